This is an optimization exercise on Yosys and OpenROAD, whose aim is small area, not a production implementation.
Function was checked by simulation only, so behaviour that the tests miss may differ from the original.
Runs are listed by start time; runs that overlapped did not see each other's results, and the first one shown may already differ from the original design.
Some runs may be left out. An edit can pass the tests and still lose a function that they never use.

==> flow/run.sh <==
#!/bin/bash
# synth_recipe.tcl (not shown) runs the flow's synth.tcl, then flattens the netlist and writes it again
# the make line also repeats each setting of config.mk as NAME=value (left out here)
make -C /OpenROAD-flow-scripts/flow DESIGN_CONFIG=/design/flow/config.mk WORK_HOME=/design/flow/orfs CLKGATE_MAP_FILE= SYNTH_SCRIPT=/design/flow/synth_recipe.tcl finish
==> flow/config.mk <==
export PLATFORM = sky130hd
export DESIGN_NAME = dtwBacktrace
export DESIGN_NICKNAME = dtwBacktrace
export VERILOG_FILES = /design/flow/design.v
export SDC_FILE = /design/flow/constraint.sdc
export NUM_CORES = 4
export LEC_CHECK = 0
export CAP_MARGIN = 20
export CORE_MARGIN = 2
export CORE_UTILIZATION = 40
export SLEW_MARGIN = 20
==> flow/constraint.sdc <==
create_clock -name core_clock -period 6.0 [get_ports {clk}]
set_input_delay 1.2000 -clock core_clock [delete_from_list [all_inputs] [get_ports {clk}]]
set_output_delay 1.2000 -clock core_clock [all_outputs]
set_load 0.01 [all_outputs]
==> flow/design.v <==
`timescale 1ns/1ps
package dtwPkg;
    localparam int SEQ_LEN  = 20;                  
    localparam int IDX_W    = 5;                   
    localparam int NUM_PE   = 6;                   
    localparam int PE_W     = 3;
    localparam int START_PE = 2;                   
    localparam int NUM_DIAG = 2 * SEQ_LEN - 1;     
    localparam int DIAG_W   = 6;
    localparam int PATH_W = 2;
    localparam int ROW_W  = NUM_PE * PATH_W;       
    localparam int DIST_W = 16;
    localparam int DATA_W = 32;
    typedef enum logic [PATH_W-1:0] {
        PATH_NONE = 2'd0,
        PATH_LEFT = 2'd1,                          
        PATH_UP   = 2'd2,                          
        PATH_DIAG = 2'd3                           
    } pathDir_e;
    typedef enum logic [1:0] {
        ST_LOAD  = 2'd0,
        ST_TRACE = 2'd1,
        ST_DONE  = 2'd2
    } btState_e;
endpackage
`timescale 1ns/1ps
module btControl (
    input  logic clk,
    input  logic nrst,
    input  logic i_btEna,
    input  logic i_atOrigin,
    output logic o_load,
    output logic o_step,
    output logic o_restart
);
    dtwPkg::btState_e state;
    dtwPkg::btState_e stateNext;
    always_comb begin
        stateNext = state;
        if (!i_btEna) begin
            stateNext = dtwPkg::ST_LOAD;                   
        end else begin
            case (state)
                dtwPkg::ST_LOAD: begin
                    stateNext = dtwPkg::ST_TRACE;
                end
                dtwPkg::ST_TRACE: begin
                    if (i_atOrigin) begin
                        stateNext = dtwPkg::ST_DONE;       
                    end
                end
                dtwPkg::ST_DONE: begin
                    stateNext = dtwPkg::ST_DONE;
                end
                default: begin
                    stateNext = dtwPkg::ST_LOAD;
                end
            endcase
        end
    end
    always_ff @(posedge clk or negedge nrst) begin
        if (!nrst) begin
            state <= dtwPkg::ST_LOAD;
        end else begin
            state <= stateNext;
        end
    end
    assign o_load    = (stateNext == dtwPkg::ST_LOAD);
    assign o_restart = (stateNext == dtwPkg::ST_LOAD);
    assign o_step = (state == dtwPkg::ST_TRACE) && (stateNext == dtwPkg::ST_TRACE);
endmodule
`timescale 1ns/1ps
module btCursor (
    input  logic                     clk,
    input  logic                     nrst,
    input  logic                     i_step,
    input  logic                     i_restart,
    input  dtwPkg::pathDir_e         i_dir,
    output logic [dtwPkg::DIAG_W-1:0] o_nit,
    output logic [dtwPkg::PE_W-1:0]   o_npe,
    output logic [dtwPkg::IDX_W-1:0]  o_tIndex,
    output logic [dtwPkg::IDX_W-1:0]  o_rIndex,
    output logic                     o_atOrigin
);
    logic [dtwPkg::DIAG_W-1:0] nit;                        
    logic [dtwPkg::PE_W-1:0]   npe;                        
    logic              samePe;                     
    logic [dtwPkg::IDX_W-1:0]  tIndex;
    logic [dtwPkg::IDX_W-1:0]  rIndex;
    always_ff @(posedge clk or negedge nrst) begin
        if (!nrst) begin
            nit    <= dtwPkg::DIAG_W'(dtwPkg::NUM_DIAG - 1);
            npe    <= dtwPkg::PE_W'(dtwPkg::START_PE);
            samePe <= 1'b1;
            tIndex <= dtwPkg::IDX_W'(dtwPkg::SEQ_LEN - 1);
            rIndex <= dtwPkg::IDX_W'(dtwPkg::SEQ_LEN - 1);
        end else if (i_restart) begin
            nit    <= dtwPkg::DIAG_W'(dtwPkg::NUM_DIAG - 1);
            npe    <= dtwPkg::PE_W'(dtwPkg::START_PE);
            samePe <= 1'b1;
            tIndex <= dtwPkg::IDX_W'(dtwPkg::SEQ_LEN - 1);
            rIndex <= dtwPkg::IDX_W'(dtwPkg::SEQ_LEN - 1);
        end else if (i_step) begin
            case (i_dir)
                dtwPkg::PATH_DIAG: begin
                    nit    <= nit - dtwPkg::DIAG_W'(2);    
                    tIndex <= tIndex - dtwPkg::IDX_W'(1);
                    rIndex <= rIndex - dtwPkg::IDX_W'(1);
                end
                dtwPkg::PATH_UP: begin
                    nit    <= nit - dtwPkg::DIAG_W'(1);
                    tIndex <= tIndex - dtwPkg::IDX_W'(1);
                    if (!samePe) begin
                        npe <= npe - dtwPkg::PE_W'(1);
                    end
                    samePe <= ~samePe;
                end
                dtwPkg::PATH_LEFT: begin
                    nit    <= nit - dtwPkg::DIAG_W'(1);
                    rIndex <= rIndex - dtwPkg::IDX_W'(1);
                    if (samePe) begin
                        npe <= npe + dtwPkg::PE_W'(1);
                    end
                    samePe <= ~samePe;
                end
                default: begin
                    nit <= nit - dtwPkg::DIAG_W'(1);       
                end
            endcase
        end
    end
    assign o_nit      = nit;
    assign o_npe      = npe;
    assign o_tIndex   = tIndex;
    assign o_rIndex   = rIndex;
    assign o_atOrigin = (tIndex == '0) && (rIndex == '0);
endmodule
`timescale 1ns/1ps
module pathStore (
    input  logic                      clk,
    input  logic                      nrst,
    input  logic                      i_load,
    input  logic [dtwPkg::ROW_W-1:0]  i_row,
    input  logic [dtwPkg::DIAG_W-1:0] i_nit,
    input  logic [dtwPkg::PE_W-1:0]   i_npe,
    output dtwPkg::pathDir_e          o_dir
);
    logic [dtwPkg::ROW_W-1:0]  mem [dtwPkg::NUM_DIAG];             
    logic [dtwPkg::ROW_W-1:0]  selRow;
    logic [dtwPkg::PATH_W-1:0] selBits;
    always_ff @(posedge clk or negedge nrst) begin
        if (!nrst) begin
            for (int k = 0; k < dtwPkg::NUM_DIAG; k++) begin
                mem[k] <= '1;                      
            end
        end else if (i_load) begin
            for (int k = 0; k < dtwPkg::NUM_DIAG - 1; k++) begin
                mem[k] <= mem[k+1];
            end
            mem[dtwPkg::NUM_DIAG-1] <= i_row;
        end
    end
    always_comb begin
        selRow  = '0;
        selBits = dtwPkg::PATH_NONE;
        if (int'(i_nit) < dtwPkg::NUM_DIAG) begin
            selRow = mem[i_nit];
            if (int'(i_npe) < dtwPkg::NUM_PE) begin
                selBits = selRow[(dtwPkg::NUM_PE - 1 - int'(i_npe)) * dtwPkg::PATH_W +: dtwPkg::PATH_W];
            end
        end
    end
    assign o_dir = dtwPkg::pathDir_e'(selBits);
endmodule
`timescale 1ns/1ps
module traceOutput (
    input  logic                      clk,
    input  logic                      nrst,
    input  logic                      i_btEna,
    input  logic [dtwPkg::DIST_W-1:0] i_finalDist,
    input  logic [dtwPkg::IDX_W-1:0]  i_tIndex,
    input  logic [dtwPkg::IDX_W-1:0]  i_rIndex,
    output logic [dtwPkg::DATA_W-1:0] o_data
);
    logic [dtwPkg::DIST_W-1:0] distReg;
    logic              enaQ;                       
    logic              enaQQ;
    logic              startPulse;
    logic [dtwPkg::DIST_W-1:0] distField;
    always_ff @(posedge clk) begin
        if (!i_btEna) begin
            distReg <= i_finalDist;                
        end
    end
    always_ff @(posedge clk or negedge nrst) begin
        if (!nrst) begin
            enaQ  <= 1'b0;
            enaQQ <= 1'b0;
        end else begin
            enaQ  <= i_btEna;
            enaQQ <= enaQ;
        end
    end
    assign startPulse = enaQ & ~enaQQ;
    assign distField  = startPulse ? distReg : '0;
    assign o_data = {3'b000, i_tIndex, 3'b000, i_rIndex, distField};
endmodule
`timescale 1ns/1ps
module dtwBacktrace (
    input  logic                      clk,
    input  logic                      nrst,
    input  logic                      i_btEna,
    input  logic [dtwPkg::ROW_W-1:0]  i_pathRow,
    input  logic [dtwPkg::DIST_W-1:0] i_finalDist,
    output logic                      o_btEnd,
    output logic [dtwPkg::DATA_W-1:0] o_data
);
    logic              ctlLoad;
    logic              ctlStep;
    logic              ctlRestart;
    logic [dtwPkg::DIAG_W-1:0] nit;
    logic [dtwPkg::PE_W-1:0]   npe;
    logic [dtwPkg::IDX_W-1:0]  tIndex;
    logic [dtwPkg::IDX_W-1:0]  rIndex;
    logic              atOrigin;
    dtwPkg::pathDir_e          dirSel;
    btControl btControl_i (
        .clk        (clk),
        .nrst       (nrst),
        .i_btEna    (i_btEna),
        .i_atOrigin (atOrigin),
        .o_load     (ctlLoad),
        .o_step     (ctlStep),
        .o_restart  (ctlRestart)
    );
    btCursor btCursor_i (
        .clk        (clk),
        .nrst       (nrst),
        .i_step     (ctlStep),
        .i_restart  (ctlRestart),
        .i_dir      (dirSel),
        .o_nit      (nit),
        .o_npe      (npe),
        .o_tIndex   (tIndex),
        .o_rIndex   (rIndex),
        .o_atOrigin (atOrigin)
    );
    pathStore pathStore_i (
        .clk    (clk),
        .nrst   (nrst),
        .i_load (ctlLoad),
        .i_row  (i_pathRow),
        .i_nit  (nit),
        .i_npe  (npe),
        .o_dir  (dirSel)
    );
    traceOutput traceOutput_i (
        .clk         (clk),
        .nrst        (nrst),
        .i_btEna     (i_btEna),
        .i_finalDist (i_finalDist),
        .i_tIndex    (tIndex),
        .i_rIndex    (rIndex),
        .o_data      (o_data)
    );
    assign o_btEnd = atOrigin;
endmodule
==> summary.md, run 1 <==
The top-level I/O count was 64. The number of antenna violations at the first check in global routing is 1, and the clock insertion delay at the later pin of the skew report is 0.64 ns. At the pin with the least slew margin, the transition time is 1.14 ns.

Number of global-route vias before repair: 19100. The worst setup path is launched from a register. The run finished with no timing, DRC or antenna violations.

The first global-routing pass estimated 121 mm of wire. The share of synthesized area occupied by flip-flops and latches came out at 0.563. Area inside the core boundary: 58900 um2.

Summed over all layers, the global routing overflow is 0. The post-route clock period utilization works out to 0.936. In this run the post-CTS setup repair buffer count came out at 0. The number of enable-type register cells in the synthesized netlist is 16, and the timing-limited maximum frequency is 0.178 GHz. For this block, the routed nets add up to 80.8 mm of wire. The starting density of the core is 0.404.

The weighted congestion at the end of routability-driven global placement is 0.955, and the total of endpoints with negative setup slack in the final report is 0. Fraction of synthesized cell area taken by the top area cell type: 0.529. Post-CTS repair changed the size of 0 cells. Counting flops and latches in the post-synthesis netlist gives 508. For the number of nets with antenna violations after detailed routing, the log shows 0.

The floorplan step set the die width to 248 um. The first routing iteration left 2224 violations. After synthesis, the mean cell area works out to 8.73 um2.

The layout overhead on the synthesized area is 13.7%, and the global-route usage over all layers is 0.264. The number of CTS-inserted buffers is 54, and the pin count of the biggest net entering global routing is 183. In this run the core area contains 89 standard-cell rows.

Clock root buffer: clkbuf_16. The startpoint identified for the worst hold timing path is traceOutput_i.enaQ. TritonCTS built the clock tree. Source of the critical timing path: btCursor_i.nit[2].

The detailed router placed 19900 vias in this run. Of all cell types, the one taking the most synthesized area is dfstp_2. The time the worst path needs with I/O delays and setup was 5.62 ns; the largest buffer count on any clock path was 3. In the post-synthesis netlist, the biggest area contributors are dfstp_2 53%, nand2_1 23%, a22oi_1 3.5%. The async set or reset register ratio after synthesis came out at 0.969.

The required arrival time at the worst endpoint was 6.53 ns; the netlist area before placement was 23800 um2. The clock net in this run drives a total of 508 sinks. The synthesized instance count is 2724, and the die area is 61400 um2.

Startpoint of the worst-slack reg-to-reg timing path: btCursor_i.nit[2]. Of all nets on the critical path, the largest fanout is 36. Yosys printed 5 warnings.

The worst-case headroom to the max-slew limit was 0.239; the die height was 248 um. In the routed design, unresolved DRC markers number 0. The netlist uses 73 different library cells. Setup repair after global routing left no endpoint under its margin. The final number of max-transition violations came out at 0.

For the level count of the clock H-tree, the log shows 2. The element type at the critical path end was a register. Among all flip-flop cells after synthesis, the most frequent one is dfstp_2.

The pre-antenna-repair detailed-routing pass consisted of 7 iterations. Max-cap violations in this run came to 0. The quantity of I/O buffers inserted on ports works out to 57. After clock tree synthesis, the clock-pin slew on the worst setup and hold paths is 0.06 ns. The start-to-end type of the worst setup path was register to register. Final-report hold violation count: 0. Dividing the detail-routed via count by the number of cells gives 5.61. The final-stage net count came out at 2779. The proportion of layout cells with a drive suffix above 1 is 0.239. The run gives 0 as the number of hold buffers added after CTS. After routing, the total negative slack on setup checks comes to 0 ns. Dividing the detail-routed wire length by the instance count gives 22.8 um. The worst min-delay path class was register to register.

The clock arrives with 0.0252 ns of skew. Detailed placement ended at an HPWL of 53.7 mm. For the worst setup path, the data arrival time is 6.14 ns.
-- cell usage after synthesis, types with 5 or more instances --
cell / n
a2111oi_0: 14
a211oi_1: 5
a21oi_1: 28
a221oi_1: 13
a22o_1: 8
a22oi_1: 111
a31oi_1: 6
a32oi_1: 39
and2_1: 32
and3_1: 54
buf_2: 11
buf_4: 13
clkbuf_1: 145
dfrtp_1: 13
dfstp_2: 479
edfxtp_1: 16
ha_1: 13
inv_1: 16
mux2i_1: 9
nand2_1: 1439
nand2b_1: 7
nand3_1: 30
nand3b_1: 7
nand4_1: 36
nor2_1: 43
nor2b_1: 7
nor3_1: 10
nor3b_1: 6
nor4_1: 6
o21ai_0: 11
o22ai_1: 5
or3_1: 5
or4_1: 11
xnor2_1: 6
-- cell families (layout without fill, tap and decap cells) --
| group | Yosys count | after routing | share of synthesized area |
|---|---|---|---|
| buffers and inverters | 190 | 237 | 0.0339 |
| XOR/XNOR | 10 | 10 | 0.00368 |
| multiplexers | 13 | 13 | 0.00568 |
| flip-flops | 508 | 508 | 0.563 |
| AND/OR/NAND/NOR | 1719 | 1719 | 0.299 |
| AO/OA/AOI/OAI | 269 | 269 | 0.0874 |
| other | 1 | 7 | 0.000158 |
| adder cells (fa/ha/maj) | 14 | 14 | 0.00768 |
-- metrics by stage --
stage	hold WS, ns	setup slack [ns]	util	std cells	area [um2]
2_1_floorplan	0.347	1.67	-	2729	23800
3_3_place_gp	0.354	0.590	0.429	3451	25300
3_5_place_dp	0.364	0.596	0.429	3451	25300
4_1_cts	0.376	0.584	0.459	3549	27000
5_1_grt	0.384	0.120	0.459	3549	27000
6_report	0.368	0.383	0.459	3550	27000
-- cells in the final DEF (no fill, tap or decap), types with 7 or more instances in the layout --
cell             instances
or4_1                   11
inv_1                   16
nor3_1                  10
clkbuf_1                 8
ha_1                    13
mux2i_1                  9
nand3_1                 30
clkbuf_16               54
and3_1                  54
nand2_1               1438
a221oi_1                13
nand2b_1                 7
a22oi_1                111
buf_4                   57
nand3b_1                 7
edfxtp_1                16
a21oi_1                 27
and2_1                  32
dfstp_2                479
clkdlybuf4s50_1         56
a22o_1                   8
clkbuf_8                17
buf_12                   9
a2111oi_0               14
a32oi_1                 39
nor2_1                  43
clkinv_2                13
nand4_1                 36
o21ai_0                 11
dfrtp_1                 13
-- final cells by class --
type | count | area, um2
clock buffers | 79 | 1620
diodes | 1 | 2.50
fillers | 5564 | 31900
well taps | 773 | 967
repair buffers | 123 | 1180
inverters | 16 | 60.1
clock inverters | 19 | 169
flip-flops and latches | 508 | 13400
multi-input cells | 2031 | 9660
-- state kept, by name, summed over array words and instances (netlist names) --
signal / cells
btControl_i.state: 2
btCursor_i.rIndex: 5
pathStore_i.mem: 468
traceOutput_i.enaQQ: 1
traceOutput_i.enaQ: 1
btCursor_i.npe: 3
traceOutput_i.distReg: 16
btCursor_i.nit: 6
btCursor_i.samePe: 1
btCursor_i.tIndex: 5
-- worst paths after layout --
path | slack (ns) | end | cells after the start
max in group asynchronous | 4.30 | pathStore_i.mem[30][9] | 2
worst max-delay path | 0.38 | btCursor_i.tIndex[4] | 16
worst max register to register | 0.38 | btCursor_i.tIndex[4] | 16
worst min register to register | 0.37 | traceOutput_i.enaQQ | 0
worst min-delay path | 0.37 | traceOutput_i.enaQQ | 0
min in group asynchronous | 0.50 | btCursor_i.rIndex[3] | 1
-- critical path, stage by stage (launching register included) --
cell and delay (ns):
dfstp_2 1.08, nor4bb_1 0.90, and2_1 0.83, a22oi_1 0.22, nand4_1 0.14, or4_1 0.19
o221ai_1 0.15, a32oi_1 0.47, a21o_1 0.22, ha_1 0.36, nor2_1 0.13, o21ai_0 0.15
buf_4 0.16, nand2_1 0.08, nor3_1 0.18, xnor2_1 0.15, nand2_1 0.07
-- metal layers --
layer / part of all wire / vias up / track usage
met5: 0.00051 / - / 0.00556
met4: 0.041 / 2 / 0.0993
met3: 0.082 / 206 / 0.0599
met2: 0.45 / 833 / 0.406
met1: 0.43 / 9875 / 0.362
li1: - / 8988 / -
Power of run 1 is not shown: the default activity estimate is doubtful for this run.
==> run 2, diff against run 1 <==
==> flow/design.v (replaced) <==
`timescale 1ns/1ps
package dtwPkg;
    localparam int SEQ_LEN  = 20;                  
    localparam int IDX_W    = 5;                   
    localparam int NUM_PE   = 6;                   
    localparam int NUM_DIAG = 2 * SEQ_LEN - 1;     
    localparam int PATH_W = 2;
    localparam int ROW_W  = NUM_PE * PATH_W;       
    localparam int GRP_W  = 5;                     
    localparam int DIST_W = 16;
    localparam int DATA_W = 32;
endpackage
`timescale 1ns/1ps
module btControl (
    input  logic                        clk,
    input  logic                        nrst,
    input  logic                        i_btEna,
    input  logic                        i_atOrigin,
    input  logic [5:0]                  i_row,
    input  logic [2:0]                  i_pe,
    input  logic [dtwPkg::GRP_W-1:0]    i_grpA,
    input  logic [dtwPkg::GRP_W-1:0]    i_grpB,
    output logic                        o_load,
    output logic                        o_step,
    output logic [dtwPkg::NUM_DIAG-1:1] o_rowSel,
    output logic [1:0]                  o_dir,
    output logic                        o_start
);
    localparam int ND = dtwPkg::NUM_DIAG;
    localparam int GW = dtwPkg::GRP_W;
    logic       en1;                               
    logic       en2;
    logic [5:0] low;                               
    always_ff @(posedge clk or negedge nrst) begin
        if (!nrst) begin
            en1 <= 1'b0;
            en2 <= 1'b0;
        end else begin
            en1 <= i_btEna;
            en2 <= en1;
        end
    end
    always_ff @(posedge clk or negedge nrst) begin
        if (!nrst) begin
            low <= 6'(ND);
        end else if (!i_btEna && low != 6'd1) begin
            low <= low - 6'd1;
        end
    end
    assign o_load  = ~i_btEna;
    assign o_step  = en1 & ~i_atOrigin;
    assign o_start = en1 & ~en2;
    logic [7:0] selLo;
    logic [4:0] selHi;
    always_comb begin
        for (int i = 0; i < 8; i++) selLo[i] = (i_row[2:0] == 3'(i));
        for (int i = 0; i < 5; i++) selHi[i] = (i_row[5:3] == 3'(i));
        for (int k = 1; k < ND; k++) o_rowSel[k] = selHi[k/8] & selLo[k%8];
    end
    logic [GW-1:0] grp;
    logic [1:0]    pos;
    logic          zB;
    logic          zC;
    logic [1:0]    code;
    always_comb begin
        case (i_pe)
            3'd1:    begin grp = i_grpA; pos = 2'd0; end
            3'd2:    begin grp = i_grpA; pos = 2'd1; end
            3'd3:    begin grp = i_grpA; pos = 2'd2; end
            3'd0:    begin grp = i_grpB; pos = 2'd0; end
            3'd4:    begin grp = i_grpB; pos = 2'd1; end
            default: begin grp = i_grpB; pos = 2'd2; end
        endcase
        zB = (grp[3:2] == 2'b00);
        zC = (grp[1:0] == 2'b00);
        case (pos)
            2'd0:    code = (zB | zC) ? 2'd3 : {grp[4], ~grp[4]};
            2'd1:    code = zB ? grp[1:0] : grp[3:2];
            default: code = zB ? 2'd3 : (zC ? {grp[4], ~grp[4]} : grp[1:0]);
        endcase
        o_dir = (i_row >= low) ? code : 2'd3;
    end
endmodule
`timescale 1ns/1ps
module btCursor (
    input  logic                        clk,
    input  logic                        nrst,
    input  logic                        i_restart,
    input  logic                        i_step,
    input  logic [1:0]                  i_dir,
    output logic [dtwPkg::IDX_W-1:0]    o_tIndex,
    output logic [dtwPkg::IDX_W-1:0]    o_rIndex,
    output logic [5:0]                  o_row,
    output logic [2:0]                  o_pe,
    output logic                        o_atOrigin
);
    logic [4:0] tIdx;
    logic [4:0] rIdx;
    logic [3:0] v;                                 
    always_ff @(posedge clk or negedge nrst) begin
        if (!nrst) begin
            tIdx <= 5'd19;
            rIdx <= 5'd19;
        end else if (i_restart) begin
            tIdx <= 5'd19;
            rIdx <= 5'd19;
        end else if (i_step) begin
            if (i_dir[1]) tIdx <= tIdx - 5'd1;     
            if (i_dir[0]) rIdx <= rIdx - 5'd1;     
        end
    end
    assign v          = 4'(5 + tIdx - rIdx);
    assign o_row      = {1'b0, tIdx} + {1'b0, rIdx};
    assign o_pe       = v[3:1];
    assign o_tIndex   = tIdx;
    assign o_rIndex   = rIdx;
    assign o_atOrigin = (tIdx == 5'd0) && (rIdx == 5'd0);
endmodule
`timescale 1ns/1ps
module pathStore (
    input  logic                           clk,
    input  logic                           i_load,
    input  logic [dtwPkg::ROW_W-1:0]       i_row,
    input  logic [dtwPkg::NUM_DIAG-1:1]    i_rowSel,   
    output logic [dtwPkg::GRP_W-1:0]       o_grpA,
    output logic [dtwPkg::GRP_W-1:0]       o_grpB
);
    localparam int ND = dtwPkg::NUM_DIAG;
    localparam int GW = dtwPkg::GRP_W;
    function automatic logic [1:0] clean(input logic [1:0] c);
        clean = (c == 2'd0) ? 2'd3 : c;
    endfunction
    function automatic logic [GW-1:0] pack(input logic [1:0] a0, input logic [1:0] b0, input logic [1:0] c0);
        logic [1:0] a, b, c;
        a = clean(a0);
        b = clean(b0);
        c = clean(c0);
        if (a != 2'd3)      pack = {a[1], b, c};
        else if (c != 2'd3) pack = {c[1], b, 2'b00};
        else                pack = {1'b0, 2'b00, b};
    endfunction
    logic [2*GW-1:0] rows [3:ND-1];
    logic [GW-1:0]   row2;
    logic [GW-1:0]   row1;
    always_ff @(posedge clk) begin
        if (i_load) begin
            rows[ND-1] <= {pack(i_row[11:10], i_row[3:2], i_row[1:0]),
                           pack(i_row[9:8], i_row[7:6], i_row[5:4])};
            for (int k = 3; k < ND - 1; k++) begin
                rows[k] <= rows[k+1];
            end
            row2 <= rows[3][GW-1:0];
            row1 <= row2;
        end
    end
    always_comb begin
        o_grpA = ({GW{i_rowSel[2]}} & row2) | ({GW{i_rowSel[1]}} & row1);
        o_grpB = '0;
        for (int k = 3; k < ND; k++) begin
            o_grpA = o_grpA | ({GW{i_rowSel[k]}} & rows[k][GW-1:0]);
            o_grpB = o_grpB | ({GW{i_rowSel[k]}} & rows[k][2*GW-1:GW]);
        end
    end
endmodule
`timescale 1ns/1ps
module traceOutput (
    input  logic                      clk,
    input  logic                      i_btEna,
    input  logic                      i_start,
    input  logic [dtwPkg::DIST_W-1:0] i_finalDist,
    input  logic [dtwPkg::IDX_W-1:0]  i_tIndex,
    input  logic [dtwPkg::IDX_W-1:0]  i_rIndex,
    output logic [dtwPkg::DATA_W-1:0] o_data
);
    logic [dtwPkg::DIST_W-1:0] distReg;
    always_ff @(posedge clk) begin
        if (!i_btEna) begin
            distReg <= i_finalDist;                
        end
    end
    assign o_data = {3'b000, i_tIndex, 3'b000, i_rIndex, i_start ? distReg : 16'd0};
endmodule
`timescale 1ns/1ps
module dtwBacktrace (
    input  logic                      clk,
    input  logic                      nrst,
    input  logic                      i_btEna,
    input  logic [dtwPkg::ROW_W-1:0]  i_pathRow,
    input  logic [dtwPkg::DIST_W-1:0] i_finalDist,
    output logic                      o_btEnd,
    output logic [dtwPkg::DATA_W-1:0] o_data
);
    logic                        load;
    logic                        step;
    logic                        start;
    logic [dtwPkg::NUM_DIAG-1:1] rowSel;
    logic [1:0]                  dir;
    logic [dtwPkg::IDX_W-1:0]    tIndex;
    logic [dtwPkg::IDX_W-1:0]    rIndex;
    logic [5:0]                  row;
    logic [2:0]                  pe;
    logic                        atOrigin;
    logic [dtwPkg::GRP_W-1:0]    grpA;
    logic [dtwPkg::GRP_W-1:0]    grpB;
    btControl btControl_i (
        .clk        (clk),
        .nrst       (nrst),
        .i_btEna    (i_btEna),
        .i_atOrigin (atOrigin),
        .i_row      (row),
        .i_pe       (pe),
        .i_grpA     (grpA),
        .i_grpB     (grpB),
        .o_load     (load),
        .o_step     (step),
        .o_rowSel   (rowSel),
        .o_dir      (dir),
        .o_start    (start)
    );
    btCursor btCursor_i (
        .clk        (clk),
        .nrst       (nrst),
        .i_restart  (load),
        .i_step     (step),
        .i_dir      (dir),
        .o_tIndex   (tIndex),
        .o_rIndex   (rIndex),
        .o_row      (row),
        .o_pe       (pe),
        .o_atOrigin (atOrigin)
    );
    pathStore pathStore_i (
        .clk      (clk),
        .i_load   (load),
        .i_row    (i_pathRow),
        .i_rowSel (rowSel),
        .o_grpA   (grpA),
        .o_grpB   (grpB)
    );
    traceOutput traceOutput_i (
        .clk         (clk),
        .i_btEna     (i_btEna),
        .i_start     (start),
        .i_finalDist (i_finalDist),
        .i_tIndex    (tIndex),
        .i_rIndex    (rIndex),
        .o_data      (o_data)
    );
    assign o_btEnd = atOrigin;
endmodule
==> summary.md, run 2 <==
The total area inside the core boundary comes to 43000 um2. The largest individual stage delay along the critical path comes from the cell fa_2. The logs give 0 for the final number of max-transition violations and 31.2 mm for the half-perimeter wire length after detailed placement. The fraction of synthesized cell area taken by the top area cell type is 0.666, and the number of maximum-capacitance constraint violations is 0. The post-synthesis share of cell area spent on xor and xnor gates was 0.00755. Required arrival time at the worst endpoint: 6.50 ns.

Timing-limited maximum frequency: 0.190 GHz. The share of synthesized cell area in full adder, half adder and majority cells is 0.0227. In the routed design, unresolved DRC markers number 0. The run finished with no timing, DRC or antenna violations.

The clock period could shrink to 5.27 ns. After clock tree synthesis, the repair step resized 0 gates. The H-tree generated during clock tree synthesis spans 2 levels. Setup repair after global routing left no endpoint under its margin. Detailed routing inserted a total of 11400 vias. The initialized floorplan defines 76 standard-cell rows. The number of vias per cell is 5.96. Counting along the longest clock path gives a buffer depth of 3.

The top cell types in the final layout, fill and taps aside, are 386 x edfxtp_1, 98 x nand2_1, 64 x nand3_1. The die height works out to 213 um. The run gives 0.469 as the utilization after layout. The largest registers in the layout are pathStore_i.rows (360), traceOutput_i.distReg (16), btControl_i.low (6).

From synthesis to final layout, the design area changed by 15.9%. The finished layout holds 1914 standard cells, fillers aside. In the synthesized netlist, the number of instances is 1216. The signal on the critical path passes through ha_1 -> fa_2 -> and2_1 -> a22oi_1 -> mux2_2 -> o32ai_1 -> nor4_1 -> a32o_1 -> a21boi_2 -> o41ai_4 -> nor4_2 -> mux2_1. The async set or reset register ratio after synthesis works out to 0.0446. The finished cells cover 20200 um2. The worst-case headroom to the max-slew limit is 0.256, and the peak fanout along the critical path is 30. The tools report the starting density of the core as 0.405. Ranked by total cell area, the synthesized netlist is headed by edfxtp_1 67%, mux2i_1 2.6%, ha_1 2.2%. Number of global-route vias before repair: 11300. The fraction of the mapped netlist area in simple logic gates is 0.103. After clock tree synthesis, the clock-pin slew on the worst setup and hold paths is 0.06 ns. The count of buffers added on input and output ports is 57. The worst setup path is launched from a register.

The post-route clock period utilization was 0.878; the DRC marker count from the first detailed-route iteration was 1704. The path class of the tightest hold or removal check is register to register. The run gives 83 as the number of distinct standard cells referenced by the synthesized netlist. The tools report the final-report hold violation count as 0.

The first global-routing pass estimated 72.5 mm of wire. For this design, the CTS-stage hold fixing added 0 buffers. For the pin with the worst max-slew slack, the measured transition is 1.11 ns. In the final timing run, aggregate negative setup slack is 0 ns. For the number of optimization iterations in the first detailed-route pass, the log shows 6.

The logs give 4930 um2 for the multi-input combinational cell area and 64 for the top-level I/O count. The critical path is of the register to register type. The number of CTS-inserted buffers was 44; the total wirelength of the detailed-routed design was 48.6 mm. Clock root buffer: clkbuf_16.

The most used flip-flop cell after synthesis is edfxtp_1. The run gives 5.76 ns as the worst endpoint data arrival time. The most instantiated library cell after synthesis is edfxtp_1. STA classifies the critical path endpoint as a register.

The clock skew is 0.0177 ns, and the worst stage delay on the critical path is 1.12 ns. In this run, synthesis produced a sequential element count of 404. Wire length per cell after detailed routing: 25.4 um. The share of synthesized area occupied by flip-flops and latches was 0.692; the count of warnings emitted by yosys was 5. Leaving out fill and tap cells, the most frequent cell in the layout is edfxtp_1. More flip-flops sit in one register than any other, and that register is pathStore_i.rows. The combinational family with the most area after synthesis was simple AND/OR/NAND/NOR gates. For the pin count of the biggest net entering global routing, the log shows 179.

In the final layout, flip-flops and latches occupy 12100 um2. The synthesized design contains 386 enable-type register cells. Summing all placed instances gives a cell area of 18700 um2. The run gives 17400 um2 as the netlist area before placement. The floorplan step defined a die boundary enclosing 45200 um2.

The logs give 0 for the number of antenna violations at the first check in global routing and 0 for the number of nets with antenna violations after detailed routing. TritonCTS built the clock tree. The proportion of layout cells with a drive suffix above 1 is 0.129. The compound-cell area share of the yosys netlist is 0.101. Each instance of the synthesized netlist takes up on average 14.3 um2. From left edge to right edge, the die measures 213 um. The remaining global-route overflow came out at 0. Of all cell types, the one taking the most synthesized area is edfxtp_1.

The global-route usage over all layers was 0.218; the weighted congestion at the end of routability-driven global placement was 0.964. Ranked by instance count, the synthesized netlist is headed by 386 x edfxtp_1, 98 x nand2_1, 64 x nand3_1, 54 x a21oi_1, 46 x mux2i_1. Buffers added to address setup during post-CTS repair amount to 0.

The portion of netlist area occupied by mux cells is 0.0433. Setup violations remaining at the end of the flow were counted as 0. At the end of the flow, the number of nets in the layout was 1359.

After filler insertion, the fill cell instance count of the layout stands at 3869. The clock sink count is 404, and the flip-flop count of the largest register, all copies and words added is 360. The post-placement cell count is 1836, and the number of antenna cells inserted is 0.

The clock insertion delay at the later pin of the skew report came out at 0.57 ns.
-- run 2: changes by cell type in the layout (fill, tap and decap cells not counted), moves of 34 or more --
cell	delta
nand2_1	-1340
dfstp_2	-469
a22oi_1	-86
nand3_1	+34
mux2i_1	+37
edfxtp_1	+370
-- run 2: final cells by class --
cell class                 count  area share
tap                          585      0.0363
clock inverter                24      0.0133
inverter                      26     0.00502
clock buffer                  54      0.0575
sequential                   404       0.598
timing repair buffer         101      0.0459
multi-input combinational    720       0.244
-- run 2: logic make-up (layout without fill, tap and decap cells) --
kind of cell,Yosys count,count (layout)
buf+inv,97,205
mux,70,70
fa+ha+maj,31,31
other cells,1,6
compound gates,248,248
xor+xnor,12,12
simple gates,353,353
flops,404,404
-- run 2: critical path, delay by kind of cell, from the launching register on --
family | cells | cell delay, ns
AO/OA/AOI/OAI | 5 | 1.59
adder cells (fa/ha/maj) | 2 | 1.35
AND/OR/NAND/NOR | 3 | 1.16
multiplexers | 2 | 0.66
flip-flops | 1 | 0.40
-- run 2: final timing paths --
path | depth (start not counted) | start | end | slack (ns)
max | 12 | btCursor_i.tIdx[0] | btCursor_i.tIdx[4] | 0.73
min reg2reg | 0 | btControl_i.en1 | btControl_i.en2 | 0.37
max in group asynchronous | 1 | nrst | btCursor_i.tIdx[2] | 4.35
min | 0 | btControl_i.en1 | btControl_i.en2 | 0.37
min in group asynchronous | 1 | nrst | btControl_i.en2 | 1.12
max reg2reg | 12 | btCursor_i.tIdx[0] | btCursor_i.tIdx[4] | 0.73
-- run 2: layer usage --
| layer | vias up | share of wire | track usage |
|---|---|---|---|
| met3 | 115 | 0.11 | 0.0511 |
| met1 | 5697 | 0.41 | 0.308 |
| met2 | 685 | 0.45 | 0.323 |
| met5 | - | 0 | 0 |
| met4 | 0 | 0.036 | 0.0907 |
| li1 | 4920 | - | - |
-- run 2: per-stage QoR --
step	setup WS [ns]	hold WS, ns
floorplan	-1.78	0.354
global placement	0.913	0.359
detailed placement	0.807	0.360
CTS	0.812	0.373
global route	0.608	0.375
finish	0.733	0.371
Power of run 2 is not shown: the default activity estimate is doubtful for this run.
==> run 3, diff against run 2 <==
--- a/flow/config.mk
+++ b/flow/config.mk
@@ -9,3 +9,4 @@
 export CORE_MARGIN = 2
 export CORE_UTILIZATION = 40
 export SLEW_MARGIN = 20
+export SYNTH_HIERARCHICAL = 1
==> summary.md, run 3 <==
Netlist area before placement: 15900 um2. The leading cell type in the layout, fill and taps excluded is edfxtp_1. The portion of netlist area occupied by mux cells works out to 0.00401. The synthesized design contains 404 register bits.

The compound-cell area share of the yosys netlist is 0.107. The number of hold buffers added after CTS was 0. The number of CTS-inserted buffers is 42.

In the final layout, the registers with the most flip-flops are pathStore_i.rows (360), traceOutput_i.distReg (16), btControl_i.low (6). Among all flip-flop cells after synthesis, the most frequent one is edfxtp_1. The share of synthesized cell area in full adder, half adder and majority cells came out at 0.0229. The number of cells upsized or downsized after cts was 0. Most instantiated library cell after synthesis: edfxtp_1. 0 antenna diodes ended up in the layout. The pin count of the biggest net entering global routing is 210. TritonCTS built the clock tree. Along the worst path, the maximum fanout reaches 7.

The smallest clock period supported by the final layout is computed as 5.47 ns. The number of fill cells is 3329. Global routing finished with a remaining overflow of 0. The number of antenna violations at the first check in global routing was 0; the flip-flop count of the largest register, all copies and words added was 360.

Counting flops with a built-in enable in the synthesized netlist gives 386. In the post-synthesis netlist, the biggest area contributors are edfxtp_1 73%, a22oi_1 7.1%, ha_1 2.0%. The cell count after synthesis came out at 953. In this run the critical register-to-register path is captured at btCursor_i.tIdx[4]. Prior to clock tree synthesis, the placed netlist has a worst setup slack of 0.661 ns. The most area-hungry cell type in the Yosys netlist is edfxtp_1. With fillers left out, the area of the finished cells amounts to 18600 um2. The share of synthesized area occupied by flip-flops and latches was 0.757; the async set or reset register ratio after synthesis was 0.0446. After layout, the worst setup slack is 0.528 ns. Setup repair after global routing left no endpoint under its margin. The startpoint of the worst-slack reg-to-reg timing path is btCursor_i.tIdx[1].

The Yosys step of the flow raised 11 warnings. The tools report the endpoint with the worst hold slack as btControl_i.en2. The tools report the required arrival time at the worst endpoint as 6.47 ns. After floorplanning, the core was sized to cover 39500 um2. The run finished with no timing, DRC or antenna violations. The commonest cells after synthesis are 386 x edfxtp_1, 151 x a22oi_1, 50 x nor2_1, 35 x nand4_1.

Dividing the detail-routed wire length by the instance count gives 26.2 um. The detail route stage leaves a number of antenna-violating nets equal to 0. The post-synthesis share of cell area spent on xor and xnor gates was 0.00880; the clock sink count was 404.

The first global-routing pass estimated 61.2 mm of wire. The tools report the worst-case headroom to the max-slew limit as 0.258. In this run the worst hold path is classified as register to register. STA classifies the critical path startpoint as a register.

Detailed routing inserted a total of 9592 vias. The die extent in x is 204 um. The later pin in the worst-skew pair is clocked with a latency of 0.55 ns. Top-level I/O count: 64. The routed design has 42.2 mm of wire. Starting density of the core: 0.403. The first routing iteration left 1374 violations. For the pin with the worst max-slew slack, the measured transition is 1.11 ns.

The proportion of layout cells with a drive suffix above 1 was 0.137; the clock skew was 0.0107 ns. The post-route clock period utilization was 0.912; the clock-pin slew reported for the worst setup and hold paths after clock tree synthesis was 0.06 ns. The run gives 0.183 GHz as the timing-limited maximum frequency. Counting flops per register, the top entry is pathStore_i.rows. The clock passes through at most 3 buffers. Combinational family with the most area after synthesis: compound AO/OA/AOI/OAI gates. The run gives 0 as the final number of max-transition violations. The clock tree synthesis step divided the H-tree into 2 levels.

In the layout the commonest cells are 386 x edfxtp_1, 151 x a22oi_1, 57 x clkdlybuf4s50_1. Across all register-to-register paths, the minimum setup slack is 0.53 ns. The run gives 26.9 mm as the half-perimeter wire length after detailed placement. Number of optimization iterations in the first detailed-route pass: 6. The tree is rooted in a clkbuf_16. The area growth from synthesis to layout is 16.9%.

The synthesized area per cell was 16.7 um2. The number of vias per cell was 5.95. The number of global-route vias before repair was 9385. Fraction of synthesized cell area taken by the top area cell type: 0.728. The run gives 17100 um2 as the cell area after placement. The number of different library cells used by synthesis comes to 50. The logic depth of the worst register-to-register path came out at 19.

The fraction of the mapped netlist area in simple logic gates was 0.0648; the quantity of I/O buffers inserted on ports was 57. The logs give 73 for the number of rows created at floorplan and 0 for the remaining routing DRC violations. The run gives 0 as the number of maximum-capacitance constraint violations. The worst setup path is captured at a register.

At the end of routability-driven placement, the weighted congestion stood at 0.879. The setup path with the least slack is of type register to register. Setup violations remaining at the end of the flow were counted as 0. The post-CTS setup repair buffer count was 0.

For the worst setup path, the data arrival time is 5.94 ns. In this run the vertical extent of the chip is 204 um. The beginning of the worst hold path was btControl_i.en1.

The run gives 0.202 as the global-route usage over all layers. The final-stage net count is 1111. Along the worst hold path, the cell count comes to 0. The floorplan step defined a die boundary enclosing 41400 um2.

Final-report hold violation count: 0.
run 3: worst max-delay path: stages (launching register included):
cell	delay (ns)
dfstp_2	0.57
inv_1	0.10
ha_1	0.34
nor2b_1	0.07
o311ai_0	0.31
a21oi_1	0.22
or3_1	0.53
nor2_1	0.83
a22oi_1	0.27
nand4_1	0.15
nor4_1	0.06
nand4_1	0.21
o22ai_1	0.14
mux2i_1	0.22
nand2_1	0.08
a21o_1	0.18
or3b_1	0.43
nand2_1	0.22
nor3_1	0.07
or3b_1	0.37
run 3: cells by family (layout without fill, tap and decap cells):
| family | after synthesis | after routing |
|---|---|---|
| AOI/OAI and AO/OA | 226 | 226 |
| buffers and inverters | 83 | 211 |
| DFF | 404 | 404 |
| other | 1 | 6 |
| muxes | 5 | 5 |
| and+or+nand+nor | 190 | 190 |
| adders and majority gates | 28 | 28 |
| xor gates and xnor gates | 16 | 16 |
run 3: per-module statistics from Yosys (local to each module, per instance), a selection:
| module | flops+latches | times used | cell area, um2 |
|---|---|---|---|
| btCursor | 10 | 1 | 795 |
| pathStore | 370 | 1 | 13400 |
| btControl | 8 | 1 | 957 |
| traceOutput | 16 | 1 | 734 |
run 3: per-stage QoR:
stage | instances | hold WS, ns | TNS (ns) | utilization
after floorplan | 958 | 0.360 | -401.99 | -
after CTS | 1610 | 0.448 | 0 | 0.470
after global placement | 1532 | 0.419 | 0 | 0.432
after global routing | 1611 | 0.452 | 0 | 0.471
final | 1611 | 0.446 | 0 | 0.471
after detailed placement | 1532 | 0.433 | 0 | 0.432
run 3: worst max path at each step:
stage / start / end / slack, ns / depth (start not counted)
after detailed placement: btCursor_i.tIdx[0] / btCursor_i.tIdx[4] / 0.66 / 21
after CTS: btCursor_i.tIdx[0] / btCursor_i.tIdx[4] / 0.63 / 21
after global routing: btCursor_i.tIdx[0] / btCursor_i.tIdx[4] / 0.33 / 21
final: btCursor_i.tIdx[1] / btCursor_i.tIdx[4] / 0.53 / 19
after floorplan: i_btEna / pathStore_i.row1[0] / -1.07 / 1
after global placement: btCursor_i.tIdx[0] / btCursor_i.tIdx[3] / 0.68 / 21
run 3: routing by layer:
| layer | track usage | part of all wire | up-vias |
|---|---|---|---|
| met1 | 0.282 | 0.39 | 4812 |
| met4 | 0.0704 | 0.038 | 0 |
| met3 | 0.0460 | 0.11 | 128 |
| met5 | 0 | 0 | - |
| met2 | 0.311 | 0.46 | 642 |
| li1 | - | - | 4010 |
run 3: area by class of cell:
class                   instances  area, um2  share of cell area
flip-flops and latches        404      12100               0.648
multi-input cells             471       3340               0.179
clock buffers                  53       1180              0.0632
repair buffers                107        982              0.0528
well taps                     525        657              0.0353
clock inverters                25        305              0.0164
inverters                      26        101             0.00544
Power of run 3 is not shown: the default activity estimate is doubtful for this run.
==> run 4, diff against run 3 <==
--- a/flow/config.mk
+++ b/flow/config.mk
@@ -8,5 +8,6 @@
 export CAP_MARGIN = 20
 export CORE_MARGIN = 2
 export CORE_UTILIZATION = 40
+export CTS_BUF_LIST = sky130_fd_sc_hd__clkbuf_4
 export SLEW_MARGIN = 20
 export SYNTH_HIERARCHICAL = 1
==> summary.md, run 4 <==
Entering global routing, the biggest net connects 210 pins. The total of endpoints with negative setup slack in the final report is 0, and the number of nets with antenna violations after detailed routing is 0. The start-to-end type of the worst setup path was register to register. The number of enable-type register cells in the synthesized netlist came out at 386.

For this block, the routed nets add up to 42.8 mm of wire. Compared with the post-synthesis result, the final layout area differs by 15.3%. The die covers 41400 um2. The post-route clock period utilization came out at 0.910. Dividing the detail-routed wire length by the instance count gives 25.1 um. Each instance of the synthesized netlist takes up on average 16.7 um2. The global routing usage on met1 is 0.280.

The area inside the core boundary is 39500 um2, and the number of hold buffers added after CTS is 0. Clock-pin slew was measured on the worst setup and hold paths at 0.07 ns. In the post-synthesis netlist, the biggest area contributors are edfxtp_1 73%, a22oi_1 7.1%, ha_1 2.0%. After global routing the overflow that remains totals 0.

The tools report the synthesized instance count as 953. For this run, the leading register cell type out of synthesis is edfxtp_1. The proportion of layout cells with a drive suffix above 1 came out at 0.201. The clock tree synthesis step divided the H-tree into 3 levels.

Counting along the longest clock path gives a buffer depth of 3. For the worst-skew pair, the clock arrives at the later sink with an insertion delay of 0.76 ns. The weighted congestion at the end of routability-driven global placement is 0.879, and the number of CTS-inserted buffers is 102.

The floorplan step set the die height to 204 um. Across the routed clock network, the largest skew measured is 0.0417 ns. The flip-flop count of the largest register, all copies and words added works out to 360.

At the pin with the least slew margin, the transition time is 1.11 ns. pathStore_i.rows holds more flip-flops than any other register. The tightest hold margin was 0.424 ns. Most crowded layer after global routing: met2.

The most instantiated library cell after synthesis is edfxtp_1. The number of register bits inferred by synthesis works out to 404. The fraction of synthesized cell area taken by the top area cell type is 0.728, and the number of vias in the routed layout is 9990. The number of maximum-capacitance constraint violations was 0; the top-level I/O count was 64. The worst-case headroom to the max-slew limit is 0.262, and the number of vias per cell is 5.85. STA puts the critical path data required time at 6.65 ns. The library cell used most frequently in the layout, excluding fill and tap cells, is edfxtp_1. The time the worst path needs with I/O delays and setup came out at 5.46 ns. The tools report the post-placement cell count as 1532. The tools report the global-route usage over all layers as 0.206.

The number of antenna violations at the first check in global routing came out at 1. The logs give 1171 for the final-stage net count and 0.311 for the met2 routing resource usage after global routing. Setup repair after global routing left no endpoint under its margin. The synthesized netlist occupies a cell area of 15900 um2. For the cell area after placement, the log shows 17100 um2. The tools report the final-report hold violation count as 0. In the synthesized netlist, the cells that appear most often are 386 x edfxtp_1, 151 x a22oi_1, 50 x nor2_1, 35 x nand4_1.

In the layout the commonest cells are 386 x edfxtp_1, 151 x a22oi_1, 141 x clkbuf_4. The kind of launch point of the worst setup path is a register. The most area-hungry cell type in the Yosys netlist was edfxtp_1. The run finished with no timing, DRC or antenna violations. The area of all placed cells without fillers is 18400 um2, and the met3 usage is 0.0583. Timing-limited maximum frequency: 0.183 GHz.

The quantity of I/O buffers inserted on ports was 57; the remaining routing DRC violations was 0. The async set or reset register ratio after synthesis was 0.0446; the number of global-route vias before repair was 9910. Buffers added to address setup during post-CTS repair amount to 0. For the count of warnings emitted by yosys, the log shows 11.

The logs give 0 for the number of cells upsized or downsized after cts and 50 for the number of distinct standard cells referenced by the synthesized netlist. Die extent in x: 204 um. The number of optimization iterations in the first detailed-route pass came out at 7.

The tools report the element type at the critical path end as a register. Data arrives at the worst endpoint at 6.11 ns. Counting every sink on the clock net gives 404. Share of synthesized area occupied by flip-flops and latches: 0.757.

TritonCTS built the clock tree. The run gives 0.537 ns as the post-route worst setup slack. Clock tree synthesis selected as its root buffer the cell clkbuf_4.

Detailed placement finished with a half-perimeter wire length of 26.9 mm. The logs give 1708 for the post-layout instance count excluding filler cells and 0.661 ns for the worst setup slack before clock tree synthesis. In this run the worst path has a maximum fanout of 8. The starting density of the core came out at 0.403.

The final number of max-transition violations is 0. Number of fill cells: 3397. In the final layout, the registers with the most flip-flops are pathStore_i.rows (360), traceOutput_i.distReg (16), btControl_i.low (6). The first global-routing pass estimated 62.6 mm of wire. The floorplan has 73 rows. The worst min-delay path class was register to register. For the DRC marker count from the first detailed-route iteration, the log shows 1570.
==> run 4: per-stage QoR <==
step	TNS [ns]	utilization
floorplan	-401.99	-
global route	0	0.464
CTS	0	0.463
global placement	0	0.432
detailed placement	0	0.432
finish	0	0.464
==> run 4: per-module statistics from Yosys (local to each module, per instance), a selection <==
module | cells | copies in the design
btCursor | 81 | 1
traceOutput | 51 | 1
pathStore | 683 | 1
btControl | 138 | 1
==> run 4: worst paths after layout <==
path                                         start                      end  slack (ns)  cells after the start
max                             btCursor_i.tIdx[0]       btCursor_i.tIdx[4]        0.54                     21
min                        pathStore_i.rows[15][5]  pathStore_i.rows[14][5]        0.42                      0
max reg2reg                     btCursor_i.tIdx[0]       btCursor_i.tIdx[4]        0.54                     21
min reg2reg                pathStore_i.rows[15][5]  pathStore_i.rows[14][5]        0.42                      0
max in group asynchronous                     nrst       btCursor_i.tIdx[3]        4.52                      1
min in group asynchronous                     nrst       btControl_i.low[4]        0.95                      1
==> run 4: final cells by class <==
class                   count  area (um2)  share of cell area
well taps                 525         657              0.0358
clock inverters            33         168             0.00913
diodes                      1        2.50            0.000136
multi-input cells         471        3340               0.182
inverters                  26         101             0.00552
clock buffers             141        1060              0.0576
repair buffers            107         982              0.0535
flip-flops and latches    404       12100               0.656
==> run 4: kinds of logic (layout without fill, tap and decap cells) <==
logic type      after synthesis  count (layout)  synth area share
buf+inv                      83             307            0.0353
xor+xnor                     16              16           0.00880
other cells                   1               7          0.000235
compound gates              226             226             0.107
fa+ha+maj                    28              28            0.0229
simple gates                190             190            0.0648
mux                           5               5           0.00401
flops                       404             404             0.757
==> run 4: worst max-delay path: stages, from the launching register on <==
cell      delay, ns
dfstp_2        0.57
ha_1           0.17
inv_1          0.05
fa_1           0.40
o21bai_1       0.15
a21oi_1        0.09
xnor2_1        0.36
nand3b_1       0.32
nor2_1         0.75
buf_4          0.33
a22oi_1        0.11
nand4_1        0.13
nor4_1         0.07
nand4_1        0.19
o22ai_1        0.11
mux2i_1        0.22
nand2_1        0.08
a21o_1         0.18
or3b_1         0.43
nand2_1        0.23
nor3_1         0.07
or3b_1         0.37
==> run 4: per-layer routing <==
layer | vias to the layer above | wire length (um) | part of all wire
li1 | 4195 | - | -
met1 | 4968 | 16800 | 0.39
met2 | 684 | 19400 | 0.45
met3 | 143 | 4830 | 0.11
met4 | 0 | 1750 | 0.041
met5 | - | 0 | 0
Power of run 4 is not shown: the default activity estimate is doubtful for this run.
==> run 5, diff against run 4 <==
==> flow/config.mk (replaced) <==
export PLATFORM = sky130hd
export DESIGN_NAME = dtwBacktrace
export DESIGN_NICKNAME = dtwBacktrace
export VERILOG_FILES = /design/flow/design.v
export SDC_FILE = /design/flow/constraint.sdc
export NUM_CORES = 4
export LEC_CHECK = 0
export CAP_MARGIN = 0
export CORE_MARGIN = 2
export CORE_UTILIZATION = 40
export CTS_BUF_LIST = sky130_fd_sc_hd__clkbuf_8
export SLEW_MARGIN = 0
export SYNTH_HIERARCHICAL = 1
==> summary.md, run 5 <==
The met2 routing resource usage after global routing was 0.311. For this run, the detailed router's first-pass iteration total came to 6. The proportion of layout cells with a drive suffix above 1 works out to 0.149. The number of hold buffers added after CTS was 0. The slowest stage of the critical path belongs to the cell nor2_1. Before CTS, the worst setup slack after placement is 0.661 ns. The root buffer cell chosen for the clock tree is clkbuf_8.

For the number of global-route vias before repair, the log shows 9449. The first-pass GRT wire length is 61.5 mm. The post-route clock period utilization is 0.917.

The tools report the number of CTS-inserted buffers as 66. The H-tree generated during clock tree synthesis spans 3 levels. The startpoint identified for the worst register-to-register timing path is btCursor_i.tIdx[0].

The register ranked first by flip-flop count is pathStore_i.rows. Leaving out fill and tap cells, the most frequent cells in the layout are 386 x edfxtp_1, 151 x a22oi_1, 67 x clkbuf_8. The largest total area in the synthesized netlist belongs to edfxtp_1. Summing every instance area after synthesis gives 15900 um2. The post-placement cell count is 1532. Worst min-delay path class: register to register. The tools report the source of the critical timing path as btCursor_i.tIdx[0]. A synthesized cell averages 16.7 um2. Entering global routing, the biggest net connects 210 pins. Port buffering added 57 buffers. Setup repair after global routing left no endpoint under its margin. Sorting the synthesized cells by area gives the leading types as edfxtp_1 73%, a22oi_1 7.1%, ha_1 2.0%.

The met3 usage came out at 0.0535. The number of fill cells was 3393. The kind of launch point of the worst setup path is a register.

The worst endpoint data arrival time is 6.01 ns, and the slew at the pin closest to its max-slew limit is 1.18 ns. In the synthesized netlist, the number of instances is 953. After layout, the worst setup slack is 0.497 ns. The die covers 41400 um2.

The detailed router placed 9776 vias in this run. The number of setup buffers added after CTS is 0. The number of antenna violations at the first check in global routing came out at 0. The total area inside the core boundary comes to 39500 um2. The count of warnings emitted by yosys is 11, and the flip-flop count of the largest register, all copies and words added is 360. In the final layout, flip-flops and latches occupy 12100 um2.

CTS saw 404 sinks. The async set or reset register ratio after synthesis was 0.0446. After clock tree synthesis, the clock-pin slew on the worst setup and hold paths is 0.06 ns. The run gives 3 as the largest buffer count on any clock path. The tools report the number of maximum-capacitance constraint violations as 0. The tools report the timing-limited maximum frequency as 0.182 GHz.

The run gives 50 as the number of distinct standard cells referenced by the synthesized netlist. The element type at the critical path end was a register. At the later pin of the worst-skew pair, clock insertion delay measures 0.60 ns. The largest registers in the layout are pathStore_i.rows (360), traceOutput_i.distReg (16), btControl_i.low (6).

The total of endpoints with negative setup slack in the final report came out at 0. After synthesis the netlist holds a flip-flop and latch count of 404. The critical path goes through ha_1 -> inv_1 -> fa_1 -> o21bai_1 -> a21oi_1 -> xnor2_1 -> nand3b_1 -> nor2_1 -> buf_4 -> a22oi_1 -> nand4_1 -> nor4_1 -> nand4_1 -> o22ai_1 -> mux2i_1 -> nand2_1 -> a21o_1 -> or3b_1 -> nand2_1 -> nor3_1 -> or3b_1. Among all flip-flop cells after synthesis, the most frequent one is edfxtp_1. The critical path is of the register to register type.

Detailed placement finished with a half-perimeter wire length of 26.9 mm. The most instantiated library cell after synthesis is edfxtp_1. After the last flow step, the layout net total stands at 1134. For this design the top-level I/O count stands at 64. The routed design has 42.5 mm of wire. The layout overhead on the synthesized area is 14.7%.

The run gives 0.757 as the share of synthesized area occupied by flip-flops and latches. For the number of cells upsized or downsized after cts, the log shows 0. The global routing usage on met1 was 0.281. The floorplan step set the die height to 204 um. The starting density of the core is 0.403, and the remaining routing DRC violations is 0.

The largest single stage delay on the critical path is 0.81 ns. The number of antenna cells inserted was 0; the peak fanout along the critical path was 8. Global-route usage over all layers: 0.204.

By count the netlist is led by 386 x edfxtp_1, 151 x a22oi_1, 50 x nor2_1, 35 x nand4_1. Measured along the x axis, the die boundary spans 204 um. For this run, the number of standard cells in the final layout without fillers is 1646. The tools report the weighted congestion at the end of routability-driven global placement as 0.879.

The logs give 0.212 for the worst-case headroom to the max-slew limit and 0.462 for the utilization after layout. The leading cell type in the layout, fill and taps excluded was edfxtp_1. The count of nets left with antenna violations once routing finished came out at 0. The flow ran to the end and the layout has no timing, DRC or antenna violations. Most crowded layer after global routing: met2.

The clock skew is 0.0280 ns. The DRC marker count from the first detailed-route iteration was 1484. Final-report hold violation count: 0. In this run the most critical hold path is launched from pathStore_i.rows[10][7]. Number of vias per cell: 5.94. For this run the aggregate overflow at the end of global routing stands at 0. The final number of max-transition violations was 0; the time the worst path needs with I/O delays and setup was 5.50 ns. The number of enable-type register cells in the synthesized netlist came out at 386.

Row generation in the floorplan step produced 73 rows. TritonCTS built the clock tree. The fraction of synthesized cell area taken by the top area cell type is 0.728. The multi-input combinational cell area was 3330 um2. After detailed routing, the average wire length per cell comes to 25.8 um. The run gives 6.51 ns as the required arrival time at the worst endpoint.
run 5: cell counts after synthesis:
No cell type changed its count.
run 5: cell type report:
type,count,area share
inverter,26,0.00555
clock buffer,67,0.0505
sequential,404,0.660
timing repair buffer,106,0.0521
tap,525,0.0360
clock inverter,47,0.0136
multi-input combinational,471,0.183
run 5: worst paths after layout:
kind | depth (start not counted) | end | slack [ns]
max | 21 | btCursor_i.tIdx[4] | 0.50
min | 0 | pathStore_i.rows[9][7] | 0.44
max reg2reg | 21 | btCursor_i.tIdx[4] | 0.50
min reg2reg | 0 | pathStore_i.rows[9][7] | 0.44
max in group asynchronous | 1 | btCursor_i.tIdx[3] | 4.39
min in group asynchronous | 1 | btControl_i.en2 | 1.09
run 5: worst max-delay path: cells and delay by family, from the launching register on:
kind,cells,cell delay (ns)
compound gates,5,0.62
xor+xnor,1,0.36
fa+ha+maj,2,0.57
buf+inv,2,0.39
flops,1,0.57
mux,1,0.22
simple gates,10,2.67
run 5: per-stage QoR:
| step | cell area, um2 | setup TNS (ns) | hold slack, ns |
|---|---|---|---|
| 2_1_floorplan | 15900 | -401.99 | 0.360 |
| 3_3_place_gp | 17100 | 0 | 0.419 |
| 3_5_place_dp | 17100 | 0 | 0.433 |
| 4_1_cts | 18300 | 0 | 0.441 |
| 5_1_grt | 18300 | 0 | 0.445 |
| 6_report | 18300 | 0 | 0.440 |
run 5: Yosys stat by module (local to each module, per instance), excerpt:
| module | cell area, um2 | times used | cells | flip-flops and latches |
|---|---|---|---|---|
| pathStore | 13400 | 1 | 683 | 370 |
| btControl | 957 | 1 | 138 | 8 |
| btCursor | 795 | 1 | 81 | 10 |
| traceOutput | 734 | 1 | 51 | 16 |
run 5: logic make-up after synthesis:
family	Yosys count	synth area share
AO/OA/AOI/OAI	226	0.107
XOR/XNOR	16	0.00880
multiplexers	5	0.00401
adder cells (fa/ha/maj)	28	0.0229
other	1	0.000235
buffers and inverters	83	0.0353
AND/OR/NAND/NOR	190	0.0648
flip-flops	404	0.757
run 5: per-layer routing:
metal | up-vias | part of all wire
met4 | 0 | 0.040
met1 | 4877 | 0.40
met2 | 682 | 0.45
li1 | 4074 | -
met3 | 143 | 0.11
met5 | - | 0
Power of run 5 is not shown: the default activity estimate is doubtful for this run.
==> run 6, diff against run 5 <==
--- a/flow/design.v
+++ b/flow/design.v
@@ -18,11 +18,10 @@
     input  logic                        i_atOrigin,
     input  logic [5:0]                  i_row,
     input  logic [2:0]                  i_pe,
-    input  logic [dtwPkg::GRP_W-1:0]    i_grpA,
-    input  logic [dtwPkg::GRP_W-1:0]    i_grpB,
+    input  logic [dtwPkg::GRP_W-1:0]    i_grpAN,
+    input  logic [dtwPkg::GRP_W-1:0]    i_grpBN,
     output logic                        o_load,
     output logic                        o_step,
-    output logic [dtwPkg::NUM_DIAG-1:1] o_rowSel,
     output logic [1:0]                  o_dir,
     output logic                        o_start
 );
@@ -43,20 +42,13 @@
     always_ff @(posedge clk or negedge nrst) begin
         if (!nrst) begin
             low <= 6'(ND);
-        end else if (!i_btEna && low != 6'd1) begin
+        end else if (!i_btEna && low != 6'd0) begin
             low <= low - 6'd1;
         end
     end
     assign o_load  = ~i_btEna;
     assign o_step  = en1 & ~i_atOrigin;
-    assign o_start = en1 & ~en2;
-    logic [7:0] selLo;
-    logic [4:0] selHi;
-    always_comb begin
-        for (int i = 0; i < 8; i++) selLo[i] = (i_row[2:0] == 3'(i));
-        for (int i = 0; i < 5; i++) selHi[i] = (i_row[5:3] == 3'(i));
-        for (int k = 1; k < ND; k++) o_rowSel[k] = selHi[k/8] & selLo[k%8];
-    end
+    assign o_start = en1 & ~en2;                   
     logic [GW-1:0] grp;
     logic [1:0]    pos;
     logic          zB;
@@ -64,12 +56,12 @@
     logic [1:0]    code;
     always_comb begin
         case (i_pe)
-            3'd1:    begin grp = i_grpA; pos = 2'd0; end
-            3'd2:    begin grp = i_grpA; pos = 2'd1; end
-            3'd3:    begin grp = i_grpA; pos = 2'd2; end
-            3'd0:    begin grp = i_grpB; pos = 2'd0; end
-            3'd4:    begin grp = i_grpB; pos = 2'd1; end
-            default: begin grp = i_grpB; pos = 2'd2; end
+            3'd1:    begin grp = ~i_grpAN; pos = 2'd0; end
+            3'd2:    begin grp = ~i_grpAN; pos = 2'd1; end
+            3'd3:    begin grp = ~i_grpAN; pos = 2'd2; end
+            3'd0:    begin grp = ~i_grpBN; pos = 2'd0; end
+            3'd4:    begin grp = ~i_grpBN; pos = 2'd1; end
+            default: begin grp = ~i_grpBN; pos = 2'd2; end
         endcase
         zB = (grp[3:2] == 2'b00);
         zC = (grp[1:0] == 2'b00);
@@ -79,6 +71,18 @@
             default: code = zB ? 2'd3 : (zC ? {grp[4], ~grp[4]} : grp[1:0]);
         endcase
         o_dir = (i_row >= low) ? code : 2'd3;
+    end
+endmodule
+module btRowDecode (
+    input  logic [5:0]                  i_row,
+    output logic [dtwPkg::NUM_DIAG-1:1] o_rowSel
+);
+    logic [7:0] selLo;
+    logic [4:0] selHi;
+    always_comb begin
+        for (int i = 0; i < 8; i++) selLo[i] = (i_row[2:0] == 3'(i));
+        for (int i = 0; i < 5; i++) selHi[i] = (i_row[5:3] == 3'(i));
+        for (int k = 1; k < dtwPkg::NUM_DIAG; k++) o_rowSel[k] = selHi[k/8] & selLo[k%8];
     end
 endmodule
 `timescale 1ns/1ps
@@ -96,7 +100,7 @@
 );
     logic [4:0] tIdx;
     logic [4:0] rIdx;
-    logic [3:0] v;                                 
+    logic [3:0] v;
     always_ff @(posedge clk or negedge nrst) begin
         if (!nrst) begin
             tIdx <= 5'd19;
@@ -104,16 +108,16 @@
         end else if (i_restart) begin
             tIdx <= 5'd19;
             rIdx <= 5'd19;
-        end else if (i_step) begin
-            if (i_dir[1]) tIdx <= tIdx - 5'd1;     
-            if (i_dir[0]) rIdx <= rIdx - 5'd1;     
-        end
-    end
-    assign v          = 4'(5 + tIdx - rIdx);
-    assign o_row      = {1'b0, tIdx} + {1'b0, rIdx};
-    assign o_pe       = v[3:1];
-    assign o_tIndex   = tIdx;
-    assign o_rIndex   = rIdx;
+        end else begin
+            tIdx <= tIdx - 5'(i_step & i_dir[1]);   
+            rIdx <= rIdx - 5'(i_step & i_dir[0]);   
+        end
+    end
+    assign v        = 4'(5 + tIdx - rIdx);
+    assign o_row    = {1'b0, tIdx} + {1'b0, rIdx};
+    assign o_pe     = v[3:1];
+    assign o_tIndex = tIdx;
+    assign o_rIndex = rIdx;
     assign o_atOrigin = (tIdx == 5'd0) && (rIdx == 5'd0);
 endmodule
 `timescale 1ns/1ps
@@ -122,8 +126,8 @@
     input  logic                           i_load,
     input  logic [dtwPkg::ROW_W-1:0]       i_row,
     input  logic [dtwPkg::NUM_DIAG-1:1]    i_rowSel,   
-    output logic [dtwPkg::GRP_W-1:0]       o_grpA,
-    output logic [dtwPkg::GRP_W-1:0]       o_grpB
+    output logic [dtwPkg::GRP_W-1:0]       o_grpAN,    
+    output logic [dtwPkg::GRP_W-1:0]       o_grpBN     
 );
     localparam int ND = dtwPkg::NUM_DIAG;
     localparam int GW = dtwPkg::GRP_W;
@@ -139,28 +143,85 @@
         else if (c != 2'd3) pack = {c[1], b, 2'b00};
         else                pack = {1'b0, 2'b00, b};
     endfunction
-    logic [2*GW-1:0] rows [3:ND-1];
-    logic [GW-1:0]   row2;
-    logic [GW-1:0]   row1;
+    logic [GW-1:0] grpA [1:ND-1];
+    logic [GW-1:0] grpB [3:ND-1];
     always_ff @(posedge clk) begin
         if (i_load) begin
-            rows[ND-1] <= {pack(i_row[11:10], i_row[3:2], i_row[1:0]),
-                           pack(i_row[9:8], i_row[7:6], i_row[5:4])};
+            grpA[ND-1] <= pack(i_row[9:8], i_row[7:6], i_row[5:4]);
+            grpB[ND-1] <= pack(i_row[11:10], i_row[3:2], i_row[1:0]);
+            for (int k = 1; k < ND - 1; k++) begin
+                grpA[k] <= grpA[k+1];
+            end
             for (int k = 3; k < ND - 1; k++) begin
-                rows[k] <= rows[k+1];
+                grpB[k] <= grpB[k+1];
             end
-            row2 <= rows[3][GW-1:0];
-            row1 <= row2;
-        end
-    end
-    always_comb begin
-        o_grpA = ({GW{i_rowSel[2]}} & row2) | ({GW{i_rowSel[1]}} & row1);
-        o_grpB = '0;
-        for (int k = 3; k < ND; k++) begin
-            o_grpA = o_grpA | ({GW{i_rowSel[k]}} & rows[k][GW-1:0]);
-            o_grpB = o_grpB | ({GW{i_rowSel[k]}} & rows[k][2*GW-1:GW]);
-        end
-    end
+        end
+    end
+    for (genvar b = 0; b < GW; b++) begin : g_bit
+        logic [11:0] aoA;                          
+        logic        aoA37;                        
+        logic [11:0] aoB;                          
+        logic [2:0]  orA;
+        logic [2:0]  orB;
+        for (genvar j = 0; j < 12; j++) begin : g_tri
+            btAoi222 uA (
+                .i_a0 (grpA[3*j+1][b]), .i_s0 (i_rowSel[3*j+1]),
+                .i_a1 (grpA[3*j+2][b]), .i_s1 (i_rowSel[3*j+2]),
+                .i_a2 (grpA[3*j+3][b]), .i_s2 (i_rowSel[3*j+3]),
+                .o_y  (aoA[j])
+            );
+            btAoi222 uB (
+                .i_a0 (grpB[3*j+3][b]), .i_s0 (i_rowSel[3*j+3]),
+                .i_a1 (grpB[3*j+4][b]), .i_s1 (i_rowSel[3*j+4]),
+                .i_a2 (grpB[3*j+5][b]), .i_s2 (i_rowSel[3*j+5]),
+                .o_y  (aoB[j])
+            );
+        end
+        btAo22 uA37 (
+            .i_a0 (grpA[37][b]), .i_s0 (i_rowSel[37]),
+            .i_a1 (grpA[38][b]), .i_s1 (i_rowSel[38]),
+            .o_y  (aoA37)
+        );
+        for (genvar j = 0; j < 3; j++) begin : g_nand
+            btNand4 uA (.i_a (aoA[4*j+3:4*j]), .o_y (orA[j]));
+            btNand4 uB (.i_a (aoB[4*j+3:4*j]), .o_y (orB[j]));
+        end
+        btNor4 uOrA (.i_a ({aoA37, orA}), .o_y (o_grpAN[b]));
+        btNor3 uOrB (.i_a (orB),          .o_y (o_grpBN[b]));
+    end
+endmodule
+module btAoi222 (
+    input  logic i_a0, input logic i_s0,
+    input  logic i_a1, input logic i_s1,
+    input  logic i_a2, input logic i_s2,
+    output logic o_y
+);
+    assign o_y = ~((i_a0 & i_s0) | (i_a1 & i_s1) | (i_a2 & i_s2));
+endmodule
+module btAo22 (
+    input  logic i_a0, input logic i_s0,
+    input  logic i_a1, input logic i_s1,
+    output logic o_y
+);
+    assign o_y = (i_a0 & i_s0) | (i_a1 & i_s1);
+endmodule
+module btNand4 (
+    input  logic [3:0] i_a,
+    output logic       o_y
+);
+    assign o_y = ~&i_a;
+endmodule
+module btNor4 (
+    input  logic [3:0] i_a,
+    output logic       o_y
+);
+    assign o_y = ~|i_a;
+endmodule
+module btNor3 (
+    input  logic [2:0] i_a,
+    output logic       o_y
+);
+    assign o_y = ~|i_a;
 endmodule
 `timescale 1ns/1ps
 module traceOutput (
@@ -194,14 +255,14 @@
     logic                        step;
     logic                        start;
     logic [dtwPkg::NUM_DIAG-1:1] rowSel;
+    logic                        atOrigin;
     logic [1:0]                  dir;
     logic [dtwPkg::IDX_W-1:0]    tIndex;
     logic [dtwPkg::IDX_W-1:0]    rIndex;
     logic [5:0]                  row;
     logic [2:0]                  pe;
-    logic                        atOrigin;
-    logic [dtwPkg::GRP_W-1:0]    grpA;
-    logic [dtwPkg::GRP_W-1:0]    grpB;
+    logic [dtwPkg::GRP_W-1:0]    grpAN;
+    logic [dtwPkg::GRP_W-1:0]    grpBN;
     btControl btControl_i (
         .clk        (clk),
         .nrst       (nrst),
@@ -209,11 +270,10 @@
         .i_atOrigin (atOrigin),
         .i_row      (row),
         .i_pe       (pe),
-        .i_grpA     (grpA),
-        .i_grpB     (grpB),
+        .i_grpAN    (grpAN),
+        .i_grpBN    (grpBN),
         .o_load     (load),
         .o_step     (step),
-        .o_rowSel   (rowSel),
         .o_dir      (dir),
         .o_start    (start)
     );
@@ -229,13 +289,17 @@
         .o_pe       (pe),
         .o_atOrigin (atOrigin)
     );
+    btRowDecode btRowDecode_i (
+        .i_row    (row),
+        .o_rowSel (rowSel)
+    );
     pathStore pathStore_i (
         .clk      (clk),
         .i_load   (load),
         .i_row    (i_pathRow),
         .i_rowSel (rowSel),
-        .o_grpA   (grpA),
-        .o_grpB   (grpB)
+        .o_grpAN  (grpAN),
+        .o_grpBN  (grpBN)
     );
     traceOutput traceOutput_i (
         .clk         (clk),
--- a/flow/config.mk
+++ b/flow/config.mk
@@ -5,9 +5,11 @@
 export SDC_FILE = /design/flow/constraint.sdc
 export NUM_CORES = 4
 export LEC_CHECK = 0
-export CAP_MARGIN = 0
+export CAP_MARGIN = 20
 export CORE_MARGIN = 2
 export CORE_UTILIZATION = 40
 export CTS_BUF_LIST = sky130_fd_sc_hd__clkbuf_8
-export SLEW_MARGIN = 0
+export CTS_CLUSTER_DIAMETER = 70
+export CTS_CLUSTER_SIZE = 18
+export SLEW_MARGIN = 20
 export SYNTH_HIERARCHICAL = 1
==> summary.md, run 6 <==
The logic depth of the worst register-to-register path came out at 20. The worst register-to-register path begins at btCursor_i.tIdx[1]. The most area-hungry cell type in the Yosys netlist was edfxtp_1.

The logs give 0.778 for the share of synthesized area occupied by flip-flops and latches and 0.63 ns for the clock insertion delay at the later pin of the skew report. Counting along the longest clock path gives a buffer depth of 3. The final number of max-transition violations was 0; the worst endpoint data arrival time was 6.09 ns.

Number of nets with antenna violations after detailed routing: 0. The run gives 0 as the number of cells upsized or downsized after cts. The worst min-delay path class is register to register. The tools report the number of global-route vias before repair as 8318. Ranked by total cell area, the synthesized netlist is headed by edfxtp_1 75%, a222oi_1 7.8%, ha_1 2.3%. The mapped netlist covers 15500 um2. After synthesis, the most frequently instantiated cells are 386 x edfxtp_1, 120 x a222oi_1, 46 x nor2_1, 32 x nand4_1.

Proportion of layout cells with a drive suffix above 1: 0.130. The remaining routing DRC violations was 0; the DRC marker count from the first detailed-route iteration was 1170. Setup violations remaining at the end of the flow were counted as 0. In the final layout, the registers with the most flip-flops are pathStore_i.grpA (190), pathStore_i.grpB (180), traceOutput_i.distReg (16). pathStore_i.grpA holds more flip-flops than any other register.

After clock tree synthesis, the setup repair step added 0 buffers. Buffers inserted during clock tree synthesis total 29. The number of vias per cell was 5.71.

Worst-case headroom to the max-slew limit: 0.213. The worst setup path is of the register to register kind. The peak fanout along the critical path is 13, and the number of maximum-capacitance constraint violations is 0.

A synthesized cell averages 18.6 um2. The die height came out at 201 um. At the pin with the least slew margin, the transition time is 1.18 ns.

The number of antenna violations at the first check in global routing was 0. The tools report the starting density of the core as 0.403. The run gives 1 as the level count of the clock H-tree. The area inside the core boundary was 38500 um2. The die covers 40300 um2.

The number of hold buffers added after CTS is 0. The pin count of the biggest net entering global routing came out at 209. Endpoint of the worst-slack reg-to-reg timing path: btCursor_i.tIdx[4]. 64 I/O pins were placed. TritonCTS built the clock tree. The async set or reset register ratio after synthesis was 0.0446.

The fraction of synthesized cell area taken by the top area cell type works out to 0.748. 0 antenna diodes ended up in the layout. Buffers placed on the I/O ports in this run total 57. After floorplanning, the core was divided into 72 placement rows. The flow ran to the end and the layout has no timing, DRC or antenna violations.

The tree built by TritonCTS fans out to 404 sinks. The number of register bits inferred by synthesis was 404; the post-route clock period utilization was 0.921. Beginning of the worst hold path: btControl_i.en1.

Along the worst hold path, the cell count comes to 0. Leaving out fill and tap cells, the most frequent cells in the layout are 386 x edfxtp_1, 120 x a222oi_1, 57 x clkdlybuf4s50_1. The weighted congestion at the end of routability-driven global placement is 0.790, and the half-perimeter wire length after detailed placement is 21.3 mm. The timing-limited maximum frequency came out at 0.181 GHz.

Synthesis produced a netlist whose cell count is 834. From left edge to right edge, the die measures 201 um. STA classifies the critical path startpoint as a register. The clock skew was 0.0453 ns; the final-report hold violation count was 0. Clock-pin slew was measured on the worst setup and hold paths at 0.11 ns. Layout overhead on the synthesized area: 12.2%.

The first detailed-routing pass ran for 8 iterations. The number of enable-type register cells in the synthesized netlist is 386. Number of vias in the routed layout: 8404.

The worst path needs 5.52 ns of the cycle, external delays included. By instance count, the leading cell after synthesis is edfxtp_1. Endpoint with the worst hold slack: btControl_i.en2. The first-pass GRT wire length came out at 49.1 mm. Summed over all layers, the routed wires come to 32.0 mm. Across all register-to-register paths, the minimum setup slack is 0.48 ns. Setup repair after global routing left no endpoint under its margin. Summing all placed instances gives a cell area of 16800 um2. Prevailing post-synth register cell: edfxtp_1. The global-route usage over all layers is 0.156, and the final-stage net count is 998. After detailed routing, the average wire length per cell comes to 21.7 um. The flip-flop count of the largest register, all copies and words added was 190. For this run, the number of Yosys warnings is 15. The run gives 57 as the number of distinct standard cells referenced by the synthesized netlist. The area of all placed cells without fillers was 17400 um2.

The element type at the critical path end is a register. The library cell used most frequently in the layout, excluding fill and tap cells, is edfxtp_1. The remaining global-route overflow was 0. At the worst endpoint, the required time is 6.57 ns. The tools report the clock root buffer as clkbuf_8.
run 6: cell types whose count changed in the layout (fill, tap and decap cells not counted), sizes merged, moves of 5 or more:
| cell | previous run | this run |
|---|---|---|
| a221oi | 15 | 1 |
| clkbuf | 67 | 29 |
| or3 | 5 | 0 |
| inv | 51 | 42 |
| clkinv | 15 | 3 |
| a222oi | 0 | 120 |
| a22oi | 155 | 1 |
| nand2 | 19 | 7 |
| buf | 49 | 34 |
| nand3 | 18 | 5 |
| a22o | 15 | 5 |
| nor4 | 14 | 9 |
| or3b | 6 | 0 |
run 6: critical path, stage by stage, from the launching register on:
cell	delay [ns]
dfstp_2	0.59
inv_1	0.10
ha_1	0.35
nor2b_4	0.13
o31ai_2	0.07
xnor2_1	0.84
nand4bb_1	0.37
nor2_1	0.69
a222oi_1	0.33
nand4_1	0.29
nor4_2	0.09
a221oi_2	0.26
a21oi_1	0.07
o21ai_0	0.17
nand4_1	0.15
and2_1	0.19
ha_1	0.19
ha_1	0.21
nor3b_2	0.16
xnor2_1	0.15
nand2b_1	0.07
run 6: kinds of logic (layout without fill, tap and decap cells):
kind of cell | after synthesis | in the layout | share of synthesized area
flops | 404 | 404 | 0.778
simple gates | 165 | 165 | 0.0680
compound gates | 161 | 161 | 0.0978
buf+inv | 52 | 168 | 0.0179
fa+ha+maj | 30 | 30 | 0.0252
xor+xnor | 15 | 15 | 0.00848
mux | 6 | 6 | 0.00396
other cells | 1 | 6 | 0.000242
run 6: stage by stage:
stage               setup slack [ns]  hold WS [ns]  instances  utilization  TNS [ns]
finish                         0.476         0.438       1473        0.452         0
global route                   0.141         0.453       1473        0.452         0
CTS                            0.464         0.443       1473        0.452         0
detailed placement             0.498         0.415       1424        0.437         0
global placement               0.620         0.412       1424        0.437         0
floorplan                      -1.07         0.360        839            -   -400.62
run 6: area by class of cell:
cell class	count	area, um2
Clock buffer	29	399
Clock inverter	20	153
Timing Repair Buffer	91	838
Fill cell	3319	21100
Multi-Input combinational cell	383	3170
Tap cell	518	648
Inverter	28	109
Sequential cell	404	12100
run 6: worst max path at each step:
stage | from | end | slack [ns] | depth (start not counted)
6_report | btCursor_i.tIdx[1] | btCursor_i.tIdx[4] | 0.48 | 20
5_1_grt | btCursor_i.tIdx[1] | btCursor_i.rIdx[4] | 0.14 | 19
4_1_cts | btCursor_i.tIdx[1] | btCursor_i.tIdx[4] | 0.46 | 20
3_5_place_dp | btCursor_i.tIdx[1] | btCursor_i.tIdx[4] | 0.50 | 20
3_3_place_gp | btCursor_i.tIdx[1] | btCursor_i.tIdx[4] | 0.62 | 19
2_1_floorplan | i_btEna | pathStore_i.grpA[10][0] | -1.07 | 1
run 6: routing by layer:
layer | up-vias | GRT usage | part of all wire
met3 | 52 | 0.0256 | 0.053
li1 | 3761 | - | -
met2 | 271 | 0.246 | 0.47
met4 | 0 | 0.0511 | 0.030
met5 | - | 0 | 0
met1 | 4320 | 0.224 | 0.45
run 6: Yosys stat by module, one instance, submodules excluded, excerpt:
module | copies in the design | cell area (um2)
pathStore | 1 | 11300
traceOutput | 1 | 734
btControl | 1 | 734
btRowDecode | 1 | 334
btNor4 | 5 | 12.5
btAoi222 | 120 | 10.0
Power of run 6 is not shown: the default activity estimate is doubtful for this run.
==> run 7, diff against run 6 <==
==> flow/flow/run.sh (new file) <==
#!/bin/bash
set -euo pipefail
bash standard.sh "BUFFER_PORTS_ARGS=-buffer_cell sky130_fd_sc_hd__buf_1" finish > standard_make.log 2>&1
==> flow/standard.sh (new file) <==
#!/bin/bash
# synth_recipe.tcl (not shown) runs the flow's synth.tcl, then flattens the netlist and writes it again
# the make line also repeats each setting of config.mk as NAME=value (left out here)
make -C /OpenROAD-flow-scripts/flow DESIGN_CONFIG=/design/flow/config.mk WORK_HOME=/design/flow/orfs CLKGATE_MAP_FILE= SYNTH_SCRIPT=/design/flow/synth_recipe.tcl "${@:-finish}"
--- a/flow/config.mk
+++ b/flow/config.mk
@@ -7,7 +7,7 @@
 export LEC_CHECK = 0
 export CAP_MARGIN = 20
 export CORE_MARGIN = 2
-export CORE_UTILIZATION = 40
+export CORE_UTILIZATION = 70
 export CTS_BUF_LIST = sky130_fd_sc_hd__clkbuf_8
 export CTS_CLUSTER_DIAMETER = 70
 export CTS_CLUSTER_SIZE = 18
removed: flow/run.sh
==> summary.md, run 7 <==
The run finished with no timing, DRC or antenna violations. The cell count after synthesis came out at 834. Die height: 153 um.

Measured along the x axis, the die boundary spans 153 um. The remaining global-route overflow is 0. In the final layout, the registers with the most flip-flops are pathStore_i.grpA (190), pathStore_i.grpB (180), traceOutput_i.distReg (16). Synthesis instantiated 57 different standard cells from the library.

Among the stages of the critical path, the cell type that occurs most often is ha_1. The leading cell type in the layout, fill and taps excluded is edfxtp_1. Static timing analysis puts the maximum clock frequency at 0.176 GHz.

The tools report the top-level I/O count as 64. TritonCTS built the clock tree. The highest-delay cell along the critical path is xnor2_1.

The global-route usage over all layers is 0.258. DRC marker count from the first detailed-route iteration: 1607. The starting density of the core came out at 0.712. The pin count of the biggest net entering global routing is 226.

In this run the core area contains 54 standard-cell rows. The run gives 0 as the final-report hold violation count. The run gives 21800 um2 as the area inside the core boundary. Counting the fill cells in the layout gives 1270. The tool flagged a number of max-cap violations equal to 0.

The critical path starts at btCursor_i.tIdx[1]. The worst stage delay on the critical path was 0.86 ns; the clock-pin slew reported for the worst setup and hold paths after clock tree synthesis was 0.11 ns. For the worst-case headroom to the max-slew limit, the log shows 0.260. Weighted congestion at the end of routability-driven global placement: 0.883.

The worst setup slack before clock tree synthesis came out at 0.426 ns. Among all flip-flop cells after synthesis, the most frequent one is edfxtp_1. The signal on the critical path passes through inv_1 -> ha_1 -> nor2b_4 -> o31ai_2 -> xnor2_1 -> or4b_4 -> nor2_1 -> a222oi_1 -> nand4_1 -> nor4_2 -> mux2i_1 -> nor2_1 -> o31ai_1 -> nand4_1 -> and2_1 -> ha_1 -> ha_1 -> nor3b_2 -> xnor2_1 -> nand2b_1. The post-route worst setup slack is 0.323 ns. Setup violations remaining at the end of the flow were counted as 0.

The tools report the netlist area before placement as 15500 um2. The fraction of the mapped netlist area in simple logic gates was 0.0680. By count the netlist is led by 386 x edfxtp_1, 120 x a222oi_1, 46 x nor2_1, 32 x nand4_1. The element type at the critical path end was a register.

The level count of the clock H-tree is 1, and the final number of max-transition violations is 0. The tools report the utilization after layout as 0.756. Input and output buffers added on the ports amount to 57. The number of nets with antenna violations after detailed routing is 0. After detailed routing, the number of vias per cell comes to 7.15.

For the pin with the worst max-slew slack, the measured transition is 1.10 ns. After clock tree synthesis, the flow added hold-fix buffers numbering 0. The largest buffer count on any clock path was 3. The worst hold path begins at btControl_i.en1. The die covers 23300 um2. The first global-routing pass estimated 47.0 mm of wire. Across the routed clock network, the largest skew measured is 0.0266 ns. The post-synthesis share of cell area spent on xor and xnor gates came out at 0.00848.

The worst setup path is launched from a register. Share of synthesized cell area in full adder, half adder and majority cells: 0.0252. The final layout contains 972 nets.

Setup repair after global routing left no endpoint under its margin. Yosys mapped a number of flops with a built-in enable equal to 386. Synthesis inferred 404 register bits. In this run the worst path has a maximum fanout of 13. The async set or reset register ratio after synthesis came out at 0.0446.

Yosys instantiated no cell more often than edfxtp_1. The compound-cell area share of the yosys netlist was 0.0978. After layout, the minimum clock period comes to 5.68 ns.

The finished layout holds 1200 standard cells, fillers aside. The number of cells upsized or downsized after cts is 0. Leaving out fill and tap cells, the most frequent cells in the layout are 386 x edfxtp_1, 120 x a222oi_1, 57 x buf_1. The synthesized area per cell works out to 18.6 um2. The min-delay analysis places its worst path in the category register to register. Portion of netlist area occupied by mux cells: 0.00396. The post-route clock period utilization is 0.946, and the clock insertion delay at the later pin of the skew report is 0.60 ns. The run gives 30.8 mm as the total wirelength of the detailed-routed design.

Total negative setup slack: 0 ns. The setup path with the least slack is of type register to register. The fraction of synthesized cell area taken by the top area cell type came out at 0.748.

The proportion of layout cells with a drive suffix above 1 is 0.100, and the post-placement cell count is 1162. The number of global-route vias before repair is 8270. The wire length per cell after detailed routing came out at 25.7 um.

The half-perimeter wire length after detailed placement came out at 21.2 mm. 0 antenna diodes ended up in the layout. The remaining routing DRC violations is 0, and the count of warnings emitted by yosys is 15.

More flip-flops sit in one register than any other, and that register is pathStore_i.grpA. The run gives 6.51 ns as the required arrival time at the worst endpoint. The share of synthesized area occupied by flip-flops and latches was 0.778. Most area-hungry cell type in the Yosys netlist: edfxtp_1. The number of antenna violations at the first check in global routing came out at 0.

Sorting the synthesized cells by area gives the leading types as edfxtp_1 75%, a222oi_1 7.8%, ha_1 2.3%. The worst register-to-register path begins at btCursor_i.tIdx[1]. Detailed routing inserted a total of 8580 vias. CTS placed an instance of clkbuf_8 at the clock tree root. For the clock sink count, the log shows 404. Combinational family with the most area after synthesis: compound AO/OA/AOI/OAI gates.

The run gives 6.19 ns as the worst endpoint data arrival time. Compared with the post-synthesis result, the final layout area differs by 6.16%. The register with the most flip-flops in the layout has 190 of them. For this run, the detailed router's first-pass iteration total came to 13.

Once the clock tree was built, the setup fixing pass inserted 0 buffers. Clock tree synthesis inserted a total of 26 buffers.
==> run 7: cell types whose count changed in the layout (fill, tap and decap cells not counted), sizes merged <==
cell | before | now
clkinvlp | 2 | 1
inv | 42 | 38
clkdlybuf4s50 | 57 | 0
bufinv | 1 | 0
buf | 34 | 68
clkbuf | 29 | 26
clkinv | 3 | 0
==> run 7: worst max-delay path: cells and delay by family, from the launching register on <==
kind	cells	cell delay [ns]
AOI/OAI and AO/OA	3	0.46
buffers and inverters	1	0.11
adders and majority gates	3	0.74
muxes	1	0.20
and+or+nand+nor	10	2.48
xor gates and xnor gates	2	1.01
DFF	1	0.60
==> run 7: cells by family (layout without fill, tap and decap cells) <==
group	after synthesis	count (layout)
and+or+nand+nor	165	165
buffers and inverters	52	133
xor gates and xnor gates	15	15
DFF	404	404
adders and majority gates	30	30
muxes	6	6
AOI/OAI and AO/OA	161	161
other	1	6
==> run 7: metrics by stage <==
stage / hold WS, ns / cell area (um2)
3_3_place_gp: 0.385 / 16000
5_1_grt: 0.449 / 16400
2_1_floorplan: 0.360 / 15500
3_5_place_dp: 0.399 / 16000
6_report: 0.420 / 16400
4_1_cts: 0.426 / 16400
==> run 7: layout make-up <==
class,instances,area [um2],share of cell area
Inverter,28,109,0.00662
Timing Repair Buffer,68,342,0.0208
Clock buffer,26,358,0.0218
Multi-Input combinational cell,383,3170,0.193
Tap cell,280,350,0.0213
Sequential cell,404,12100,0.733
Clock inverter,11,53.8,0.00327
==> run 7: Yosys stat by module (local to each module, per instance), excerpt <==
| module | flip-flops and latches | area, um2 |
|---|---|---|
| btAoi222 | 0 | 10.0 |
| btRowDecode | 0 | 334 |
| btCursor | 10 | 801 |
| btNand4 | 0 | 6.26 |
| btControl | 8 | 734 |
| traceOutput | 16 | 734 |
| btNor4 | 0 | 12.5 |
| btNor3 | 0 | 10.0 |
| pathStore | 370 | 11300 |
| btAo22 | 0 | 8.76 |
==> run 7: per-layer routing <==
metal	track usage	vias up	wire length [um]
li1	-	3701	-
met1	0.375	4326	12300
met2	0.411	485	14800
met3	0.0333	68	2480
met4	0.0988	0	1230
met5	0	-	0
==> run 7: final timing paths <==
kind | end | slack (ns) | cells after the start
setup / recovery | btCursor_i.tIdx[4] | 0.32 | 20
hold / removal | btControl_i.en2 | 0.42 | 0
min in group asynchronous | btControl_i.low[4] | 0.75 | 1
hold reg to reg | btControl_i.en2 | 0.42 | 0
max in group asynchronous | btCursor_i.rIdx[2] | 4.67 | 1
setup reg to reg | btCursor_i.tIdx[4] | 0.32 | 20
Power of run 7 is not shown: the default activity estimate is doubtful for this run.
==> run 8, diff against run 7 <==
==> flow/design.v (replaced) <==
`timescale 1ns/1ps
package dtwPkg;
    localparam int SEQ_LEN  = 20;                  
    localparam int IDX_W    = 5;                   
    localparam int NUM_PE   = 6;                   
    localparam int NUM_DIAG = 2 * SEQ_LEN - 1;     
    localparam int PATH_W = 2;
    localparam int ROW_W  = NUM_PE * PATH_W;       
    localparam int GRP_W  = 5;                     
    localparam int DIST_W = 16;
    localparam int DATA_W = 32;
endpackage
`timescale 1ns/1ps
module btControl (
    input  logic                        clk,
    input  logic                        nrst,
    input  logic                        i_btEna,
    input  logic                        i_atOrigin,
    input  logic [1:0]                  i_dir,
    output logic                        o_load,
    output logic                        o_decTN,
    output logic                        o_decRN,
    output logic                        o_start
);
    logic en1;                                     
    logic en2;
    logic step;
    always_ff @(posedge clk or negedge nrst) begin
        if (!nrst) begin
            en1 <= 1'b0;
            en2 <= 1'b0;
        end else begin
            en1 <= i_btEna;
            en2 <= en1;
        end
    end
    assign o_load  = ~i_btEna;
    assign step    = en1 & ~i_atOrigin;
    assign o_decTN = ~(step & i_dir[1]);           
    assign o_decRN = ~(step & i_dir[0]);           
    assign o_start = en1 & ~en2;                   
endmodule
module btLow (
    input  logic       clk,
    input  logic       nrst,
    input  logic       i_btEna,
    input  logic [5:0] i_row,
    output logic       o_valid
);
    logic [5:0] lowN;
    logic [5:0] lowNext;
    logic [5:0] inc;
    logic       full0;
    logic       full1;
    logic       full;
    logic [6:1] cmp;
    always_ff @(posedge clk or negedge nrst) begin
        if (!nrst) begin
            lowN <= 6'(63 - dtwPkg::NUM_DIAG);
        end else begin
            lowN <= lowNext;
        end
    end
    btNand3 uF0 (.i_a (lowN[0]), .i_b (lowN[1]), .i_c (lowN[2]), .o_y (full0));
    btNand3 uF1 (.i_a (lowN[3]), .i_b (lowN[4]), .i_c (lowN[5]), .o_y (full1));
    btNor2  uF  (.i_a (full0), .i_b (full1), .o_y (full));
    btNor2  uI  (.i_a (i_btEna), .i_b (full), .o_y (inc[0]));
    for (genvar i = 0; i < 5; i++) begin : g_inc
        btHa u (.i_a (lowN[i]), .i_b (inc[i]), .o_s (lowNext[i]), .o_c (inc[i+1]));
    end
    btXor2 uI5 (.i_a (lowN[5]), .i_b (inc[5]), .o_y (lowNext[5]));
    btOr2 uC1 (.i_a (i_row[0]), .i_b (lowN[0]), .o_y (cmp[1]));
    for (genvar i = 1; i < 6; i++) begin : g_cmp
        btMaj3 u (.i_a (i_row[i]), .i_b (lowN[i]), .i_c (cmp[i]), .o_y (cmp[i+1]));
    end
    assign o_valid = cmp[6];
endmodule
module btRowDecode (
    input  logic [7:0]                  i_loN,
    input  logic [4:0]                  i_hiN,
    output logic [dtwPkg::NUM_DIAG-1:1] o_rowSel
);
    for (genvar k = 1; k < dtwPkg::NUM_DIAG; k++) begin : g_row
        btNor2 u (.i_a (i_hiN[k/8]), .i_b (i_loN[k%8]), .o_y (o_rowSel[k]));
    end
endmodule
module btUnpack (
    input  logic [4*dtwPkg::GRP_W-1:0]  i_orA,   
    input  logic [3*dtwPkg::GRP_W-1:0]  i_orB,   
    input  logic [2:0]                  i_pe,
    input  logic                        i_valid,
    output logic [1:0]                  o_dir
);
    localparam int GW = dtwPkg::GRP_W;
    logic [GW-1:0] grp;
    logic          selA;
    logic [2:0]    pos;                            
    btPeDecode uPe (.i_pe (i_pe), .o_selA (selA), .o_pos (pos));
    for (genvar b = 0; b < GW; b++) begin : g_bit
        btGrpSel u (.i_orA (i_orA[4*b +: 4]), .i_orB (i_orB[3*b +: 3]), .i_selA (selA), .o_y (grp[b]));
    end
    btCode uCode (.i_grp (grp), .i_pos (pos), .i_valid (i_valid), .o_dir (o_dir));
endmodule
module btPeDecode (
    input  logic [2:0] i_pe,
    output logic       o_selA,
    output logic [2:0] o_pos
);
    always_comb begin
        o_selA = (i_pe == 3'd1) || (i_pe == 3'd2) || (i_pe == 3'd3);
        o_pos  = 3'b000;
        case (i_pe)
            3'd1, 3'd0: o_pos[0] = 1'b1;
            3'd2, 3'd4: o_pos[1] = 1'b1;
            default:    o_pos[2] = 1'b1;
        endcase
    end
endmodule
module btGrpSel (
    input  logic [3:0] i_orA,
    input  logic [2:0] i_orB,
    input  logic       i_selA,
    output logic       o_y
);
    assign o_y = i_selA ? (|i_orA) : (|i_orB);
endmodule
module btCode (
    input  logic [dtwPkg::GRP_W-1:0] i_grp,
    input  logic [2:0]               i_pos,
    input  logic                     i_valid,
    output logic [1:0]               o_dir
);
    logic       zB;
    logic       zC;
    logic [1:0] code;
    always_comb begin
        zB = (i_grp[3:2] == 2'b00);
        zC = (i_grp[1:0] == 2'b00);
        if (i_pos[0])      code = (zB | zC) ? 2'd3 : {i_grp[4], ~i_grp[4]};
        else if (i_pos[1]) code = zB ? i_grp[1:0] : i_grp[3:2];
        else               code = zB ? 2'd3 : (zC ? {i_grp[4], ~i_grp[4]} : i_grp[1:0]);
        o_dir = i_valid ? code : 2'd3;
    end
endmodule
module btHa (input logic i_a, input logic i_b, output logic o_s, output logic o_c);
    assign {o_c, o_s} = i_a + i_b;
endmodule
module btFa (input logic i_a, input logic i_b, input logic i_c, output logic o_s, output logic o_c);
    assign {o_c, o_s} = i_a + i_b + i_c;
endmodule
module btMaj3 (input logic i_a, input logic i_b, input logic i_c, output logic o_y);
    assign o_y = (i_a & i_b) | (i_c & (i_a | i_b));
endmodule
module btXor2 (input logic i_a, input logic i_b, output logic o_y);
    assign o_y = i_a ^ i_b;
endmodule
module btXnor2 (input logic i_a, input logic i_b, output logic o_y);
    assign o_y = ~(i_a ^ i_b);
endmodule
module btOr2 (input logic i_a, input logic i_b, output logic o_y);
    assign o_y = i_a | i_b;
endmodule
module btInv (input logic i_a, output logic o_y);
    assign o_y = ~i_a;
endmodule
module btNor2 (input logic i_a, input logic i_b, output logic o_y);
    assign o_y = ~(i_a | i_b);
endmodule
module btNand2 (input logic i_a, input logic i_b, output logic o_y);
    assign o_y = ~(i_a & i_b);
endmodule
module btNand3 (input logic i_a, input logic i_b, input logic i_c, output logic o_y);
    assign o_y = ~(i_a & i_b & i_c);
endmodule
`timescale 1ns/1ps
module btCursor (
    input  logic                        clk,
    input  logic                        nrst,
    input  logic                        i_btEna,       
    input  logic                        i_decTN,       
    input  logic                        i_decRN,       
    output logic [dtwPkg::IDX_W-1:0]    o_tIndex,
    output logic [dtwPkg::IDX_W-1:0]    o_rIndex,
    output logic [5:0]                  o_row,
    output logic [7:0]                  o_loN,
    output logic [4:0]                  o_hiN,
    output logic [2:0]                  o_pe,
    output logic                        o_atOrigin
);
    btIndex btIndexT_i (.clk (clk), .nrst (nrst), .i_btEna (i_btEna), .i_decN (i_decTN), .o_idx (o_tIndex));
    btIndex btIndexR_i (.clk (clk), .nrst (nrst), .i_btEna (i_btEna), .i_decN (i_decRN), .o_idx (o_rIndex));
    btAddr  btAddr_i   (.i_t (o_tIndex), .i_r (o_rIndex), .o_row (o_row), .o_loN (o_loN), .o_hiN (o_hiN), .o_pe (o_pe), .o_atOrigin (o_atOrigin));
endmodule
module btIndex (
    input  logic       clk,
    input  logic       nrst,
    input  logic       i_btEna,
    input  logic       i_decN,
    output logic [4:0] o_idx
);
    logic [4:0] idx;
    logic [4:0] idxNext;
    logic [4:1] nzBelow;                           
    logic [4:1] borrow;
    logic [4:0] keepN;                             
    logic       load;
    always_ff @(posedge clk or negedge nrst) begin
        if (!nrst) begin
            idx <= 5'd19;
        end else begin
            idx <= idxNext;
        end
    end
    btOrPrefix uP (.i_a (idx[3:0]), .o_y (nzBelow));
    btInv uL (.i_a (i_btEna), .o_y (load));
    btXor2 uK0 (.i_a (idx[0]), .i_b (i_decN), .o_y (keepN[0]));
    for (genvar i = 1; i < 5; i++) begin : g_bit
        btNor2  uB (.i_a (i_decN), .i_b (nzBelow[i]), .o_y (borrow[i]));
        btXnor2 uK (.i_a (idx[i]), .i_b (borrow[i]), .o_y (keepN[i]));
    end
    for (genvar i = 0; i < 5; i++) begin : g_next
        if (i == 2 || i == 3) begin : g_zero
            btNor2 u (.i_a (load), .i_b (keepN[i]), .o_y (idxNext[i]));
        end else begin : g_one
            btNand2 u (.i_a (i_btEna), .i_b (keepN[i]), .o_y (idxNext[i]));
        end
    end
    assign o_idx = idx;
endmodule
module btOrPrefix (
    input  logic [3:0] i_a,
    output logic [4:1] o_y
);
    assign o_y[1] = i_a[0];
    assign o_y[2] = |i_a[1:0];
    assign o_y[3] = |i_a[2:0];
    assign o_y[4] = |i_a[3:0];
endmodule
module btAddr (
    input  logic [4:0] i_t,
    input  logic [4:0] i_r,
    output logic [5:0] o_row,
    output logic [7:0] o_loN,
    output logic [4:0] o_hiN,
    output logic [2:0] o_pe,
    output logic       o_atOrigin
);
    logic [3:1] carry;                             
    logic       carryN;
    logic       hiC;
    logic [2:0] hiSum;                             
    logic [4:0] hiSel;
    logic [5:0] rowN;
    logic       t1N;
    logic       row1N;
    logic       borrow1;
    logic       borrow2;
    logic       d2a;
    logic       d2;
    btHa uS0 (.i_a (i_t[0]), .i_b (i_r[0]), .o_s (o_row[0]), .o_c (carry[1]));
    btFa uS1 (.i_a (i_t[1]), .i_b (i_r[1]), .i_c (carry[1]), .o_s (o_row[1]), .o_c (carry[2]));
    btFa uS2 (.i_a (i_t[2]), .i_b (i_r[2]), .i_c (carry[2]), .o_s (o_row[2]), .o_c (carry[3]));
    btHa uH0 (.i_a (i_t[3]), .i_b (i_r[3]), .o_s (hiSum[0]), .o_c (hiC));
    btFa uH1 (.i_a (i_t[4]), .i_b (i_r[4]), .i_c (hiC), .o_s (hiSum[1]), .o_c (hiSum[2]));
    btInc3 uHi (.i_a (hiSum), .i_c (carry[3]), .o_y (o_row[5:3]));
    for (genvar i = 0; i < 3; i++) begin : g_inv
        btInv u (.i_a (o_row[i]), .o_y (rowN[i]));
    end
    for (genvar i = 0; i < 8; i++) begin : g_lo
        btNand3 u (
            .i_a (i[0] ? o_row[0] : rowN[0]),
            .i_b (i[1] ? o_row[1] : rowN[1]),
            .i_c (i[2] ? o_row[2] : rowN[2]),
            .o_y (o_loN[i])
        );
    end
    btDec5 uHd (.i_a (hiSum), .o_y (hiSel));
    btInv uCn (.i_a (carry[3]), .o_y (carryN));
    btNand2 uHi0 (.i_a (hiSel[0]), .i_b (carryN), .o_y (o_hiN[0]));
    for (genvar j = 1; j < 5; j++) begin : g_hi
        btMux2i u (.i_a0 (hiSel[j]), .i_a1 (hiSel[j-1]), .i_s (carry[3]), .o_y (o_hiN[j]));
    end
    btXor2  uP0 (.i_a (i_t[0]), .i_b (o_row[1]), .o_y (o_pe[0]));
    btInv   uR1 (.i_a (o_row[1]), .o_y (row1N));
    btNor2  uB1 (.i_a (i_t[0]), .i_b (row1N), .o_y (borrow1));
    btInv   uT1 (.i_a (i_t[1]), .o_y (t1N));
    btFa    uP1 (.i_a (t1N), .i_b (o_row[2]), .i_c (borrow1), .o_s (o_pe[1]), .o_c (borrow2));
    btXor2  uD2a (.i_a (i_t[2]), .i_b (o_row[3]), .o_y (d2a));
    btXor2  uD2 (.i_a (d2a), .i_b (borrow2), .o_y (d2));
    btXnor2 uP2 (.i_a (d2), .i_b (o_pe[1]), .o_y (o_pe[2]));
    btZero10 uZ (.i_a ({i_t, i_r}), .o_y (o_atOrigin));
endmodule
module btInc3 (input logic [2:0] i_a, input logic i_c, output logic [2:0] o_y);
    assign o_y = i_a + 3'(i_c);
endmodule
module btDec5 (input logic [2:0] i_a, output logic [4:0] o_y);
    always_comb begin
        for (int j = 0; j < 5; j++) o_y[j] = (i_a == 3'(j));
    end
endmodule
module btMux2i (input logic i_a0, input logic i_a1, input logic i_s, output logic o_y);
    assign o_y = ~(i_s ? i_a1 : i_a0);
endmodule
module btZero10 (input logic [9:0] i_a, output logic o_y);
    assign o_y = ~|i_a;
endmodule
`timescale 1ns/1ps
module pathStore (
    input  logic                           clk,
    input  logic                           i_load,
    input  logic [dtwPkg::ROW_W-1:0]       i_row,
    input  logic [dtwPkg::NUM_DIAG-1:1]    i_rowSel,   
    output logic [4*dtwPkg::GRP_W-1:0]      o_orA,   
    output logic [3*dtwPkg::GRP_W-1:0]      o_orB    
);
    localparam int ND = dtwPkg::NUM_DIAG;
    localparam int GW = dtwPkg::GRP_W;
    function automatic logic [1:0] clean(input logic [1:0] c);
        clean = (c == 2'd0) ? 2'd3 : c;
    endfunction
    function automatic logic [GW-1:0] pack(input logic [1:0] a0, input logic [1:0] b0, input logic [1:0] c0);
        logic [1:0] a, b, c;
        a = clean(a0);
        b = clean(b0);
        c = clean(c0);
        if (a != 2'd3)      pack = {a[1], b, c};
        else if (c != 2'd3) pack = {c[1], b, 2'b00};
        else                pack = {1'b0, 2'b00, b};
    endfunction
    logic [GW-1:0] grpA [1:ND-1];
    logic [GW-1:0] grpB [3:ND-1];
    always_ff @(posedge clk) begin
        if (i_load) begin
            grpA[ND-1] <= pack(i_row[9:8], i_row[7:6], i_row[5:4]);
            grpB[ND-1] <= pack(i_row[11:10], i_row[3:2], i_row[1:0]);
            for (int k = 1; k < ND - 1; k++) begin
                grpA[k] <= grpA[k+1];
            end
            for (int k = 3; k < ND - 1; k++) begin
                grpB[k] <= grpB[k+1];
            end
        end
    end
    for (genvar b = 0; b < GW; b++) begin : g_bit
        logic [11:0] aoA;                          
        logic        aoA37;                        
        logic [11:0] aoB;                          
        for (genvar j = 0; j < 12; j++) begin : g_tri
            btAoi222 uA (
                .i_a0 (grpA[3*j+1][b]), .i_s0 (i_rowSel[3*j+1]),
                .i_a1 (grpA[3*j+2][b]), .i_s1 (i_rowSel[3*j+2]),
                .i_a2 (grpA[3*j+3][b]), .i_s2 (i_rowSel[3*j+3]),
                .o_y  (aoA[j])
            );
            btAoi222 uB (
                .i_a0 (grpB[3*j+3][b]), .i_s0 (i_rowSel[3*j+3]),
                .i_a1 (grpB[3*j+4][b]), .i_s1 (i_rowSel[3*j+4]),
                .i_a2 (grpB[3*j+5][b]), .i_s2 (i_rowSel[3*j+5]),
                .o_y  (aoB[j])
            );
        end
        btAo22 uA37 (
            .i_a0 (grpA[37][b]), .i_s0 (i_rowSel[37]),
            .i_a1 (grpA[38][b]), .i_s1 (i_rowSel[38]),
            .o_y  (o_orA[4*b+3])
        );
        for (genvar j = 0; j < 3; j++) begin : g_nand
            btNand4 uA (.i_a (aoA[4*j+3:4*j]), .o_y (o_orA[4*b+j]));
            btNand4 uB (.i_a (aoB[4*j+3:4*j]), .o_y (o_orB[3*b+j]));
        end
    end
endmodule
module btAoi222 (
    input  logic i_a0, input logic i_s0,
    input  logic i_a1, input logic i_s1,
    input  logic i_a2, input logic i_s2,
    output logic o_y
);
    assign o_y = ~((i_a0 & i_s0) | (i_a1 & i_s1) | (i_a2 & i_s2));
endmodule
module btAo22 (
    input  logic i_a0, input logic i_s0,
    input  logic i_a1, input logic i_s1,
    output logic o_y
);
    assign o_y = (i_a0 & i_s0) | (i_a1 & i_s1);
endmodule
module btNand4 (
    input  logic [3:0] i_a,
    output logic       o_y
);
    assign o_y = ~&i_a;
endmodule
`timescale 1ns/1ps
module traceOutput (
    input  logic                      clk,
    input  logic                      i_btEna,
    input  logic                      i_start,
    input  logic [dtwPkg::DIST_W-1:0] i_finalDist,
    input  logic [dtwPkg::IDX_W-1:0]  i_tIndex,
    input  logic [dtwPkg::IDX_W-1:0]  i_rIndex,
    output logic [dtwPkg::DATA_W-1:0] o_data
);
    logic [dtwPkg::DIST_W-1:0] distReg;
    always_ff @(posedge clk) begin
        if (!i_btEna) begin
            distReg <= i_finalDist;                
        end
    end
    assign o_data = {3'b000, i_tIndex, 3'b000, i_rIndex, i_start ? distReg : 16'd0};
endmodule
`timescale 1ns/1ps
module dtwBacktrace (
    input  logic                      clk,
    input  logic                      nrst,
    input  logic                      i_btEna,
    input  logic [dtwPkg::ROW_W-1:0]  i_pathRow,
    input  logic [dtwPkg::DIST_W-1:0] i_finalDist,
    output logic                      o_btEnd,
    output logic [dtwPkg::DATA_W-1:0] o_data
);
    logic                        load;
    logic                        decTN;
    logic                        decRN;
    logic                        start;
    logic [dtwPkg::NUM_DIAG-1:1] rowSel;
    logic [1:0]                  dir;
    logic [dtwPkg::IDX_W-1:0]    tIndex;
    logic [dtwPkg::IDX_W-1:0]    rIndex;
    logic [5:0]                  row;
    logic [7:0]                  loN;
    logic [4:0]                  hiN;
    logic [2:0]                  pe;
    logic                        atOrigin;
    logic                        valid;
    logic [4*dtwPkg::GRP_W-1:0]  orA;
    logic [3*dtwPkg::GRP_W-1:0]  orB;
    btControl btControl_i (
        .clk        (clk),
        .nrst       (nrst),
        .i_btEna    (i_btEna),
        .i_atOrigin (atOrigin),
        .i_dir      (dir),
        .o_load     (load),
        .o_decTN    (decTN),
        .o_decRN    (decRN),
        .o_start    (start)
    );
    btCursor btCursor_i (
        .clk        (clk),
        .nrst       (nrst),
        .i_btEna    (i_btEna),
        .i_decTN    (decTN),
        .i_decRN    (decRN),
        .o_tIndex   (tIndex),
        .o_rIndex   (rIndex),
        .o_row      (row),
        .o_loN      (loN),
        .o_hiN      (hiN),
        .o_pe       (pe),
        .o_atOrigin (atOrigin)
    );
    btLow btLow_i (
        .clk     (clk),
        .nrst    (nrst),
        .i_btEna (i_btEna),
        .i_row   (row),
        .o_valid (valid)
    );
    btRowDecode btRowDecode_i (
        .i_loN    (loN),
        .i_hiN    (hiN),
        .o_rowSel (rowSel)
    );
    pathStore pathStore_i (
        .clk      (clk),
        .i_load   (load),
        .i_row    (i_pathRow),
        .i_rowSel (rowSel),
        .o_orA    (orA),
        .o_orB    (orB)
    );
    btUnpack btUnpack_i (
        .i_orA   (orA),
        .i_orB   (orB),
        .i_pe    (pe),
        .i_valid (valid),
        .o_dir   (dir)
    );
    traceOutput traceOutput_i (
        .clk         (clk),
        .i_btEna     (i_btEna),
        .i_start     (start),
        .i_finalDist (i_finalDist),
        .i_tIndex    (tIndex),
        .i_rIndex    (rIndex),
        .o_data      (o_data)
    );
    assign o_btEnd = atOrigin;
endmodule
--- a/flow/config.mk
+++ b/flow/config.mk
@@ -9,7 +9,7 @@
 export CORE_MARGIN = 2
 export CORE_UTILIZATION = 70
 export CTS_BUF_LIST = sky130_fd_sc_hd__clkbuf_8
-export CTS_CLUSTER_DIAMETER = 70
-export CTS_CLUSTER_SIZE = 18
+export CTS_CLUSTER_DIAMETER = 60
+export CTS_CLUSTER_SIZE = 16
 export SLEW_MARGIN = 20
 export SYNTH_HIERARCHICAL = 1
==> summary.md, run 8 <==
The flow ran to the end and the layout has no timing, DRC or antenna violations. The number of vias in the routed layout is 8394, and the number of fill cells is 1199. The remaining global-route overflow was 0. Number of hold buffers added after CTS: 0. The tools report the global-route usage over all layers as 0.266. For this run, the number of Yosys warnings is 18.

The wire length per cell after detailed routing is 26.0 um, and the number of maximum-capacitance constraint violations is 0. Between clock sinks in the finished design, the worst skew comes to 0.0167 ns. Clock insertion delay at the later pin of the skew report: 0.59 ns. The tools report the remaining routing DRC violations as 0.

TritonCTS built the clock tree. The logs give 21100 um2 for the area inside the core boundary and 20.2 mm for the half-perimeter wire length after detailed placement. Summed over all layers, the routed wires come to 30.2 mm.

The number of nets with antenna violations after detailed routing is 0, and the post-layout instance count excluding filler cells is 1162. The area used by sequential logic in the layout was 12100 um2; the synthesized area per cell was 18.8 um2. Setup violations remaining at the end of the flow were counted as 0. The proportion of layout cells with a drive suffix above 1 was 0.0744.

The library cells used most frequently in the layout, excluding fill and tap cells, are 386 x edfxtp_1, 120 x a222oi_1, 57 x nor2_1, 57 x buf_1, 30 x nand4_1. The first global-routing pass estimated 45.3 mm of wire. In this run, the number of DRC markers left after iteration 0 of detailed routing was 1448.

The tools report the element type at the critical path end as a register. The clock passes through at most 3 buffers. Dividing the detail-routed via count by the number of cells gives 7.22. Setup repair after global routing left no endpoint under its margin. Die area: 22700 um2. For this design, the sink count on the clock tree is 404. 0 antenna diodes ended up in the layout.

Post-placement cell count: 1119. At the pin with the least slew margin, the transition time is 1.02 ns. Final-stage net count: 928.

The worst min-delay path class was register to register. Entering global routing, the biggest net connects 223 pins. The tools report the number of global-route vias before repair as 8033.

Clock tree synthesis inserted a total of 29 buffers. Post-CTS timing repair inserted 0 buffers for setup. STA puts the critical path data required time at 6.48 ns. For this run, the top clock speed supported by timing is 0.189 GHz. The starting density of the core is 0.714. The die height works out to 151 um. The tree is rooted in a clkbuf_8. The tools report the number of optimization iterations in the first detailed-route pass as 8.

The number of antenna violations at the first check in global routing is 1. The post-route clock period utilization came out at 0.883. The multi-input combinational cell area is 2810 um2, and the level count of the clock H-tree is 1.

The flip-flop count of the largest register, all copies and words added works out to 190. Data arrives at the worst endpoint at 5.78 ns. Leading cell type in the layout, fill and taps excluded: edfxtp_1. The routed design could run at a clock period as short as 5.30 ns.

For the final number of max-transition violations, the log shows 0. In this run the core area contains 53 standard-cell rows. The run gives 0.828 as the weighted congestion at the end of routability-driven global placement. The quantity of I/O buffers inserted on ports is 57.

Kind of launch point of the worst setup path: a register. The final-report hold violation count is 0. The tools report the top-level I/O count as 64. In this run, post-CTS repair resized a total of 0 instances. The largest registers in the layout are pathStore_i.grpA (190), pathStore_i.grpB (180), traceOutput_i.distReg (16). The synthesized instance count is 799, and the clock-pin slew reported for the worst setup and hold paths after clock tree synthesis is 0.10 ns. The synthesized netlist occupies a cell area of 15100 um2. The layout overhead on the synthesized area is 6.39%.

The worst-case headroom to the max-slew limit is 0.316. The peak fanout along the critical path was 10. In this run the most critical hold path is launched from pathStore_i.grpB[24][1].

The tools report the source of the critical timing path as btCursor_i.btIndexT_i.idx[0]. The register with the most flip-flops in the final layout is pathStore_i.grpA. The startpoint of the worst-slack reg-to-reg timing path was btCursor_i.btIndexT_i.idx[0]. The floorplan step set the die width to 151 um. By startpoint and endpoint, the worst setup path is classified as register to register.
## run 8: changes by cell type in the layout (fill, tap and decap cells not counted), sizes merged, moves of 6 or more
cell / previous run / this run
nor3: 8 / 1
xor2: 1 / 7
inv: 38 / 29
buf: 68 / 60
nand2b: 13 / 0
ha: 28 / 17
nor2: 47 / 57
## run 8: through the flow
stage / utilization / setup WS (ns) / hold WS (ns) / area, um2 / setup TNS, ns
final: 0.760 / 0.703 / 0.451 / 16000 / 0
after global routing: 0.760 / 0.277 / 0.460 / 16000 / 0
after CTS: 0.758 / 0.772 / 0.452 / 16000 / 0
after detailed placement: 0.737 / 0.798 / 0.433 / 15500 / 0
after global placement: 0.737 / 0.879 / 0.429 / 15500 / 0
after floorplan: - / -1.05 / 0.387 / 15100 / -388.77
## run 8: area by class of cell
type,instances,share of cell area
clock inverters,13,0.00383
multi-input cells,362,0.175
flip-flops and latches,404,0.752
inverters,19,0.00469
repair buffers,60,0.0176
well taps,275,0.0215
clock buffers,29,0.0249
## run 8: layer usage
layer,track usage,vias to the layer above,share of wire
met5,0,-,0.00043
met3,0.0548,71,0.095
met2,0.429,527,0.50
met1,0.371,4217,0.38
li1,-,3577,-
met4,0.0935,2,0.033
## run 8: worst paths after layout
kind | end | slack [ns] | cells after the start
setup / recovery | btCursor_i.btIndexR_i.idx[3] | 0.70 | 17
hold / removal | pathStore_i.grpB[23][1] | 0.45 | 0
setup reg to reg | btCursor_i.btIndexR_i.idx[3] | 0.70 | 17
hold reg to reg | pathStore_i.grpB[23][1] | 0.45 | 0
max in group asynchronous | btCursor_i.btIndexT_i.idx[2] | 4.74 | 1
min in group asynchronous | btCursor_i.btIndexR_i.idx[2] | 0.71 | 1
## run 8: critical path, stage by stage, from the launching register on
cell and delay [ns]:
dfstp_2 0.43, ha_1 0.22, fa_1 0.37, fa_1 0.53, mux2i_1 0.55, nor2_1 0.39
a222oi_1 0.57, nand4_1 0.25, nor4_1 0.33, a21oi_1 0.17, o22a_1 0.28, o21ai_0 0.14
o21ai_0 0.11, o211ai_1 0.26, nand3b_1 0.23, nor2_1 0.18, xnor2_1 0.13, nor2_1 0.06
Power of run 8 is not shown: the default activity estimate is doubtful for this run.
==> run 9, diff against run 8 <==
--- a/flow/design.v
+++ b/flow/design.v
@@ -352,12 +352,30 @@
                 .i_a2 (grpA[3*j+3][b]), .i_s2 (i_rowSel[3*j+3]),
                 .o_y  (aoA[j])
             );
-            btAoi222 uB (
-                .i_a0 (grpB[3*j+3][b]), .i_s0 (i_rowSel[3*j+3]),
-                .i_a1 (grpB[3*j+4][b]), .i_s1 (i_rowSel[3*j+4]),
-                .i_a2 (grpB[3*j+5][b]), .i_s2 (i_rowSel[3*j+5]),
-                .o_y  (aoB[j])
+        end
+        if (b == GW - 1) begin : g_top
+            for (genvar j = 0; j < 11; j++) begin : g_tri
+                btAoi222 uB (
+                    .i_a0 (grpB[3*j+4][b]), .i_s0 (i_rowSel[3*j+4]),
+                    .i_a1 (grpB[3*j+5][b]), .i_s1 (i_rowSel[3*j+5]),
+                    .i_a2 (grpB[3*j+6][b]), .i_s2 (i_rowSel[3*j+6]),
+                    .o_y  (aoB[j])
+                );
+            end
+            btAoi22 uB37 (
+                .i_a0 (grpB[37][b]), .i_s0 (i_rowSel[37]),
+                .i_a1 (grpB[38][b]), .i_s1 (i_rowSel[38]),
+                .o_y  (aoB[11])
             );
+        end else begin : g_low
+            for (genvar j = 0; j < 12; j++) begin : g_tri
+                btAoi222 uB (
+                    .i_a0 (grpB[3*j+3][b]), .i_s0 (i_rowSel[3*j+3]),
+                    .i_a1 (grpB[3*j+4][b]), .i_s1 (i_rowSel[3*j+4]),
+                    .i_a2 (grpB[3*j+5][b]), .i_s2 (i_rowSel[3*j+5]),
+                    .o_y  (aoB[j])
+                );
+            end
         end
         btAo22 uA37 (
             .i_a0 (grpA[37][b]), .i_s0 (i_rowSel[37]),
@@ -378,6 +396,13 @@
 );
     assign o_y = ~((i_a0 & i_s0) | (i_a1 & i_s1) | (i_a2 & i_s2));
 endmodule
+module btAoi22 (
+    input  logic i_a0, input logic i_s0,
+    input  logic i_a1, input logic i_s1,
+    output logic o_y
+);
+    assign o_y = ~((i_a0 & i_s0) | (i_a1 & i_s1));
+endmodule
 module btAo22 (
     input  logic i_a0, input logic i_s0,
     input  logic i_a1, input logic i_s1,
==> flow/flow/run.sh (replaced) <==
#!/bin/bash
set -euo pipefail
bash standard.sh \
  "BUFFER_PORTS_ARGS=-buffer_cell sky130_fd_sc_hd__buf_1" \
  "CTS_ARGS=-sink_clustering_enable -repair_clock_nets -dont_use_dummy_load -sink_clustering_size 16 -sink_clustering_max_diameter 60 -buf_list sky130_fd_sc_hd__clkbuf_8" \
  finish > standard_make.log 2>&1
--- a/flow/config.mk
+++ b/flow/config.mk
@@ -8,8 +8,5 @@
 export CAP_MARGIN = 20
 export CORE_MARGIN = 2
 export CORE_UTILIZATION = 70
-export CTS_BUF_LIST = sky130_fd_sc_hd__clkbuf_8
-export CTS_CLUSTER_DIAMETER = 60
-export CTS_CLUSTER_SIZE = 16
 export SLEW_MARGIN = 20
 export SYNTH_HIERARCHICAL = 1
==> summary.md, run 9 <==
Netlist area before placement: 15000 um2. The peak fanout along the critical path works out to 10. Weighted congestion at the end of routability-driven global placement: 0.863. The path with the worst hold slack has its endpoint at pathStore_i.grpB[23][0].

The post-route clock period utilization is 0.897, and the number of vias per cell is 7.20. The count of warnings emitted by yosys came out at 18. The number of antenna violations at the first check in global routing came out at 0. The number of optimization iterations in the first detailed-route pass is 10, and the die extent in x is 151 um. In this run the remaining antenna-violating nets after routing total 0. The largest single stage delay on the critical path is 0.56 ns.

The number of cells on the critical path was 17; the post-CTS setup repair buffer count was 0. The initialized floorplan defines 53 standard-cell rows. Counting cells, the worst reg-to-reg path comes to 17.

The setup path with the least slack is of type register to register. For the clock insertion delay at the later pin of the skew report, the log shows 0.61 ns. Across the routed clock network, the largest skew measured is 0.0646 ns. Clock tree synthesis selected as its root buffer the cell clkbuf_8.

The global-route usage over all layers was 0.267. The run gives 0 as the final number of max-transition violations. The largest registers in the layout are pathStore_i.grpA (190), pathStore_i.grpB (179), traceOutput_i.distReg (16). The number of CTS-inserted buffers was 30; the DRC marker count from the first detailed-route iteration was 1362. The library cells used most frequently in the layout, excluding fill and tap cells, are 385 x edfxtp_1, 119 x a222oi_1, 57 x nor2_1, 57 x buf_1. In the synthesized netlist, the number of instances is 798. The timing-limited maximum frequency came out at 0.186 GHz. For this design the top-level I/O count stands at 64.

The longest clock path from root to sink contains 3 buffers. The worst register-to-register path has a setup slack of 0.62 ns. The register with the most flip-flops in the layout has 190 of them.

Number of hold buffers added after CTS: 0. The die covers 22700 um2. The cell depth of the worst hold path works out to 0.

The number of global-route vias before repair was 8030. The clock sink count is 403. Setup violations remaining at the end of the flow were counted as 0. The total wirelength of the detailed-routed design came out at 30.0 mm. The slowest stage of the critical path belongs to the cell mux2i_1. The total overflow left after global routing is 0. First-pass GRT wire length: 45.7 mm.

STA puts the critical path data arrival time at 5.82 ns. The flow ran to the end and the layout has no timing, DRC or antenna violations. Max-cap violations in this run came to 0. Time the worst path needs with I/O delays and setup: 5.38 ns. The final-report hold violation count was 0. The gate family responsible for the most delay along the worst path was compound AO/OA/AOI/OAI gates.

Post-CTS repair changed the size of 0 cells. The tools report the number of vias in the routed layout as 8270. The startpoint identified for the worst register-to-register timing path is btCursor_i.btIndexT_i.idx[0]. The proportion of layout cells with a drive suffix above 1 is 0.0744. The library cell used most frequently in the layout, excluding fill and tap cells, is edfxtp_1. The register ranked first by flip-flop count was pathStore_i.grpA. The region available for standard cell placement spans 21000 um2. The synthesized area per cell was 18.8 um2.

The repair_antennas step left the layout with diodes totalling 0. The tools report the beginning of the worst hold path as pathStore_i.grpB[24][0]. The layout overhead on the synthesized area is 5.98%, and the die height is 151 um.

The most numerous cell type found on the critical path is nor2_1. The placed instances occupy a cell area of 15500 um2. The area of all placed cells without fillers was 15900 um2.

Entering global routing, the biggest net connects 190 pins. For this run, design rule violations remaining after detail routing come to 0. In the final design database the tool counted 928 nets.

The kind of launch point of the worst setup path is a register. STA classifies the critical path endpoint as a register. Dividing the detail-routed wire length by the instance count gives 26.1 um.

The level count of the clock H-tree came out at 1. The total negative setup slack was 0 ns; the worst-case headroom to the max-slew limit was 0.297. The endpoint of the worst-slack reg-to-reg timing path was btCursor_i.btIndexR_i.idx[2]. In this run the worst hold path is classified as register to register. The required arrival time at the worst endpoint came out at 6.44 ns. The signal on the critical path passes through ha_1 -> fa_1 -> fa_1 -> mux2i_1 -> nor2_1 -> a222oi_1 -> nand4_1 -> nor4_1 -> a21oi_1 -> o22a_1 -> o21ai_0 -> o21ai_0 -> o211ai_1 -> nand3b_1 -> nor2_1 -> xnor2_1 -> nor2_1. The clock-pin slew reported for the worst setup and hold paths after clock tree synthesis is 0.10 ns, and the number of fill cells is 1151. Setup repair after global routing left no endpoint under its margin. Once detailed placement completed, the half-perimeter wirelength came to 20.1 mm.

The quantity of I/O buffers inserted on ports works out to 57. The worst path buffer plus inverter count works out to 0. For the pin with the worst max-slew slack, the measured transition is 1.05 ns.

TritonCTS built the clock tree. Starting density of the core: 0.715.
[run 9: per-stage QoR]
step                      cells   util  hold slack, ns  worst slack, ns
final                      1149  0.758           0.408            0.620
after global routing       1149  0.758           0.407            0.291
after CTS                  1148  0.757           0.408            0.733
after detailed placement   1118  0.738           0.433            0.855
after global placement     1118  0.738           0.428            0.934
after floorplan             803      -           0.387            -1.04
[run 9: per-layer routing]
metal	share of wire	wire, um	global-route usage
met2	0.49	14700	0.432
met3	0.094	2810	0.0482
met4	0.025	739	0.0769
met1	0.39	11700	0.383
met5	0	0	0
[run 9: how the worst max path moves through the flow]
stage                     slack, ns                           end                    startpoint
after detailed placement       0.86  btCursor_i.btIndexR_i.idx[2]  btCursor_i.btIndexT_i.idx[0]
after global placement         0.93  btCursor_i.btIndexR_i.idx[3]  btCursor_i.btIndexT_i.idx[0]
after floorplan               -1.04       pathStore_i.grpA[10][0]                       i_btEna
after CTS                      0.73  btCursor_i.btIndexR_i.idx[2]  btCursor_i.btIndexT_i.idx[0]
final                          0.62  btCursor_i.btIndexR_i.idx[2]  btCursor_i.btIndexT_i.idx[0]
after global routing           0.29  btCursor_i.btIndexR_i.idx[3]  btCursor_i.btIndexT_i.idx[0]
[run 9: layout make-up]
type,instances,area [um2],share of cell area
sequential,403,12000,0.755
multi-input combinational,362,2810,0.176
clock buffer,30,413,0.0259
tap,275,344,0.0216
timing repair buffer,60,265,0.0167
inverter,19,75.1,0.00471
Power of run 9 is not shown: the default activity estimate is doubtful for this run.
==> run 10, diff against run 9 <==
--- a/flow/design.v
+++ b/flow/design.v
@@ -288,7 +288,7 @@
     btXor2  uD2a (.i_a (i_t[2]), .i_b (o_row[3]), .o_y (d2a));
     btXor2  uD2 (.i_a (d2a), .i_b (borrow2), .o_y (d2));
     btXnor2 uP2 (.i_a (d2), .i_b (o_pe[1]), .o_y (o_pe[2]));
-    btZero10 uZ (.i_a ({i_t, i_r}), .o_y (o_atOrigin));
+    btNor2 uZ (.i_a (o_hiN[0]), .i_b (o_loN[0]), .o_y (o_atOrigin));    
 endmodule
 module btInc3 (input logic [2:0] i_a, input logic i_c, output logic [2:0] o_y);
     assign o_y = i_a + 3'(i_c);
@@ -301,9 +301,6 @@
 module btMux2i (input logic i_a0, input logic i_a1, input logic i_s, output logic o_y);
     assign o_y = ~(i_s ? i_a1 : i_a0);
 endmodule
-module btZero10 (input logic [9:0] i_a, output logic o_y);
-    assign o_y = ~|i_a;
-endmodule
 `timescale 1ns/1ps
 module pathStore (
     input  logic                           clk,
@@ -315,24 +312,16 @@
 );
     localparam int ND = dtwPkg::NUM_DIAG;
     localparam int GW = dtwPkg::GRP_W;
-    function automatic logic [1:0] clean(input logic [1:0] c);
-        clean = (c == 2'd0) ? 2'd3 : c;
-    endfunction
-    function automatic logic [GW-1:0] pack(input logic [1:0] a0, input logic [1:0] b0, input logic [1:0] c0);
-        logic [1:0] a, b, c;
-        a = clean(a0);
-        b = clean(b0);
-        c = clean(c0);
-        if (a != 2'd3)      pack = {a[1], b, c};
-        else if (c != 2'd3) pack = {c[1], b, 2'b00};
-        else                pack = {1'b0, 2'b00, b};
-    endfunction
+    logic [GW-1:0] packA;
+    logic [GW-1:0] packB;
     logic [GW-1:0] grpA [1:ND-1];
+    btPack uPackA (.i_a (i_row[9:8]), .i_b (i_row[7:6]), .i_c (i_row[5:4]), .o_e (packA));
+    btPack uPackB (.i_a (i_row[11:10]), .i_b (i_row[3:2]), .i_c (i_row[1:0]), .o_e (packB));
     logic [GW-1:0] grpB [3:ND-1];
     always_ff @(posedge clk) begin
         if (i_load) begin
-            grpA[ND-1] <= pack(i_row[9:8], i_row[7:6], i_row[5:4]);
-            grpB[ND-1] <= pack(i_row[11:10], i_row[3:2], i_row[1:0]);
+            grpA[ND-1] <= packA;
+            grpB[ND-1] <= packB;
             for (int k = 1; k < ND - 1; k++) begin
                 grpA[k] <= grpA[k+1];
             end
@@ -388,6 +377,24 @@
         end
     end
 endmodule
+module btPack (
+    input  logic [1:0] i_a,
+    input  logic [1:0] i_b,
+    input  logic [1:0] i_c,
+    output logic [4:0] o_e
+);
+    logic       moveA;                             
+    logic       moveC;
+    logic [1:0] b;
+    logic [1:0] c;
+    assign moveA = i_a[1] ^ i_a[0];
+    assign moveC = i_c[1] ^ i_c[0];
+    assign b     = {i_b[1], i_b[0] | ~i_b[1]};     
+    assign c     = {i_c[1], i_c[0] | ~i_c[1]};
+    assign o_e[4]   = moveA ? i_a[1] : i_c[1];
+    assign o_e[3:2] = (moveA | moveC) ? b : 2'b00;
+    assign o_e[1:0] = moveA ? c : (moveC ? 2'b00 : b);
+endmodule
 module btAoi222 (
     input  logic i_a0, input logic i_s0,
     input  logic i_a1, input logic i_s1,
@@ -432,7 +439,14 @@
             distReg <= i_finalDist;                
         end
     end
-    assign o_data = {3'b000, i_tIndex, 3'b000, i_rIndex, i_start ? distReg : 16'd0};
+    logic [dtwPkg::DIST_W-1:0] distOut;
+    for (genvar i = 0; i < dtwPkg::DIST_W; i++) begin : g_gate
+        btAnd2 u (.i_a (distReg[i]), .i_b (i_start), .o_y (distOut[i]));
+    end
+    assign o_data = {3'b000, i_tIndex, 3'b000, i_rIndex, distOut};
+endmodule
+module btAnd2 (input logic i_a, input logic i_b, output logic o_y);
+    assign o_y = i_a & i_b;
 endmodule
 `timescale 1ns/1ps
 module dtwBacktrace (
==> flow/flow/run.sh (replaced) <==
#!/bin/bash
set -euo pipefail
bash standard.sh \
  "BUFFER_PORTS_ARGS=-buffer_cell sky130_fd_sc_hd__buf_1" \
  "CTS_ARGS=-sink_clustering_enable -repair_clock_nets -dont_use_dummy_load -sink_clustering_size 10 -sink_clustering_max_diameter 40 -buf_list sky130_fd_sc_hd__clkbuf_4" \
  finish > standard_make.log 2>&1
==> summary.md, run 10 <==
The most numerous cell on the critical path is nor2_1. The die height is 150 um, and the die area is 22500 um2. The time the worst path needs with I/O delays and setup came out at 5.38 ns. After detailed placement, the total cell area comes to 15400 um2. The weighted congestion at the end of routability-driven global placement is 0.861, and the synthesized instance count is 791. The start-to-end type of the worst setup path is register to register. The run gives 0 as the final-report hold violation count. The first detailed-routing pass took 10 iterations. Worst min-delay path class: register to register. The tools report the required arrival time at the worst endpoint as 6.55 ns. The largest registers in the layout are pathStore_i.grpA (190), pathStore_i.grpB (179), traceOutput_i.distReg (16). Once layout is done, the placed cells without fillers occupy 15800 um2. The element type at the critical path end was a register. Setup repair after global routing left no endpoint under its margin. The beginning of the worst hold path was pathStore_i.grpA[23][0]. The flip-flop count of the largest register, all copies and words added is 190, and the first-pass GRT wire length is 46.0 mm. After detailed routing, the number of remaining DRC violations is 0. Clock tree synthesis inserted a total of 47 buffers. The half-perimeter wire length after detailed placement came out at 20.5 mm. The worst endpoint data arrival time was 5.93 ns; the die extent in x was 150 um. The remaining global-route overflow is 0.

The clock-pin slew reported for the worst setup and hold paths after clock tree synthesis was 0.11 ns; the area used by sequential logic in the layout was 12000 um2. Counting instances, the worst hold path has a depth of 0. The tools report the clock skew as 0.0645 ns.

After floorplanning, the core was sized to cover 21000 um2. The tree built by TritonCTS fans out to 403 sinks. The tools report the multi-input combinational cell area as 2730 um2.

The path with the worst hold slack has its endpoint at pathStore_i.grpA[22][0]. Setup violations remaining at the end of the flow were counted as 0. For the count of warnings emitted by yosys, the log shows 18.

Leaving out fill and tap cells, the most frequent cell in the layout is edfxtp_1. In the routed layout, each cell is associated on average with a via count of 7.20. Level count of the clock H-tree: 2. In this run the remaining antenna-violating nets after routing total 0.

The netlist area before placement was 14900 um2. Of all nets on the critical path, the largest fanout is 10. The run gives 0.713 as the starting density of the core. The top-level I/O count was 64; the final number of max-transition violations was 0. The final-stage net count is 934. The post-route clock period utilization is 0.897, and the total wirelength of the detailed-routed design is 30.4 mm.

The quantity of I/O buffers inserted on ports works out to 57. The wire length per cell after detailed routing was 26.2 um. More flip-flops sit in one register than any other, and that register is pathStore_i.grpA.

Once the clock tree was built, the resizer swapped 0 gates to a different size. The largest single stage delay on the critical path is 0.57 ns. The global-route usage over all layers is 0.275, and the slew at the pin closest to its max-slew limit is 0.992 ns. The number of antenna violations at the first check in global routing came out at 2. The run finished with no timing, DRC or antenna violations. CTS placed an instance of clkbuf_4 at the clock tree root. The initialized floorplan defines 53 standard-cell rows. The worst setup path is launched from a register. The layout overhead on the synthesized area works out to 5.76%. The logic depth of the worst register-to-register path is 17.

The run gives 1253 as the number of fill cells. In this run the critical register-to-register path is captured at btCursor_i.btIndexR_i.idx[2]. After the first detailed-routing iteration, the DRC count stood at 1505.

Across the run, the number of max-cap violations was 0. The top cell types in the final layout, fill and taps aside, are 385 x edfxtp_1, 119 x a222oi_1, 60 x nor2_1. Proportion of layout cells with a drive suffix above 1: 0.0801.

For flop-to-flop paths, the worst setup slack is 0.62 ns. The tools report the worst-case headroom to the max-slew limit as 0.336. The number of vias in the routed layout was 8375. The highest-delay cell along the critical path was mux2i_1. Walking the worst path, the cells encountered are ha_1 -> fa_1 -> fa_1 -> mux2i_1 -> nor2_1 -> a222oi_1 -> nand4_1 -> nor4_1 -> a21oi_1 -> o22a_1 -> o21ai_0 -> o21ai_0 -> o211ai_1 -> nand3b_1 -> nor2_1 -> xnor2_1 -> nor2_1. The pin count of the biggest net entering global routing was 164.

TritonCTS built the clock tree. Counting along the longest clock path gives a buffer depth of 3. The number of global-route vias before repair is 7852. After clock tree synthesis, the setup repair step added 0 buffers. In this run the critical register-to-register path is launched from btCursor_i.btIndexT_i.idx[0]. Buffers inserted to repair hold after CTS numbered 0.

In this run the mean area of a mapped cell was 18.9 um2. For the clock insertion delay at the later pin of the skew report, the log shows 0.69 ns. Based on the critical path, the design can be clocked at up to 0.186 GHz.
## run 10: how the worst max path moves through the flow
stage,start,to,slack (ns)
after floorplan,i_btEna,pathStore_i.grpA[10][0],-1.04
after global placement,btCursor_i.btIndexT_i.idx[0],btCursor_i.btIndexR_i.idx[3],0.84
after detailed placement,btCursor_i.btIndexT_i.idx[0],btCursor_i.btIndexR_i.idx[3],0.72
after CTS,btCursor_i.btIndexT_i.idx[0],btCursor_i.btIndexR_i.idx[2],0.69
after global routing,btCursor_i.btIndexT_i.idx[0],btCursor_i.btIndexR_i.idx[2],0.23
final,btCursor_i.btIndexT_i.idx[0],btCursor_i.btIndexR_i.idx[2],0.62
## run 10: cell type report
type	instances	share of cell area
flip-flops and latches	403	0.761
multi-input cells	359	0.173
clock buffers	47	0.0223
well taps	275	0.0218
repair buffers	61	0.0171
inverters	16	0.00404
diodes	2	0.000317
## run 10: metal layers
layer | vias to the layer above | GRT usage | wire [um] | part of all wire
met5 | - | 0 | 0 | 0
met4 | 0 | 0.0816 | 782 | 0.026
met3 | 66 | 0.0591 | 3090 | 0.10
met2 | 582 | 0.426 | 14600 | 0.48
met1 | 4131 | 0.405 | 12000 | 0.39
li1 | 3596 | - | - | -
## run 10: stage by stage
stage          std cells  TNS [ns]  hold WS, ns   util  worst slack, ns
6_report            1163         0        0.441  0.754            0.620
3_3_place_gp        1114         0        0.430  0.736            0.839
3_5_place_dp        1114         0        0.433  0.736            0.721
5_1_grt             1162         0        0.444  0.753            0.233
2_1_floorplan        796   -382.20        0.387      -            -1.04
4_1_cts             1161         0        0.437  0.753            0.688
## run 10: worst max-delay path, delay by kind of cell (launching register included)
| kind | cells | cell delay [ns] |
|---|---|---|
| AO/OA/AOI/OAI | 6 | 1.54 |
| AND/OR/NAND/NOR | 6 | 1.47 |
| XOR/XNOR | 1 | 0.13 |
| adder cells (fa/ha/maj) | 3 | 1.14 |
| flip-flops | 1 | 0.42 |
| multiplexers | 1 | 0.57 |
Power of run 10 is not shown: the default activity estimate is doubtful for this run.
==> run 11, diff against run 10 <==
--- a/flow/design.v
+++ b/flow/design.v
@@ -16,6 +16,8 @@
     input  logic                        nrst,
     input  logic                        i_btEna,
     input  logic                        i_atOrigin,
+    input  logic                        i_tZero,
+    input  logic                        i_rZero,
     input  logic [1:0]                  i_dir,
     output logic                        o_load,
     output logic                        o_decTN,
@@ -36,8 +38,8 @@
     end
     assign o_load  = ~i_btEna;
     assign step    = en1 & ~i_atOrigin;
-    assign o_decTN = ~(step & i_dir[1]);           
-    assign o_decRN = ~(step & i_dir[0]);           
+    assign o_decTN = ~(step & ~i_tZero & (i_rZero | i_dir[1]));    
+    assign o_decRN = ~(step & ~i_rZero & (i_tZero | i_dir[0]));    
     assign o_start = en1 & ~en2;                   
 endmodule
 module btLow (
@@ -185,10 +187,12 @@
     output logic [7:0]                  o_loN,
     output logic [4:0]                  o_hiN,
     output logic [2:0]                  o_pe,
-    output logic                        o_atOrigin
+    output logic                        o_atOrigin,
+    output logic                        o_tZero,
+    output logic                        o_rZero
 );
-    btIndex btIndexT_i (.clk (clk), .nrst (nrst), .i_btEna (i_btEna), .i_decN (i_decTN), .o_idx (o_tIndex));
-    btIndex btIndexR_i (.clk (clk), .nrst (nrst), .i_btEna (i_btEna), .i_decN (i_decRN), .o_idx (o_rIndex));
+    btIndex btIndexT_i (.clk (clk), .nrst (nrst), .i_btEna (i_btEna), .i_decN (i_decTN), .o_idx (o_tIndex), .o_zero (o_tZero));
+    btIndex btIndexR_i (.clk (clk), .nrst (nrst), .i_btEna (i_btEna), .i_decN (i_decRN), .o_idx (o_rIndex), .o_zero (o_rZero));
     btAddr  btAddr_i   (.i_t (o_tIndex), .i_r (o_rIndex), .o_row (o_row), .o_loN (o_loN), .o_hiN (o_hiN), .o_pe (o_pe), .o_atOrigin (o_atOrigin));
 endmodule
 module btIndex (
@@ -196,7 +200,8 @@
     input  logic       nrst,
     input  logic       i_btEna,
     input  logic       i_decN,
-    output logic [4:0] o_idx
+    output logic [4:0] o_idx,
+    output logic       o_zero
 );
     logic [4:0] idx;
     logic [4:0] idxNext;
@@ -225,6 +230,7 @@
             btNand2 u (.i_a (i_btEna), .i_b (keepN[i]), .o_y (idxNext[i]));
         end
     end
+    btNor2 uZ (.i_a (nzBelow[4]), .i_b (idx[4]), .o_y (o_zero));
     assign o_idx = idx;
 endmodule
 module btOrPrefix (
@@ -307,75 +313,197 @@
     input  logic                           i_load,
     input  logic [dtwPkg::ROW_W-1:0]       i_row,
     input  logic [dtwPkg::NUM_DIAG-1:1]    i_rowSel,   
-    output logic [4*dtwPkg::GRP_W-1:0]      o_orA,   
-    output logic [3*dtwPkg::GRP_W-1:0]      o_orB    
+    output logic [4*dtwPkg::GRP_W-1:0]     o_orA,      
+    output logic [3*dtwPkg::GRP_W-1:0]     o_orB       
 );
     localparam int ND = dtwPkg::NUM_DIAG;
     localparam int GW = dtwPkg::GRP_W;
     logic [GW-1:0] packA;
     logic [GW-1:0] packB;
-    logic [GW-1:0] grpA [1:ND-1];
+    logic [GW-1:0] grpA [2:ND-1];
+    logic [GW-1:0] grpB [5:ND-1];
     btPack uPackA (.i_a (i_row[9:8]), .i_b (i_row[7:6]), .i_c (i_row[5:4]), .o_e (packA));
     btPack uPackB (.i_a (i_row[11:10]), .i_b (i_row[3:2]), .i_c (i_row[1:0]), .o_e (packB));
-    logic [GW-1:0] grpB [3:ND-1];
     always_ff @(posedge clk) begin
         if (i_load) begin
             grpA[ND-1] <= packA;
             grpB[ND-1] <= packB;
-            for (int k = 1; k < ND - 1; k++) begin
+            for (int k = 2; k < ND - 1; k++) begin
                 grpA[k] <= grpA[k+1];
             end
-            for (int k = 3; k < ND - 1; k++) begin
+            for (int k = 5; k < ND - 1; k++) begin
                 grpB[k] <= grpB[k+1];
             end
         end
     end
-    for (genvar b = 0; b < GW; b++) begin : g_bit
-        logic [11:0] aoA;                          
-        logic        aoA37;                        
-        logic [11:0] aoB;                          
-        for (genvar j = 0; j < 12; j++) begin : g_tri
-            btAoi222 uA (
-                .i_a0 (grpA[3*j+1][b]), .i_s0 (i_rowSel[3*j+1]),
-                .i_a1 (grpA[3*j+2][b]), .i_s1 (i_rowSel[3*j+2]),
-                .i_a2 (grpA[3*j+3][b]), .i_s2 (i_rowSel[3*j+3]),
-                .o_y  (aoA[j])
-            );
-        end
-        if (b == GW - 1) begin : g_top
-            for (genvar j = 0; j < 11; j++) begin : g_tri
-                btAoi222 uB (
-                    .i_a0 (grpB[3*j+4][b]), .i_s0 (i_rowSel[3*j+4]),
-                    .i_a1 (grpB[3*j+5][b]), .i_s1 (i_rowSel[3*j+5]),
-                    .i_a2 (grpB[3*j+6][b]), .i_s2 (i_rowSel[3*j+6]),
-                    .o_y  (aoB[j])
-                );
-            end
-            btAoi22 uB37 (
-                .i_a0 (grpB[37][b]), .i_s0 (i_rowSel[37]),
-                .i_a1 (grpB[38][b]), .i_s1 (i_rowSel[38]),
-                .o_y  (aoB[11])
-            );
-        end else begin : g_low
-            for (genvar j = 0; j < 12; j++) begin : g_tri
-                btAoi222 uB (
-                    .i_a0 (grpB[3*j+3][b]), .i_s0 (i_rowSel[3*j+3]),
-                    .i_a1 (grpB[3*j+4][b]), .i_s1 (i_rowSel[3*j+4]),
-                    .i_a2 (grpB[3*j+5][b]), .i_s2 (i_rowSel[3*j+5]),
-                    .o_y  (aoB[j])
-                );
-            end
-        end
-        btAo22 uA37 (
-            .i_a0 (grpA[37][b]), .i_s0 (i_rowSel[37]),
-            .i_a1 (grpA[38][b]), .i_s1 (i_rowSel[38]),
-            .o_y  (o_orA[4*b+3])
-        );
-        for (genvar j = 0; j < 3; j++) begin : g_nand
-            btNand4 uA (.i_a (aoA[4*j+3:4*j]), .o_y (o_orA[4*b+j]));
-            btNand4 uB (.i_a (aoB[4*j+3:4*j]), .o_y (o_orB[3*b+j]));
-        end
-    end
+    logic [12:0] aoA0;   
+    btAoi222 uaoA0_0 (.i_a0 (grpA[2][0]), .i_s0 (i_rowSel[2]), .i_a1 (grpA[3][0]), .i_s1 (i_rowSel[3]), .i_a2 (grpA[4][0]), .i_s2 (i_rowSel[4]), .o_y (aoA0[0]));
+    btAoi222 uaoA0_1 (.i_a0 (grpA[5][0]), .i_s0 (i_rowSel[5]), .i_a1 (grpA[6][0]), .i_s1 (i_rowSel[6]), .i_a2 (grpA[7][0]), .i_s2 (i_rowSel[7]), .o_y (aoA0[1]));
+    btAoi222 uaoA0_2 (.i_a0 (grpA[8][0]), .i_s0 (i_rowSel[8]), .i_a1 (grpA[9][0]), .i_s1 (i_rowSel[9]), .i_a2 (grpA[10][0]), .i_s2 (i_rowSel[10]), .o_y (aoA0[2]));
+    btAoi222 uaoA0_3 (.i_a0 (grpA[11][0]), .i_s0 (i_rowSel[11]), .i_a1 (grpA[12][0]), .i_s1 (i_rowSel[12]), .i_a2 (grpA[13][0]), .i_s2 (i_rowSel[13]), .o_y (aoA0[3]));
+    btAoi222 uaoA0_4 (.i_a0 (grpA[14][0]), .i_s0 (i_rowSel[14]), .i_a1 (grpA[15][0]), .i_s1 (i_rowSel[15]), .i_a2 (grpA[16][0]), .i_s2 (i_rowSel[16]), .o_y (aoA0[4]));
+    btAoi222 uaoA0_5 (.i_a0 (grpA[17][0]), .i_s0 (i_rowSel[17]), .i_a1 (grpA[18][0]), .i_s1 (i_rowSel[18]), .i_a2 (grpA[19][0]), .i_s2 (i_rowSel[19]), .o_y (aoA0[5]));
+    btAoi222 uaoA0_6 (.i_a0 (grpA[20][0]), .i_s0 (i_rowSel[20]), .i_a1 (grpA[21][0]), .i_s1 (i_rowSel[21]), .i_a2 (grpA[22][0]), .i_s2 (i_rowSel[22]), .o_y (aoA0[6]));
+    btAoi222 uaoA0_7 (.i_a0 (grpA[23][0]), .i_s0 (i_rowSel[23]), .i_a1 (grpA[24][0]), .i_s1 (i_rowSel[24]), .i_a2 (grpA[25][0]), .i_s2 (i_rowSel[25]), .o_y (aoA0[7]));
+    btAoi222 uaoA0_8 (.i_a0 (grpA[26][0]), .i_s0 (i_rowSel[26]), .i_a1 (grpA[27][0]), .i_s1 (i_rowSel[27]), .i_a2 (grpA[28][0]), .i_s2 (i_rowSel[28]), .o_y (aoA0[8]));
+    btAoi222 uaoA0_9 (.i_a0 (grpA[29][0]), .i_s0 (i_rowSel[29]), .i_a1 (grpA[30][0]), .i_s1 (i_rowSel[30]), .i_a2 (grpA[31][0]), .i_s2 (i_rowSel[31]), .o_y (aoA0[9]));
+    btAoi222 uaoA0_10 (.i_a0 (grpA[32][0]), .i_s0 (i_rowSel[32]), .i_a1 (grpA[33][0]), .i_s1 (i_rowSel[33]), .i_a2 (grpA[34][0]), .i_s2 (i_rowSel[34]), .o_y (aoA0[10]));
+    btAoi222 uaoA0_11 (.i_a0 (grpA[35][0]), .i_s0 (i_rowSel[35]), .i_a1 (grpA[36][0]), .i_s1 (i_rowSel[36]), .i_a2 (grpA[37][0]), .i_s2 (i_rowSel[37]), .o_y (aoA0[11]));
+    btNand2s uaoA0_12 (.i_a0 (grpA[38][0]), .i_s0 (i_rowSel[38]), .o_y (aoA0[12]));
+    btNand4 uaoA0_or0 (.i_a (aoA0[3:0]), .o_y (o_orA[0]));
+    btNandV3 uaoA0_or1 (.i_a (aoA0[6:4]), .o_y (o_orA[1]));
+    btNandV3 uaoA0_or2 (.i_a (aoA0[9:7]), .o_y (o_orA[2]));
+    btNandV3 uaoA0_or3 (.i_a (aoA0[12:10]), .o_y (o_orA[3]));
+    logic [12:0] aoA1;   
+    btAoi222 uaoA1_0 (.i_a0 (grpA[2][1]), .i_s0 (i_rowSel[2]), .i_a1 (grpA[3][1]), .i_s1 (i_rowSel[3]), .i_a2 (grpA[4][1]), .i_s2 (i_rowSel[4]), .o_y (aoA1[0]));
+    btAoi222 uaoA1_1 (.i_a0 (grpA[5][1]), .i_s0 (i_rowSel[5]), .i_a1 (grpA[6][1]), .i_s1 (i_rowSel[6]), .i_a2 (grpA[7][1]), .i_s2 (i_rowSel[7]), .o_y (aoA1[1]));
+    btAoi222 uaoA1_2 (.i_a0 (grpA[8][1]), .i_s0 (i_rowSel[8]), .i_a1 (grpA[9][1]), .i_s1 (i_rowSel[9]), .i_a2 (grpA[10][1]), .i_s2 (i_rowSel[10]), .o_y (aoA1[2]));
+    btAoi222 uaoA1_3 (.i_a0 (grpA[11][1]), .i_s0 (i_rowSel[11]), .i_a1 (grpA[12][1]), .i_s1 (i_rowSel[12]), .i_a2 (grpA[13][1]), .i_s2 (i_rowSel[13]), .o_y (aoA1[3]));
+    btAoi222 uaoA1_4 (.i_a0 (grpA[14][1]), .i_s0 (i_rowSel[14]), .i_a1 (grpA[15][1]), .i_s1 (i_rowSel[15]), .i_a2 (grpA[16][1]), .i_s2 (i_rowSel[16]), .o_y (aoA1[4]));
+    btAoi222 uaoA1_5 (.i_a0 (grpA[17][1]), .i_s0 (i_rowSel[17]), .i_a1 (grpA[18][1]), .i_s1 (i_rowSel[18]), .i_a2 (grpA[19][1]), .i_s2 (i_rowSel[19]), .o_y (aoA1[5]));
+    btAoi222 uaoA1_6 (.i_a0 (grpA[20][1]), .i_s0 (i_rowSel[20]), .i_a1 (grpA[21][1]), .i_s1 (i_rowSel[21]), .i_a2 (grpA[22][1]), .i_s2 (i_rowSel[22]), .o_y (aoA1[6]));
+    btAoi222 uaoA1_7 (.i_a0 (grpA[23][1]), .i_s0 (i_rowSel[23]), .i_a1 (grpA[24][1]), .i_s1 (i_rowSel[24]), .i_a2 (grpA[25][1]), .i_s2 (i_rowSel[25]), .o_y (aoA1[7]));
+    btAoi222 uaoA1_8 (.i_a0 (grpA[26][1]), .i_s0 (i_rowSel[26]), .i_a1 (grpA[27][1]), .i_s1 (i_rowSel[27]), .i_a2 (grpA[28][1]), .i_s2 (i_rowSel[28]), .o_y (aoA1[8]));
+    btAoi222 uaoA1_9 (.i_a0 (grpA[29][1]), .i_s0 (i_rowSel[29]), .i_a1 (grpA[30][1]), .i_s1 (i_rowSel[30]), .i_a2 (grpA[31][1]), .i_s2 (i_rowSel[31]), .o_y (aoA1[9]));
+    btAoi222 uaoA1_10 (.i_a0 (grpA[32][1]), .i_s0 (i_rowSel[32]), .i_a1 (grpA[33][1]), .i_s1 (i_rowSel[33]), .i_a2 (grpA[34][1]), .i_s2 (i_rowSel[34]), .o_y (aoA1[10]));
+    btAoi222 uaoA1_11 (.i_a0 (grpA[35][1]), .i_s0 (i_rowSel[35]), .i_a1 (grpA[36][1]), .i_s1 (i_rowSel[36]), .i_a2 (grpA[37][1]), .i_s2 (i_rowSel[37]), .o_y (aoA1[11]));
+    btNand2s uaoA1_12 (.i_a0 (grpA[38][1]), .i_s0 (i_rowSel[38]), .o_y (aoA1[12]));
+    btNand4 uaoA1_or0 (.i_a (aoA1[3:0]), .o_y (o_orA[4]));
+    btNandV3 uaoA1_or1 (.i_a (aoA1[6:4]), .o_y (o_orA[5]));
+    btNandV3 uaoA1_or2 (.i_a (aoA1[9:7]), .o_y (o_orA[6]));
+    btNandV3 uaoA1_or3 (.i_a (aoA1[12:10]), .o_y (o_orA[7]));
+    logic [12:0] aoA2;   
+    btAoi222 uaoA2_0 (.i_a0 (grpA[2][2]), .i_s0 (i_rowSel[2]), .i_a1 (grpA[3][2]), .i_s1 (i_rowSel[3]), .i_a2 (grpA[4][2]), .i_s2 (i_rowSel[4]), .o_y (aoA2[0]));
+    btAoi222 uaoA2_1 (.i_a0 (grpA[5][2]), .i_s0 (i_rowSel[5]), .i_a1 (grpA[6][2]), .i_s1 (i_rowSel[6]), .i_a2 (grpA[7][2]), .i_s2 (i_rowSel[7]), .o_y (aoA2[1]));
+    btAoi222 uaoA2_2 (.i_a0 (grpA[8][2]), .i_s0 (i_rowSel[8]), .i_a1 (grpA[9][2]), .i_s1 (i_rowSel[9]), .i_a2 (grpA[10][2]), .i_s2 (i_rowSel[10]), .o_y (aoA2[2]));
+    btAoi222 uaoA2_3 (.i_a0 (grpA[11][2]), .i_s0 (i_rowSel[11]), .i_a1 (grpA[12][2]), .i_s1 (i_rowSel[12]), .i_a2 (grpA[13][2]), .i_s2 (i_rowSel[13]), .o_y (aoA2[3]));
+    btAoi222 uaoA2_4 (.i_a0 (grpA[14][2]), .i_s0 (i_rowSel[14]), .i_a1 (grpA[15][2]), .i_s1 (i_rowSel[15]), .i_a2 (grpA[16][2]), .i_s2 (i_rowSel[16]), .o_y (aoA2[4]));
+    btAoi222 uaoA2_5 (.i_a0 (grpA[17][2]), .i_s0 (i_rowSel[17]), .i_a1 (grpA[18][2]), .i_s1 (i_rowSel[18]), .i_a2 (grpA[19][2]), .i_s2 (i_rowSel[19]), .o_y (aoA2[5]));
+    btAoi222 uaoA2_6 (.i_a0 (grpA[20][2]), .i_s0 (i_rowSel[20]), .i_a1 (grpA[21][2]), .i_s1 (i_rowSel[21]), .i_a2 (grpA[22][2]), .i_s2 (i_rowSel[22]), .o_y (aoA2[6]));
+    btAoi222 uaoA2_7 (.i_a0 (grpA[23][2]), .i_s0 (i_rowSel[23]), .i_a1 (grpA[24][2]), .i_s1 (i_rowSel[24]), .i_a2 (grpA[25][2]), .i_s2 (i_rowSel[25]), .o_y (aoA2[7]));
+    btAoi222 uaoA2_8 (.i_a0 (grpA[26][2]), .i_s0 (i_rowSel[26]), .i_a1 (grpA[27][2]), .i_s1 (i_rowSel[27]), .i_a2 (grpA[28][2]), .i_s2 (i_rowSel[28]), .o_y (aoA2[8]));
+    btAoi222 uaoA2_9 (.i_a0 (grpA[29][2]), .i_s0 (i_rowSel[29]), .i_a1 (grpA[30][2]), .i_s1 (i_rowSel[30]), .i_a2 (grpA[31][2]), .i_s2 (i_rowSel[31]), .o_y (aoA2[9]));
+    btAoi222 uaoA2_10 (.i_a0 (grpA[32][2]), .i_s0 (i_rowSel[32]), .i_a1 (grpA[33][2]), .i_s1 (i_rowSel[33]), .i_a2 (grpA[34][2]), .i_s2 (i_rowSel[34]), .o_y (aoA2[10]));
+    btAoi222 uaoA2_11 (.i_a0 (grpA[35][2]), .i_s0 (i_rowSel[35]), .i_a1 (grpA[36][2]), .i_s1 (i_rowSel[36]), .i_a2 (grpA[37][2]), .i_s2 (i_rowSel[37]), .o_y (aoA2[11]));
+    btNand2s uaoA2_12 (.i_a0 (grpA[38][2]), .i_s0 (i_rowSel[38]), .o_y (aoA2[12]));
+    btNand4 uaoA2_or0 (.i_a (aoA2[3:0]), .o_y (o_orA[8]));
+    btNandV3 uaoA2_or1 (.i_a (aoA2[6:4]), .o_y (o_orA[9]));
+    btNandV3 uaoA2_or2 (.i_a (aoA2[9:7]), .o_y (o_orA[10]));
+    btNandV3 uaoA2_or3 (.i_a (aoA2[12:10]), .o_y (o_orA[11]));
+    logic [12:0] aoA3;   
+    btAoi222 uaoA3_0 (.i_a0 (grpA[2][3]), .i_s0 (i_rowSel[2]), .i_a1 (grpA[3][3]), .i_s1 (i_rowSel[3]), .i_a2 (grpA[4][3]), .i_s2 (i_rowSel[4]), .o_y (aoA3[0]));
+    btAoi222 uaoA3_1 (.i_a0 (grpA[5][3]), .i_s0 (i_rowSel[5]), .i_a1 (grpA[6][3]), .i_s1 (i_rowSel[6]), .i_a2 (grpA[7][3]), .i_s2 (i_rowSel[7]), .o_y (aoA3[1]));
+    btAoi222 uaoA3_2 (.i_a0 (grpA[8][3]), .i_s0 (i_rowSel[8]), .i_a1 (grpA[9][3]), .i_s1 (i_rowSel[9]), .i_a2 (grpA[10][3]), .i_s2 (i_rowSel[10]), .o_y (aoA3[2]));
+    btAoi222 uaoA3_3 (.i_a0 (grpA[11][3]), .i_s0 (i_rowSel[11]), .i_a1 (grpA[12][3]), .i_s1 (i_rowSel[12]), .i_a2 (grpA[13][3]), .i_s2 (i_rowSel[13]), .o_y (aoA3[3]));
+    btAoi222 uaoA3_4 (.i_a0 (grpA[14][3]), .i_s0 (i_rowSel[14]), .i_a1 (grpA[15][3]), .i_s1 (i_rowSel[15]), .i_a2 (grpA[16][3]), .i_s2 (i_rowSel[16]), .o_y (aoA3[4]));
+    btAoi222 uaoA3_5 (.i_a0 (grpA[17][3]), .i_s0 (i_rowSel[17]), .i_a1 (grpA[18][3]), .i_s1 (i_rowSel[18]), .i_a2 (grpA[19][3]), .i_s2 (i_rowSel[19]), .o_y (aoA3[5]));
+    btAoi222 uaoA3_6 (.i_a0 (grpA[20][3]), .i_s0 (i_rowSel[20]), .i_a1 (grpA[21][3]), .i_s1 (i_rowSel[21]), .i_a2 (grpA[22][3]), .i_s2 (i_rowSel[22]), .o_y (aoA3[6]));
+    btAoi222 uaoA3_7 (.i_a0 (grpA[23][3]), .i_s0 (i_rowSel[23]), .i_a1 (grpA[24][3]), .i_s1 (i_rowSel[24]), .i_a2 (grpA[25][3]), .i_s2 (i_rowSel[25]), .o_y (aoA3[7]));
+    btAoi222 uaoA3_8 (.i_a0 (grpA[26][3]), .i_s0 (i_rowSel[26]), .i_a1 (grpA[27][3]), .i_s1 (i_rowSel[27]), .i_a2 (grpA[28][3]), .i_s2 (i_rowSel[28]), .o_y (aoA3[8]));
+    btAoi222 uaoA3_9 (.i_a0 (grpA[29][3]), .i_s0 (i_rowSel[29]), .i_a1 (grpA[30][3]), .i_s1 (i_rowSel[30]), .i_a2 (grpA[31][3]), .i_s2 (i_rowSel[31]), .o_y (aoA3[9]));
+    btAoi222 uaoA3_10 (.i_a0 (grpA[32][3]), .i_s0 (i_rowSel[32]), .i_a1 (grpA[33][3]), .i_s1 (i_rowSel[33]), .i_a2 (grpA[34][3]), .i_s2 (i_rowSel[34]), .o_y (aoA3[10]));
+    btAoi222 uaoA3_11 (.i_a0 (grpA[35][3]), .i_s0 (i_rowSel[35]), .i_a1 (grpA[36][3]), .i_s1 (i_rowSel[36]), .i_a2 (grpA[37][3]), .i_s2 (i_rowSel[37]), .o_y (aoA3[11]));
+    btNand2s uaoA3_12 (.i_a0 (grpA[38][3]), .i_s0 (i_rowSel[38]), .o_y (aoA3[12]));
+    btNand4 uaoA3_or0 (.i_a (aoA3[3:0]), .o_y (o_orA[12]));
+    btNandV3 uaoA3_or1 (.i_a (aoA3[6:4]), .o_y (o_orA[13]));
+    btNandV3 uaoA3_or2 (.i_a (aoA3[9:7]), .o_y (o_orA[14]));
+    btNandV3 uaoA3_or3 (.i_a (aoA3[12:10]), .o_y (o_orA[15]));
+    logic [11:0] aoA4;   
+    btAoi222 uaoA4_0 (.i_a0 (grpA[3][4]), .i_s0 (i_rowSel[3]), .i_a1 (grpA[4][4]), .i_s1 (i_rowSel[4]), .i_a2 (grpA[5][4]), .i_s2 (i_rowSel[5]), .o_y (aoA4[0]));
+    btAoi222 uaoA4_1 (.i_a0 (grpA[6][4]), .i_s0 (i_rowSel[6]), .i_a1 (grpA[7][4]), .i_s1 (i_rowSel[7]), .i_a2 (grpA[8][4]), .i_s2 (i_rowSel[8]), .o_y (aoA4[1]));
+    btAoi222 uaoA4_2 (.i_a0 (grpA[9][4]), .i_s0 (i_rowSel[9]), .i_a1 (grpA[10][4]), .i_s1 (i_rowSel[10]), .i_a2 (grpA[11][4]), .i_s2 (i_rowSel[11]), .o_y (aoA4[2]));
+    btAoi222 uaoA4_3 (.i_a0 (grpA[12][4]), .i_s0 (i_rowSel[12]), .i_a1 (grpA[13][4]), .i_s1 (i_rowSel[13]), .i_a2 (grpA[14][4]), .i_s2 (i_rowSel[14]), .o_y (aoA4[3]));
+    btAoi222 uaoA4_4 (.i_a0 (grpA[15][4]), .i_s0 (i_rowSel[15]), .i_a1 (grpA[16][4]), .i_s1 (i_rowSel[16]), .i_a2 (grpA[17][4]), .i_s2 (i_rowSel[17]), .o_y (aoA4[4]));
+    btAoi222 uaoA4_5 (.i_a0 (grpA[18][4]), .i_s0 (i_rowSel[18]), .i_a1 (grpA[19][4]), .i_s1 (i_rowSel[19]), .i_a2 (grpA[20][4]), .i_s2 (i_rowSel[20]), .o_y (aoA4[5]));
+    btAoi222 uaoA4_6 (.i_a0 (grpA[21][4]), .i_s0 (i_rowSel[21]), .i_a1 (grpA[22][4]), .i_s1 (i_rowSel[22]), .i_a2 (grpA[23][4]), .i_s2 (i_rowSel[23]), .o_y (aoA4[6]));
+    btAoi222 uaoA4_7 (.i_a0 (grpA[24][4]), .i_s0 (i_rowSel[24]), .i_a1 (grpA[25][4]), .i_s1 (i_rowSel[25]), .i_a2 (grpA[26][4]), .i_s2 (i_rowSel[26]), .o_y (aoA4[7]));
+    btAoi222 uaoA4_8 (.i_a0 (grpA[27][4]), .i_s0 (i_rowSel[27]), .i_a1 (grpA[28][4]), .i_s1 (i_rowSel[28]), .i_a2 (grpA[29][4]), .i_s2 (i_rowSel[29]), .o_y (aoA4[8]));
+    btAoi222 uaoA4_9 (.i_a0 (grpA[30][4]), .i_s0 (i_rowSel[30]), .i_a1 (grpA[31][4]), .i_s1 (i_rowSel[31]), .i_a2 (grpA[32][4]), .i_s2 (i_rowSel[32]), .o_y (aoA4[9]));
+    btAoi222 uaoA4_10 (.i_a0 (grpA[33][4]), .i_s0 (i_rowSel[33]), .i_a1 (grpA[34][4]), .i_s1 (i_rowSel[34]), .i_a2 (grpA[35][4]), .i_s2 (i_rowSel[35]), .o_y (aoA4[10]));
+    btAoi222 uaoA4_11 (.i_a0 (grpA[36][4]), .i_s0 (i_rowSel[36]), .i_a1 (grpA[37][4]), .i_s1 (i_rowSel[37]), .i_a2 (grpA[38][4]), .i_s2 (i_rowSel[38]), .o_y (aoA4[11]));
+    btNandV3 uaoA4_or0 (.i_a (aoA4[2:0]), .o_y (o_orA[16]));
+    btNandV3 uaoA4_or1 (.i_a (aoA4[5:3]), .o_y (o_orA[17]));
+    btNandV3 uaoA4_or2 (.i_a (aoA4[8:6]), .o_y (o_orA[18]));
+    btNandV3 uaoA4_or3 (.i_a (aoA4[11:9]), .o_y (o_orA[19]));
+    logic [11:0] aoB0;   
+    btAoi222 uaoB0_0 (.i_a0 (grpB[5][0]), .i_s0 (i_rowSel[5]), .i_a1 (grpB[6][0]), .i_s1 (i_rowSel[6]), .i_a2 (grpB[7][0]), .i_s2 (i_rowSel[7]), .o_y (aoB0[0]));
+    btAoi222 uaoB0_1 (.i_a0 (grpB[8][0]), .i_s0 (i_rowSel[8]), .i_a1 (grpB[9][0]), .i_s1 (i_rowSel[9]), .i_a2 (grpB[10][0]), .i_s2 (i_rowSel[10]), .o_y (aoB0[1]));
+    btAoi222 uaoB0_2 (.i_a0 (grpB[11][0]), .i_s0 (i_rowSel[11]), .i_a1 (grpB[12][0]), .i_s1 (i_rowSel[12]), .i_a2 (grpB[13][0]), .i_s2 (i_rowSel[13]), .o_y (aoB0[2]));
+    btAoi222 uaoB0_3 (.i_a0 (grpB[14][0]), .i_s0 (i_rowSel[14]), .i_a1 (grpB[15][0]), .i_s1 (i_rowSel[15]), .i_a2 (grpB[16][0]), .i_s2 (i_rowSel[16]), .o_y (aoB0[3]));
+    btAoi222 uaoB0_4 (.i_a0 (grpB[17][0]), .i_s0 (i_rowSel[17]), .i_a1 (grpB[18][0]), .i_s1 (i_rowSel[18]), .i_a2 (grpB[19][0]), .i_s2 (i_rowSel[19]), .o_y (aoB0[4]));
+    btAoi222 uaoB0_5 (.i_a0 (grpB[20][0]), .i_s0 (i_rowSel[20]), .i_a1 (grpB[21][0]), .i_s1 (i_rowSel[21]), .i_a2 (grpB[22][0]), .i_s2 (i_rowSel[22]), .o_y (aoB0[5]));
+    btAoi222 uaoB0_6 (.i_a0 (grpB[23][0]), .i_s0 (i_rowSel[23]), .i_a1 (grpB[24][0]), .i_s1 (i_rowSel[24]), .i_a2 (grpB[25][0]), .i_s2 (i_rowSel[25]), .o_y (aoB0[6]));
+    btAoi222 uaoB0_7 (.i_a0 (grpB[26][0]), .i_s0 (i_rowSel[26]), .i_a1 (grpB[27][0]), .i_s1 (i_rowSel[27]), .i_a2 (grpB[28][0]), .i_s2 (i_rowSel[28]), .o_y (aoB0[7]));
+    btAoi222 uaoB0_8 (.i_a0 (grpB[29][0]), .i_s0 (i_rowSel[29]), .i_a1 (grpB[30][0]), .i_s1 (i_rowSel[30]), .i_a2 (grpB[31][0]), .i_s2 (i_rowSel[31]), .o_y (aoB0[8]));
+    btAoi222 uaoB0_9 (.i_a0 (grpB[32][0]), .i_s0 (i_rowSel[32]), .i_a1 (grpB[33][0]), .i_s1 (i_rowSel[33]), .i_a2 (grpB[34][0]), .i_s2 (i_rowSel[34]), .o_y (aoB0[9]));
+    btAoi222 uaoB0_10 (.i_a0 (grpB[35][0]), .i_s0 (i_rowSel[35]), .i_a1 (grpB[36][0]), .i_s1 (i_rowSel[36]), .i_a2 (grpB[37][0]), .i_s2 (i_rowSel[37]), .o_y (aoB0[10]));
+    btNand2s uaoB0_11 (.i_a0 (grpB[38][0]), .i_s0 (i_rowSel[38]), .o_y (aoB0[11]));
+    btNand4 uaoB0_or0 (.i_a (aoB0[3:0]), .o_y (o_orB[0]));
+    btNand4 uaoB0_or1 (.i_a (aoB0[7:4]), .o_y (o_orB[1]));
+    btNand4 uaoB0_or2 (.i_a (aoB0[11:8]), .o_y (o_orB[2]));
+    logic [11:0] aoB1;   
+    btAoi222 uaoB1_0 (.i_a0 (grpB[5][1]), .i_s0 (i_rowSel[5]), .i_a1 (grpB[6][1]), .i_s1 (i_rowSel[6]), .i_a2 (grpB[7][1]), .i_s2 (i_rowSel[7]), .o_y (aoB1[0]));
+    btAoi222 uaoB1_1 (.i_a0 (grpB[8][1]), .i_s0 (i_rowSel[8]), .i_a1 (grpB[9][1]), .i_s1 (i_rowSel[9]), .i_a2 (grpB[10][1]), .i_s2 (i_rowSel[10]), .o_y (aoB1[1]));
+    btAoi222 uaoB1_2 (.i_a0 (grpB[11][1]), .i_s0 (i_rowSel[11]), .i_a1 (grpB[12][1]), .i_s1 (i_rowSel[12]), .i_a2 (grpB[13][1]), .i_s2 (i_rowSel[13]), .o_y (aoB1[2]));
+    btAoi222 uaoB1_3 (.i_a0 (grpB[14][1]), .i_s0 (i_rowSel[14]), .i_a1 (grpB[15][1]), .i_s1 (i_rowSel[15]), .i_a2 (grpB[16][1]), .i_s2 (i_rowSel[16]), .o_y (aoB1[3]));
+    btAoi222 uaoB1_4 (.i_a0 (grpB[17][1]), .i_s0 (i_rowSel[17]), .i_a1 (grpB[18][1]), .i_s1 (i_rowSel[18]), .i_a2 (grpB[19][1]), .i_s2 (i_rowSel[19]), .o_y (aoB1[4]));
+    btAoi222 uaoB1_5 (.i_a0 (grpB[20][1]), .i_s0 (i_rowSel[20]), .i_a1 (grpB[21][1]), .i_s1 (i_rowSel[21]), .i_a2 (grpB[22][1]), .i_s2 (i_rowSel[22]), .o_y (aoB1[5]));
+    btAoi222 uaoB1_6 (.i_a0 (grpB[23][1]), .i_s0 (i_rowSel[23]), .i_a1 (grpB[24][1]), .i_s1 (i_rowSel[24]), .i_a2 (grpB[25][1]), .i_s2 (i_rowSel[25]), .o_y (aoB1[6]));
+    btAoi222 uaoB1_7 (.i_a0 (grpB[26][1]), .i_s0 (i_rowSel[26]), .i_a1 (grpB[27][1]), .i_s1 (i_rowSel[27]), .i_a2 (grpB[28][1]), .i_s2 (i_rowSel[28]), .o_y (aoB1[7]));
+    btAoi222 uaoB1_8 (.i_a0 (grpB[29][1]), .i_s0 (i_rowSel[29]), .i_a1 (grpB[30][1]), .i_s1 (i_rowSel[30]), .i_a2 (grpB[31][1]), .i_s2 (i_rowSel[31]), .o_y (aoB1[8]));
+    btAoi222 uaoB1_9 (.i_a0 (grpB[32][1]), .i_s0 (i_rowSel[32]), .i_a1 (grpB[33][1]), .i_s1 (i_rowSel[33]), .i_a2 (grpB[34][1]), .i_s2 (i_rowSel[34]), .o_y (aoB1[9]));
+    btAoi222 uaoB1_10 (.i_a0 (grpB[35][1]), .i_s0 (i_rowSel[35]), .i_a1 (grpB[36][1]), .i_s1 (i_rowSel[36]), .i_a2 (grpB[37][1]), .i_s2 (i_rowSel[37]), .o_y (aoB1[10]));
+    btNand2s uaoB1_11 (.i_a0 (grpB[38][1]), .i_s0 (i_rowSel[38]), .o_y (aoB1[11]));
+    btNand4 uaoB1_or0 (.i_a (aoB1[3:0]), .o_y (o_orB[3]));
+    btNand4 uaoB1_or1 (.i_a (aoB1[7:4]), .o_y (o_orB[4]));
+    btNand4 uaoB1_or2 (.i_a (aoB1[11:8]), .o_y (o_orB[5]));
+    logic [11:0] aoB2;   
+    btAoi222 uaoB2_0 (.i_a0 (grpB[5][2]), .i_s0 (i_rowSel[5]), .i_a1 (grpB[6][2]), .i_s1 (i_rowSel[6]), .i_a2 (grpB[7][2]), .i_s2 (i_rowSel[7]), .o_y (aoB2[0]));
+    btAoi222 uaoB2_1 (.i_a0 (grpB[8][2]), .i_s0 (i_rowSel[8]), .i_a1 (grpB[9][2]), .i_s1 (i_rowSel[9]), .i_a2 (grpB[10][2]), .i_s2 (i_rowSel[10]), .o_y (aoB2[1]));
+    btAoi222 uaoB2_2 (.i_a0 (grpB[11][2]), .i_s0 (i_rowSel[11]), .i_a1 (grpB[12][2]), .i_s1 (i_rowSel[12]), .i_a2 (grpB[13][2]), .i_s2 (i_rowSel[13]), .o_y (aoB2[2]));
+    btAoi222 uaoB2_3 (.i_a0 (grpB[14][2]), .i_s0 (i_rowSel[14]), .i_a1 (grpB[15][2]), .i_s1 (i_rowSel[15]), .i_a2 (grpB[16][2]), .i_s2 (i_rowSel[16]), .o_y (aoB2[3]));
+    btAoi222 uaoB2_4 (.i_a0 (grpB[17][2]), .i_s0 (i_rowSel[17]), .i_a1 (grpB[18][2]), .i_s1 (i_rowSel[18]), .i_a2 (grpB[19][2]), .i_s2 (i_rowSel[19]), .o_y (aoB2[4]));
+    btAoi222 uaoB2_5 (.i_a0 (grpB[20][2]), .i_s0 (i_rowSel[20]), .i_a1 (grpB[21][2]), .i_s1 (i_rowSel[21]), .i_a2 (grpB[22][2]), .i_s2 (i_rowSel[22]), .o_y (aoB2[5]));
+    btAoi222 uaoB2_6 (.i_a0 (grpB[23][2]), .i_s0 (i_rowSel[23]), .i_a1 (grpB[24][2]), .i_s1 (i_rowSel[24]), .i_a2 (grpB[25][2]), .i_s2 (i_rowSel[25]), .o_y (aoB2[6]));
+    btAoi222 uaoB2_7 (.i_a0 (grpB[26][2]), .i_s0 (i_rowSel[26]), .i_a1 (grpB[27][2]), .i_s1 (i_rowSel[27]), .i_a2 (grpB[28][2]), .i_s2 (i_rowSel[28]), .o_y (aoB2[7]));
+    btAoi222 uaoB2_8 (.i_a0 (grpB[29][2]), .i_s0 (i_rowSel[29]), .i_a1 (grpB[30][2]), .i_s1 (i_rowSel[30]), .i_a2 (grpB[31][2]), .i_s2 (i_rowSel[31]), .o_y (aoB2[8]));
+    btAoi222 uaoB2_9 (.i_a0 (grpB[32][2]), .i_s0 (i_rowSel[32]), .i_a1 (grpB[33][2]), .i_s1 (i_rowSel[33]), .i_a2 (grpB[34][2]), .i_s2 (i_rowSel[34]), .o_y (aoB2[9]));
+    btAoi222 uaoB2_10 (.i_a0 (grpB[35][2]), .i_s0 (i_rowSel[35]), .i_a1 (grpB[36][2]), .i_s1 (i_rowSel[36]), .i_a2 (grpB[37][2]), .i_s2 (i_rowSel[37]), .o_y (aoB2[10]));
+    btNand2s uaoB2_11 (.i_a0 (grpB[38][2]), .i_s0 (i_rowSel[38]), .o_y (aoB2[11]));
+    btNand4 uaoB2_or0 (.i_a (aoB2[3:0]), .o_y (o_orB[6]));
+    btNand4 uaoB2_or1 (.i_a (aoB2[7:4]), .o_y (o_orB[7]));
+    btNand4 uaoB2_or2 (.i_a (aoB2[11:8]), .o_y (o_orB[8]));
+    logic [11:0] aoB3;   
+    btAoi222 uaoB3_0 (.i_a0 (grpB[5][3]), .i_s0 (i_rowSel[5]), .i_a1 (grpB[6][3]), .i_s1 (i_rowSel[6]), .i_a2 (grpB[7][3]), .i_s2 (i_rowSel[7]), .o_y (aoB3[0]));
+    btAoi222 uaoB3_1 (.i_a0 (grpB[8][3]), .i_s0 (i_rowSel[8]), .i_a1 (grpB[9][3]), .i_s1 (i_rowSel[9]), .i_a2 (grpB[10][3]), .i_s2 (i_rowSel[10]), .o_y (aoB3[1]));
+    btAoi222 uaoB3_2 (.i_a0 (grpB[11][3]), .i_s0 (i_rowSel[11]), .i_a1 (grpB[12][3]), .i_s1 (i_rowSel[12]), .i_a2 (grpB[13][3]), .i_s2 (i_rowSel[13]), .o_y (aoB3[2]));
+    btAoi222 uaoB3_3 (.i_a0 (grpB[14][3]), .i_s0 (i_rowSel[14]), .i_a1 (grpB[15][3]), .i_s1 (i_rowSel[15]), .i_a2 (grpB[16][3]), .i_s2 (i_rowSel[16]), .o_y (aoB3[3]));
+    btAoi222 uaoB3_4 (.i_a0 (grpB[17][3]), .i_s0 (i_rowSel[17]), .i_a1 (grpB[18][3]), .i_s1 (i_rowSel[18]), .i_a2 (grpB[19][3]), .i_s2 (i_rowSel[19]), .o_y (aoB3[4]));
+    btAoi222 uaoB3_5 (.i_a0 (grpB[20][3]), .i_s0 (i_rowSel[20]), .i_a1 (grpB[21][3]), .i_s1 (i_rowSel[21]), .i_a2 (grpB[22][3]), .i_s2 (i_rowSel[22]), .o_y (aoB3[5]));
+    btAoi222 uaoB3_6 (.i_a0 (grpB[23][3]), .i_s0 (i_rowSel[23]), .i_a1 (grpB[24][3]), .i_s1 (i_rowSel[24]), .i_a2 (grpB[25][3]), .i_s2 (i_rowSel[25]), .o_y (aoB3[6]));
+    btAoi222 uaoB3_7 (.i_a0 (grpB[26][3]), .i_s0 (i_rowSel[26]), .i_a1 (grpB[27][3]), .i_s1 (i_rowSel[27]), .i_a2 (grpB[28][3]), .i_s2 (i_rowSel[28]), .o_y (aoB3[7]));
+    btAoi222 uaoB3_8 (.i_a0 (grpB[29][3]), .i_s0 (i_rowSel[29]), .i_a1 (grpB[30][3]), .i_s1 (i_rowSel[30]), .i_a2 (grpB[31][3]), .i_s2 (i_rowSel[31]), .o_y (aoB3[8]));
+    btAoi222 uaoB3_9 (.i_a0 (grpB[32][3]), .i_s0 (i_rowSel[32]), .i_a1 (grpB[33][3]), .i_s1 (i_rowSel[33]), .i_a2 (grpB[34][3]), .i_s2 (i_rowSel[34]), .o_y (aoB3[9]));
+    btAoi222 uaoB3_10 (.i_a0 (grpB[35][3]), .i_s0 (i_rowSel[35]), .i_a1 (grpB[36][3]), .i_s1 (i_rowSel[36]), .i_a2 (grpB[37][3]), .i_s2 (i_rowSel[37]), .o_y (aoB3[10]));
+    btNand2s uaoB3_11 (.i_a0 (grpB[38][3]), .i_s0 (i_rowSel[38]), .o_y (aoB3[11]));
+    btNand4 uaoB3_or0 (.i_a (aoB3[3:0]), .o_y (o_orB[9]));
+    btNand4 uaoB3_or1 (.i_a (aoB3[7:4]), .o_y (o_orB[10]));
+    btNand4 uaoB3_or2 (.i_a (aoB3[11:8]), .o_y (o_orB[11]));
+    logic [10:0] aoB4;   
+    btAoi222 uaoB4_0 (.i_a0 (grpB[6][4]), .i_s0 (i_rowSel[6]), .i_a1 (grpB[7][4]), .i_s1 (i_rowSel[7]), .i_a2 (grpB[8][4]), .i_s2 (i_rowSel[8]), .o_y (aoB4[0]));
+    btAoi222 uaoB4_1 (.i_a0 (grpB[9][4]), .i_s0 (i_rowSel[9]), .i_a1 (grpB[10][4]), .i_s1 (i_rowSel[10]), .i_a2 (grpB[11][4]), .i_s2 (i_rowSel[11]), .o_y (aoB4[1]));
+    btAoi222 uaoB4_2 (.i_a0 (grpB[12][4]), .i_s0 (i_rowSel[12]), .i_a1 (grpB[13][4]), .i_s1 (i_rowSel[13]), .i_a2 (grpB[14][4]), .i_s2 (i_rowSel[14]), .o_y (aoB4[2]));
+    btAoi222 uaoB4_3 (.i_a0 (grpB[15][4]), .i_s0 (i_rowSel[15]), .i_a1 (grpB[16][4]), .i_s1 (i_rowSel[16]), .i_a2 (grpB[17][4]), .i_s2 (i_rowSel[17]), .o_y (aoB4[3]));
+    btAoi222 uaoB4_4 (.i_a0 (grpB[18][4]), .i_s0 (i_rowSel[18]), .i_a1 (grpB[19][4]), .i_s1 (i_rowSel[19]), .i_a2 (grpB[20][4]), .i_s2 (i_rowSel[20]), .o_y (aoB4[4]));
+    btAoi222 uaoB4_5 (.i_a0 (grpB[21][4]), .i_s0 (i_rowSel[21]), .i_a1 (grpB[22][4]), .i_s1 (i_rowSel[22]), .i_a2 (grpB[23][4]), .i_s2 (i_rowSel[23]), .o_y (aoB4[5]));
+    btAoi222 uaoB4_6 (.i_a0 (grpB[24][4]), .i_s0 (i_rowSel[24]), .i_a1 (grpB[25][4]), .i_s1 (i_rowSel[25]), .i_a2 (grpB[26][4]), .i_s2 (i_rowSel[26]), .o_y (aoB4[6]));
+    btAoi222 uaoB4_7 (.i_a0 (grpB[27][4]), .i_s0 (i_rowSel[27]), .i_a1 (grpB[28][4]), .i_s1 (i_rowSel[28]), .i_a2 (grpB[29][4]), .i_s2 (i_rowSel[29]), .o_y (aoB4[7]));
+    btAoi222 uaoB4_8 (.i_a0 (grpB[30][4]), .i_s0 (i_rowSel[30]), .i_a1 (grpB[31][4]), .i_s1 (i_rowSel[31]), .i_a2 (grpB[32][4]), .i_s2 (i_rowSel[32]), .o_y (aoB4[8]));
+    btAoi222 uaoB4_9 (.i_a0 (grpB[33][4]), .i_s0 (i_rowSel[33]), .i_a1 (grpB[34][4]), .i_s1 (i_rowSel[34]), .i_a2 (grpB[35][4]), .i_s2 (i_rowSel[35]), .o_y (aoB4[9]));
+    btAoi222 uaoB4_10 (.i_a0 (grpB[36][4]), .i_s0 (i_rowSel[36]), .i_a1 (grpB[37][4]), .i_s1 (i_rowSel[37]), .i_a2 (grpB[38][4]), .i_s2 (i_rowSel[38]), .o_y (aoB4[10]));
+    btNand4 uaoB4_or0 (.i_a (aoB4[3:0]), .o_y (o_orB[12]));
+    btNand4 uaoB4_or1 (.i_a (aoB4[7:4]), .o_y (o_orB[13]));
+    btNandV3 uaoB4_or2 (.i_a (aoB4[10:8]), .o_y (o_orB[14]));
 endmodule
 module btPack (
     input  logic [1:0] i_a,
@@ -410,12 +538,11 @@
 );
     assign o_y = ~((i_a0 & i_s0) | (i_a1 & i_s1));
 endmodule
-module btAo22 (
+module btNand2s (
     input  logic i_a0, input logic i_s0,
-    input  logic i_a1, input logic i_s1,
     output logic o_y
 );
-    assign o_y = (i_a0 & i_s0) | (i_a1 & i_s1);
+    assign o_y = ~(i_a0 & i_s0);
 endmodule
 module btNand4 (
     input  logic [3:0] i_a,
@@ -423,6 +550,18 @@
 );
     assign o_y = ~&i_a;
 endmodule
+module btNandV3 (
+    input  logic [2:0] i_a,
+    output logic       o_y
+);
+    assign o_y = ~&i_a;
+endmodule
+module btNandV2 (
+    input  logic [1:0] i_a,
+    output logic       o_y
+);
+    assign o_y = ~&i_a;
+endmodule
 `timescale 1ns/1ps
 module traceOutput (
     input  logic                      clk,
@@ -471,6 +610,8 @@
     logic [4:0]                  hiN;
     logic [2:0]                  pe;
     logic                        atOrigin;
+    logic                        tZero;
+    logic                        rZero;
     logic                        valid;
     logic [4*dtwPkg::GRP_W-1:0]  orA;
     logic [3*dtwPkg::GRP_W-1:0]  orB;
@@ -479,6 +620,8 @@
         .nrst       (nrst),
         .i_btEna    (i_btEna),
         .i_atOrigin (atOrigin),
+        .i_tZero    (tZero),
+        .i_rZero    (rZero),
         .i_dir      (dir),
         .o_load     (load),
         .o_decTN    (decTN),
@@ -497,7 +640,9 @@
         .o_loN      (loN),
         .o_hiN      (hiN),
         .o_pe       (pe),
-        .o_atOrigin (atOrigin)
+        .o_atOrigin (atOrigin),
+        .o_tZero    (tZero),
+        .o_rZero    (rZero)
     );
     btLow btLow_i (
         .clk     (clk),
==> summary.md, run 11 <==
Routability-driven placement finished with a final weighted congestion of 0.845. Most crowded layer after global routing: met2. The clock insertion delay at the later pin of the skew report is 0.69 ns, and the final number of max-transition violations is 0. The clock sink count was 387; the required arrival time at the worst endpoint was 6.49 ns.

The top cell types in the final layout, fill and taps aside, are 369 x edfxtp_1, 115 x a222oi_1, 62 x nor2_1. The logs give 18.8 mm for the half-perimeter wire length after detailed placement and 1 for the number of antenna violations at the first check in global routing. Global routing finished with a remaining overflow of 0. The largest registers in the layout are pathStore_i.grpA (184), pathStore_i.grpB (169), traceOutput_i.distReg (16). The register with the most flip-flops in the layout has 184 of them. For this run, the number of Yosys warnings is 18.

Counting the buffers created by CTS gives 46. The finished layout holds 1148 standard cells, fillers aside. Number of vias in the routed layout: 8067. After floorplanning, the core was divided into 52 placement rows.

After the last flow step, the layout net total stands at 925. Data on the critical path arrives at its endpoint at 6.04 ns. The register ranked first by flip-flop count is pathStore_i.grpA. The tools report the setup slack on the worst flop-to-flop path as 0.44 ns.

Among the stages of the critical path, the cell type that occurs most often is nor2_1. The starting density of the core was 0.712; the wire length per cell after detailed routing was 24.7 um. The logs give 7819 for the number of global-route vias before repair and 21700 um2 for the die area. The first global-routing pass estimated 43.9 mm of wire.

The slew at the pin closest to its max-slew limit works out to 1.03 ns. Start-to-end type of the worst setup path: register to register. For the number of maximum-capacitance constraint violations, the log shows 0. Synthesis produced a netlist whose cell count is 781. Leading cell type in the layout, fill and taps excluded: edfxtp_1.

The worst path buffer plus inverter count works out to 1. For the met3 usage, the log shows 0.0580. The synthesized area per cell is 18.4 um2.

The quantity of I/O buffers inserted on ports is 57. The global routing usage on met1 was 0.390; the die extent in x was 147 um. During I/O placement, the number of pins put on the boundary was 64.

For the worst-case headroom to the max-slew limit, the log shows 0.308. The path class of the tightest hold or removal check is register to register. The peak fanout along the critical path came out at 10. Setup repair after global routing left no endpoint under its margin. Between clock sinks in the finished design, the worst skew comes to 0.0954 ns. The logs give 1372 for the DRC marker count from the first detailed-route iteration and 0 for the number of nets with antenna violations after detailed routing. For the met2 routing resource usage after global routing, the log shows 0.404.

Traced cell by cell, the critical path runs through ha_1 -> fa_1 -> fa_1 -> inv_1 -> nand3_1 -> nor2_1 -> a222oi_1 -> nand4_1 -> nor4_1 -> a21oi_1 -> nand2_1 -> a221o_1 -> a21oi_1 -> o21ai_1 -> o21ai_0 -> nor2_1 -> xnor2_1 -> nor2_1. The remaining routing DRC violations is 0. The post-route clock period utilization was 0.926. Among cell families on the critical path, the largest total delay comes from simple AND/OR/NAND/NOR gates. Final-report hold violation count: 0. The area inside the core boundary came out at 20200 um2.

The number of hold buffers added after CTS was 0. Once routing completed, OpenROAD measured the worst setup slack at 0.444 ns. For this design, the slowest cell found on the critical path is nor2_1. Timing would allow up to 0.180 GHz. The time the worst path needs with I/O delays and setup is 5.56 ns, and the post-placement cell count is 1101. The layout overhead on the synthesized area was 5.91%. The tools report the kind of launch point of the worst setup path as a register. The routed design has 28.3 mm of wire. CTS placed an instance of clkbuf_4 at the clock tree root. Measured along the y axis, the die boundary spans 147 um.

The worst setup slack before clock tree synthesis came out at 0.515 ns. For the level count of the clock H-tree, the log shows 2. The flow ran to the end and the layout has no timing, DRC or antenna violations. The global-route usage over all layers came out at 0.264. The number of fill cells was 1194; the proportion of layout cells with a drive suffix above 1 was 0.0798.

The clock-pin slew reported for the worst setup and hold paths after clock tree synthesis came out at 0.11 ns. Setup violations remaining at the end of the flow were counted as 0. The worst setup path is captured at a register. Counting along the longest clock path gives a buffer depth of 3. The tools report the number of optimization iterations in the first detailed-route pass as 7. On the worst path, the slowest cell contributes a delay of 0.86 ns. TritonCTS built the clock tree. Using the TritonRoute via totals, the vias-per-cell ratio works out to 7.03. The mapped netlist covers 14400 um2. Entering global routing, the biggest net connects 182 pins.
-- run 11: stage by stage --
stage          hold slack, ns  utilization  instance area, um2  TNS, ns
3_5_place_dp            0.423        0.737               14900        0
3_3_place_gp            0.409        0.737               14900        0
6_report                0.377        0.754               15300        0
5_1_grt                 0.387        0.754               15300        0
4_1_cts                 0.373        0.754               15200        0
2_1_floorplan           0.372            -               14400  -281.14
-- run 11: worst paths after layout --
| check | from | to | depth (start not counted) |
|---|---|---|---|
| setup / recovery | btCursor_i.btIndexT_i.idx[0] | btCursor_i.btIndexT_i.idx[3] | 18 |
| hold / removal | pathStore_i.grpB[20][4] | pathStore_i.grpB[19][4] | 0 |
| setup reg to reg | btCursor_i.btIndexT_i.idx[0] | btCursor_i.btIndexT_i.idx[3] | 18 |
| hold reg to reg | pathStore_i.grpB[20][4] | pathStore_i.grpB[19][4] | 0 |
| max in group asynchronous | nrst | btCursor_i.btIndexT_i.idx[3] | 1 |
| min in group asynchronous | nrst | btLow_i.lowN[5] | 1 |
-- run 11: repair_timing --
action,CTS,global route
endpoints found under the setup margin,0,1
resized for setup,0,1
setup buffers,0,0
-- run 11: final cells by class --
| class | count | area [um2] | share of cell area |
|---|---|---|---|
| tap | 270 | 338 | 0.0221 |
| timing repair buffer | 63 | 275 | 0.0180 |
| antenna | 1 | 2.50 | 0.000164 |
| inverter | 16 | 63.8 | 0.00418 |
| clock buffer | 46 | 345 | 0.0226 |
| multi-input combinational | 365 | 2690 | 0.177 |
| sequential | 387 | 11500 | 0.756 |
-- run 11: routing by layer --
metal  routed length, um  vias up
met5                   0        -
met4                 852        0
met3                2800       70
met2               13200      493
met1               11500     3993
li1                    -     3511
Power of run 11 is not shown: the default activity estimate is doubtful for this run.
==> run 12, diff against run 11 <==
--- a/flow/design.v
+++ b/flow/design.v
@@ -18,6 +18,7 @@
     input  logic                        i_atOrigin,
     input  logic                        i_tZero,
     input  logic                        i_rZero,
+    input  logic                        i_atStart,     
     input  logic [1:0]                  i_dir,
     output logic                        o_load,
     output logic                        o_decTN,
@@ -25,22 +26,19 @@
     output logic                        o_start
 );
     logic en1;                                     
-    logic en2;
     logic step;
     always_ff @(posedge clk or negedge nrst) begin
         if (!nrst) begin
             en1 <= 1'b0;
-            en2 <= 1'b0;
         end else begin
             en1 <= i_btEna;
-            en2 <= en1;
         end
     end
     assign o_load  = ~i_btEna;
     assign step    = en1 & ~i_atOrigin;
     assign o_decTN = ~(step & ~i_tZero & (i_rZero | i_dir[1]));    
     assign o_decRN = ~(step & ~i_rZero & (i_tZero | i_dir[0]));    
-    assign o_start = en1 & ~en2;                   
+    assign o_start = en1 & i_atStart;
 endmodule
 module btLow (
     input  logic       clk,
@@ -318,62 +316,67 @@
 );
     localparam int ND = dtwPkg::NUM_DIAG;
     localparam int GW = dtwPkg::GRP_W;
+    function automatic logic [1:0] middle(input logic [GW-1:0] e);
+        middle = (e[3:2] == 2'b00) ? e[1:0] : e[3:2];
+    endfunction
     logic [GW-1:0] packA;
     logic [GW-1:0] packB;
-    logic [GW-1:0] grpA [2:ND-1];
-    logic [GW-1:0] grpB [5:ND-1];
+    logic [GW-1:0] grpA [3:ND-1];
+    logic [GW-1:0] grpB [6:ND-1];
+    logic [1:0]    midA;                           
+    logic [1:0]    midB;                           
     btPack uPackA (.i_a (i_row[9:8]), .i_b (i_row[7:6]), .i_c (i_row[5:4]), .o_e (packA));
     btPack uPackB (.i_a (i_row[11:10]), .i_b (i_row[3:2]), .i_c (i_row[1:0]), .o_e (packB));
     always_ff @(posedge clk) begin
         if (i_load) begin
             grpA[ND-1] <= packA;
             grpB[ND-1] <= packB;
-            for (int k = 2; k < ND - 1; k++) begin
+            for (int k = 3; k < ND - 1; k++) begin
                 grpA[k] <= grpA[k+1];
             end
-            for (int k = 5; k < ND - 1; k++) begin
+            for (int k = 6; k < ND - 1; k++) begin
                 grpB[k] <= grpB[k+1];
             end
+            midA <= middle(grpA[3]);
+            midB <= middle(grpB[6]);
         end
     end
-    logic [12:0] aoA0;   
-    btAoi222 uaoA0_0 (.i_a0 (grpA[2][0]), .i_s0 (i_rowSel[2]), .i_a1 (grpA[3][0]), .i_s1 (i_rowSel[3]), .i_a2 (grpA[4][0]), .i_s2 (i_rowSel[4]), .o_y (aoA0[0]));
-    btAoi222 uaoA0_1 (.i_a0 (grpA[5][0]), .i_s0 (i_rowSel[5]), .i_a1 (grpA[6][0]), .i_s1 (i_rowSel[6]), .i_a2 (grpA[7][0]), .i_s2 (i_rowSel[7]), .o_y (aoA0[1]));
-    btAoi222 uaoA0_2 (.i_a0 (grpA[8][0]), .i_s0 (i_rowSel[8]), .i_a1 (grpA[9][0]), .i_s1 (i_rowSel[9]), .i_a2 (grpA[10][0]), .i_s2 (i_rowSel[10]), .o_y (aoA0[2]));
-    btAoi222 uaoA0_3 (.i_a0 (grpA[11][0]), .i_s0 (i_rowSel[11]), .i_a1 (grpA[12][0]), .i_s1 (i_rowSel[12]), .i_a2 (grpA[13][0]), .i_s2 (i_rowSel[13]), .o_y (aoA0[3]));
-    btAoi222 uaoA0_4 (.i_a0 (grpA[14][0]), .i_s0 (i_rowSel[14]), .i_a1 (grpA[15][0]), .i_s1 (i_rowSel[15]), .i_a2 (grpA[16][0]), .i_s2 (i_rowSel[16]), .o_y (aoA0[4]));
-    btAoi222 uaoA0_5 (.i_a0 (grpA[17][0]), .i_s0 (i_rowSel[17]), .i_a1 (grpA[18][0]), .i_s1 (i_rowSel[18]), .i_a2 (grpA[19][0]), .i_s2 (i_rowSel[19]), .o_y (aoA0[5]));
-    btAoi222 uaoA0_6 (.i_a0 (grpA[20][0]), .i_s0 (i_rowSel[20]), .i_a1 (grpA[21][0]), .i_s1 (i_rowSel[21]), .i_a2 (grpA[22][0]), .i_s2 (i_rowSel[22]), .o_y (aoA0[6]));
-    btAoi222 uaoA0_7 (.i_a0 (grpA[23][0]), .i_s0 (i_rowSel[23]), .i_a1 (grpA[24][0]), .i_s1 (i_rowSel[24]), .i_a2 (grpA[25][0]), .i_s2 (i_rowSel[25]), .o_y (aoA0[7]));
-    btAoi222 uaoA0_8 (.i_a0 (grpA[26][0]), .i_s0 (i_rowSel[26]), .i_a1 (grpA[27][0]), .i_s1 (i_rowSel[27]), .i_a2 (grpA[28][0]), .i_s2 (i_rowSel[28]), .o_y (aoA0[8]));
-    btAoi222 uaoA0_9 (.i_a0 (grpA[29][0]), .i_s0 (i_rowSel[29]), .i_a1 (grpA[30][0]), .i_s1 (i_rowSel[30]), .i_a2 (grpA[31][0]), .i_s2 (i_rowSel[31]), .o_y (aoA0[9]));
-    btAoi222 uaoA0_10 (.i_a0 (grpA[32][0]), .i_s0 (i_rowSel[32]), .i_a1 (grpA[33][0]), .i_s1 (i_rowSel[33]), .i_a2 (grpA[34][0]), .i_s2 (i_rowSel[34]), .o_y (aoA0[10]));
-    btAoi222 uaoA0_11 (.i_a0 (grpA[35][0]), .i_s0 (i_rowSel[35]), .i_a1 (grpA[36][0]), .i_s1 (i_rowSel[36]), .i_a2 (grpA[37][0]), .i_s2 (i_rowSel[37]), .o_y (aoA0[11]));
-    btNand2s uaoA0_12 (.i_a0 (grpA[38][0]), .i_s0 (i_rowSel[38]), .o_y (aoA0[12]));
-    btNand4 uaoA0_or0 (.i_a (aoA0[3:0]), .o_y (o_orA[0]));
-    btNandV3 uaoA0_or1 (.i_a (aoA0[6:4]), .o_y (o_orA[1]));
-    btNandV3 uaoA0_or2 (.i_a (aoA0[9:7]), .o_y (o_orA[2]));
-    btNandV3 uaoA0_or3 (.i_a (aoA0[12:10]), .o_y (o_orA[3]));
-    logic [12:0] aoA1;   
-    btAoi222 uaoA1_0 (.i_a0 (grpA[2][1]), .i_s0 (i_rowSel[2]), .i_a1 (grpA[3][1]), .i_s1 (i_rowSel[3]), .i_a2 (grpA[4][1]), .i_s2 (i_rowSel[4]), .o_y (aoA1[0]));
-    btAoi222 uaoA1_1 (.i_a0 (grpA[5][1]), .i_s0 (i_rowSel[5]), .i_a1 (grpA[6][1]), .i_s1 (i_rowSel[6]), .i_a2 (grpA[7][1]), .i_s2 (i_rowSel[7]), .o_y (aoA1[1]));
-    btAoi222 uaoA1_2 (.i_a0 (grpA[8][1]), .i_s0 (i_rowSel[8]), .i_a1 (grpA[9][1]), .i_s1 (i_rowSel[9]), .i_a2 (grpA[10][1]), .i_s2 (i_rowSel[10]), .o_y (aoA1[2]));
-    btAoi222 uaoA1_3 (.i_a0 (grpA[11][1]), .i_s0 (i_rowSel[11]), .i_a1 (grpA[12][1]), .i_s1 (i_rowSel[12]), .i_a2 (grpA[13][1]), .i_s2 (i_rowSel[13]), .o_y (aoA1[3]));
-    btAoi222 uaoA1_4 (.i_a0 (grpA[14][1]), .i_s0 (i_rowSel[14]), .i_a1 (grpA[15][1]), .i_s1 (i_rowSel[15]), .i_a2 (grpA[16][1]), .i_s2 (i_rowSel[16]), .o_y (aoA1[4]));
-    btAoi222 uaoA1_5 (.i_a0 (grpA[17][1]), .i_s0 (i_rowSel[17]), .i_a1 (grpA[18][1]), .i_s1 (i_rowSel[18]), .i_a2 (grpA[19][1]), .i_s2 (i_rowSel[19]), .o_y (aoA1[5]));
-    btAoi222 uaoA1_6 (.i_a0 (grpA[20][1]), .i_s0 (i_rowSel[20]), .i_a1 (grpA[21][1]), .i_s1 (i_rowSel[21]), .i_a2 (grpA[22][1]), .i_s2 (i_rowSel[22]), .o_y (aoA1[6]));
-    btAoi222 uaoA1_7 (.i_a0 (grpA[23][1]), .i_s0 (i_rowSel[23]), .i_a1 (grpA[24][1]), .i_s1 (i_rowSel[24]), .i_a2 (grpA[25][1]), .i_s2 (i_rowSel[25]), .o_y (aoA1[7]));
-    btAoi222 uaoA1_8 (.i_a0 (grpA[26][1]), .i_s0 (i_rowSel[26]), .i_a1 (grpA[27][1]), .i_s1 (i_rowSel[27]), .i_a2 (grpA[28][1]), .i_s2 (i_rowSel[28]), .o_y (aoA1[8]));
-    btAoi222 uaoA1_9 (.i_a0 (grpA[29][1]), .i_s0 (i_rowSel[29]), .i_a1 (grpA[30][1]), .i_s1 (i_rowSel[30]), .i_a2 (grpA[31][1]), .i_s2 (i_rowSel[31]), .o_y (aoA1[9]));
-    btAoi222 uaoA1_10 (.i_a0 (grpA[32][1]), .i_s0 (i_rowSel[32]), .i_a1 (grpA[33][1]), .i_s1 (i_rowSel[33]), .i_a2 (grpA[34][1]), .i_s2 (i_rowSel[34]), .o_y (aoA1[10]));
-    btAoi222 uaoA1_11 (.i_a0 (grpA[35][1]), .i_s0 (i_rowSel[35]), .i_a1 (grpA[36][1]), .i_s1 (i_rowSel[36]), .i_a2 (grpA[37][1]), .i_s2 (i_rowSel[37]), .o_y (aoA1[11]));
-    btNand2s uaoA1_12 (.i_a0 (grpA[38][1]), .i_s0 (i_rowSel[38]), .o_y (aoA1[12]));
-    btNand4 uaoA1_or0 (.i_a (aoA1[3:0]), .o_y (o_orA[4]));
-    btNandV3 uaoA1_or1 (.i_a (aoA1[6:4]), .o_y (o_orA[5]));
-    btNandV3 uaoA1_or2 (.i_a (aoA1[9:7]), .o_y (o_orA[6]));
-    btNandV3 uaoA1_or3 (.i_a (aoA1[12:10]), .o_y (o_orA[7]));
+    logic [11:0] aoA0;   
+    btAoi222 uaoA0_0 (.i_a0 (grpA[3][0]), .i_s0 (i_rowSel[3]), .i_a1 (grpA[4][0]), .i_s1 (i_rowSel[4]), .i_a2 (grpA[5][0]), .i_s2 (i_rowSel[5]), .o_y (aoA0[0]));
+    btAoi222 uaoA0_1 (.i_a0 (grpA[6][0]), .i_s0 (i_rowSel[6]), .i_a1 (grpA[7][0]), .i_s1 (i_rowSel[7]), .i_a2 (grpA[8][0]), .i_s2 (i_rowSel[8]), .o_y (aoA0[1]));
+    btAoi222 uaoA0_2 (.i_a0 (grpA[9][0]), .i_s0 (i_rowSel[9]), .i_a1 (grpA[10][0]), .i_s1 (i_rowSel[10]), .i_a2 (grpA[11][0]), .i_s2 (i_rowSel[11]), .o_y (aoA0[2]));
+    btAoi222 uaoA0_3 (.i_a0 (grpA[12][0]), .i_s0 (i_rowSel[12]), .i_a1 (grpA[13][0]), .i_s1 (i_rowSel[13]), .i_a2 (grpA[14][0]), .i_s2 (i_rowSel[14]), .o_y (aoA0[3]));
+    btAoi222 uaoA0_4 (.i_a0 (grpA[15][0]), .i_s0 (i_rowSel[15]), .i_a1 (grpA[16][0]), .i_s1 (i_rowSel[16]), .i_a2 (grpA[17][0]), .i_s2 (i_rowSel[17]), .o_y (aoA0[4]));
+    btAoi222 uaoA0_5 (.i_a0 (grpA[18][0]), .i_s0 (i_rowSel[18]), .i_a1 (grpA[19][0]), .i_s1 (i_rowSel[19]), .i_a2 (grpA[20][0]), .i_s2 (i_rowSel[20]), .o_y (aoA0[5]));
+    btAoi222 uaoA0_6 (.i_a0 (grpA[21][0]), .i_s0 (i_rowSel[21]), .i_a1 (grpA[22][0]), .i_s1 (i_rowSel[22]), .i_a2 (grpA[23][0]), .i_s2 (i_rowSel[23]), .o_y (aoA0[6]));
+    btAoi222 uaoA0_7 (.i_a0 (grpA[24][0]), .i_s0 (i_rowSel[24]), .i_a1 (grpA[25][0]), .i_s1 (i_rowSel[25]), .i_a2 (grpA[26][0]), .i_s2 (i_rowSel[26]), .o_y (aoA0[7]));
+    btAoi222 uaoA0_8 (.i_a0 (grpA[27][0]), .i_s0 (i_rowSel[27]), .i_a1 (grpA[28][0]), .i_s1 (i_rowSel[28]), .i_a2 (grpA[29][0]), .i_s2 (i_rowSel[29]), .o_y (aoA0[8]));
+    btAoi222 uaoA0_9 (.i_a0 (grpA[30][0]), .i_s0 (i_rowSel[30]), .i_a1 (grpA[31][0]), .i_s1 (i_rowSel[31]), .i_a2 (grpA[32][0]), .i_s2 (i_rowSel[32]), .o_y (aoA0[9]));
+    btAoi222 uaoA0_10 (.i_a0 (grpA[33][0]), .i_s0 (i_rowSel[33]), .i_a1 (grpA[34][0]), .i_s1 (i_rowSel[34]), .i_a2 (grpA[35][0]), .i_s2 (i_rowSel[35]), .o_y (aoA0[10]));
+    btAoi222 uaoA0_11 (.i_a0 (grpA[36][0]), .i_s0 (i_rowSel[36]), .i_a1 (grpA[37][0]), .i_s1 (i_rowSel[37]), .i_a2 (grpA[38][0]), .i_s2 (i_rowSel[38]), .o_y (aoA0[11]));
+    btNandV3 uaoA0_or0 (.i_a (aoA0[2:0]), .o_y (o_orA[0]));
+    btNandV3 uaoA0_or1 (.i_a (aoA0[5:3]), .o_y (o_orA[1]));
+    btNandV3 uaoA0_or2 (.i_a (aoA0[8:6]), .o_y (o_orA[2]));
+    btNandV3 uaoA0_or3 (.i_a (aoA0[11:9]), .o_y (o_orA[3]));
+    logic [11:0] aoA1;   
+    btAoi222 uaoA1_0 (.i_a0 (grpA[3][1]), .i_s0 (i_rowSel[3]), .i_a1 (grpA[4][1]), .i_s1 (i_rowSel[4]), .i_a2 (grpA[5][1]), .i_s2 (i_rowSel[5]), .o_y (aoA1[0]));
+    btAoi222 uaoA1_1 (.i_a0 (grpA[6][1]), .i_s0 (i_rowSel[6]), .i_a1 (grpA[7][1]), .i_s1 (i_rowSel[7]), .i_a2 (grpA[8][1]), .i_s2 (i_rowSel[8]), .o_y (aoA1[1]));
+    btAoi222 uaoA1_2 (.i_a0 (grpA[9][1]), .i_s0 (i_rowSel[9]), .i_a1 (grpA[10][1]), .i_s1 (i_rowSel[10]), .i_a2 (grpA[11][1]), .i_s2 (i_rowSel[11]), .o_y (aoA1[2]));
+    btAoi222 uaoA1_3 (.i_a0 (grpA[12][1]), .i_s0 (i_rowSel[12]), .i_a1 (grpA[13][1]), .i_s1 (i_rowSel[13]), .i_a2 (grpA[14][1]), .i_s2 (i_rowSel[14]), .o_y (aoA1[3]));
+    btAoi222 uaoA1_4 (.i_a0 (grpA[15][1]), .i_s0 (i_rowSel[15]), .i_a1 (grpA[16][1]), .i_s1 (i_rowSel[16]), .i_a2 (grpA[17][1]), .i_s2 (i_rowSel[17]), .o_y (aoA1[4]));
+    btAoi222 uaoA1_5 (.i_a0 (grpA[18][1]), .i_s0 (i_rowSel[18]), .i_a1 (grpA[19][1]), .i_s1 (i_rowSel[19]), .i_a2 (grpA[20][1]), .i_s2 (i_rowSel[20]), .o_y (aoA1[5]));
+    btAoi222 uaoA1_6 (.i_a0 (grpA[21][1]), .i_s0 (i_rowSel[21]), .i_a1 (grpA[22][1]), .i_s1 (i_rowSel[22]), .i_a2 (grpA[23][1]), .i_s2 (i_rowSel[23]), .o_y (aoA1[6]));
+    btAoi222 uaoA1_7 (.i_a0 (grpA[24][1]), .i_s0 (i_rowSel[24]), .i_a1 (grpA[25][1]), .i_s1 (i_rowSel[25]), .i_a2 (grpA[26][1]), .i_s2 (i_rowSel[26]), .o_y (aoA1[7]));
+    btAoi222 uaoA1_8 (.i_a0 (grpA[27][1]), .i_s0 (i_rowSel[27]), .i_a1 (grpA[28][1]), .i_s1 (i_rowSel[28]), .i_a2 (grpA[29][1]), .i_s2 (i_rowSel[29]), .o_y (aoA1[8]));
+    btAoi222 uaoA1_9 (.i_a0 (grpA[30][1]), .i_s0 (i_rowSel[30]), .i_a1 (grpA[31][1]), .i_s1 (i_rowSel[31]), .i_a2 (grpA[32][1]), .i_s2 (i_rowSel[32]), .o_y (aoA1[9]));
+    btAoi222 uaoA1_10 (.i_a0 (grpA[33][1]), .i_s0 (i_rowSel[33]), .i_a1 (grpA[34][1]), .i_s1 (i_rowSel[34]), .i_a2 (grpA[35][1]), .i_s2 (i_rowSel[35]), .o_y (aoA1[10]));
+    btAoi222 uaoA1_11 (.i_a0 (grpA[36][1]), .i_s0 (i_rowSel[36]), .i_a1 (grpA[37][1]), .i_s1 (i_rowSel[37]), .i_a2 (grpA[38][1]), .i_s2 (i_rowSel[38]), .o_y (aoA1[11]));
+    btNandV3 uaoA1_or0 (.i_a (aoA1[2:0]), .o_y (o_orA[4]));
+    btNandV3 uaoA1_or1 (.i_a (aoA1[5:3]), .o_y (o_orA[5]));
+    btNandV3 uaoA1_or2 (.i_a (aoA1[8:6]), .o_y (o_orA[6]));
+    btNandV3 uaoA1_or3 (.i_a (aoA1[11:9]), .o_y (o_orA[7]));
     logic [12:0] aoA2;   
-    btAoi222 uaoA2_0 (.i_a0 (grpA[2][2]), .i_s0 (i_rowSel[2]), .i_a1 (grpA[3][2]), .i_s1 (i_rowSel[3]), .i_a2 (grpA[4][2]), .i_s2 (i_rowSel[4]), .o_y (aoA2[0]));
+    btAoi222 uaoA2_0 (.i_a0 (midA[0]), .i_s0 (i_rowSel[2]), .i_a1 (grpA[3][2]), .i_s1 (i_rowSel[3]), .i_a2 (grpA[4][2]), .i_s2 (i_rowSel[4]), .o_y (aoA2[0]));
     btAoi222 uaoA2_1 (.i_a0 (grpA[5][2]), .i_s0 (i_rowSel[5]), .i_a1 (grpA[6][2]), .i_s1 (i_rowSel[6]), .i_a2 (grpA[7][2]), .i_s2 (i_rowSel[7]), .o_y (aoA2[1]));
     btAoi222 uaoA2_2 (.i_a0 (grpA[8][2]), .i_s0 (i_rowSel[8]), .i_a1 (grpA[9][2]), .i_s1 (i_rowSel[9]), .i_a2 (grpA[10][2]), .i_s2 (i_rowSel[10]), .o_y (aoA2[2]));
     btAoi222 uaoA2_3 (.i_a0 (grpA[11][2]), .i_s0 (i_rowSel[11]), .i_a1 (grpA[12][2]), .i_s1 (i_rowSel[12]), .i_a2 (grpA[13][2]), .i_s2 (i_rowSel[13]), .o_y (aoA2[3]));
@@ -391,7 +394,7 @@
     btNandV3 uaoA2_or2 (.i_a (aoA2[9:7]), .o_y (o_orA[10]));
     btNandV3 uaoA2_or3 (.i_a (aoA2[12:10]), .o_y (o_orA[11]));
     logic [12:0] aoA3;   
-    btAoi222 uaoA3_0 (.i_a0 (grpA[2][3]), .i_s0 (i_rowSel[2]), .i_a1 (grpA[3][3]), .i_s1 (i_rowSel[3]), .i_a2 (grpA[4][3]), .i_s2 (i_rowSel[4]), .o_y (aoA3[0]));
+    btAoi222 uaoA3_0 (.i_a0 (midA[1]), .i_s0 (i_rowSel[2]), .i_a1 (grpA[3][3]), .i_s1 (i_rowSel[3]), .i_a2 (grpA[4][3]), .i_s2 (i_rowSel[4]), .o_y (aoA3[0]));
     btAoi222 uaoA3_1 (.i_a0 (grpA[5][3]), .i_s0 (i_rowSel[5]), .i_a1 (grpA[6][3]), .i_s1 (i_rowSel[6]), .i_a2 (grpA[7][3]), .i_s2 (i_rowSel[7]), .o_y (aoA3[1]));
     btAoi222 uaoA3_2 (.i_a0 (grpA[8][3]), .i_s0 (i_rowSel[8]), .i_a1 (grpA[9][3]), .i_s1 (i_rowSel[9]), .i_a2 (grpA[10][3]), .i_s2 (i_rowSel[10]), .o_y (aoA3[2]));
     btAoi222 uaoA3_3 (.i_a0 (grpA[11][3]), .i_s0 (i_rowSel[11]), .i_a1 (grpA[12][3]), .i_s1 (i_rowSel[12]), .i_a2 (grpA[13][3]), .i_s2 (i_rowSel[13]), .o_y (aoA3[3]));
@@ -425,40 +428,38 @@
     btNandV3 uaoA4_or1 (.i_a (aoA4[5:3]), .o_y (o_orA[17]));
     btNandV3 uaoA4_or2 (.i_a (aoA4[8:6]), .o_y (o_orA[18]));
     btNandV3 uaoA4_or3 (.i_a (aoA4[11:9]), .o_y (o_orA[19]));
-    logic [11:0] aoB0;   
-    btAoi222 uaoB0_0 (.i_a0 (grpB[5][0]), .i_s0 (i_rowSel[5]), .i_a1 (grpB[6][0]), .i_s1 (i_rowSel[6]), .i_a2 (grpB[7][0]), .i_s2 (i_rowSel[7]), .o_y (aoB0[0]));
-    btAoi222 uaoB0_1 (.i_a0 (grpB[8][0]), .i_s0 (i_rowSel[8]), .i_a1 (grpB[9][0]), .i_s1 (i_rowSel[9]), .i_a2 (grpB[10][0]), .i_s2 (i_rowSel[10]), .o_y (aoB0[1]));
-    btAoi222 uaoB0_2 (.i_a0 (grpB[11][0]), .i_s0 (i_rowSel[11]), .i_a1 (grpB[12][0]), .i_s1 (i_rowSel[12]), .i_a2 (grpB[13][0]), .i_s2 (i_rowSel[13]), .o_y (aoB0[2]));
-    btAoi222 uaoB0_3 (.i_a0 (grpB[14][0]), .i_s0 (i_rowSel[14]), .i_a1 (grpB[15][0]), .i_s1 (i_rowSel[15]), .i_a2 (grpB[16][0]), .i_s2 (i_rowSel[16]), .o_y (aoB0[3]));
-    btAoi222 uaoB0_4 (.i_a0 (grpB[17][0]), .i_s0 (i_rowSel[17]), .i_a1 (grpB[18][0]), .i_s1 (i_rowSel[18]), .i_a2 (grpB[19][0]), .i_s2 (i_rowSel[19]), .o_y (aoB0[4]));
-    btAoi222 uaoB0_5 (.i_a0 (grpB[20][0]), .i_s0 (i_rowSel[20]), .i_a1 (grpB[21][0]), .i_s1 (i_rowSel[21]), .i_a2 (grpB[22][0]), .i_s2 (i_rowSel[22]), .o_y (aoB0[5]));
-    btAoi222 uaoB0_6 (.i_a0 (grpB[23][0]), .i_s0 (i_rowSel[23]), .i_a1 (grpB[24][0]), .i_s1 (i_rowSel[24]), .i_a2 (grpB[25][0]), .i_s2 (i_rowSel[25]), .o_y (aoB0[6]));
-    btAoi222 uaoB0_7 (.i_a0 (grpB[26][0]), .i_s0 (i_rowSel[26]), .i_a1 (grpB[27][0]), .i_s1 (i_rowSel[27]), .i_a2 (grpB[28][0]), .i_s2 (i_rowSel[28]), .o_y (aoB0[7]));
-    btAoi222 uaoB0_8 (.i_a0 (grpB[29][0]), .i_s0 (i_rowSel[29]), .i_a1 (grpB[30][0]), .i_s1 (i_rowSel[30]), .i_a2 (grpB[31][0]), .i_s2 (i_rowSel[31]), .o_y (aoB0[8]));
-    btAoi222 uaoB0_9 (.i_a0 (grpB[32][0]), .i_s0 (i_rowSel[32]), .i_a1 (grpB[33][0]), .i_s1 (i_rowSel[33]), .i_a2 (grpB[34][0]), .i_s2 (i_rowSel[34]), .o_y (aoB0[9]));
-    btAoi222 uaoB0_10 (.i_a0 (grpB[35][0]), .i_s0 (i_rowSel[35]), .i_a1 (grpB[36][0]), .i_s1 (i_rowSel[36]), .i_a2 (grpB[37][0]), .i_s2 (i_rowSel[37]), .o_y (aoB0[10]));
-    btNand2s uaoB0_11 (.i_a0 (grpB[38][0]), .i_s0 (i_rowSel[38]), .o_y (aoB0[11]));
+    logic [10:0] aoB0;   
+    btAoi222 uaoB0_0 (.i_a0 (grpB[6][0]), .i_s0 (i_rowSel[6]), .i_a1 (grpB[7][0]), .i_s1 (i_rowSel[7]), .i_a2 (grpB[8][0]), .i_s2 (i_rowSel[8]), .o_y (aoB0[0]));
+    btAoi222 uaoB0_1 (.i_a0 (grpB[9][0]), .i_s0 (i_rowSel[9]), .i_a1 (grpB[10][0]), .i_s1 (i_rowSel[10]), .i_a2 (grpB[11][0]), .i_s2 (i_rowSel[11]), .o_y (aoB0[1]));
+    btAoi222 uaoB0_2 (.i_a0 (grpB[12][0]), .i_s0 (i_rowSel[12]), .i_a1 (grpB[13][0]), .i_s1 (i_rowSel[13]), .i_a2 (grpB[14][0]), .i_s2 (i_rowSel[14]), .o_y (aoB0[2]));
+    btAoi222 uaoB0_3 (.i_a0 (grpB[15][0]), .i_s0 (i_rowSel[15]), .i_a1 (grpB[16][0]), .i_s1 (i_rowSel[16]), .i_a2 (grpB[17][0]), .i_s2 (i_rowSel[17]), .o_y (aoB0[3]));
+    btAoi222 uaoB0_4 (.i_a0 (grpB[18][0]), .i_s0 (i_rowSel[18]), .i_a1 (grpB[19][0]), .i_s1 (i_rowSel[19]), .i_a2 (grpB[20][0]), .i_s2 (i_rowSel[20]), .o_y (aoB0[4]));
+    btAoi222 uaoB0_5 (.i_a0 (grpB[21][0]), .i_s0 (i_rowSel[21]), .i_a1 (grpB[22][0]), .i_s1 (i_rowSel[22]), .i_a2 (grpB[23][0]), .i_s2 (i_rowSel[23]), .o_y (aoB0[5]));
+    btAoi222 uaoB0_6 (.i_a0 (grpB[24][0]), .i_s0 (i_rowSel[24]), .i_a1 (grpB[25][0]), .i_s1 (i_rowSel[25]), .i_a2 (grpB[26][0]), .i_s2 (i_rowSel[26]), .o_y (aoB0[6]));
+    btAoi222 uaoB0_7 (.i_a0 (grpB[27][0]), .i_s0 (i_rowSel[27]), .i_a1 (grpB[28][0]), .i_s1 (i_rowSel[28]), .i_a2 (grpB[29][0]), .i_s2 (i_rowSel[29]), .o_y (aoB0[7]));
+    btAoi222 uaoB0_8 (.i_a0 (grpB[30][0]), .i_s0 (i_rowSel[30]), .i_a1 (grpB[31][0]), .i_s1 (i_rowSel[31]), .i_a2 (grpB[32][0]), .i_s2 (i_rowSel[32]), .o_y (aoB0[8]));
+    btAoi222 uaoB0_9 (.i_a0 (grpB[33][0]), .i_s0 (i_rowSel[33]), .i_a1 (grpB[34][0]), .i_s1 (i_rowSel[34]), .i_a2 (grpB[35][0]), .i_s2 (i_rowSel[35]), .o_y (aoB0[9]));
+    btAoi222 uaoB0_10 (.i_a0 (grpB[36][0]), .i_s0 (i_rowSel[36]), .i_a1 (grpB[37][0]), .i_s1 (i_rowSel[37]), .i_a2 (grpB[38][0]), .i_s2 (i_rowSel[38]), .o_y (aoB0[10]));
     btNand4 uaoB0_or0 (.i_a (aoB0[3:0]), .o_y (o_orB[0]));
     btNand4 uaoB0_or1 (.i_a (aoB0[7:4]), .o_y (o_orB[1]));
-    btNand4 uaoB0_or2 (.i_a (aoB0[11:8]), .o_y (o_orB[2]));
-    logic [11:0] aoB1;   
-    btAoi222 uaoB1_0 (.i_a0 (grpB[5][1]), .i_s0 (i_rowSel[5]), .i_a1 (grpB[6][1]), .i_s1 (i_rowSel[6]), .i_a2 (grpB[7][1]), .i_s2 (i_rowSel[7]), .o_y (aoB1[0]));
-    btAoi222 uaoB1_1 (.i_a0 (grpB[8][1]), .i_s0 (i_rowSel[8]), .i_a1 (grpB[9][1]), .i_s1 (i_rowSel[9]), .i_a2 (grpB[10][1]), .i_s2 (i_rowSel[10]), .o_y (aoB1[1]));
-    btAoi222 uaoB1_2 (.i_a0 (grpB[11][1]), .i_s0 (i_rowSel[11]), .i_a1 (grpB[12][1]), .i_s1 (i_rowSel[12]), .i_a2 (grpB[13][1]), .i_s2 (i_rowSel[13]), .o_y (aoB1[2]));
-    btAoi222 uaoB1_3 (.i_a0 (grpB[14][1]), .i_s0 (i_rowSel[14]), .i_a1 (grpB[15][1]), .i_s1 (i_rowSel[15]), .i_a2 (grpB[16][1]), .i_s2 (i_rowSel[16]), .o_y (aoB1[3]));
-    btAoi222 uaoB1_4 (.i_a0 (grpB[17][1]), .i_s0 (i_rowSel[17]), .i_a1 (grpB[18][1]), .i_s1 (i_rowSel[18]), .i_a2 (grpB[19][1]), .i_s2 (i_rowSel[19]), .o_y (aoB1[4]));
-    btAoi222 uaoB1_5 (.i_a0 (grpB[20][1]), .i_s0 (i_rowSel[20]), .i_a1 (grpB[21][1]), .i_s1 (i_rowSel[21]), .i_a2 (grpB[22][1]), .i_s2 (i_rowSel[22]), .o_y (aoB1[5]));
-    btAoi222 uaoB1_6 (.i_a0 (grpB[23][1]), .i_s0 (i_rowSel[23]), .i_a1 (grpB[24][1]), .i_s1 (i_rowSel[24]), .i_a2 (grpB[25][1]), .i_s2 (i_rowSel[25]), .o_y (aoB1[6]));
-    btAoi222 uaoB1_7 (.i_a0 (grpB[26][1]), .i_s0 (i_rowSel[26]), .i_a1 (grpB[27][1]), .i_s1 (i_rowSel[27]), .i_a2 (grpB[28][1]), .i_s2 (i_rowSel[28]), .o_y (aoB1[7]));
-    btAoi222 uaoB1_8 (.i_a0 (grpB[29][1]), .i_s0 (i_rowSel[29]), .i_a1 (grpB[30][1]), .i_s1 (i_rowSel[30]), .i_a2 (grpB[31][1]), .i_s2 (i_rowSel[31]), .o_y (aoB1[8]));
-    btAoi222 uaoB1_9 (.i_a0 (grpB[32][1]), .i_s0 (i_rowSel[32]), .i_a1 (grpB[33][1]), .i_s1 (i_rowSel[33]), .i_a2 (grpB[34][1]), .i_s2 (i_rowSel[34]), .o_y (aoB1[9]));
-    btAoi222 uaoB1_10 (.i_a0 (grpB[35][1]), .i_s0 (i_rowSel[35]), .i_a1 (grpB[36][1]), .i_s1 (i_rowSel[36]), .i_a2 (grpB[37][1]), .i_s2 (i_rowSel[37]), .o_y (aoB1[10]));
-    btNand2s uaoB1_11 (.i_a0 (grpB[38][1]), .i_s0 (i_rowSel[38]), .o_y (aoB1[11]));
+    btNandV3 uaoB0_or2 (.i_a (aoB0[10:8]), .o_y (o_orB[2]));
+    logic [10:0] aoB1;   
+    btAoi222 uaoB1_0 (.i_a0 (grpB[6][1]), .i_s0 (i_rowSel[6]), .i_a1 (grpB[7][1]), .i_s1 (i_rowSel[7]), .i_a2 (grpB[8][1]), .i_s2 (i_rowSel[8]), .o_y (aoB1[0]));
+    btAoi222 uaoB1_1 (.i_a0 (grpB[9][1]), .i_s0 (i_rowSel[9]), .i_a1 (grpB[10][1]), .i_s1 (i_rowSel[10]), .i_a2 (grpB[11][1]), .i_s2 (i_rowSel[11]), .o_y (aoB1[1]));
+    btAoi222 uaoB1_2 (.i_a0 (grpB[12][1]), .i_s0 (i_rowSel[12]), .i_a1 (grpB[13][1]), .i_s1 (i_rowSel[13]), .i_a2 (grpB[14][1]), .i_s2 (i_rowSel[14]), .o_y (aoB1[2]));
+    btAoi222 uaoB1_3 (.i_a0 (grpB[15][1]), .i_s0 (i_rowSel[15]), .i_a1 (grpB[16][1]), .i_s1 (i_rowSel[16]), .i_a2 (grpB[17][1]), .i_s2 (i_rowSel[17]), .o_y (aoB1[3]));
+    btAoi222 uaoB1_4 (.i_a0 (grpB[18][1]), .i_s0 (i_rowSel[18]), .i_a1 (grpB[19][1]), .i_s1 (i_rowSel[19]), .i_a2 (grpB[20][1]), .i_s2 (i_rowSel[20]), .o_y (aoB1[4]));
+    btAoi222 uaoB1_5 (.i_a0 (grpB[21][1]), .i_s0 (i_rowSel[21]), .i_a1 (grpB[22][1]), .i_s1 (i_rowSel[22]), .i_a2 (grpB[23][1]), .i_s2 (i_rowSel[23]), .o_y (aoB1[5]));
+    btAoi222 uaoB1_6 (.i_a0 (grpB[24][1]), .i_s0 (i_rowSel[24]), .i_a1 (grpB[25][1]), .i_s1 (i_rowSel[25]), .i_a2 (grpB[26][1]), .i_s2 (i_rowSel[26]), .o_y (aoB1[6]));
+    btAoi222 uaoB1_7 (.i_a0 (grpB[27][1]), .i_s0 (i_rowSel[27]), .i_a1 (grpB[28][1]), .i_s1 (i_rowSel[28]), .i_a2 (grpB[29][1]), .i_s2 (i_rowSel[29]), .o_y (aoB1[7]));
+    btAoi222 uaoB1_8 (.i_a0 (grpB[30][1]), .i_s0 (i_rowSel[30]), .i_a1 (grpB[31][1]), .i_s1 (i_rowSel[31]), .i_a2 (grpB[32][1]), .i_s2 (i_rowSel[32]), .o_y (aoB1[8]));
+    btAoi222 uaoB1_9 (.i_a0 (grpB[33][1]), .i_s0 (i_rowSel[33]), .i_a1 (grpB[34][1]), .i_s1 (i_rowSel[34]), .i_a2 (grpB[35][1]), .i_s2 (i_rowSel[35]), .o_y (aoB1[9]));
+    btAoi222 uaoB1_10 (.i_a0 (grpB[36][1]), .i_s0 (i_rowSel[36]), .i_a1 (grpB[37][1]), .i_s1 (i_rowSel[37]), .i_a2 (grpB[38][1]), .i_s2 (i_rowSel[38]), .o_y (aoB1[10]));
     btNand4 uaoB1_or0 (.i_a (aoB1[3:0]), .o_y (o_orB[3]));
     btNand4 uaoB1_or1 (.i_a (aoB1[7:4]), .o_y (o_orB[4]));
-    btNand4 uaoB1_or2 (.i_a (aoB1[11:8]), .o_y (o_orB[5]));
+    btNandV3 uaoB1_or2 (.i_a (aoB1[10:8]), .o_y (o_orB[5]));
     logic [11:0] aoB2;   
-    btAoi222 uaoB2_0 (.i_a0 (grpB[5][2]), .i_s0 (i_rowSel[5]), .i_a1 (grpB[6][2]), .i_s1 (i_rowSel[6]), .i_a2 (grpB[7][2]), .i_s2 (i_rowSel[7]), .o_y (aoB2[0]));
+    btAoi222 uaoB2_0 (.i_a0 (midB[0]), .i_s0 (i_rowSel[5]), .i_a1 (grpB[6][2]), .i_s1 (i_rowSel[6]), .i_a2 (grpB[7][2]), .i_s2 (i_rowSel[7]), .o_y (aoB2[0]));
     btAoi222 uaoB2_1 (.i_a0 (grpB[8][2]), .i_s0 (i_rowSel[8]), .i_a1 (grpB[9][2]), .i_s1 (i_rowSel[9]), .i_a2 (grpB[10][2]), .i_s2 (i_rowSel[10]), .o_y (aoB2[1]));
     btAoi222 uaoB2_2 (.i_a0 (grpB[11][2]), .i_s0 (i_rowSel[11]), .i_a1 (grpB[12][2]), .i_s1 (i_rowSel[12]), .i_a2 (grpB[13][2]), .i_s2 (i_rowSel[13]), .o_y (aoB2[2]));
     btAoi222 uaoB2_3 (.i_a0 (grpB[14][2]), .i_s0 (i_rowSel[14]), .i_a1 (grpB[15][2]), .i_s1 (i_rowSel[15]), .i_a2 (grpB[16][2]), .i_s2 (i_rowSel[16]), .o_y (aoB2[3]));
@@ -474,7 +475,7 @@
     btNand4 uaoB2_or1 (.i_a (aoB2[7:4]), .o_y (o_orB[7]));
     btNand4 uaoB2_or2 (.i_a (aoB2[11:8]), .o_y (o_orB[8]));
     logic [11:0] aoB3;   
-    btAoi222 uaoB3_0 (.i_a0 (grpB[5][3]), .i_s0 (i_rowSel[5]), .i_a1 (grpB[6][3]), .i_s1 (i_rowSel[6]), .i_a2 (grpB[7][3]), .i_s2 (i_rowSel[7]), .o_y (aoB3[0]));
+    btAoi222 uaoB3_0 (.i_a0 (midB[1]), .i_s0 (i_rowSel[5]), .i_a1 (grpB[6][3]), .i_s1 (i_rowSel[6]), .i_a2 (grpB[7][3]), .i_s2 (i_rowSel[7]), .o_y (aoB3[0]));
     btAoi222 uaoB3_1 (.i_a0 (grpB[8][3]), .i_s0 (i_rowSel[8]), .i_a1 (grpB[9][3]), .i_s1 (i_rowSel[9]), .i_a2 (grpB[10][3]), .i_s2 (i_rowSel[10]), .o_y (aoB3[1]));
     btAoi222 uaoB3_2 (.i_a0 (grpB[11][3]), .i_s0 (i_rowSel[11]), .i_a1 (grpB[12][3]), .i_s1 (i_rowSel[12]), .i_a2 (grpB[13][3]), .i_s2 (i_rowSel[13]), .o_y (aoB3[2]));
     btAoi222 uaoB3_3 (.i_a0 (grpB[14][3]), .i_s0 (i_rowSel[14]), .i_a1 (grpB[15][3]), .i_s1 (i_rowSel[15]), .i_a2 (grpB[16][3]), .i_s2 (i_rowSel[16]), .o_y (aoB3[3]));
@@ -622,6 +623,7 @@
         .i_atOrigin (atOrigin),
         .i_tZero    (tZero),
         .i_rZero    (rZero),
+        .i_atStart  (rowSel[dtwPkg::NUM_DIAG-1]),
         .i_dir      (dir),
         .o_load     (load),
         .o_decTN    (decTN),
==> summary.md, run 12 <==
The number of fill cells came out at 1205. The clock arrives with 0.0490 ns of skew. The multi-input combinational cell area is 2710 um2. In this run the critical register-to-register path is launched from btCursor_i.btIndexT_i.idx[0]. The first global-routing pass estimated 44.0 mm of wire. The post-route clock period utilization was 0.940; the global-route usage over all layers was 0.268. At the end of the flow, the number of nets in the layout was 927. In this run the remaining antenna-violating nets after routing total 0. The worst setup path is of the register to register kind. Traced cell by cell, the critical path runs through ha_1 -> fa_1 -> fa_1 -> inv_1 -> nand3_1 -> nor2_1 -> a222oi_1 -> nand4_1 -> nor4_1 -> a21oi_1 -> nand2_1 -> a221o_1 -> a21oi_1 -> o21ai_1 -> o21ai_0 -> nor2_1 -> xnor2_1 -> nand2_1. Buffers placed on the I/O ports in this run total 57. The gate family responsible for the most delay along the worst path is simple AND/OR/NAND/NOR gates. The number of maximum-capacitance constraint violations was 0.

The smallest clock period supported by the final layout is computed as 5.64 ns. Setup repair after global routing left no endpoint under its margin. For the post-CTS setup repair buffer count, the log shows 0. The worst path buffer plus inverter count works out to 1. At the worst endpoint, the required time is 6.55 ns. The remaining global-route overflow is 0, and the wire length per cell after detailed routing is 24.8 um.

Number of CTS-inserted buffers: 46. TritonCTS built the clock tree. The number of vias per cell was 7.02. The final-report hold violation count was 0; the setup slack on the worst flop-to-flop path was 0.36 ns. Wires add up to 28.5 mm. In this design, the stage delay of the slowest critical-path cell is 0.77 ns. After synthesis the cells add up to 14300 um2. After layout, the worst setup slack is 0.357 ns. STA classifies the critical path startpoint as a register. The clock insertion delay at the later pin of the skew report was 0.67 ns.

The finished cells cover 15200 um2. The number of optimization iterations in the first detailed-route pass is 9. The worst register-to-register path has a depth of 18. Compared with the post-synthesis result, the final layout area differs by 6.37%.

The leading cell type in the layout, fill and taps excluded was edfxtp_1. The number of vias in the routed layout is 8071. Averaged over all synthesized cells, the footprint is 18.3 um2. The total of endpoints with negative setup slack in the final report is 0. Once placement finished, the instance area stood at 14800 um2.

The largest registers in the layout are pathStore_i.grpA (180), pathStore_i.grpB (165), traceOutput_i.distReg (16). The most critical setup path has its startpoint at btCursor_i.btIndexT_i.idx[0]. In this run the core area contains 52 standard-cell rows. The clock sink count came out at 382. In this run the vertical extent of the chip is 147 um. The flip-flop count of the largest register, all copies and words added came out at 180. The min-delay analysis places its worst path in the category register to register. Counting along the longest clock path gives a buffer depth of 3. The tools report the starting density of the core as 0.710. The synthesized instance count is 780, and the proportion of layout cells with a drive suffix above 1 is 0.0865. The most critical setup path has its endpoint at btCursor_i.btIndexT_i.idx[1].

After detailed routing, the number of remaining DRC violations is 0. During synthesis, Yosys emitted a total of 18 warnings. The utilization after layout is 0.756, and the peak fanout along the critical path is 10. The pin count of the biggest net entering global routing was 139; the number of global-route vias before repair was 7944. The number of antenna violations at the first check in global routing is 1.

The run finished with no timing, DRC or antenna violations. The top cell types in the final layout, fill and taps aside, are 365 x edfxtp_1, 115 x a222oi_1, 62 x nor2_1. The level count of the clock H-tree is 2, and the weighted congestion at the end of routability-driven global placement is 0.878. Counting buffers and inverters, the worst setup path is 18 cells deep. Registers take 11400 um2. Measured along the x axis, the die boundary spans 147 um. The element type at the critical path end is a register.

In this run the critical register-to-register path is captured at btCursor_i.btIndexT_i.idx[1]. The worst-case headroom to the max-slew limit was 0.363. The timing-limited maximum frequency was 0.177 GHz; the top-level I/O count was 64. Prior to clock tree synthesis, the placed netlist has a worst setup slack of 0.348 ns. The slew at the pin closest to its max-slew limit was 0.951 ns; the DRC marker count from the first detailed-route iteration was 1244. The final number of max-transition violations was 0; the worst endpoint data arrival time was 6.20 ns.

Ranked by flip-flop count, first place goes to pathStore_i.grpA. The half-perimeter wire length after detailed placement came out at 18.8 mm. The tools report the area inside the core boundary as 20100 um2.

In this run the clock root is driven by a clkbuf_4. The slowest stage of the critical path belongs to the cell nor2_1. The clock-pin slew reported for the worst setup and hold paths after clock tree synthesis came out at 0.11 ns. The die covers 21600 um2.
run 12: worst register-to-register path, stage by stage (launching register included):
cell and delay [ns]:
dfstp_2 0.42, ha_1 0.22, fa_1 0.42, fa_1 0.59, inv_1 0.17, nand3_1 0.32, nor2_1 0.77, a222oi_1 0.25
nand4_1 0.28, nor4_1 0.10, a21oi_1 0.41, nand2_1 0.10, a221o_1 0.31, a21oi_1 0.12, o21ai_1 0.12, o21ai_0 0.52
nor2_1 0.13, xnor2_1 0.24, nand2_1 0.08
run 12: area by class of cell:
type / instances / share of cell area
inverters: 20 / 0.00519
well taps: 270 / 0.0222
clock buffers: 46 / 0.0227
multi-input cells: 365 / 0.179
repair buffers: 66 / 0.0210
flip-flops and latches: 382 / 0.750
diodes: 1 / 0.000165
run 12: per-stage QoR:
stage                     TNS [ns]  hold WS (ns)  std cells
after floorplan            -257.07         0.426        785
after global placement           0         0.430       1102
after detailed placement         0         0.434       1102
after CTS                        0         0.430       1148
after global routing             0         0.417       1150
final                            0         0.411       1150
run 12: worst min path at each step:
stage | cells after the start | slack [ns] | end | start
finish | 0 | 0.41 | pathStore_i.grpB[14][4] | pathStore_i.grpB[15][4]
global route | 0 | 0.42 | pathStore_i.grpB[14][4] | pathStore_i.grpB[15][4]
CTS | 0 | 0.43 | pathStore_i.grpB[14][4] | pathStore_i.grpB[15][4]
detailed placement | 0 | 0.43 | pathStore_i.grpA[25][3] | pathStore_i.grpA[26][3]
global placement | 0 | 0.43 | pathStore_i.grpB[25][3] | pathStore_i.grpB[26][3]
floorplan | 0 | 0.43 | pathStore_i.grpA[10][2] | pathStore_i.grpA[11][2]
run 12: layer usage:
| layer | track usage | up-vias | share of wire |
|---|---|---|---|
| met2 | 0.416 | 492 | 0.47 |
| met1 | 0.381 | 4008 | 0.40 |
| met5 | 0 | - | 0 |
| met4 | 0.101 | 0 | 0.031 |
| met3 | 0.0649 | 63 | 0.097 |
| li1 | - | 3508 | - |
run 12: what timing repair did:
action | in CTS | in global routing
hold buffers | 0 | 0
endpoints found under the hold margin | 0 | 0
setup endpoints to repair | 0 | 5
gates resized for setup | 0 | 4
Power of run 12 is not shown: the default activity estimate is doubtful for this run.
==> run 13, diff against run 12 <==
--- a/flow/design.v
+++ b/flow/design.v
@@ -26,7 +26,6 @@
     output logic                        o_start
 );
     logic en1;                                     
-    logic step;
     always_ff @(posedge clk or negedge nrst) begin
         if (!nrst) begin
             en1 <= 1'b0;
@@ -35,9 +34,12 @@
         end
     end
     assign o_load  = ~i_btEna;
-    assign step    = en1 & ~i_atOrigin;
-    assign o_decTN = ~(step & ~i_tZero & (i_rZero | i_dir[1]));    
-    assign o_decRN = ~(step & ~i_rZero & (i_tZero | i_dir[0]));    
+    logic enT;                                     
+    logic enR;
+    assign enT = en1 & ~i_tZero;
+    assign enR = en1 & ~i_rZero;
+    btO21ai uDecT (.i_a1 (i_rZero), .i_a2 (i_dir[1]), .i_b1 (enT), .o_y (o_decTN));    
+    btO21ai uDecR (.i_a1 (i_tZero), .i_a2 (i_dir[0]), .i_b1 (enR), .o_y (o_decRN));    
     assign o_start = en1 & i_atStart;
 endmodule
 module btLow (
@@ -160,6 +162,9 @@
 module btOr2 (input logic i_a, input logic i_b, output logic o_y);
     assign o_y = i_a | i_b;
 endmodule
+module btO21ai (input logic i_a1, input logic i_a2, input logic i_b1, output logic o_y);
+    assign o_y = ~((i_a1 | i_a2) & i_b1);
+endmodule
 module btInv (input logic i_a, output logic o_y);
     assign o_y = ~i_a;
 endmodule
==> summary.md, run 13 <==
The logs give 0 for the final-report hold violation count and 0 for the number of maximum-capacitance constraint violations. The post-route clock period utilization is 0.930. The flip-flop count of the largest register, all copies and words added was 180; the required arrival time at the worst endpoint was 4.80 ns. The number of vias per cell was 7.03; the peak fanout along the critical path was 16. The number of clock buffers added by TritonCTS is 46.

In this run the remaining antenna-violating nets after routing total 0. The post-route worst setup slack is 0.421 ns. The congestion estimate from routability-driven global placement came to 0.863.

The quantity of I/O buffers inserted on ports is 57, and the synthesized area per cell is 18.3 um2. For the final database, setup skew stands at 0.0657 ns. In this run the number of H-tree levels came out at 2.

The worst-case headroom to the max-slew limit is 0.329, and the worst setup slack before clock tree synthesis is 0.575 ns. The logs give 0.179 GHz for the timing-limited maximum frequency and 18 for the count of warnings emitted by yosys. The worst min-delay path class was register to register. The top-level I/O count was 64; the die area was 21600 um2. The largest registers in the layout are pathStore_i.grpA (180), pathStore_i.grpB (165), traceOutput_i.distReg (16). For the largest buffer count on any clock path, the log shows 3. The layout overhead on the synthesized area was 6.42%. The worst setup path is launched from a register. The later pin in the worst-skew pair is clocked with a latency of 0.68 ns.

The final number of max-transition violations is 0, and the starting density of the core is 0.710. Start-to-end type of the worst setup path: register to output port. Setup repair after global routing left no endpoint under its margin. The number of cells upsized or downsized after cts was 0; the remaining routing DRC violations was 0. Die extent in x: 147 um. Counting every instance in the synthesized netlist gives 780.

The run gives 0 as the remaining global-route overflow. The wire length per cell after detailed routing works out to 24.7 um. For the total of endpoints with negative setup slack in the final report, the log shows 0. The global-route usage over all layers is 0.267, and the die height is 147 um.

After filler insertion, the fill cell instance count of the layout stands at 1177. Detailed placement ended at an HPWL of 19.4 mm. The leading cell type in the layout, fill and taps excluded is edfxtp_1.

The number of hold buffers added after CTS was 0; the clock sink count was 382. Before antenna repair, the detailed router went through 13 iterations. The netlist area before placement is 14300 um2. The worst endpoint data arrival time came out at 4.38 ns.

For the DRC marker count from the first detailed-route iteration, the log shows 1285. The pin count of the biggest net entering global routing is 117, and the slew at the pin closest to its max-slew limit is 1.00 ns. Ranked by flip-flop count, first place goes to pathStore_i.grpA. For the final routed database, the setup TNS stands at 0 ns. TritonCTS built the clock tree. The final layout contains routed wiring with a total length of 28.6 mm.

The run finished with no timing, DRC or antenna violations. The logs give 0 for the post-CTS setup repair buffer count and 8125 for the number of vias in the routed layout. Clock tree synthesis selected as its root buffer the cell clkbuf_4. The final-stage net count was 932; the first-pass GRT wire length was 44.3 mm. The number of global-route vias before repair is 7897, and the clock-pin slew reported for the worst setup and hold paths after clock tree synthesis is 0.11 ns. STA classifies the critical path endpoint as an output port. Proportion of layout cells with a drive suffix above 1: 0.0894. The routed design could run at a clock period as short as 5.58 ns.

The floorplan has 52 rows. Leaving out fill and tap cells, the most frequent cells in the layout are 365 x edfxtp_1, 115 x a222oi_1, 61 x nor2_1. The area inside the core boundary was 20100 um2. For the number of antenna violations at the first check in global routing, the log shows 1.
-- run 13: final cells by class --
cell class                      count  area, um2  area share
Timing Repair Buffer               71        344      0.0226
Clock buffer                       46        345      0.0227
Tap cell                          270        338      0.0222
Inverter                           20       78.8     0.00519
Sequential cell                   382      11400       0.750
Antenna cell                        1       2.50    0.000165
Multi-Input combinational cell    365       2700       0.177
-- run 13: worst max-delay path: stages, from the launching register on --
cell and delay, ns:
dfstp_2 0.42, ha_1 0.23, fa_1 0.42, fa_1 0.69, nand3_1 0.29, nor2_1 0.85
and2_1 0.47, and2_1 0.21, buf_1 0.15
-- run 13: final timing paths --
path	end	startpoint	depth (start not counted)	slack [ns]
setup / recovery	o_data[0]	btCursor_i.btIndexT_i.idx[0]	8	0.42
hold / removal	pathStore_i.grpA[19][2]	pathStore_i.grpA[20][2]	0	0.42
setup reg to reg	btCursor_i.btIndexR_i.idx[3]	btCursor_i.btIndexT_i.idx[0]	17	0.48
hold reg to reg	pathStore_i.grpA[19][2]	pathStore_i.grpA[20][2]	0	0.42
max in group asynchronous	btLow_i.lowN[5]	nrst	1	4.81
min in group asynchronous	btCursor_i.btIndexT_i.idx[2]	nrst	1	0.64
-- run 13: routing by layer --
layer / up-vias / track usage / routed length [um]
met1: 4051 / 0.389 / 11600
met3: 67 / 0.0453 / 2320
met5: - / 0 / 0
met4: 0 / 0.0893 / 751
li1: 3524 / - / -
met2: 483 / 0.423 / 13900
-- run 13: through the flow --
stage / utilization / instances / hold WS [ns] / cell area [um2]
2_1_floorplan: - / 785 / 0.426 / 14300
3_3_place_gp: 0.739 / 1108 / 0.430 / 14900
3_5_place_dp: 0.739 / 1108 / 0.433 / 14900
4_1_cts: 0.756 / 1154 / 0.420 / 15200
5_1_grt: 0.756 / 1155 / 0.420 / 15200
6_report: 0.756 / 1155 / 0.421 / 15200
Power of run 13 is not shown: the default activity estimate is doubtful for this run.

[static timing again, ports no longer ideal]
The results above use ideal ports. As a check the final layouts listed here were re-extracted and re-timed, cells and wires unchanged.
Step 1 sets driving cells, clkbuf_16 on the clock port and buf_2 on the other inputs (assumed; they add their load-dependent delay and slew).
Step 2 times the ports against the registers' clock, not the clock port: input delays grow and output delays shrink by t, the midpoint of the rising clock arrivals with the driver on.
Slacks: no drivers / after step 1 / after step 2; pairs: no drivers / after step 1.
run | t, ns | setup slack, ns | hold WS [ns]
run 1 | 0.687 | 0.383 / 0.383 / 0.383 | 0.368 / 0.368 / 0.368
run 2 | 0.621 | 0.733 / 0.733 / 0.733 | 0.371 / 0.371 / 0.371
run 3 | 0.591 | 0.528 / 0.528 / 0.528 | 0.446 / 0.446 / 0.446
run 4 | 0.778 | 0.537 / 0.537 / 0.537 | 0.424 / 0.424 / 0.424
run 5 | 0.629 | 0.497 / 0.497 / 0.497 | 0.440 / 0.440 / 0.440
run 6 | 0.665 | 0.476 / 0.476 / 0.476 | 0.438 / 0.438 / 0.438
run 7 | 0.627 | 0.323 / 0.323 / 0.323 | 0.420 / 0.420 / 0.420
run 8 | 0.623 | 0.703 / 0.703 / 0.703 | 0.451 / 0.451 / 0.451
run 9 | 0.621 | 0.620 / 0.620 / 0.620 | 0.408 / 0.408 / 0.408
run 10 | 0.701 | 0.620 / 0.620 / 0.620 | 0.441 / 0.441 / 0.441
run 11 | 0.688 | 0.444 / 0.444 / 0.444 | 0.377 / 0.377 / 0.377
run 12 | 0.692 | 0.357 / 0.357 / 0.357 | 0.411 / 0.411 / 0.411
run 13 | 0.693 | 0.421 / 0.378 / 0.484 | 0.421 / 0.421 / 0.421
After both steps every run listed still meets setup and hold.
